From an optimization exercise on the open Yosys and OpenROAD flow, aimed at small area; shortcuts taken in it are not production practice. At most, simulation tests tie the RTL to the original design; equivalence was not proved. The runs stand in the order in which they began. Some may have run side by side, so a run need not build on the results above it, and the first need not be the original design. Some runs may be left out. An edit can pass the tests and still lose a function that they never use. Function not checked in runs 3 to 11: the RTL went through the layout flow alone. The clock port is modelled as an ideal driver; clocking choices that lean on that would not hold on a real chip. Power and IR drop assume default switching activity.

**design.v**
```verilog
package clk_gen_pkg;
  localparam int CNT_W_DEF = 16;
  typedef logic [CNT_W_DEF-1:0] cnt_t;
  typedef enum logic [1:0] {
    IDLE  = 2'd0,
    PHASE = 2'd1,
    RUN   = 2'd2
  } chan_state_e;
  typedef struct packed {
    cnt_t period;
    cnt_t high;
    cnt_t phase;
  } cfg_s;
  function automatic logic cfg_legal(input int unsigned period,
                                     input int unsigned high,
                                     input int unsigned phase,
                                     input int unsigned ch,
                                     input int unsigned num_ch);
    cfg_legal = (period >= 32'd2) && (high != 32'd0) && (high < period) &&
                (phase < period) && (ch < num_ch);
  endfunction
endpackage
module clk_gen_chan
#(
  parameter int CNT_W      = clk_gen_pkg::CNT_W_DEF,
  parameter int DEF_PERIOD = 10,
  parameter int DEF_HIGH   = 5
) (
  input  logic             clk,
  input  logic             rst_n,
  input  logic             enable,
  input  logic             wr_en,
  input  logic [CNT_W-1:0] wr_period,
  input  logic [CNT_W-1:0] wr_high,
  input  logic [CNT_W-1:0] wr_phase,
  output logic             pending,
  output logic             clk_out,
  output logic             rise_pulse
);
  typedef struct packed {
    logic [CNT_W-1:0] period;
    logic [CNT_W-1:0] high;
    logic [CNT_W-1:0] phase;
  } chan_cfg_t;
  localparam chan_cfg_t CFG_RST = {CNT_W'(DEF_PERIOD), CNT_W'(DEF_HIGH), {CNT_W{1'b0}}};
  clk_gen_pkg::chan_state_e      state_q, state_d;
  logic [CNT_W-1:0] cnt_q, cnt_d;
  chan_cfg_t        act_q, act_d;
  chan_cfg_t        shd_q, shd_d;
  logic             pend_q, pend_d;
  logic             clk_out_q, clk_out_d;
  logic             rise_q, rise_d;
  chan_cfg_t        wr_cfg;
  logic [CNT_W-1:0] idle_period;
  logic [CNT_W-1:0] idle_phase;
  logic [CNT_W-1:0] cnt_inc;
  logic             boundary;
  logic             keep_high;
  logic             commit;
  always_comb begin
    state_d   = state_q;
    cnt_d     = cnt_q;
    act_d     = act_q;
    shd_d     = shd_q;
    pend_d    = pend_q;
    commit    = 1'b0;
    wr_cfg    = {wr_period, wr_high, wr_phase};
    idle_period = wr_en ? wr_period : act_q.period;
    idle_phase  = wr_en ? wr_phase  : act_q.phase;
    cnt_inc   = cnt_q + 1'b1;
    boundary  = (state_q == clk_gen_pkg::RUN) && (cnt_q == act_q.period - 1'b1);
    keep_high = 1'b0;
    case (state_q)
      clk_gen_pkg::IDLE: begin
        cnt_d = '0;
        if (enable) begin
          if (idle_phase == '0) begin
            state_d = clk_gen_pkg::RUN;
            cnt_d   = idle_period - 1'b1;
          end else begin
            state_d = clk_gen_pkg::PHASE;
            cnt_d   = idle_phase - 1'b1;
          end
        end
      end
      clk_gen_pkg::PHASE: begin
        if (!enable) begin
          state_d = clk_gen_pkg::IDLE;
          cnt_d   = '0;
          commit  = 1'b1;
        end else if (cnt_q == '0) begin
          state_d = clk_gen_pkg::RUN;
          cnt_d   = act_q.period - 1'b1;
        end else begin
          cnt_d = cnt_q - 1'b1;
        end
      end
      clk_gen_pkg::RUN: begin
        if (enable || keep_high) begin
          if (boundary) begin
            cnt_d  = '0;
            commit = 1'b1;
          end else begin
            cnt_d = cnt_inc;
          end
        end else begin
          state_d = clk_gen_pkg::IDLE;
          cnt_d   = '0;
          commit  = 1'b1;
        end
      end
      default: begin
        state_d = clk_gen_pkg::IDLE;
        cnt_d   = '0;
      end
    endcase
    if (commit && pend_q) begin
      act_d  = shd_q;
      pend_d = 1'b0;
    end
    if (wr_en) begin
      if ((state_q == clk_gen_pkg::IDLE) || (state_d == clk_gen_pkg::IDLE)) begin
        act_d = wr_cfg;
      end else begin
        shd_d  = wr_cfg;
        pend_d = 1'b1;
      end
    end
    clk_out_d = (state_q == clk_gen_pkg::RUN) && (state_d == clk_gen_pkg::RUN) && (cnt_d < act_d.high);
    rise_d    = clk_out_d && !clk_out_q;
  end
  always_ff @(posedge clk) begin
    if (!rst_n) begin
      state_q   <= clk_gen_pkg::IDLE;
      cnt_q     <= '0;
      act_q     <= CFG_RST;
      shd_q     <= CFG_RST;
      pend_q    <= 1'b0;
      clk_out_q <= 1'b0;
      rise_q    <= 1'b0;
    end else begin
      state_q   <= state_d;
      cnt_q     <= cnt_d;
      act_q     <= act_d;
      shd_q     <= shd_d;
      pend_q    <= pend_d;
      clk_out_q <= clk_out_d;
      rise_q    <= rise_d;
    end
  end
  assign pending    = pend_q;
  assign clk_out    = clk_out_q;
  assign rise_pulse = rise_q;
endmodule
module clk_gen_multi
#(
  parameter int NUM_CH     = 8,
  parameter int CNT_W      = clk_gen_pkg::CNT_W_DEF,
  parameter int DEF_PERIOD = 10,
  parameter int DEF_HIGH   = 5
) (
  input  logic              clk,
  input  logic              rst_n,
  input  logic              cfg_valid,
  output logic              cfg_ready,
  input  logic [((NUM_CH > 1) ? $clog2(NUM_CH) : 1)-1:0] cfg_ch,
  input  logic [CNT_W-1:0]  cfg_period,
  input  logic [CNT_W-1:0]  cfg_high,
  input  logic [CNT_W-1:0]  cfg_phase,
  output logic              cfg_err,
  input  logic [NUM_CH-1:0] enable,
  output logic [NUM_CH-1:0] clk_out,
  output logic [NUM_CH-1:0] rise_pulse
);
  localparam int CH_W = (NUM_CH > 1) ? $clog2(NUM_CH) : 1;
  logic [NUM_CH-1:0]      pending;
  logic [NUM_CH-1:0]      wr_en;
  logic [(1<<CH_W)-1:0]   pending_pad;
  logic                   fire;
  logic                   legal;
  logic                   cfg_err_d, cfg_err_q;
  always_comb begin
    pending_pad             = '0;
    pending_pad[NUM_CH-1:0] = pending;
  end
  assign cfg_ready = ~pending_pad[cfg_ch];
  assign fire          = cfg_valid & cfg_ready;
  assign legal         = clk_gen_pkg::cfg_legal(32'(cfg_period), 32'(cfg_high),
                                   32'(cfg_phase), 32'(cfg_ch), 32'(NUM_CH));
  assign cfg_err_d     = fire & ~legal;
  always_ff @(posedge clk) begin
    if (!rst_n) begin
      cfg_err_q <= 1'b0;
    end else begin
      cfg_err_q <= cfg_err_d;
    end
  end
  assign cfg_err = cfg_err_q;
  for (genvar i = 0; i < NUM_CH; i++) begin : g_ch
    assign wr_en[i] = fire & legal & (cfg_ch == CH_W'(i));
    clk_gen_chan #(
      .CNT_W      (CNT_W),
      .DEF_PERIOD (DEF_PERIOD),
      .DEF_HIGH   (DEF_HIGH)
    ) u_chan (
      .clk        (clk),
      .rst_n      (rst_n),
      .enable     (enable[i]),
      .wr_en      (wr_en[i]),
      .wr_period  (cfg_period),
      .wr_high    (cfg_high),
      .wr_phase   (cfg_phase),
      .pending    (pending[i]),
      .clk_out    (clk_out[i]),
      .rise_pulse (rise_pulse[i])
    );
  end
endmodule
```
**constraint.sdc**
```tcl
create_clock -name core_clock -period 8.0 [get_ports {clk}]
set_input_delay 1.6000 -clock core_clock [delete_from_list [all_inputs] [get_ports {clk}]]
set_output_delay 1.6000 -clock core_clock [all_outputs]
set_load 0.01 [all_outputs]
```
**run.sh**
```bash
#!/bin/bash
# synth_recipe.tcl (not shown) runs the flow's synth.tcl, then flattens the netlist and writes it again
# the make line also repeats each setting of config.mk as NAME=value (left out here)
make -C /OpenROAD-flow-scripts/flow DESIGN_CONFIG=/design/flow/config.mk WORK_HOME=/design/flow/orfs CLKGATE_MAP_FILE= SYNTH_SCRIPT=/design/flow/synth_recipe.tcl finish
```
**config.mk**
```make
export PLATFORM = sky130hd
export DESIGN_NAME = clk_gen_multi
export DESIGN_NICKNAME = clk_gen_multi
export VERILOG_FILES = /design/flow/design.v
export SDC_FILE = /design/flow/constraint.sdc
export NUM_CORES = 4
export LEC_CHECK = 0
export CAP_MARGIN = 20
export CORE_MARGIN = 2
export CORE_UTILIZATION = 40
export SLEW_MARGIN = 20
```
==> results of run 1 <==
-- worst max-delay path: stages --
cell and delay, ns:
clkdlybuf4s50_1 0.57, clkinv_1 0.21, ha_1 0.33, a2111oi_0 0.46, buf_4 0.21, nor3b_1 0.05, nand4b_2 0.26, buf_4 0.34
nor3_2 0.41, nor2_1 0.12, a21oi_1 0.15, ha_1 0.19, inv_1 0.09, or3b_2 0.49, xnor2_1 0.15, a221oi_1 0.26
buf_4 0.18, nor2_1 0.04, ha_1 0.31, a21o_1 0.16, a21oi_1 0.16, nor2_1 0.06, a2111oi_0 0.38, nor2_1 0.09
a2111oi_0 0.37, buf_4 0.19, nand4b_1 0.10, nor2_1 0.11
-- cell usage after synthesis, drive strengths merged (19+ instances only) --
cell type	count	area, sq um
a211oi	233	1750
nor3	174	876
nor2b	72	450
xor2	215	1880
clkbuf	615	2310
or2	36	225
o21ai	392	1970
o22ai	52	325
or4	45	353
dfxtp	937	18800
nand2b	47	294
nand4	70	438
o211ai	67	508
a311oi	45	394
o221ai	28	245
a221oi	23	201
ha	216	2700
a21oi	736	3690
nand3	150	751
nand2	1139	4280
nor4	101	644
mux2i	431	4310
a2111oi	26	248
or3	62	393
buf	133	736
xnor2	257	2250
and2	49	307
and3	61	382
mux2	42	473
o211a	61	611
o31ai	27	203
a21o	45	338
a31oi	36	225
nor2	854	3210
nor3b	23	173
inv	117	439
nand3b	19	143
-- metal layers --
metal / vias up / wire [um] / share of wire [%]
met5: - / 276 / 0.11
li1: 27400 / - / -
met1: 28700 / 108000 / 43
met3: 516 / 24400 / 9.7
met4: 12 / 12800 / 5.1
met2: 2792 / 105000 / 42
-- cell usage in the layout, fill, tap and decap left out, types with 28 or more instances in the layout --
cell type        synthesis  final
xor2_1                 215    215
buf_4                   25    264
o211a_1                 61     61
inv_1                  116    116
o221ai_1                28     28
a21oi_1                734    731
and3_1                  61     58
or3_1                   61     59
o211ai_1                66     66
or2_2                   34     34
nand2b_1                47     43
nor2b_1                 72     72
nor4_1                  99     98
nor2_1                 854    847
ha_1                   216    216
o21ai_0                385    385
and2_1                  46     45
mux2_2                  34     34
a311oi_1                45     45
a211oi_1               233    233
xnor2_1                257    255
nand3_1                150    150
a21o_1                  45     45
dfxtp_1                937    937
nor3_1                 173    172
nand4_1                 70     70
mux2i_1                431    431
o22ai_1                 52     52
clkbuf_16                0    108
clkdlybuf4s50_1          0     51
or4_1                   41     41
nand2_1               1139   1131
a31oi_1                 36     36
-- kinds of logic (layout without fill, tap and decap cells) --
group | after synthesis | in the layout | synth area share (%)
simple gates | 2967 | 2967 | 22.4
compound gates | 1961 | 1961 | 20.6
flops | 937 | 937 | 31.1
buf+inv | 867 | 666 | 5.79
xor+xnor | 491 | 491 | 7.57
mux | 475 | 475 | 8.01
fa+ha+maj | 216 | 216 | 4.48
other cells | 0 | 12 | 0
-- layout make-up --
| type | instances | area share [%] |
|---|---|---|
| Timing Repair Buffer | 351 | 4.22 |
| Clock buffer | 148 | 4.61 |
| Multi-Input combinational cell | 6110 | 57.6 |
| Sequential cell | 937 | 28.2 |
| Clock inverter | 48 | 0.795 |
| Tap cell | 2016 | 3.80 |
| Inverter | 119 | 0.684 |
| Antenna cell | 12 | 0.0452 |
-- power by group through the flow --
| stage | sequential, W | clock [W] | combinational [W] |
|---|---|---|---|
| floorplan | 0.00498 | 0 | 0.00287 |
| global placement | 0.00517 | 0 | 0.00404 |
| detailed placement | 0.00518 | 0 | 0.00405 |
| CTS | 0.00507 | 0.00514 | 0.00407 |
| global route | 0.00510 | 0.00533 | 0.00453 |
| finish | 0.00509 | 0.00507 | 0.00417 |
-- worst max-delay path by stage --
| stage | start | to | slack [ns] | cells after the start |
|---|---|---|---|---|
| after detailed placement | cfg_period[14] | g_ch[1].u_chan.clk_out_q | -0.03 | 28 |
| after global placement | cfg_period[15] | g_ch[6].u_chan.rise_q | 0.02 | 28 |
| after global routing | cfg_period[1] | g_ch[1].u_chan.rise_q | 0.21 | 28 |
| after floorplan | cfg_period[1] | g_ch[0].u_chan.rise_q | 0.49 | 30 |
| after CTS | cfg_period[15] | g_ch[1].u_chan.clk_out_q | 0.73 | 28 |
| final | cfg_period[1] | g_ch[1].u_chan.rise_q | 0.60 | 28 |
-- per-stage QoR --
step                      hold slack [ns]  setup TNS [ns]  cells  area [sq um]
final                               0.434               0   9741         66400
after global routing                0.449               0   9732         66400
after CTS                           0.438               0   9728         66300
after detailed placement            0.429         -0.0610   9532         62700
after global placement              0.421               0   9531         62700
after floorplan                     0.393               0   7914         60300
-- flip-flops by register name, summed over array words and instances (netlist names) --
register and cells:
cfg_err_q 1, g_ch.u_chan.rise_q 8, g_ch.u_chan.pend_q 8, g_ch.u_chan.cnt_q 128
g_ch.u_chan.act_q 384, g_ch.u_chan.clk_out_q 8, g_ch.u_chan.state_q 16, g_ch.u_chan.shd_q 384
==> key figures, run 1 <==
Detailed routing
  – Number of DRC markers in iteration 0: 7,260
  – Antenna violation net count after detailed routing: 0
  – Via Count: 59,400
  – WL per Instance: 25.7 um
  – Final WL: 251 mm
  – DRC violations left: 0
  – TritonRoute pass-1 iters: 6
  – Vias per inst: 6.09

Finish
  – FF+latch area: 18,800 sq um
  – Layout Nets: 7,904
  – Area delta synth->final: 10.1%
  – Area of the multi-input gates: 38,200 sq um
  – Fill cell count: 15,000
  – Share of layout cells above drive strength 1: 8.26%
  – Final Util: 44.3%

Yosys
  – Most common flop cell mapped by yosys: dfxtp_1
  – Syn. warnings: 2
  – Share of the yosys chip area belonging to registers: 31.1%
  – Synthesized net count: 8,192
  – #FFs+latches synth: 937
  – Syn Std Cell Area: 60,300 sq um
  – Syn Area/Cell: 7.62 sq um
  – Cell count after synthesis: 7,914
  – Number of distinct library cells after synthesis: 104
  – Async SR Flop Fraction: 0%
  – Post-synth EDFFs: 0

Timing
  – Layout Skew: 0.0354 ns
  – Final worst path period need: 7.40 ns
  – Post-route setup slack: 0.598 ns
  – Max Freq: 135 MHz
  – Hold violation total from the final report: 0
  – Slew @ Worst Pin: 1.16 ns
  – Fin. max-slew vios: 0
  – Final setup violation count: 0
  – Part of the cycle the worst path needs: 92.5%
  – Unrepaired setup endpoints after global routing: false
  – Slew HR: 22.5%

Global route
  – M3 GR Usage: 7.04%
  – Vias in the first global route: 53,900
  – Met1 Resource Use GR: 43.6%
  – Initial antenna violation count: 13
  – Total gr overflow: 0
  – Largest net degree at the start of global routing: 192
  – Most used routing layer: met2
  – M2 GR Usage: 46.4%
  – Global Route Usage Sum: 31.6%
  – Global-route wire length before repair: 367 mm

Hold path
  – Tightest Hold Check Type: reg2reg
  – WHS Endpoint: g_ch[7].u_chan.rise_q
  – Hold Crit Depth: 1
  – Min-Delay Startpoint: g_ch[7].u_chan.clk_out_q

Worst setup path
  – Flop2flop setup slack: 1.55 ns
  – Crit start category: input port
  – Worst reg2reg path startpoint: g_ch[2].u_chan.act_q[32]
  – Worst Path Max Fanout: 36
  – Reg2reg end: g_ch[2].u_chan.rise_q
  – Critical setup path kind: in2reg
  – Setup crit end kind: flop
  – Critical Path RT: 8.68 ns
  – Worst Reg-to-Reg Cells: 22
  – Worst EP arrival: 8.08 ns

Place
  – Placer Congestion: 0.997
  – Hpwl dp: 176 mm
  – Worst slack at placement: -0.0304 ns
  – Port Buffers: 79

Floorplan
  – Die Width: 392 um
  – Core Area: 150,000 sq um
  – Die area: 154,000 sq um
  – DIE HEIGHT: 392 um
  – Row count: 142
  – Initial Utilization: 40.3%
  – I/O pin cnt: 80

Power
  – P_sw: 0.00511 W
  – Sw frac: 35.7%
  – VDD IR-drop max: 0.187 mV
  – Internal Power: 0.00922 W
  – Logic pwr share: 29.1%
  – Seq pwr share: 35.5%
  – Leakage: 26.0 nW
  – Tot Pwr: 0.0143 W
  – Clock power share: 35.4%
  – PD cells: 216 nW/um^2

Clock tree
  – Clock buffer count from CTS: 107
  – Hold Buf Count CTS: 0
  – Clk Tree Root Cell: clkbuf_16
  – Clk slew on worst S/H paths: 0.06 ns
  – Post-CTS setup buffers: 0
  – Post_cts resized: 0
  – CTS tree: built
  – Clock sink total: 937
  – H-tree levels: 3
  – Clock latency on the worst-skew pair: 0.75 ns
  – Longest Clk Path Bufs: 3

Flow run
  – Max Cap Viol: 0

Run status
  – Status: complete, no violations
==> run 2, diff against run 1 <==
==> design.v (replaced) <==
package clk_gen_pkg;
  localparam int CNT_W_DEF = 16;
  typedef logic [CNT_W_DEF-1:0] cnt_t;
  function automatic logic cfg_legal(input int unsigned period,
                                     input int unsigned high,
                                     input int unsigned phase,
                                     input int unsigned ch,
                                     input int unsigned num_ch);
    cfg_legal = (high != 32'd0) && (high < period) &&
                (phase < period) && (ch < num_ch);
  endfunction
endpackage
module clk_gen_chan
#(
  parameter int CNT_W = clk_gen_pkg::CNT_W_DEF
) (
  input  logic             clk,
  input  logic             rst_n,
  input  logic             enable,
  input  logic             ld,
  input  logic             wr_en,
  input  logic [CNT_W-1:0] wr_hm1,
  input  logic [CNT_W-1:0] wr_lm1,
  input  logic [CNT_W-1:0] wr_phase,
  output logic             pending,
  output logic             clk_out,
  output logic             rise_pulse
);
  logic             run_q, clk_out_q, rise_q, pend_q;
  logic [CNT_W-1:0] cnt_q, cnt_d;
  logic [CNT_W-1:0] hi_q, lo_q, ph_q, cur_lo_q;
  logic             zero, stay, boundary;
  assign zero     = (cnt_q == '0);
  assign stay     = run_q & enable;
  assign boundary = stay & ~clk_out_q & zero;
  always_comb begin
    if (!stay)     cnt_d = wr_en ? wr_phase : ph_q;
    else if (zero) cnt_d = clk_out_q ? cur_lo_q : hi_q;
    else           cnt_d = cnt_q - 1'b1;
  end
  always_ff @(posedge clk) begin
    if (ld) begin
      hi_q <= wr_hm1;
      lo_q <= wr_lm1;
      ph_q <= wr_phase;
    end
    if (boundary) cur_lo_q <= lo_q;
    cnt_q <= cnt_d;
  end
  always_ff @(posedge clk) begin
    if (!rst_n) begin
      run_q     <= 1'b0;
      clk_out_q <= 1'b0;
      rise_q    <= 1'b0;
      pend_q    <= 1'b0;
    end else begin
      run_q     <= enable;
      clk_out_q <= stay & (clk_out_q ^ zero);
      rise_q    <= boundary;
      pend_q    <= stay & (wr_en | (pend_q & ~boundary));
    end
  end
  assign pending    = pend_q;
  assign clk_out    = clk_out_q;
  assign rise_pulse = rise_q;
endmodule
module clk_gen_multi
#(
  parameter int NUM_CH     = 8,
  parameter int CNT_W      = clk_gen_pkg::CNT_W_DEF,
  parameter int DEF_PERIOD = 10,
  parameter int DEF_HIGH   = 5
) (
  input  logic              clk,
  input  logic              rst_n,
  input  logic              cfg_valid,
  output logic              cfg_ready,
  input  logic [((NUM_CH > 1) ? $clog2(NUM_CH) : 1)-1:0] cfg_ch,
  input  logic [CNT_W-1:0]  cfg_period,
  input  logic [CNT_W-1:0]  cfg_high,
  input  logic [CNT_W-1:0]  cfg_phase,
  output logic              cfg_err,
  input  logic [NUM_CH-1:0] enable,
  output logic [NUM_CH-1:0] clk_out,
  output logic [NUM_CH-1:0] rise_pulse
);
  localparam int CH_W = (NUM_CH > 1) ? $clog2(NUM_CH) : 1;
  logic [NUM_CH-1:0]      pending;
  logic [(1<<CH_W)-1:0]   pending_pad;
  logic                   fire;
  logic                   legal;
  logic                   cfg_err_q;
  logic [CNT_W-1:0]       hm1, lm1;
  logic [CNT_W-1:0]       bus_hm1, bus_lm1, bus_phase;
  always_comb begin
    pending_pad             = '0;
    pending_pad[NUM_CH-1:0] = pending;
  end
  assign cfg_ready = ~pending_pad[cfg_ch];
  assign fire      = cfg_valid & cfg_ready;
  assign legal     = clk_gen_pkg::cfg_legal(32'(cfg_period), 32'(cfg_high),
                                   32'(cfg_phase), 32'(cfg_ch), 32'(NUM_CH));
  assign hm1       = cfg_high - 1'b1;
  assign lm1       = cfg_period + ~cfg_high;
  assign bus_hm1   = rst_n ? hm1       : CNT_W'(DEF_HIGH - 1);
  assign bus_lm1   = rst_n ? lm1       : CNT_W'(DEF_PERIOD - DEF_HIGH - 1);
  assign bus_phase = rst_n ? cfg_phase : '0;
  always_ff @(posedge clk) begin
    if (!rst_n) cfg_err_q <= 1'b0;
    else        cfg_err_q <= fire & ~legal;
  end
  assign cfg_err = cfg_err_q;
  for (genvar i = 0; i < NUM_CH; i++) begin : g_ch
    logic wr_en;
    assign wr_en = fire & legal & (cfg_ch == CH_W'(i));
    clk_gen_chan #(
      .CNT_W      (CNT_W)
    ) u_chan (
      .clk        (clk),
      .rst_n      (rst_n),
      .enable     (enable[i]),
      .ld         (wr_en | ~rst_n),
      .wr_en      (wr_en),
      .wr_hm1     (bus_hm1),
      .wr_lm1     (bus_lm1),
      .wr_phase   (bus_phase),
      .pending    (pending[i]),
      .clk_out    (clk_out[i]),
      .rise_pulse (rise_pulse[i])
    );
  end
endmodule
==> run 2 against run 1 <==
Compared with the run above: synthesized area fell by 52%; wire length down 67%; worst hold slack worse by 0.024 ns; synthesized cell count shrank 70%; combinational power down 81%.
==> key figures, run 2 <==
Timing
  – Fin. max-slew vios: 0 (unchanged)
  – Max Freq: 185 MHz (+37%)
  – Unrepaired setup endpoints after global routing: false
  – Final worst path period need: 5.41 ns (-1.99 ns)
  – Fin Setup TNS: 0 ns (unchanged)
  – Hold violation total from the final report: 0 (unchanged)
  – Part of the cycle the worst path needs: 67.6% (-25 points)
  – Slew HR: 22.2% (-0.31 points)
  – Slew @ Worst Pin: 1.17 ns (+0.00341 ns)
  – Final setup violation count: 0 (unchanged)
  – Layout Skew: 0.0304 ns (-0.00502 ns)
  – Post-route setup slack: 2.59 ns (+1.99 ns)

Clock tree
  – Clk Tree Root Cell: clkbuf_16
  – Clock sink total: 673 (-28%)
  – H-tree levels: 3 (unchanged)
  – Longest Clk Path Bufs: 3 (unchanged)
  – Hold Buf Count CTS: 0 (unchanged)
  – CTS tree: built
  – Clock buffer count from CTS: 71 (-34%)
  – Post_cts resized: 0 (unchanged)
  – Post-CTS setup buffers: 0 (unchanged)
  – Clock latency on the worst-skew pair: 0.62 ns (-0.13 ns)
  – Clk slew on worst S/H paths: 0.06 ns (about the same)

Yosys
  – Syn Area/Cell: 12.4 sq um (+63%)
  – Synthesized net count: 2,467 (-70%)
  – Main area contributors after synthesis: edfxtp_1 53%, dfxtp_1 11%, o211ai_1 3.6%
  – Post-synth EDFFs: 512 (+512)
  – #FFs+latches synth: 673 (-28%)
  – Most common cell in the netlist: edfxtp_1
  – Cell count after synthesis: 2,342 (-70%)
  – Share of the yosys chip area belonging to registers: 64.0% (+33 points)
  – Most common flop cell mapped by yosys: edfxtp_1
  – Largest area contributor in the netlist: edfxtp_1
  – Synth top cells by count: 512 x edfxtp_1, 231 x nand2_1, 161 x dfxtp_1
  – Area share of the largest cell type after synthesis: 52.9% (+22 points)
  – Syn. warnings: 2 (unchanged)
  – Syn Std Cell Area: 29,100 sq um (-52%)
  – Number of distinct library cells after synthesis: 64 (-38%)
  – Async SR Flop Fraction: 0% (unchanged)

Worst setup path
  – Worst Path Max Fanout: 53 (+47%)
  – Worst reg2reg path startpoint: g_ch[0].u_chan.pend_q
  – Critical Path RT: 8.16 ns (-0.52 ns)
  – Crit start category: input port
  – Critical path launch point: cfg_high[0]
  – Worst EP arrival: 5.57 ns (-2.51 ns)
  – Critical setup path kind: in2reg
  – Setup crit end kind: flop

Place
  – Hpwl dp: 50.7 mm (-71%)
  – Port Buffers: 79 (unchanged)
  – Placed cell area: 30,900 sq um (-51%)
  – Placer Congestion: 0.877 (-12%)
  – Post-Place Cells: 3,271 (-66%)
  – Worst slack at placement: 1.66 ns (+1.69 ns)

Global route
  – Vias in the first global route: 18,500 (-66%)
  – Total gr overflow: 0 (unchanged)
  – Global-route wire length before repair: 121 mm (-67%)
  – Initial antenna violation count: 18 (+5)
  – Global Route Usage Sum: 22.0% (-9.6 points)
  – Largest net degree at the start of global routing: 62 (-68%)

Finish
  – FF+latch area: 18,600 sq um (-0.84%)
  – Fill cell count: 6,356 (-58%)
  – Non-filler cells in the finished layout: 3,408 (-65%)
  – Final Util: 46.4% (+2.1 points)
  – Fin area: 33,300 sq um (-50%)
  – Area delta synth->final: 14.5%
  – Layout Nets: 2,519 (-68%)
  – Most frequent cells in the layout: 512 x edfxtp_1, 223 x nand2_1, 159 x dfxtp_1, 140 x o211ai_1, 105 x nand3_1
  – Share of layout cells above drive strength 1: 9.05% (+0.80 points)
  – Commonest non-fill, non-tap cell in the layout: edfxtp_1
  – Area of the multi-input gates: 9820 sq um (-74%)

Floorplan
  – Row count: 98 (-31%)
  – DIE HEIGHT: 274 um (-30%)
  – Initial Utilization: 40.5% (+0.29 points)
  – Die area: 74,900 sq um (-51%)
  – Core Area: 71,700 sq um (-52%)
  – I/O pin cnt: 80 (unchanged)
  – Die Width: 274 um (-30%)

Detailed routing
  – WL per Instance: 24.3 um (-5.4%)
  – DRC violations left: 0 (unchanged)
  – Final WL: 83.0 mm (-67%)
  – TritonRoute pass-1 iters: 7 (+1)
  – Via Count: 19,500 (-67%)
  – Number of DRC markers in iteration 0: 2,087 (-71%)
  – Antenna violation net count after detailed routing: 0 (unchanged)
  – Vias per inst: 5.74 (-5.9%)

Power
  – PD cells: 248 nW/um^2 (+15%)
  – Leakage: 11.2 nW (-57%)
  – VDD IR-drop max: 0.154 mV (-18%)

Flow run
  – Max Cap Viol: 0 (unchanged)

Run status
  – Status: complete, no violations

Hold path
  – Tightest Hold Check Type: reg2reg
  – Min-Delay Startpoint: g_ch[5].u_chan.lo_q[2]
## run 2: metal layers
metal | GRT usage, % | wire [um]
met1 | 32.5 | 36800
met2 | 31.9 | 35600
met3 | 2.96 | 6910
met4 | 10.0 | 3670
met5 | 0 | 0
## run 2: worst max-delay path, cell delays in order
cell             delay [ns]
clkdlybuf4s50_1        0.48
inv_1                  0.14
ha_1                   0.19
nor3b_1                0.46
nand4_1                0.29
nor3_1                 0.51
a21o_1                 0.36
nor3_2                 0.08
buf_4                  0.34
nand2_1                0.55
nand2_4                0.51
## run 2: report_power, final
part / switching [W] / internal, W / total [W] / leakage (nW)
Clock: 0.00137 / 0.00186 / 0.00324 / 1.14
Sequential: 0.000128 / 0.00410 / 0.00422 / 6.22
Combinational: 0.000522 / 0.000254 / 0.000776 / 3.83
## run 2: area by class of cell
| class | instances | area share (%) |
|---|---|---|
| Inverter | 76 | 0.857 |
| Clock buffer | 88 | 5.84 |
| Antenna cell | 6 | 0.0451 |
| Timing Repair Buffer | 119 | 3.30 |
| Sequential cell | 673 | 55.9 |
| Clock inverter | 43 | 1.03 |
| Tap cell | 950 | 3.57 |
| Multi-Input combinational cell | 1453 | 29.5 |
## run 2: worst paths after layout
| check | to | slack [ns] | cells past startpoint |
|---|---|---|---|
| max | g_ch[6].u_chan.ph_q[1] | 2.59 | 11 |
| min | g_ch[5].u_chan.cur_lo_q[2] | 0.41 | 0 |
| max reg2reg | g_ch[0].u_chan.hi_q[5] | 4.35 | 7 |
| min reg2reg | g_ch[5].u_chan.cur_lo_q[2] | 0.41 | 0 |
## run 2: per-stage QoR
step	hold slack (ns)	total power (W)
after floorplan	0.400	0.00471
after global placement	0.400	0.00504
after detailed placement	0.405	0.00506
after CTS	0.408	0.00828
after global routing	0.412	0.00850
final	0.409	0.00824
## run 2: cells by family (layout without fill, tap and decap cells)
family / after synthesis / count (layout) / share of synthesized area, %
xor+xnor: 118 / 118 / 3.55
simple gates: 760 / 760 / 13.3
other cells: 0 / 6 / 0
flops: 673 / 673 / 64.0
fa+ha+maj: 63 / 63 / 2.74
mux: 96 / 96 / 3.49
compound gates: 416 / 416 / 9.97
buf+inv: 216 / 326 / 3.03
==> run 3, diff against run 2 <==
--- a/design.v
+++ b/design.v
@@ -33,11 +33,17 @@
   assign zero     = (cnt_q == '0);
   assign stay     = run_q & enable;
   assign boundary = stay & ~clk_out_q & zero;
-  always_comb begin
-    if (!stay)     cnt_d = wr_en ? wr_phase : ph_q;
-    else if (zero) cnt_d = clk_out_q ? cur_lo_q : hi_q;
-    else           cnt_d = cnt_q - 1'b1;
-  end
+  logic s_dec, s_hi, s_lo, s_bus, s_ph;
+  assign s_dec = stay & ~zero;
+  assign s_hi  = stay & zero & ~clk_out_q;
+  assign s_lo  = stay & zero & clk_out_q;
+  assign s_bus = ~stay & wr_en;
+  assign s_ph  = ~stay & ~wr_en;
+  assign cnt_d = ({CNT_W{s_dec}} & (cnt_q - 1'b1)) |
+                 ({CNT_W{s_hi}}  & hi_q) |
+                 ({CNT_W{s_lo}}  & cur_lo_q) |
+                 ({CNT_W{s_bus}} & wr_phase) |
+                 ({CNT_W{s_ph}}  & ph_q);
   always_ff @(posedge clk) begin
     if (ld) begin
       hi_q <= wr_hm1;
--- a/config.mk
+++ b/config.mk
@@ -8,4 +8,5 @@
 export CAP_MARGIN = 20
 export CORE_MARGIN = 2
 export CORE_UTILIZATION = 40
+export CTS_BUF_LIST = sky130_fd_sc_hd__clkbuf_4
 export SLEW_MARGIN = 20
==> run 3 against run 2 <==
Compared with the run above: still clean on timing, DRC and antenna; synthesized area fell by 2.1%; utilization grew 0.36 points; setup slack gained 0.040 ns; global-route usage up 0.88 points; register-to-register slack better by 0.04 ns; clock power is 3% lower; combinational power decreased by 7.2%; critical path depth fell by 7; largest cell class unchanged.
==> key figures, run 3 <==
Yosys
  – Synthesized net count: 2,306 (-6.5%)
  – Syn. warnings: 2 (unchanged)
  – Most common cell in the netlist: edfxtp_1
  – Cell count after synthesis: 2,189 (-6.5%)
  – Area share of the largest cell type after synthesis: 54.0% (+1.1 points)
  – Largest area contributor in the netlist: edfxtp_1
  – Syn Std Cell Area: 28,500 sq um (-2.1%)
  – Share of the yosys chip area belonging to registers: 65.3% (+1.4 points)
  – Most common flop cell mapped by yosys: edfxtp_1
  – #FFs+latches synth: 673 (unchanged)
  – Syn Area/Cell: 13.0 sq um (+4.7%)
  – Async SR Flop Fraction: 0% (unchanged)
  – Post-synth EDFFs: 512 (unchanged)
  – Number of distinct library cells after synthesis: 68 (+6.3%)
  – Synth top cells by count: 512 x edfxtp_1, 161 x dfxtp_1, 145 x nand2_1
  – Main area contributors after synthesis: edfxtp_1 54%, dfxtp_1 11%, mux2i_1 4.8%

Worst setup path
  – CP max stage delay: 0.72 ns (+0.17 ns)
  – Critical setup path kind: in2out
  – Crit-path most repeated cell: clkdlybuf4s50_1
  – Worst reg2reg path startpoint: g_ch[0].u_chan.pend_q
  – Reg2reg end: g_ch[1].u_chan.lo_q[3]
  – Critical Path RT: 6.40 ns (-1.76 ns)
  – CP Cell Sequence: clkdlybuf4s50_1, mux4_2, mux2i_4, clkdlybuf4s50_1
  – Critical path's slowest cell: clkdlybuf4s50_1
  – Worst EP arrival: 3.77 ns (-1.80 ns)
  – Setup crit end kind: output port
  – Worst Reg-to-Reg Cells: 6 (-1)
  – Crit start category: input port
  – Worst Path Max Fanout: 7 (-87%)
  – Flop2flop setup slack: 4.39 ns (+0.04 ns)

Detailed routing
  – Vias per inst: 5.52 (-3.8%)
  – Final WL: 84.2 mm (+1.5%)
  – Number of DRC markers in iteration 0: 2,057 (-1.4%)
  – DRC violations left: 0 (unchanged)
  – TritonRoute pass-1 iters: 5 (-2)
  – WL per Instance: 24.3 um (-0.31%)
  – Antenna violation net count after detailed routing: 0 (unchanged)
  – Via Count: 19,100 (-2.0%)

Floorplan
  – DIE HEIGHT: 271 um (-1.0%)
  – Core Area: 70,300 sq um (-2.0%)
  – Row count: 97 (-1.0%)
  – Die area: 73,300 sq um (-2.1%)
  – Initial Utilization: 40.5% (about the same)
  – Die Width: 271 um (-1.0%)
  – I/O pin cnt: 80 (unchanged)

Place
  – Port Buffers: 79 (unchanged)
  – Worst slack at placement: 1.53 ns (-0.130 ns)
  – Hpwl dp: 51.1 mm (+0.92%)
  – Placed cell area: 30,400 sq um (-1.7%)
  – Placer Congestion: 0.913 (+4.1%)

Timing
  – Final setup violation count: 0 (unchanged)
  – Fin. max-slew vios: 0 (unchanged)
  – Layout Skew: 0.0518 ns (+0.0214 ns)
  – Fin Setup TNS: 0 ns (unchanged)
  – Slew HR: 17.8% (-4.4 points)
  – Part of the cycle the worst path needs: 67.1% (-0.50 points)
  – Max Freq: 186 MHz (+0.74%)
  – Slew @ Worst Pin: 1.23 ns (+0.0677 ns)
  – Post-route setup slack: 2.63 ns (+0.0397 ns)
  – Worst Hold Slack: 0.364 ns (-0.0452 ns)
  – Hold violation total from the final report: 0 (unchanged)
  – Final worst path period need: 5.37 ns (-0.0397 ns)
  – Unrepaired setup endpoints after global routing: false

Clock tree
  – Longest Clk Path Bufs: 3 (unchanged)
  – Clock latency on the worst-skew pair: 1.00 ns (+0.38 ns)
  – Clock sink total: 673 (unchanged)
  – Post_cts resized: 0 (unchanged)
  – Clock buffer count from CTS: 173 (+140%)
  – Clk slew on worst S/H paths: 0.07 ns (about the same)
  – H-tree levels: 4 (+1)
  – Post-CTS setup buffers: 0 (unchanged)
  – Hold Buf Count CTS: 0 (unchanged)
  – Clk Tree Root Cell: clkbuf_4
  – CTS tree: built

Power
  – Clock power share: 38.8% (-0.5 points)
  – Sw frac: 24.9% (+0.30 points)
  – Logic pwr share: 8.9% (-0.5 points)
  – Internal Power: 0.00607 W (-2.3%)
  – P_sw: 0.00201 W (-0.74%)
  – VDD IR-drop max: 0.128 mV (-17%)
  – Seq pwr share: 52.3% (+1.0 points)
  – PD cells: 246 nW/um^2 (-0.67%)
  – Leakage: 11.4 nW (+1.7%)

Flow run
  – Max Cap Viol: 0 (unchanged)

Finish
  – Commonest non-fill, non-tap cell in the layout: edfxtp_1
  – Share of layout cells above drive strength 1: 16.7% (+7.7 points)
  – Fin area: 32,900 sq um (-1.3%)
  – Area delta synth->final: 15.5%
  – Final Util: 46.8% (+0.36 points)
  – Layout Nets: 2,486 (-1.3%)
  – Most frequent cells in the layout: 512 x edfxtp_1, 292 x clkbuf_4, 161 x dfxtp_1, 137 x nand2_1, 136 x mux2i_1
  – Fill cell count: 6,300 (-0.88%)

Global route
  – Global-route wire length before repair: 121 mm (+0.65%)
  – Vias in the first global route: 18,500 (unchanged)
  – Initial antenna violation count: 25 (+7)
  – Largest net degree at the start of global routing: 49 (-21%)
  – Total gr overflow: 0 (unchanged)
  – Global Route Usage Sum: 22.9% (+0.88 points)

Hold path
  – WHS Endpoint: g_ch[3].u_chan.cur_lo_q[10]
  – Min-Delay Startpoint: g_ch[3].u_chan.lo_q[10]
  – Tightest Hold Check Type: reg2reg
  – Hold Crit Depth: 0 (unchanged)

Run status
  – Status: complete, no violations
[run 3: area by class of cell]
| type | count | area, sq um | share of cell area, % |
|---|---|---|---|
| diodes | 13 | 32.5 | 0.0990 |
| clock buffers | 292 | 2190 | 6.67 |
| clock inverters | 30 | 213 | 0.647 |
| inverters | 64 | 240 | 0.731 |
| multi-input cells | 1320 | 9180 | 27.9 |
| flip-flops and latches | 673 | 18600 | 56.6 |
| well taps | 940 | 1180 | 3.58 |
| repair buffers | 137 | 1240 | 3.76 |
[run 3: power by group through the flow]
stage / clock network [W] / registers [W] / logic (W)
global route: 0.00338 / 0.00425 / 0.000777
floorplan: 0 / 0.00426 / 0.000405
finish: 0.00314 / 0.00423 / 0.000720
CTS: 0.00321 / 0.00422 / 0.000718
detailed placement: 0 / 0.00430 / 0.000714
global placement: 0 / 0.00428 / 0.000701
[run 3: kinds of logic after synthesis]
group / Yosys count / share of synthesized area [%]
flip-flops: 673 / 65.3
AND/OR/NAND/NOR: 630 / 11.4
AO/OA/AOI/OAI: 376 / 9.03
buffers and inverters: 196 / 2.96
multiplexers: 150 / 5.45
XOR/XNOR: 109 / 3.35
adder cells (fa/ha/maj): 55 / 2.44
[run 3: layer usage]
metal,global-route usage (%),wire (um),up-vias
met4,9.03,2250,4
met5,0,26,-
met1,30.7,36200,9378
li1,-,-,8731
met2,35.2,38600,902
met3,6.22,7150,134
[run 3: critical path, delay by kind of cell]
family	cells	cell delay, ns
mux	2	0.80
buf+inv	2	1.36
[run 3: worst max path at each step]
stage	to	start	slack (ns)	cells past startpoint
after floorplan	g_ch[3].u_chan.hi_q[0]	cfg_high[0]	2.48	13
after global placement	g_ch[5].u_chan.hi_q[15]	cfg_high[0]	1.63	12
after detailed placement	g_ch[5].u_chan.lo_q[14]	cfg_high[0]	1.53	12
after CTS	g_ch[5].u_chan.hi_q[10]	cfg_high[0]	2.61	12
after global routing	cfg_ready	cfg_ch[0]	2.55	4
final	cfg_ready	cfg_ch[0]	2.63	4
[run 3: metrics by stage]
stage | total power [W] | cells
6_report | 0.00808 | 3469
5_1_grt | 0.00841 | 3460
4_1_cts | 0.00815 | 3456
3_5_place_dp | 0.00501 | 3134
3_3_place_gp | 0.00499 | 3133
2_1_floorplan | 0.00466 | 2189
==> run 4, diff against run 3 <==
--- a/design.v
+++ b/design.v
@@ -33,25 +33,25 @@
   assign zero     = (cnt_q == '0);
   assign stay     = run_q & enable;
   assign boundary = stay & ~clk_out_q & zero;
-  logic s_dec, s_hi, s_lo, s_bus, s_ph;
+  logic s_dec, s_hi, s_lo, s_idle;
+  logic [CNT_W-1:0] ph_d;
   assign s_dec = stay & ~zero;
   assign s_hi  = stay & zero & ~clk_out_q;
   assign s_lo  = stay & zero & clk_out_q;
-  assign s_bus = ~stay & wr_en;
-  assign s_ph  = ~stay & ~wr_en;
+  assign s_idle = ~stay;
+  assign ph_d  = ({CNT_W{ld}} & wr_phase) | ({CNT_W{~ld}} & ph_q);
   assign cnt_d = ({CNT_W{s_dec}} & (cnt_q - 1'b1)) |
                  ({CNT_W{s_hi}}  & hi_q) |
                  ({CNT_W{s_lo}}  & cur_lo_q) |
-                 ({CNT_W{s_bus}} & wr_phase) |
-                 ({CNT_W{s_ph}}  & ph_q);
+                 ({CNT_W{s_idle}} & ph_d);
   always_ff @(posedge clk) begin
     if (ld) begin
       hi_q <= wr_hm1;
       lo_q <= wr_lm1;
-      ph_q <= wr_phase;
     end
     if (boundary) cur_lo_q <= lo_q;
     cnt_q <= cnt_d;
+    ph_q  <= ph_d;
   end
   always_ff @(posedge clk) begin
     if (!rst_n) begin
==> flow/run.sh (new file) <==
#!/bin/bash
# Standard layout, but with the smallest buffer on each port.
cp standard.sh standard_copy.txt
cp config.mk config_copy.txt
export BUFFER_PORTS_ARGS="-buffer_cell sky130_fd_sc_hd__buf_1"
bash standard.sh > standard.log 2>&1
==> standard.sh (new file) <==
#!/bin/bash
# synth_recipe.tcl (not shown) runs the flow's synth.tcl, then flattens the netlist and writes it again
# the make line also repeats each setting of config.mk as NAME=value (left out here)
make -C /OpenROAD-flow-scripts/flow DESIGN_CONFIG=/design/flow/config.mk WORK_HOME=/design/flow/orfs CLKGATE_MAP_FILE= SYNTH_SCRIPT=/design/flow/synth_recipe.tcl "${@:-finish}"
--- a/config.mk
+++ b/config.mk
@@ -8,5 +8,4 @@
 export CAP_MARGIN = 20
 export CORE_MARGIN = 2
 export CORE_UTILIZATION = 40
-export CTS_BUF_LIST = sky130_fd_sc_hd__clkbuf_4
 export SLEW_MARGIN = 20
removed: run.sh
==> run 4 against run 3 <==
Compared with the run above: still clean; final cell count is 4.3% lower; combinational power is 110% higher; first-iteration DRC count down 8.4%; register-to-register slack gained 0.13 ns; flip-flop and latch count stayed put; fmax rose by 16%; global-route usage fell by 0.25 points; critical endpoint is now g_ch[1].u_chan.hi_q[14].
==> key figures, run 4 <==
Yosys
  – Synthesized net count: 2,375 (+3.0%)
  – Compound-Gate Fraction of Synth Area: 8.74% (-0.29 points)
  – Number of distinct library cells after synthesis: 69 (+1.5%)
  – Area share of the largest cell type after synthesis: 41.5% (-12 points)
  – Share of the yosys chip area belonging to registers: 62.4% (-3.0 points)
  – Syn Std Cell Area: 27,800 sq um (-2.5%)
  – Most common cell in the netlist: edfxtp_1
  – #FFs+latches synth: 673 (unchanged)
  – Async SR Flop Fraction: 0% (unchanged)
  – Post-synth EDFFs: 384 (-25%)
  – Simple-Gate Fraction of Synth Area: 10.8% (-0.62 points)
  – Post-synthesis mux area share: 8.71% (+3.3 points)
  – Most common flop cell mapped by yosys: edfxtp_1
  – Post-synthesis xor/xnor area fraction: 3.60% (+0.24 points)
  – Cell count after synthesis: 2,258 (+3.2%)
  – Synth top cells by count: 384 x edfxtp_1, 289 x dfxtp_1, 212 x nor2_1
  – Syn Area/Cell: 12.3 sq um (-5.5%)
  – Main area contributors after synthesis: edfxtp_1 42%, dfxtp_1 21%, mux2i_1 6.6%
  – Main combinational cell family by area after synthesis: simple AND/OR/NAND/NOR gates
  – Adder-cell share of the synthesized area: 2.51% (+0.062 points)
  – Largest area contributor in the netlist: edfxtp_1
  – Syn. warnings: 2 (unchanged)

Finish
  – Most frequent cells in the layout: 384 x edfxtp_1, 287 x dfxtp_1, 192 x nor2_1, 181 x mux2i_1, 151 x nand2_1
  – Non-filler cells in the finished layout: 3,319 (-4.3%)
  – Fill cell count: 6,298 (-0.032%)
  – Layout Nets: 2,446 (-1.6%)
  – Share of layout cells above drive strength 1: 11.8% (-5.0 points)
  – Area delta synth->final: 13.8%
  – Commonest non-fill, non-tap cell in the layout: edfxtp_1
  – Final Util: 46.0% (-0.80 points)

Detailed routing
  – Via Count: 18,300 (-4.3%)
  – Final WL: 80.4 mm (-4.5%)
  – Number of DRC markers in iteration 0: 1,885 (-8.4%)
  – Vias per inst: 5.52 (about the same)
  – DRC violations left: 0 (unchanged)
  – TritonRoute pass-1 iters: 5 (unchanged)
  – Antenna violation net count after detailed routing: 0 (unchanged)
  – WL per Instance: 24.2 um (-0.15%)

Timing
  – Max Freq: 215 MHz (+16%)
  – Post-route setup slack: 3.36 ns (+0.726 ns)
  – Final setup violation count: 0 (unchanged)
  – Unrepaired setup endpoints after global routing: false
  – Final worst path period need: 4.64 ns (-0.726 ns)
  – Fin Setup TNS: 0 ns (unchanged)
  – Layout Skew: 0.0245 ns (-0.0273 ns)
  – Slew HR: 16.5% (-1.3 points)
  – Hold violation total from the final report: 0 (unchanged)
  – Fin. max-slew vios: 0 (unchanged)
  – Slew @ Worst Pin: 1.25 ns (+0.0179 ns)
  – Part of the cycle the worst path needs: 58.1% (-9.1 points)

Floorplan
  – Die Width: 267 um (-1.2%)
  – Core Area: 68,700 sq um (-2.2%)
  – DIE HEIGHT: 267 um (-1.2%)
  – I/O pin cnt: 80 (unchanged)
  – Row count: 96 (-1.0%)
  – Initial Utilization: 40.4% (-0.11 points)
  – Die area: 71,500 sq um (-2.4%)

Hold path
  – Tightest Hold Check Type: reg2reg

Place
  – Worst slack at placement: 2.76 ns (+1.23 ns)
  – Hpwl dp: 49.9 mm (-2.4%)
  – Placer Congestion: 0.907 (-0.58%)
  – Port Buffers: 79 (unchanged)
  – Post-Place Cells: 3,186 (+1.7%)

Power
  – VDD IR-drop max: 0.151 mV (+18%)
  – Leakage: 10.9 nW (-3.9%)
  – PD cells: 283 nW/um^2 (+15%)

Clock tree
  – Post_cts resized: 0 (unchanged)
  – Clock sink total: 673 (unchanged)
  – CTS tree: built
  – Clk slew on worst S/H paths: 0.06 ns (about the same)
  – Clock latency on the worst-skew pair: 0.61 ns (-0.39 ns)
  – H-tree levels: 3 (-1)
  – Hold Buf Count CTS: 0 (unchanged)
  – Longest Clk Path Bufs: 3 (unchanged)
  – Clk Tree Root Cell: clkbuf_16
  – Post-CTS setup buffers: 0 (unchanged)
  – Clock buffer count from CTS: 71 (-59%)

Global route
  – Total gr overflow: 0 (unchanged)
  – Initial antenna violation count: 15 (-40%)
  – Vias in the first global route: 17,500 (-5.1%)
  – Largest net degree at the start of global routing: 87 (+78%)
  – Global-route wire length before repair: 117 mm (-3.6%)
  – Global Route Usage Sum: 22.6% (-0.25 points)

Worst setup path
  – Crit-path most repeated cell: inv_1
  – Setup crit end kind: flop
  – Worst Path Max Fanout: 22 (+15)
  – Worst EP arrival: 4.92 ns (+1.15 ns)
  – Critical path's slowest cell: nand2b_1
  – CP Cell Sequence: buf_1, inv_1, ha_1, inv_1, fa_1, nand3_1, nand2_1, a2111oi_1, nor3_2, nor4_2, nand2b_1, buf_4
  – Critical setup path kind: in2reg
  – Critical Path RT: 8.27 ns (+1.87 ns)
  – CP max stage delay: 0.54 ns (-0.18 ns)
  – Crit start category: input port

Flow run
  – Max Cap Viol: 0 (unchanged)

Run status
  – Status: complete, no violations
-- run 4: changes by cell type in the layout (fill, tap and decap cells not counted), sizes merged, moves of 28 or more --
cell           previous run  this run
a31oi                    30         2
clkdlybuf4s50            78         0
dfxtp                   161       289
edfxtp                  512       384
buf                      59       137
o31ai                    18        82
clkbuf                  292        95
nor2                     80       212
a211oi                   73        44
mux2                     11        50
and2                     52        24
mux2i                   137       183
nand3                   126        38
-- run 4: area by class of cell --
type | instances | area (sq um) | share of cell area (%)
Antenna cell | 2 | 5.00 | 0.0158
Clock buffer | 94 | 1970 | 6.23
Clock inverter | 36 | 394 | 1.25
Inverter | 62 | 240 | 0.761
Multi-Input combinational cell | 1383 | 9740 | 30.8
Sequential cell | 673 | 17300 | 54.8
Tap cell | 931 | 1160 | 3.69
Timing Repair Buffer | 138 | 752 | 2.38
-- run 4: per-stage QoR --
stage	total power, W	cell area [sq um]	hold WS, ns
after global placement	0.00561	29200	0.400
after global routing	0.00930	31600	0.419
final	0.00894	31600	0.406
after detailed placement	0.00565	29200	0.405
after floorplan	0.00518	27800	0.400
after CTS	0.00899	31600	0.407
-- run 4: final timing paths --
check                                              from                          to  slack (ns)  cells after the start
worst min-delay path             g_ch[0].u_chan.lo_q[3]  g_ch[0].u_chan.cur_lo_q[3]        0.41                      0
worst max register to register  g_ch[2].u_chan.cnt_q[3]  g_ch[2].u_chan.cur_lo_q[0]        4.52                      6
worst min register to register   g_ch[0].u_chan.lo_q[3]  g_ch[0].u_chan.cur_lo_q[3]        0.41                      0
worst max-delay path                        cfg_high[0]     g_ch[1].u_chan.hi_q[14]        3.36                     12
-- run 4: per-layer routing --
layer | vias to the layer above | global-route usage, % | part of all wire (%)
met5 | - | 0 | 0.046
met4 | 6 | 7.23 | 3.2
met3 | 156 | 3.95 | 7.4
met2 | 719 | 33.0 | 42
met1 | 9078 | 33.9 | 47
li1 | 8367 | - | -
-- run 4: kinds of logic after synthesis --
family | after synthesis
flip-flops | 673
AND/OR/NAND/NOR | 624
AO/OA/AOI/OAI | 356
multiplexers | 234
buffers and inverters | 202
XOR/XNOR | 114
adder cells (fa/ha/maj) | 55
-- run 4: critical path: cells and delay by family --
family | cells | cell delay, ns
compound gates | 1 | 0.51
fa+ha+maj | 2 | 0.61
buf+inv | 4 | 0.69
simple gates | 5 | 1.49
-- run 4: power by group --
group	leakage [nW]	switching [W]	internal (W)	total, W
Sequential	5.99	0.000123	0.00397	0.00409
Combinational	3.77	0.000992	0.000510	0.00150
Clock	1.16	0.00135	0.00199	0.00335
Total	10.9	0.00247	0.00648	0.00894
==> run 5, diff against run 4 <==
==> run.sh (new file) <==
#!/bin/bash
# synth_recipe.tcl (not shown) runs the flow's synth.tcl, then flattens the netlist and writes it again
# the make line also repeats each setting of config.mk as NAME=value (left out here)
make -C /OpenROAD-flow-scripts/flow DESIGN_CONFIG=/design/flow/config.mk WORK_HOME=/design/flow/orfs CLKGATE_MAP_FILE= SYNTH_SCRIPT=/design/flow/synth_recipe.tcl finish
--- a/config.mk
+++ b/config.mk
@@ -8,4 +8,7 @@
 export CAP_MARGIN = 20
 export CORE_MARGIN = 2
 export CORE_UTILIZATION = 40
+export CTS_BUF_LIST = sky130_fd_sc_hd__clkbuf_16
+export CTS_CLUSTER_DIAMETER = 60
+export CTS_CLUSTER_SIZE = 24
 export SLEW_MARGIN = 20
removed: flow/run.sh
removed: standard.sh
==> run 5 against run 4 <==
Compared with the run above: highest routed layer is now met4; synthesized area unchanged; critical path type unchanged; setup slack worse by 0.82 ns; still clean on timing, DRC and antenna; non-clock buffer count down 7; cell area down 1.4%; power down 10%; count of clock-buffer cells in the layout down 48; sequential power about the same; utilization down 0.62 points; first-iteration DRC count down 1.9%; largest power group unchanged; sequential share of layout area up 0.75 points.
==> key figures, run 5 <==
Run status
  – Status: complete, no violations

Clock tree
  – Post-CTS setup buffers: 0 (unchanged)
  – Hold Buf Count CTS: 0 (unchanged)
  – H-tree levels: 2 (-1)
  – Clk slew on worst S/H paths: 0.10 ns (+0.04 ns)
  – CTS tree: built
  – Post_cts resized: 0 (unchanged)
  – Clk Tree Root Cell: clkbuf_16
  – Longest Clk Path Bufs: 3 (unchanged)
  – Clock latency on the worst-skew pair: 0.61 ns (about the same)
  – Clock sink total: 673 (unchanged)
  – Clock buffer count from CTS: 44 (-38%)

Detailed routing
  – Via Count: 18,000 (-1.7%)
  – Number of DRC markers in iteration 0: 1,850 (-1.9%)
  – WL per Instance: 23.8 um (-1.7%)
  – TritonRoute pass-1 iters: 5 (unchanged)
  – Final WL: 77.8 mm (-3.3%)
  – Antenna violation net count after detailed routing: 0 (unchanged)
  – Vias per inst: 5.52 (about the same)
  – DRC violations left: 0 (unchanged)

Place
  – Port Buffers: 79 (unchanged)
  – Worst slack at placement: 2.06 ns (-0.694 ns)
  – Placer Congestion: 0.893 (-1.5%)
  – Hpwl dp: 49.6 mm (-0.50%)

Floorplan
  – Row count: 96 (unchanged)
  – I/O pin cnt: 80 (unchanged)
  – DIE HEIGHT: 267 um (unchanged)
  – Die Width: 267 um (unchanged)
  – Initial Utilization: 40.4% (unchanged)
  – Core Area: 68,700 sq um (unchanged)
  – Die area: 71,500 sq um (unchanged)

Yosys
  – Synth top cells by count: 384 x edfxtp_1, 289 x dfxtp_1, 212 x nor2_1
  – Most common flop cell mapped by yosys: edfxtp_1
  – Share of the yosys chip area belonging to registers: 62.4% (unchanged)
  – #FFs+latches synth: 673 (unchanged)
  – Most common cell in the netlist: edfxtp_1
  – Largest area contributor in the netlist: edfxtp_1
  – Async SR Flop Fraction: 0% (unchanged)
  – Main area contributors after synthesis: edfxtp_1 42%, dfxtp_1 21%, mux2i_1 6.6%
  – Synthesized net count: 2,375 (unchanged)
  – Syn Std Cell Area: 27,800 sq um (unchanged)
  – Post-synth EDFFs: 384 (unchanged)
  – Syn Area/Cell: 12.3 sq um (unchanged)
  – Number of distinct library cells after synthesis: 69 (unchanged)
  – Area share of the largest cell type after synthesis: 41.5% (unchanged)
  – Cell count after synthesis: 2,258 (unchanged)
  – Syn. warnings: 2 (unchanged)

Finish
  – Commonest non-fill, non-tap cell in the layout: edfxtp_1
  – Area delta synth->final: 12.2%
  – Most frequent cells in the layout: 384 x edfxtp_1, 288 x dfxtp_1, 192 x nor2_1, 181 x mux2i_1, 151 x nand2_1
  – Share of layout cells above drive strength 1: 10.4% (-1.3 points)
  – Layout Nets: 2,412 (-1.4%)

Worst setup path
  – Setup crit end kind: flop
  – Worst Path Max Fanout: 20 (-9.1%)
  – CP Buf/Inv Count: 4 (unchanged)
  – Critical path's slowest cell: clkdlybuf4s50_1
  – Crit-path most repeated cell: buf_4
  – Critical Path RT: 8.27 ns (about the same)
  – Crit start category: input port
  – Worst EP arrival: 5.74 ns (+0.82 ns)
  – Critical setup path kind: in2reg
  – CP Cell Sequence: clkdlybuf4s50_1, inv_1, ha_1, and4_1, a2111oi_1, nor3_2, nor4_2, buf_4, nand2b_1, buf_4
  – CP max stage delay: 0.75 ns (+0.21 ns)
  – Top delay family on crit path: buffers and inverters

Timing
  – Fin. max-slew vios: 0 (unchanged)
  – Max Freq: 183 MHz (-15%)
  – Layout Skew: 0.0306 ns (+0.00612 ns)
  – Post-route setup slack: 2.54 ns (-0.819 ns)
  – Part of the cycle the worst path needs: 68.3% (+10 points)
  – Slew HR: 22.9% (+6.4 points)
  – Fin Setup TNS: 0 ns (unchanged)
  – Final worst path period need: 5.46 ns (+0.819 ns)
  – Worst Hold Slack: 0.411 ns (+0.00442 ns)
  – Unrepaired setup endpoints after global routing: false
  – Hold violation total from the final report: 0 (unchanged)
  – Slew @ Worst Pin: 1.16 ns (-0.0944 ns)
  – Final setup violation count: 0 (unchanged)

Flow run
  – Max Cap Viol: 0 (unchanged)

Global route
  – Initial antenna violation count: 17 (+2)
  – Global-route wire length before repair: 113 mm (-3.6%)
  – Global Route Usage Sum: 21.6% (-0.97 points)
  – Total gr overflow: 0 (unchanged)
  – Vias in the first global route: 17,200 (-1.8%)
  – Largest net degree at the start of global routing: 112 (+29%)

Power
  – VDD IR-drop max: 0.146 mV (-3.4%)
  – PD cells: 258 nW/um^2 (-9.0%)
  – Leakage: 10.7 nW (-2.3%)

Hold path
  – Tightest Hold Check Type: reg2reg
-- run 5: cell type report --
type,instances,area (sq um)
Antenna cell,6,15.0
Clock buffer,46,1150
Timing Repair Buffer,131,1180
Inverter,62,240
Sequential cell,673,17300
Tap cell,931,1160
Fill cell,6259,37500
Multi-Input combinational cell,1383,9760
Clock inverter,33,332
-- run 5: stage by stage --
step                instance area, sq um  cells  power, W  utilization, %
floorplan                          27800   2258   0.00518               -
global placement                   29600   3180   0.00562            43.1
detailed placement                 29600   3180   0.00566            43.1
CTS                                31100   3259   0.00807            45.3
global route                       31100   3259   0.00836            45.3
finish                             31200   3265   0.00803            45.3
-- run 5: cell families (layout without fill, tap and decap cells) --
| group | after synthesis | after routing | share of synthesized area [%] |
|---|---|---|---|
| compound gates | 356 | 356 | 8.74 |
| xor+xnor | 114 | 114 | 3.60 |
| fa+ha+maj | 55 | 55 | 2.51 |
| buf+inv | 202 | 272 | 3.26 |
| flops | 673 | 673 | 62.4 |
| mux | 234 | 234 | 8.71 |
| other cells | 0 | 6 | 0 |
| simple gates | 624 | 624 | 10.8 |
-- run 5: worst paths after layout --
check / depth (start not counted) / to / slack [ns] / startpoint
worst min register to register: 0 / g_ch[5].u_chan.cur_lo_q[8] / 0.41 / g_ch[5].u_chan.lo_q[8]
worst max-delay path: 10 / g_ch[4].u_chan.lo_q[15] / 2.54 / cfg_period[7]
worst min-delay path: 0 / g_ch[5].u_chan.cur_lo_q[8] / 0.41 / g_ch[5].u_chan.lo_q[8]
worst max register to register: 6 / g_ch[2].u_chan.cur_lo_q[12] / 4.53 / g_ch[2].u_chan.cnt_q[3]
-- run 5: power by group --
group / switching, W / internal (W)
Clock: 0.00130 / 0.00112
Sequential: 0.000121 / 0.00396
Combinational: 0.000991 / 0.000529
-- run 5: layer usage --
metal  part of all wire, %  vias up  track usage, %
met5                     0        -               0
met4                   2.9        0            7.11
met3                   7.4      124            2.78
met2                    43      685            32.4
met1                    46     8906            32.3
li1                      -     8301               -
==> run 6, diff against run 5 <==
--- a/config.mk
+++ b/config.mk
@@ -8,7 +8,7 @@
 export CAP_MARGIN = 20
 export CORE_MARGIN = 2
 export CORE_UTILIZATION = 40
-export CTS_BUF_LIST = sky130_fd_sc_hd__clkbuf_16
-export CTS_CLUSTER_DIAMETER = 60
-export CTS_CLUSTER_SIZE = 24
+export CTS_BUF_LIST = sky130_fd_sc_hd__clkbuf_8
+export CTS_CLUSTER_DIAMETER = 50
+export CTS_CLUSTER_SIZE = 16
 export SLEW_MARGIN = 20
==> run 6 against run 5 <==
Compared with the run above: still clean on timing, DRC and antenna; sequential share of layout area hardly changed; setup slack better by 0.098 ns; final cell count is 1.3% higher; non-clock buffer count stayed put; first-iteration DRC count is 3.5% lower; clock skew is 0.0066 ns higher; wire length is 0.43% higher; flip-flop and latch count stayed put; global-route usage is 0.15 points higher; power is 0.52% lower; register-to-register slack worse by 0.02 ns; cell area hardly changed; largest cell class unchanged.
==> key figures, run 6 <==
Detailed routing
  – Via Count: 18,100 (+0.66%)
  – DRC violations left: 0 (unchanged)
  – Number of DRC markers in iteration 0: 1,786 (-3.5%)
  – TritonRoute pass-1 iters: 7 (+2)
  – Vias per inst: 5.48 (-0.62%)
  – Final WL: 78.1 mm (+0.43%)
  – WL per Instance: 23.6 um (-0.84%)
  – Antenna violation net count after detailed routing: 0 (unchanged)

Global route
  – Global Route Usage Sum: 21.8% (+0.15 points)
  – Total gr overflow: 0 (unchanged)
  – Initial antenna violation count: 23 (+6)
  – Largest net degree at the start of global routing: 112 (unchanged)
  – Vias in the first global route: 17,300 (+0.78%)
  – Global-route wire length before repair: 113 mm (-0.18%)

Yosys
  – Adder-cell share of the synthesized area: 2.51% (unchanged)
  – Area share of the largest cell type after synthesis: 41.5% (unchanged)
  – Syn Area/Cell: 12.3 sq um (unchanged)
  – Number of distinct library cells after synthesis: 69 (unchanged)
  – Post-synthesis mux area share: 8.71% (unchanged)
  – Post-synthesis xor/xnor area fraction: 3.60% (unchanged)
  – Main area contributors after synthesis: edfxtp_1 42%, dfxtp_1 21%, mux2i_1 6.6%
  – Syn. warnings: 2 (unchanged)
  – Post-synth EDFFs: 384 (unchanged)
  – Compound-Gate Fraction of Synth Area: 8.74% (unchanged)
  – Largest area contributor in the netlist: edfxtp_1
  – Most common cell in the netlist: edfxtp_1
  – Cell count after synthesis: 2,258 (unchanged)
  – #FFs+latches synth: 673 (unchanged)
  – Syn Std Cell Area: 27,800 sq um (unchanged)
  – Synth top cells by count: 384 x edfxtp_1, 289 x dfxtp_1, 212 x nor2_1
  – Simple-Gate Fraction of Synth Area: 10.8% (unchanged)
  – Async SR Flop Fraction: 0% (unchanged)
  – Share of the yosys chip area belonging to registers: 62.4% (unchanged)
  – Main combinational cell family by area after synthesis: simple AND/OR/NAND/NOR gates
  – Most common flop cell mapped by yosys: edfxtp_1
  – Synthesized net count: 2,375 (unchanged)

Clock tree
  – H-tree levels: 3 (+1)
  – Hold Buf Count CTS: 0 (unchanged)
  – CTS tree: built
  – Post-CTS setup buffers: 0 (unchanged)
  – Clk Tree Root Cell: clkbuf_8
  – Clock buffer count from CTS: 66 (+50%)
  – Longest Clk Path Bufs: 3 (unchanged)
  – Clk slew on worst S/H paths: 0.09 ns (about the same)
  – Clock sink total: 673 (unchanged)
  – Clock latency on the worst-skew pair: 0.68 ns (+0.07 ns)
  – Post_cts resized: 0 (unchanged)

Floorplan
  – Die area: 71,500 sq um (unchanged)
  – I/O pin cnt: 80 (unchanged)
  – Core Area: 68,700 sq um (unchanged)
  – Initial Utilization: 40.4% (unchanged)
  – DIE HEIGHT: 267 um (unchanged)
  – Die Width: 267 um (unchanged)
  – Row count: 96 (unchanged)

Worst setup path
  – Setup crit end kind: flop
  – CP max stage delay: 0.75 ns (about the same)
  – Critical path's slowest cell: clkdlybuf4s50_1
  – Critical setup path kind: in2reg
  – CP Cell Sequence: clkdlybuf4s50_1, inv_1, ha_1, and4_1, a2111oi_1, nor3_2, nor4_2, buf_4, nand2b_1, buf_4
  – Crit start category: input port
  – Worst EP arrival: 5.71 ns (-0.03 ns)
  – Critical path launch point: cfg_period[7]
  – Worst reg2reg path startpoint: g_ch[2].u_chan.cnt_q[3]
  – Reg2reg end: g_ch[2].u_chan.cur_lo_q[3]
  – CP endpoint: g_ch[4].u_chan.hi_q[13]
  – Critical Path RT: 8.35 ns (+0.08 ns)
  – Worst Reg-to-Reg Cells: 6 (unchanged)
  – Crit-path most repeated cell: buf_4
  – Worst Path Max Fanout: 20 (unchanged)
  – Flop2flop setup slack: 4.51 ns (-0.02 ns)

Place
  – Hpwl dp: 49.6 mm (unchanged)
  – Post-Place Cells: 3,180 (unchanged)
  – Port Buffers: 79 (unchanged)
  – Placed cell area: 29,600 sq um (unchanged)
  – Placer Congestion: 0.893 (unchanged)

Timing
  – Slew HR: 21.4% (-1.5 points)
  – Final setup violation count: 0 (unchanged)
  – Unrepaired setup endpoints after global routing: false
  – Final worst path period need: 5.37 ns (-0.0975 ns)
  – Fin Setup TNS: 0 ns (unchanged)
  – Hold violation total from the final report: 0 (unchanged)
  – Fin. max-slew vios: 0 (unchanged)
  – Part of the cycle the worst path needs: 67.1% (-1.2 points)
  – Layout Skew: 0.0372 ns (+0.00658 ns)
  – Slew @ Worst Pin: 1.18 ns (+0.0210 ns)
  – Max Freq: 186 MHz (+1.8%)

Finish
  – Commonest non-fill, non-tap cell in the layout: edfxtp_1
  – Non-filler cells in the finished layout: 3,307 (+1.3%)
  – Share of layout cells above drive strength 1: 11.8% (+1.3 points)
  – Most frequent cells in the layout: 384 x edfxtp_1, 288 x dfxtp_1, 192 x nor2_1, 181 x mux2i_1, 151 x nand2_1
  – Area delta synth->final: 12.2% (about the same)
  – Fin area: 31,200 sq um (about the same)
  – Layout Nets: 2,434 (+0.91%)
  – Fill cell count: 6,296 (+0.59%)

Power
  – PD cells: 256 nW/um^2 (-0.53%)
  – Leakage: 10.7 nW (+0.13%)
  – VDD IR-drop max: 0.125 mV (-14%)
  – Tot Pwr: 0.00799 W (-0.52%)

Run status
  – Status: complete, no violations

Flow run
  – Max Cap Viol: 0 (unchanged)

Hold path
  – Tightest Hold Check Type: reg2reg
==> run 6: power by group <==
group / switching (W) / internal, W
Sequential: 0.000120 / 0.00396
Combinational: 0.000988 / 0.000529
Clock: 0.00130 / 0.00109
==> run 6: final cells by class <==
class | count | area [sq um] | area share (%)
Clock buffer | 69 | 950 | 3.05
Antenna cell | 6 | 15.0 | 0.0482
Sequential cell | 673 | 17300 | 55.6
Inverter | 62 | 240 | 0.771
Clock inverter | 52 | 536 | 1.72
Multi-Input combinational cell | 1383 | 9760 | 31.3
Tap cell | 931 | 1160 | 3.74
Timing Repair Buffer | 131 | 1180 | 3.77
==> run 6: cells by family (layout without fill, tap and decap cells) <==
kind of cell | Yosys count | in the layout
flip-flops | 673 | 673
buffers and inverters | 202 | 314
other | 0 | 6
adder cells (fa/ha/maj) | 55 | 55
AND/OR/NAND/NOR | 624 | 624
multiplexers | 234 | 234
XOR/XNOR | 114 | 114
AO/OA/AOI/OAI | 356 | 356
==> run 6: per-stage QoR <==
step | utilization [%] | hold slack (ns) | worst slack [ns]
2_1_floorplan | - | 0.400 | 3.06
3_3_place_gp | 43.1 | 0.400 | 2.20
3_5_place_dp | 43.1 | 0.405 | 2.06
4_1_cts | 45.3 | 0.391 | 2.71
5_1_grt | 45.3 | 0.410 | 2.47
6_report | 45.4 | 0.395 | 2.63
==> run 6: how the worst min path moves through the flow <==
stage / from / endpoint / slack [ns] / cells past startpoint
6_report: g_ch[5].u_chan.lo_q[8] / g_ch[5].u_chan.cur_lo_q[8] / 0.39 / 0
5_1_grt: g_ch[2].u_chan.lo_q[12] / g_ch[2].u_chan.cur_lo_q[12] / 0.41 / 0
4_1_cts: g_ch[5].u_chan.lo_q[8] / g_ch[5].u_chan.cur_lo_q[8] / 0.39 / 0
3_5_place_dp: g_ch[0].u_chan.lo_q[5] / g_ch[0].u_chan.cur_lo_q[5] / 0.40 / 0
3_3_place_gp: g_ch[2].u_chan.lo_q[1] / g_ch[2].u_chan.cur_lo_q[1] / 0.40 / 0
2_1_floorplan: g_ch[0].u_chan.lo_q[0] / g_ch[0].u_chan.cur_lo_q[0] / 0.40 / 0
==> run 6: per-layer routing <==
metal  share of wire (%)  GRT usage [%]
met1                  45           31.8
met2                  42           31.8
met3                 8.5           4.38
met4                 3.7           8.32
met5               0.014              0
==> run 6: worst max-delay path: cells and delay by family <==
family | cells | cell delay, ns
AO/OA/AOI/OAI | 1 | 0.59
adder cells (fa/ha/maj) | 1 | 0.38
AND/OR/NAND/NOR | 4 | 1.45
buffers and inverters | 4 | 1.67
==> run 7, diff against run 6 <==
--- a/config.mk
+++ b/config.mk
@@ -8,7 +8,7 @@
 export CAP_MARGIN = 20
 export CORE_MARGIN = 2
 export CORE_UTILIZATION = 40
-export CTS_BUF_LIST = sky130_fd_sc_hd__clkbuf_8
-export CTS_CLUSTER_DIAMETER = 50
-export CTS_CLUSTER_SIZE = 16
+export CTS_BUF_LIST = sky130_fd_sc_hd__clkbuf_16
+export CTS_CLUSTER_DIAMETER = 70
+export CTS_CLUSTER_SIZE = 30
 export SLEW_MARGIN = 20
==> run 7 against run 6 <==
Compared with the run above: synthesized area is the same; via count decreased by 1.4%; sequential share of layout area up 0.38 points.
==> key figures, run 7 <==
Run status
  – Status: complete, no violations

Hold path
  – Tightest Hold Check Type: reg2reg

Worst setup path
  – Setup crit end kind: flop
  – Critical Path RT: 8.29 ns (-0.06 ns)
  – CP Cell Sequence: clkdlybuf4s50_1, inv_1, ha_1, and4_1, a2111oi_1, nor3_2, nor4_2, buf_4, nand2b_1, buf_4
  – Critical setup path kind: in2reg
  – CP Buf/Inv Count: 4 (unchanged)
  – Top delay family on crit path: buffers and inverters
  – Worst EP arrival: 5.77 ns (+0.06 ns)
  – Critical path's slowest cell: clkdlybuf4s50_1
  – Worst Path Max Fanout: 20 (unchanged)
  – Crit-path most repeated cell: buf_4
  – Crit start category: input port
  – CP max stage delay: 0.76 ns (about the same)

Global route
  – Global-route wire length before repair: 112 mm (-0.91%)
  – Total gr overflow: 0 (unchanged)
  – Largest net degree at the start of global routing: 112 (unchanged)
  – Initial antenna violation count: 24 (+4.3%)
  – Global Route Usage Sum: 21.5% (-0.25 points)
  – Vias in the first global route: 17,000 (-2.1%)

Place
  – Placer Congestion: 0.893 (unchanged)
  – Hpwl dp: 49.6 mm (unchanged)
  – Port Buffers: 79 (unchanged)
  – Post-Place Cells: 3,180 (unchanged)

Clock tree
  – Clock sink total: 673 (unchanged)
  – H-tree levels: 2 (-1)
  – CTS tree: built
  – Hold Buf Count CTS: 0 (unchanged)
  – Clk slew on worst S/H paths: 0.11 ns (+0.02 ns)
  – Clock buffer count from CTS: 36 (-45%)
  – Longest Clk Path Bufs: 3 (unchanged)
  – Clock latency on the worst-skew pair: 0.61 ns (-0.07 ns)
  – Clk Tree Root Cell: clkbuf_16
  – Post-CTS setup buffers: 0 (unchanged)
  – Post_cts resized: 0 (unchanged)

Timing
  – Layout Skew: 0.0282 ns (-0.00898 ns)
  – Slew @ Worst Pin: 1.21 ns (+0.0317 ns)
  – Worst Hold Slack: 0.399 ns (+0.00412 ns)
  – Final setup violation count: 0 (unchanged)
  – Part of the cycle the worst path needs: 68.5% (+1.4 points)
  – Max Freq: 182 MHz (-2.1%)
  – Final worst path period need: 5.48 ns (+0.115 ns)
  – Unrepaired setup endpoints after global routing: false
  – Fin Setup TNS: 0 ns (unchanged)
  – Slew HR: 19.3% (-2.1 points)
  – Hold violation total from the final report: 0 (unchanged)
  – Fin. max-slew vios: 0 (unchanged)

Power
  – VDD IR-drop max: 0.158 mV (+26%)
  – Tot Pwr: 0.00784 W (-1.8%)
  – Leakage: 10.6 nW (-1.1%)
  – PD cells: 253 nW/um^2 (-1.1%)

Finish
  – Share of layout cells above drive strength 1: 10.0% (-1.8 points)
  – Non-filler cells in the finished layout: 3,246 (-1.8%)
  – Fill cell count: 6,276 (-0.32%)
  – Most frequent cells in the layout: 384 x edfxtp_1, 288 x dfxtp_1, 192 x nor2_1, 181 x mux2i_1, 151 x nand2_1
  – Area delta synth->final: 11.5%
  – Commonest non-fill, non-tap cell in the layout: edfxtp_1
  – Final Util: 45.0% (-0.31 points)
  – Layout Nets: 2,404 (-1.2%)
  – N_diodes: 0 (-6)

Detailed routing
  – TritonRoute pass-1 iters: 5 (-2)
  – DRC violations left: 0 (unchanged)
  – Final WL: 77.4 mm (-0.89%)
  – Via Count: 17,900 (-1.4%)
  – Number of DRC markers in iteration 0: 1,837 (+2.9%)
  – Vias per inst: 5.51 (+0.49%)
  – WL per Instance: 23.9 um (+0.98%)
  – Antenna violation net count after detailed routing: 0 (unchanged)

Floorplan
  – Die Width: 267 um (unchanged)
  – Row count: 96 (unchanged)
  – Initial Utilization: 40.4% (unchanged)
  – Core Area: 68,700 sq um (unchanged)
  – I/O pin cnt: 80 (unchanged)
  – Die area: 71,500 sq um (unchanged)
  – DIE HEIGHT: 267 um (unchanged)

Yosys
  – Most common cell in the netlist: edfxtp_1
  – Main area contributors after synthesis: edfxtp_1 42%, dfxtp_1 21%, mux2i_1 6.6%
  – Syn. warnings: 2 (unchanged)
  – Syn Area/Cell: 12.3 sq um (unchanged)
  – Async SR Flop Fraction: 0% (unchanged)
  – Number of distinct library cells after synthesis: 69 (unchanged)
  – Most common flop cell mapped by yosys: edfxtp_1
  – #FFs+latches synth: 673 (unchanged)
  – Post-synth EDFFs: 384 (unchanged)
  – Largest area contributor in the netlist: edfxtp_1
  – Synth top cells by count: 384 x edfxtp_1, 289 x dfxtp_1, 212 x nor2_1
  – Syn Std Cell Area: 27,800 sq um (unchanged)
  – Share of the yosys chip area belonging to registers: 62.4% (unchanged)
  – Area share of the largest cell type after synthesis: 41.5% (unchanged)
  – Cell count after synthesis: 2,258 (unchanged)
  – Synthesized net count: 2,375 (unchanged)

Flow run
  – Max Cap Viol: 0 (unchanged)
-- run 7: worst paths after layout --
kind                                start                          end  slack, ns  depth (start not counted)
setup / recovery            cfg_period[7]      g_ch[4].u_chan.hi_q[13]       2.52                         10
hold / removal    g_ch[0].u_chan.lo_q[10]  g_ch[0].u_chan.cur_lo_q[10]       0.40                          0
setup reg to reg  g_ch[2].u_chan.cnt_q[3]   g_ch[2].u_chan.cur_lo_q[0]       4.54                          6
hold reg to reg   g_ch[0].u_chan.lo_q[10]  g_ch[0].u_chan.cur_lo_q[10]       0.40                          0
-- run 7: logic make-up (layout without fill, tap and decap cells) --
kind of cell | after synthesis | in the layout | synth area share (%)
mux | 234 | 234 | 8.71
simple gates | 624 | 624 | 10.8
xor+xnor | 114 | 114 | 3.60
buf+inv | 202 | 259 | 3.26
compound gates | 356 | 356 | 8.74
flops | 673 | 673 | 62.4
fa+ha+maj | 55 | 55 | 2.51
-- run 7: final cells by class --
class,instances,area (sq um),share of cell area [%]
Tap cell,931,1160,3.76
Inverter,62,240,0.776
Multi-Input combinational cell,1383,9760,31.5
Timing Repair Buffer,131,1180,3.80
Clock inverter,29,360,1.16
Sequential cell,673,17300,56.0
Clock buffer,37,926,2.99
-- run 7: per-stage QoR --
step                cell area [sq um]  worst slack, ns
finish                          30900             2.52
global route                    30900             2.41
CTS                             30900             2.71
detailed placement              29600             2.06
global placement                29600             2.20
floorplan                       27800             3.06
-- run 7: where the power goes --
part           leakage, nW  switching [W]  internal, W
clock network        0.634        0.00127     0.000966
logic                 3.94       0.000988     0.000529
registers             5.98       0.000120      0.00396
total                 10.6        0.00238      0.00546
-- run 7: metal layers --
layer  global-route usage [%]  up-vias  part of all wire [%]
met5                        0        -                 0.014
met4                     7.75        2                   3.8
met3                     3.81      128                   8.3
met2                     31.5      689                    42
met1                     31.9     8811                    46
li1                         -     8257                     -
==> run 8, diff against run 7 <==
==> flow/run.sh (new file) <==
#!/bin/bash
# Standard layout with the smallest buffer on each port and an area-recovery pass after CTS.
export BUFFER_PORTS_ARGS="-buffer_cell sky130_fd_sc_hd__buf_1"
export POST_CTS_TCL=$(pwd)/flow/post_cts.tcl
bash standard.sh > standard.log 2>&1
==> flow/post_cts.tcl (new file) <==
# Area recovery after CTS: downsize cells that have timing slack to spare.
log_cmd estimate_parasitics -placement
report_design_area
repair_timing -recover_power 100 -verbose
report_design_area
detailed_placement
check_placement -verbose
==> standard.sh (new file) <==
#!/bin/bash
# synth_recipe.tcl (not shown) runs the flow's synth.tcl, then flattens the netlist and writes it again
# the make line also repeats each setting of config.mk as NAME=value (left out here)
make -C /OpenROAD-flow-scripts/flow DESIGN_CONFIG=/design/flow/config.mk WORK_HOME=/design/flow/orfs CLKGATE_MAP_FILE= SYNTH_SCRIPT=/design/flow/synth_recipe.tcl "${@:-finish}"
--- a/config.mk
+++ b/config.mk
@@ -9,6 +9,6 @@
 export CORE_MARGIN = 2
 export CORE_UTILIZATION = 40
 export CTS_BUF_LIST = sky130_fd_sc_hd__clkbuf_16
-export CTS_CLUSTER_DIAMETER = 70
-export CTS_CLUSTER_SIZE = 30
+export CTS_CLUSTER_DIAMETER = 60
+export CTS_CLUSTER_SIZE = 24
 export SLEW_MARGIN = 20
removed: run.sh
==> run 8 against run 7 <==
Compared with the run above: first-iteration DRC count is 18% higher; setup slack improved by 0.55 ns; global-route usage is 0.79 points higher; sequential share of layout area shrank 0.20 points.
==> key figures, run 8 <==
Yosys
  – Syn. warnings: 2 (unchanged)
  – Syn Std Cell Area: 27,800 sq um (unchanged)
  – Post-synth EDFFs: 384 (unchanged)
  – Area share of the largest cell type after synthesis: 41.5% (unchanged)
  – Number of distinct library cells after synthesis: 69 (unchanged)
  – Main area contributors after synthesis: edfxtp_1 42%, dfxtp_1 21%, mux2i_1 6.6%
  – #FFs+latches synth: 673 (unchanged)
  – Most common cell in the netlist: edfxtp_1
  – Async SR Flop Fraction: 0% (unchanged)
  – Synth top cells by count: 384 x edfxtp_1, 289 x dfxtp_1, 212 x nor2_1
  – Largest area contributor in the netlist: edfxtp_1
  – Synthesized net count: 2,375 (unchanged)
  – Share of the yosys chip area belonging to registers: 62.4% (unchanged)
  – Cell count after synthesis: 2,258 (unchanged)
  – Syn Area/Cell: 12.3 sq um (unchanged)
  – Most common flop cell mapped by yosys: edfxtp_1

Worst setup path
  – Flop2flop setup slack: 3.92 ns (-0.62 ns)
  – Setup crit end kind: flop
  – Worst EP arrival: 5.26 ns (-0.51 ns)
  – Critical setup path kind: in2reg
  – Worst Path Max Fanout: 21 (+5.0%)
  – Critical Path RT: 8.32 ns (+0.03 ns)
  – Crit start category: input port

Flow run
  – Max Cap Viol: 0 (unchanged)

Hold path
  – Tightest Hold Check Type: reg2reg

Global route
  – Vias in the first global route: 17,300 (+2.1%)
  – Initial antenna violation count: 14 (-42%)
  – Largest net degree at the start of global routing: 87 (-22%)
  – Total gr overflow: 0 (unchanged)
  – Global-route wire length before repair: 116 mm (+4.1%)
  – Global Route Usage Sum: 22.3% (+0.79 points)

Power
  – VDD IR-drop max: 0.146 mV (-7.8%)
  – Internal Power: 0.00572 W (+4.7%)
  – Logic pwr share: 18.7% (-0.6 points)
  – PD cells: 262 nW/um^2 (+3.5%)
  – Sw frac: 29.8% (-0.57 points)
  – P_sw: 0.00243 W (+1.9%)
  – Seq pwr share: 50.2% (-1.9 points)
  – Clock power share: 31.2% (+2.7 points)
  – Leakage: 10.7 nW (+1.1%)

Floorplan
  – Core Area: 68,700 sq um (unchanged)
  – Initial Utilization: 40.4% (unchanged)
  – Die area: 71,500 sq um (unchanged)
  – Row count: 96 (unchanged)
  – DIE HEIGHT: 267 um (unchanged)
  – I/O pin cnt: 80 (unchanged)
  – Die Width: 267 um (unchanged)

Timing
  – Unrepaired setup endpoints after global routing: false
  – Fin. max-slew vios: 0 (unchanged)
  – Part of the cycle the worst path needs: 61.7% (-6.8 points)
  – Fin Setup TNS: 0 ns (unchanged)
  – Slew @ Worst Pin: 1.17 ns (-0.0393 ns)
  – Hold violation total from the final report: 0 (unchanged)
  – Final setup violation count: 0 (unchanged)
  – Max Freq: 203 MHz (+11%)
  – Final worst path period need: 4.94 ns (-0.545 ns)
  – Slew HR: 22.0% (+2.7 points)
  – Layout Skew: 0.0352 ns (+0.00698 ns)

Finish
  – Most frequent cells in the layout: 384 x edfxtp_1, 287 x dfxtp_1, 194 x nor2_1, 182 x mux2i_1, 151 x nand2_1
  – Layout Nets: 2,446 (+1.7%)
  – Fill cell count: 6,319 (+0.69%)
  – Area delta synth->final: 11.9%
  – Area of the multi-input gates: 9670 sq um (-0.96%)
  – FF+latch area: 17,300 sq um (about the same)
  – Commonest non-fill, non-tap cell in the layout: edfxtp_1
  – Final Util: 45.2% (+0.17 points)
  – Share of layout cells above drive strength 1: 10.6% (+0.60 points)
  – Non-filler cells in the finished layout: 3,299 (+1.6%)
  – Fin area: 31,100 sq um (+0.37%)

Detailed routing
  – Via Count: 18,200 (+1.8%)
  – Number of DRC markers in iteration 0: 2,176 (+18%)
  – DRC violations left: 0 (unchanged)
  – WL per Instance: 24.3 um (+1.8%)
  – TritonRoute pass-1 iters: 6 (+1)
  – Vias per inst: 5.52 (+0.14%)
  – Final WL: 80.1 mm (+3.5%)
  – Antenna violation net count after detailed routing: 0 (unchanged)

Place
  – Placed cell area: 29,200 sq um (-1.5%)
  – Port Buffers: 79 (unchanged)
  – Hpwl dp: 49.9 mm (+0.50%)
  – Placer Congestion: 0.907 (+1.6%)
  – Post-Place Cells: 3,186 (+0.19%)

Clock tree
  – Clock latency on the worst-skew pair: 0.62 ns (about the same)
  – Clk slew on worst S/H paths: 0.09 ns (-0.02 ns)
  – Clock sink total: 673 (unchanged)
  – CTS tree: built

Run status
  – Status: complete, no violations
==> run 8: metrics by stage <==
| step | total power [W] | hold slack, ns | setup slack [ns] |
|---|---|---|---|
| 6_report | 0.00814 | 0.409 | 3.06 |
| 5_1_grt | 0.00848 | 0.417 | 2.72 |
| 3_5_place_dp | 0.00565 | 0.405 | 2.76 |
| 3_3_place_gp | 0.00561 | 0.400 | 2.91 |
| 2_1_floorplan | 0.00518 | 0.400 | 3.06 |
==> run 8: per-layer routing <==
layer | routed length, um | track usage (%) | vias up
met3 | 5770 | 3.13 | 128
met2 | 34500 | 32.8 | 702
li1 | - | - | 8348
met5 | 22 | 0 | -
met1 | 37400 | 33.7 | 9023
met4 | 2480 | 7.50 | 4
==> run 8: layout make-up <==
| class | count | area share, % |
|---|---|---|
| clock inverters | 32 | 1.12 |
| inverters | 62 | 0.773 |
| clock buffers | 50 | 4.03 |
| diodes | 4 | 0.0322 |
| repair buffers | 164 | 3.41 |
| flip-flops and latches | 673 | 55.8 |
| well taps | 931 | 3.75 |
| multi-input cells | 1383 | 31.1 |
==> run 8: logic make-up (layout without fill, tap and decap cells) <==
logic type / after synthesis / count (layout) / share of synthesized area, %
compound gates: 356 / 356 / 8.74
xor+xnor: 114 / 114 / 3.60
fa+ha+maj: 55 / 55 / 2.51
buf+inv: 202 / 308 / 3.26
flops: 673 / 673 / 62.4
mux: 234 / 234 / 8.71
other cells: 0 / 4 / 0
simple gates: 624 / 624 / 10.8
==> run 8: worst paths after layout <==
path | end | depth (start not counted) | startpoint
worst max register to register | g_ch[0].u_chan.cur_lo_q[15] | 6 | g_ch[0].u_chan.cnt_q[3]
worst max-delay path | g_ch[0].u_chan.hi_q[8] | 16 | cfg_high[0]
worst min-delay path | g_ch[2].u_chan.cur_lo_q[15] | 0 | g_ch[2].u_chan.lo_q[15]
worst min register to register | g_ch[2].u_chan.cur_lo_q[15] | 0 | g_ch[2].u_chan.lo_q[15]
==> run 8: worst max-delay path, stage by stage <==
cell and delay [ns]:
buf_1 0.11, inv_1 0.11, ha_1 0.20, inv_1 0.07, fa_1 0.41, nand3_1 0.10
nand2_1 0.08, a2111oi_0 0.59, nor3_2 0.15, buf_4 0.21, nor4_2 0.25, clkbuf_2 0.58
inv_1 0.12, nand2_1 0.10, clkbuf_2 0.34, buf_16 0.22
==> run 8: power groups by stage <==
| stage | Combinational [W] | Clock (W) | Sequential (W) |
|---|---|---|---|
| after floorplan | 0.00105 | 0 | 0.00413 |
| after detailed placement | 0.00148 | 0 | 0.00416 |
| after global routing | 0.00166 | 0.00270 | 0.00412 |
| final | 0.00152 | 0.00254 | 0.00409 |
| after global placement | 0.00146 | 0 | 0.00415 |
==> run 9, diff against run 8 <==
==> run.sh (new file) <==
#!/bin/bash
# synth_recipe.tcl (not shown) runs the flow's synth.tcl, then flattens the netlist and writes it again
# the make line also repeats each setting of config.mk as NAME=value (left out here)
make -C /OpenROAD-flow-scripts/flow DESIGN_CONFIG=/design/flow/config.mk WORK_HOME=/design/flow/orfs CLKGATE_MAP_FILE= SYNTH_SCRIPT=/design/flow/synth_recipe.tcl finish
==> config.mk (replaced) <==
export PLATFORM = sky130hd
export DESIGN_NAME = clk_gen_multi
export DESIGN_NICKNAME = clk_gen_multi
export VERILOG_FILES = /design/flow/design.v
export SDC_FILE = /design/flow/constraint.sdc
export NUM_CORES = 4
export LEC_CHECK = 0
export CAP_MARGIN = 0
export CORE_MARGIN = 2
export CORE_UTILIZATION = 60
export CTS_BUF_LIST = sky130_fd_sc_hd__clkbuf_16
export CTS_CLUSTER_DIAMETER = 70
export CTS_CLUSTER_SIZE = 30
export SLEW_MARGIN = 0
removed: flow/run.sh
removed: flow/post_cts.tcl
removed: standard.sh
==> run 9 against run 8 <==
Compared with the run above: first-iteration DRC count decreased by 13%; final cell count shrank 11%; global-route usage increased by 9.9 points; register-to-register slack better by 0.58 ns; largest power group unchanged; highest routed layer unchanged.
==> key figures, run 9 <==
Run status
  – Status: complete, no violations

Detailed routing
  – TritonRoute pass-1 iters: 7 (+1)
  – WL met3: 7.44 mm (+29%)
  – Vias per inst: 6.19 (+12%)
  – Number of DRC markers in iteration 0: 1,902 (-13%)
  – DRC violations left: 0 (unchanged)
  – Met2 wire length: 33.6 mm (-2.7%)
  – WL per Instance: 26.2 um (+7.7%)
  – Final WL: 76.4 mm (-4.6%)
  – M1 wire length: 33.3 mm (-11%)
  – Via Count: 18,100 (-0.79%)
  – DR top layer: met5
  – Antenna violation net count after detailed routing: 0 (unchanged)

Yosys
  – Area share of the largest cell type after synthesis: 41.5% (unchanged)
  – Number of distinct library cells after synthesis: 69 (unchanged)
  – Main area contributors after synthesis: edfxtp_1 42%, dfxtp_1 21%, mux2i_1 6.6%
  – Post-synth EDFFs: 384 (unchanged)
  – Most common cell in the netlist: edfxtp_1
  – Most common flop cell mapped by yosys: edfxtp_1
  – Share of the yosys chip area belonging to registers: 62.4% (unchanged)
  – Cell count after synthesis: 2,258 (unchanged)
  – Syn Std Cell Area: 27,800 sq um (unchanged)
  – Async SR Flop Fraction: 0% (unchanged)
  – #FFs+latches synth: 673 (unchanged)
  – Synthesized net count: 2,375 (unchanged)
  – Synth top cells by count: 384 x edfxtp_1, 289 x dfxtp_1, 212 x nor2_1
  – Syn. warnings: 2 (unchanged)
  – Largest area contributor in the netlist: edfxtp_1
  – Syn Area/Cell: 12.3 sq um (unchanged)

Place
  – Placer Congestion: 0.953 (+5.0%)
  – Hpwl dp: 47.9 mm (-4.0%)
  – Placed cell area: 29,200 sq um (+0.15%)
  – Port Buffers: 79 (unchanged)

Clock tree
  – Post_cts resized: 0
  – Clk Tree Root Cell: clkbuf_16
  – Clock sink total: 673 (unchanged)
  – Clock buffer count from CTS: 36
  – CTS tree: built
  – Clk slew on worst S/H paths: 0.11 ns (+0.02 ns)
  – Hold Buf Count CTS: 0
  – Clock latency on the worst-skew pair: 0.60 ns (-0.02 ns)
  – H-tree levels: 2
  – Post-CTS setup buffers: 0
  – Longest Clk Path Bufs: 3

Timing
  – Fin. max-slew vios: 0 (unchanged)
  – Final worst path period need: 5.40 ns (+0.462 ns)
  – Hold violation total from the final report: 0 (unchanged)
  – Final setup violation count: 0 (unchanged)
  – Fin Setup TNS: 0 ns (unchanged)
  – Max Freq: 185 MHz (-8.6%)
  – Unrepaired setup endpoints after global routing: false
  – Slew HR: 13.4% (-8.6 points)
  – Layout Skew: 0.0290 ns (-0.00623 ns)
  – Slew @ Worst Pin: 1.30 ns (+0.129 ns)
  – Part of the cycle the worst path needs: 67.5% (+5.8 points)

Worst setup path
  – Worst Path Max Fanout: 12 (-43%)
  – Worst EP arrival: 3.80 ns (-1.46 ns)
  – Reg2reg end: g_ch[4].u_chan.pend_q
  – Worst reg2reg path startpoint: g_ch[4].u_chan.cnt_q[2]
  – Critical setup path kind: in2out
  – Worst Reg-to-Reg Cells: 7 (+1)
  – CP endpoint: cfg_ready
  – Crit start category: input port
  – Setup crit end kind: output port
  – Critical Path RT: 6.40 ns (-1.92 ns)
  – Critical path launch point: cfg_ch[2]
  – Flop2flop setup slack: 4.50 ns (+0.58 ns)

Floorplan
  – Core Area: 45,500 sq um (-34%)
  – I/O pin cnt: 80 (unchanged)
  – Initial Utilization: 61.0% (+21 points)
  – Die area: 48,000 sq um (-33%)
  – DIE HEIGHT: 219 um (-18%)
  – Row count: 78 (-19%)
  – Die Width: 219 um (-18%)

Finish
  – Fin area: 30,500 sq um (-1.8%)
  – Commonest non-fill, non-tap cell in the layout: edfxtp_1
  – Most frequent cells in the layout: 384 x edfxtp_1, 289 x dfxtp_1, 193 x nor2_1, 181 x mux2i_1, 151 x nand2_1
  – Area delta synth->final: 9.90%
  – Layout Nets: 2,410 (-1.5%)
  – Share of layout cells above drive strength 1: 10.1% (-0.53 points)

Flow run
  – Max Cap Viol: 0 (unchanged)

Global route
  – Total gr overflow: 0 (unchanged)
  – Global-route wire length before repair: 111 mm (-4.7%)
  – Vias in the first global route: 16,700 (-3.7%)
  – Largest net degree at the start of global routing: 109 (+25%)
  – Global Route Usage Sum: 32.2% (+9.9 points)
  – Initial antenna violation count: 15 (+1)

Hold path
  – Min-Delay Startpoint: g_ch[0].u_chan.lo_q[3]
  – Tightest Hold Check Type: reg2reg

Power
  – VDD IR-drop max: 0.217 mV (+49%)
  – Tot Pwr: 0.00778 W (-4.4%)
  – Leakage: 10.6 nW (-1.1%)
  – PD cells: 255 nW/um^2 (-2.7%)
## run 9: cell counts after synthesis
No cell type changed its count.
## run 9: worst min path at each step
stage	slack (ns)	to	cells past startpoint
finish	0.41	g_ch[0].u_chan.cur_lo_q[3]	0
global route	0.42	g_ch[0].u_chan.cur_lo_q[3]	0
CTS	0.42	g_ch[0].u_chan.cur_lo_q[3]	0
detailed placement	0.40	g_ch[0].u_chan.cur_lo_q[3]	0
global placement	0.40	g_ch[5].u_chan.cur_lo_q[9]	0
floorplan	0.40	g_ch[0].u_chan.cur_lo_q[0]	0
## run 9: power breakdown
group          switching, W  internal (W)
Clock               0.00121      0.000980
Combinational      0.000978      0.000533
Sequential         0.000121       0.00396
## run 9: per-layer routing
metal | track usage, % | vias up
li1 | - | 8277
met1 | 47.8 | 8908
met2 | 48.2 | 760
met3 | 6.86 | 112
met4 | 8.83 | 4
met5 | 0 | -
## run 9: cells by family after synthesis
| logic type | Yosys count | share of synthesized area, % |
|---|---|---|
| buffers and inverters | 202 | 3.26 |
| AOI/OAI and AO/OA | 356 | 8.74 |
| muxes | 234 | 8.71 |
| xor gates and xnor gates | 114 | 3.60 |
| DFF | 673 | 62.4 |
| and+or+nand+nor | 624 | 10.8 |
| adders and majority gates | 55 | 2.51 |
## run 9: cell type report
cell class	count	area (sq um)
inverter	62	238
clock inverter	27	334
antenna	1	2.50
timing repair buffer	137	1220
sequential	673	17300
clock buffer	37	926
tap	600	751
fill	3396	15000
multi-input combinational	1383	9720
## run 9: critical path: stages
cell and delay [ns]:
clkdlybuf4s50_1 0.91, mux2i_1 0.21, mux4_2 0.56, clkdlybuf4s50_1 0.51
## run 9: stage by stage
step                utilization [%]  worst slack, ns  std cells  hold slack, ns
floorplan                         -             3.06       2258           0.400
global placement               64.3             2.27       2855           0.400
detailed placement             64.3             2.22       2855           0.405
CTS                            67.1             2.58       2919           0.419
global route                   67.1             2.54       2919           0.421
finish                         67.1             2.60       2920           0.415
==> run 10, diff against run 9 <==
==> flow/run.sh (new file) <==
#!/bin/bash
# Layout flow: the standard synthesis, then its combinational logic re-mapped
# for area (registers untouched, equivalence proven, else the standard netlist
# is kept), then the standard layout steps with an area-recovery pass after CTS.
# Each tool's full output goes to a log file in this folder.
set -u
WORK=$(pwd)
R=$WORK/orfs/results/$FLOW_PLATFORM/clk_gen_multi/base
PLAT=$FLOW_HOME/platforms/$FLOW_PLATFORM

bash standard.sh synth > synth_standard.log 2>&1 || exit 1

export REMAP_LIB=$PLAT/lib/sky130_fd_sc_hd__tt_025C_1v80.lib
export REMAP_IN=$WORK/netlist_standard.v
export REMAP_OUT=$WORK/netlist_remap.v
export REMAP_STAT=$WORK/remap_stat.txt
export REMAP_TOP=$FLOW_TOP
export REMAP_ABC=$WORK/flow/remap.abc
export REMAP_KEEP="$(grep -o 'sky130_fd_sc_hd__[a-z0-9]*df[a-z0-9]*_[0-9]*\|sky130_fd_sc_hd__conb_1' $R/1_2_yosys.v | sort -u | tr '\n' ' ')"
export REMAP_DONT_USE="$(sed -n '/^export DONT_USE_CELLS += \\/,/^[^ ]*$/p' $PLAT/config.mk | grep -o 'sky130_fd_sc_hd__[a-z0-9_]*' | tr '\n' ' ')"
echo "keep: $REMAP_KEEP" > remap_env.log
echo "dont_use: $REMAP_DONT_USE" >> remap_env.log

cp $R/1_2_yosys.v $REMAP_IN
if yosys -c flow/remap.tcl > remap.log 2>&1 && yosys -c flow/equiv.tcl > equiv.log 2>&1; then
  echo "remap: using re-mapped netlist" >> remap_env.log
  cp $REMAP_OUT $R/1_2_yosys.v
  touch $R/1_2_yosys.v
else
  echo "remap: failed, keeping the standard netlist" >> remap_env.log
fi

export POST_CTS_TCL=$WORK/flow/post_cts.tcl
bash standard.sh finish > standard.log 2>&1
==> flow/equiv.tcl (new file) <==
# Prove that the re-mapped netlist equals the standard synthesis netlist,
# register for register.
yosys -import
set lib $::env(REMAP_LIB)
read_liberty -ignore_miss_func $lib
read_verilog $::env(REMAP_IN)
rename $::env(REMAP_TOP) gold
read_verilog $::env(REMAP_OUT)
rename $::env(REMAP_TOP) gate
flatten gold gate
rename -hide w:_*
opt_clean
equiv_make gold gate eq
hierarchy -top eq
equiv_simple -seq 1
equiv_induct
equiv_status -assert
==> flow/post_cts.tcl (new file) <==
# Area recovery after CTS: downsize cells that have timing slack to spare.
log_cmd estimate_parasitics -placement
report_design_area
repair_timing -recover_power 100 -verbose
report_design_area
detailed_placement
check_placement -verbose
==> flow/remap.abc (new file) <==
strash
dch -f
amap
==> flow/remap.tcl (new file) <==
# Re-map the combinational logic of the standard synthesis netlist with an
# area-oriented ABC script. Flip-flops (and tie cells) are kept as they are:
# same instances, names and cell types.
yosys -import
set lib    $::env(REMAP_LIB)
set netin  $::env(REMAP_IN)
set netout $::env(REMAP_OUT)
set keep   $::env(REMAP_KEEP)
set dont_use {}
foreach c $::env(REMAP_DONT_USE) { lappend dont_use -dont_use $c }

read_liberty -ignore_miss_func $lib
read_verilog $netin
hierarchy -check -top $::env(REMAP_TOP)
foreach c $keep { setattr -mod -set keep_hierarchy 1 $c }
flatten
opt_clean
foreach c $keep { blackbox $c }
abc -script $::env(REMAP_ABC) -liberty $lib {*}$dont_use
opt_clean -purge
splitnets
opt_clean -purge
hilomap -singleton -hicell sky130_fd_sc_hd__conb_1 HI -locell sky130_fd_sc_hd__conb_1 LO
insbuf -buf sky130_fd_sc_hd__buf_4 A X
# left out here: clean up, hide names made inside functions
check -assert
tee -o $::env(REMAP_STAT) stat -top $::env(REMAP_TOP) -liberty $lib
write_verilog -noattr -nohex -nodec $netout
==> standard.sh (new file) <==
#!/bin/bash
# synth_recipe.tcl (not shown) runs the flow's synth.tcl, then flattens the netlist and writes it again
# the make line also repeats each setting of config.mk as NAME=value (left out here)
make -C /OpenROAD-flow-scripts/flow DESIGN_CONFIG=/design/flow/config.mk WORK_HOME=/design/flow/orfs CLKGATE_MAP_FILE= SYNTH_SCRIPT=/design/flow/synth_recipe.tcl "${@:-finish}"
--- a/config.mk
+++ b/config.mk
@@ -5,10 +5,10 @@
 export SDC_FILE = /design/flow/constraint.sdc
 export NUM_CORES = 4
 export LEC_CHECK = 0
-export CAP_MARGIN = 0
+export CAP_MARGIN = 20
 export CORE_MARGIN = 2
-export CORE_UTILIZATION = 60
+export CORE_UTILIZATION = 40
 export CTS_BUF_LIST = sky130_fd_sc_hd__clkbuf_16
 export CTS_CLUSTER_DIAMETER = 70
 export CTS_CLUSTER_SIZE = 30
-export SLEW_MARGIN = 0
+export SLEW_MARGIN = 20
removed: run.sh
==> run 10 against run 9 <==
Compared with the run above: still clean; first-iteration DRC count is 3.5% higher; synthesized cell count unchanged; non-clock buffer count is 20 higher; critical path depth is 9 higher; fmax decreased by 8.0%; register-to-register slack lost 0.24 ns; sequential power about the same; combinational power hardly changed; setup slack worse by 0.47 ns; power is 0.92% higher; cell area increased by 2.2%; global-route usage is 11 points lower; largest cell class unchanged.
==> key figures, run 10 <==
Run status
  – Status: complete, no violations

Floorplan
  – Initial Utilization: 40.4% (-21 points)
  – I/O pin cnt: 80 (unchanged)
  – Core Area: 68,700 sq um (+51%)
  – Row count: 96 (+23%)
  – Die area: 71,500 sq um (+49%)
  – DIE HEIGHT: 267 um (+22%)
  – Die Width: 267 um (+22%)

Timing
  – Final setup violation count: 0 (unchanged)
  – Layout Skew: 0.0284 ns (-0.000623 ns)
  – Unrepaired setup endpoints after global routing: false
  – Part of the cycle the worst path needs: 73.3% (+5.9 points)
  – Fin Setup TNS: 0 ns (unchanged)
  – Hold violation total from the final report: 0 (unchanged)
  – Slew HR: 15.3% (+1.9 points)
  – Max Freq: 170 MHz (-8.0%)
  – Fin. max-slew vios: 0 (unchanged)
  – Final worst path period need: 5.87 ns (+0.469 ns)
  – Slew @ Worst Pin: 1.24 ns (-0.0636 ns)

Detailed routing
  – Number of DRC markers in iteration 0: 1,968 (+3.5%)
  – Final WL: 77.7 mm (+1.7%)
  – Antenna violation net count after detailed routing: 0 (unchanged)
  – Via Count: 18,000 (-0.57%)
  – Vias per inst: 5.49 (-11%)
  – WL per Instance: 23.7 um (-9.3%)
  – TritonRoute pass-1 iters: 7 (unchanged)
  – DRC violations left: 0 (unchanged)

Clock tree
  – Clock latency on the worst-skew pair: 0.60 ns (about the same)
  – CTS tree: built
  – Clk slew on worst S/H paths: 0.11 ns (about the same)
  – Clock sink total: 673 (unchanged)

Worst setup path
  – Setup crit end kind: flop
  – Worst EP arrival: 6.15 ns (+2.35 ns)
  – Critical Path RT: 8.29 ns (+1.89 ns)
  – Flop2flop setup slack: 4.26 ns (-0.24 ns)
  – Worst Path Max Fanout: 20 (+8)
  – Top delay family on crit path: buffers and inverters
  – Critical setup path kind: in2reg
  – CP max stage delay: 0.73 ns (-0.18 ns)
  – Crit-path most repeated cell: inv_1
  – Reg2reg end: g_ch[0].u_chan.cur_lo_q[2]
  – CP Buf/Inv Count: 5 (+3)
  – Critical path launch point: cfg_high[0]
  – CP Cell Sequence: dlygate4sd3_1, inv_1, ha_1, inv_1, fa_1, nand3_1, nand2_1, a2111oi_0, nor3_2, nor4_2, clkbuf_2, nand2b_1, buf_4
  – Worst reg2reg path startpoint: g_ch[0].u_chan.cnt_q[2]
  – Critical path's slowest cell: a2111oi_0
  – Worst Reg-to-Reg Cells: 6 (-1)
  – Crit start category: input port

Yosys
  – Main area contributors after synthesis: edfxtp_1 42%, dfxtp_1 21%, mux2i_1 6.6%
  – Synth top cells by count: 384 x edfxtp_1, 289 x dfxtp_1, 212 x nor2_1
  – Largest area contributor in the netlist: edfxtp_1
  – Async SR Flop Fraction: 0% (unchanged)
  – Syn. warnings: 2 (unchanged)
  – Most common flop cell mapped by yosys: edfxtp_1
  – Share of the yosys chip area belonging to registers: 62.4% (unchanged)
  – Number of distinct library cells after synthesis: 69 (unchanged)
  – Syn Std Cell Area: 27,800 sq um (unchanged)
  – #FFs+latches synth: 673 (unchanged)
  – Area share of the largest cell type after synthesis: 41.5% (unchanged)
  – Syn Area/Cell: 12.3 sq um (unchanged)
  – Synthesized net count: 2,375 (unchanged)
  – Post-synth EDFFs: 384 (unchanged)
  – Most common cell in the netlist: edfxtp_1
  – Cell count after synthesis: 2,258 (unchanged)

Finish
  – Area of the multi-input gates: 9710 sq um (about the same)
  – Layout Nets: 2,430 (+0.83%)
  – Final Util: 45.4% (-22 points)
  – Area delta synth->final: 12.3%
  – Commonest non-fill, non-tap cell in the layout: edfxtp_1
  – Share of layout cells above drive strength 1: 10.3% (+0.16 points)
  – Most frequent cells in the layout: 384 x edfxtp_1, 288 x dfxtp_1, 192 x nor2_1, 182 x mux2i_1, 151 x nand2_1
  – FF+latch area: 17,300 sq um (about the same)
  – Fill cell count: 6,284 (+85%)

Hold path
  – Hold Crit Depth: 0 (unchanged)
  – Tightest Hold Check Type: reg2reg
  – WHS Endpoint: g_ch[0].u_chan.cur_lo_q[10]
  – Min-Delay Startpoint: g_ch[0].u_chan.lo_q[10]

Place
  – Port Buffers: 79 (unchanged)
  – Placer Congestion: 0.893 (-6.3%)
  – Hpwl dp: 49.6 mm (+3.7%)

Global route
  – Vias in the first global route: 17,000 (+1.7%)
  – Global-route wire length before repair: 112 mm (+0.97%)
  – Initial antenna violation count: 25 (+10)
  – Global Route Usage Sum: 21.5% (-11 points)
  – Largest net degree at the start of global routing: 112 (+2.8%)
  – Total gr overflow: 0 (unchanged)

Power
  – VDD IR-drop max: 0.158 mV (-27%)
  – Leakage: 10.7 nW (+1.5%)
  – PD cells: 252 nW/um^2 (-1.2%)

Flow run
  – Max Cap Viol: 0 (unchanged)
## run 10: cell types whose count changed in the layout (fill, tap and decap cells not counted), sizes merged
cell           delta
clkbuf           +24
diode             +1
buf               -4
inv               +4
clkdlybuf4s50    -21
bufinv            -1
clkinvlp          -2
dlygate4sd3      +21
clkinv            +1
## run 10: how the worst max path moves through the flow
stage                                          to  depth (start not counted)
after floorplan            g_ch[6].u_chan.hi_q[0]                         12
after global placement    g_ch[4].u_chan.hi_q[12]                         10
after detailed placement  g_ch[4].u_chan.lo_q[13]                         13
after global routing       g_ch[1].u_chan.hi_q[0]                         12
final                     g_ch[4].u_chan.hi_q[13]                         13
## run 10: final cells by class
class                      count  area share, %
timing repair buffer         157           4.63
clock inverter                29           1.16
sequential                   673           55.6
inverter                      62          0.771
multi-input combinational   1383           31.2
tap                          931           3.74
antenna                        2         0.0161
clock buffer                  37           2.97
## run 10: routing by layer
metal	GRT usage [%]	vias up	wire, um
met2	31.5	686	32900
li1	-	8324	-
met3	3.72	114	6570
met1	32.0	8832	35600
met4	7.75	2	2640
met5	0	-	13
## run 10: cell families after synthesis
| family | after synthesis | share of synthesized area [%] |
|---|---|---|
| compound gates | 356 | 8.74 |
| mux | 234 | 8.71 |
| fa+ha+maj | 55 | 2.51 |
| flops | 673 | 62.4 |
| simple gates | 624 | 10.8 |
| buf+inv | 202 | 3.26 |
| xor+xnor | 114 | 3.60 |
## run 10: where the power goes
| group | internal [W] | total, W | switching, W |
|---|---|---|---|
| Clock | 0.000966 | 0.00223 | 0.00127 |
| Combinational | 0.000546 | 0.00154 | 0.000995 |
| Sequential | 0.00396 | 0.00408 | 0.000119 |
## run 10: worst register-to-register path: cells and delay by family (launching register included)
family | cells | cell delay [ns]
buf+inv | 1 | 0.50
flops | 1 | 0.37
simple gates | 5 | 2.50
## run 10: stage by stage
stage | instance area (sq um) | power (W) | setup slack (ns) | hold slack, ns | std cells
detailed placement | 29600 | 0.00566 | 2.06 | 0.405 | 3180
finish | 31200 | 0.00786 | 2.13 | 0.398 | 3274
global route | 31200 | 0.00819 | 1.90 | 0.413 | 3272
floorplan | 27800 | 0.00518 | 3.06 | 0.400 | 2258
global placement | 29600 | 0.00562 | 2.20 | 0.400 | 3180
==> run 11, diff against run 10 <==
--- a/flow/equiv.tcl
+++ b/flow/equiv.tcl
@@ -4,11 +4,11 @@
 set lib $::env(REMAP_LIB)
 read_liberty -ignore_miss_func $lib
 read_verilog $::env(REMAP_IN)
-rename $::env(REMAP_TOP) gold
+yosys rename $::env(REMAP_TOP) gold
 read_verilog $::env(REMAP_OUT)
-rename $::env(REMAP_TOP) gate
+yosys rename $::env(REMAP_TOP) gate
 flatten gold gate
-rename -hide w:_*
+yosys rename -hide w:_*
 opt_clean
 equiv_make gold gate eq
 hierarchy -top eq
--- a/flow/remap.tcl
+++ b/flow/remap.tcl
@@ -14,15 +14,22 @@
 hierarchy -check -top $::env(REMAP_TOP)
 foreach c $keep { setattr -mod -set keep_hierarchy 1 $c }
 flatten
+# Auto-named nets (and the pin nets flatten makes of them) lose their names,
+# so that the design's own net names survive.
+yosys rename -hide w:_*
 opt_clean
 foreach c $keep { blackbox $c }
 abc -script $::env(REMAP_ABC) -liberty $lib {*}$dont_use
 opt_clean -purge
+# Every cell as a black box with its pin directions, for the steps below.
+read_liberty -lib -overwrite -ignore_miss_func $lib
 splitnets
 opt_clean -purge
 hilomap -singleton -hicell sky130_fd_sc_hd__conb_1 HI -locell sky130_fd_sc_hd__conb_1 LO
 insbuf -buf sky130_fd_sc_hd__buf_4 A X
+
 # left out here: clean up, hide names made inside functions
+yosys rename -hide w:_*
 check -assert
 tee -o $::env(REMAP_STAT) stat -top $::env(REMAP_TOP) -liberty $lib
 write_verilog -noattr -nohex -nodec $netout
==> run 11 against run 10 <==
Compared with the run above: count of clock-buffer cells in the layout rose by 1; global-route usage increased by 1.2 points; setup slack got worse by 1.4 ns; clock power shrank 2%; largest cell class unchanged; fmax down 20%; largest power group unchanged; sequential share of layout area is 5.9 points higher; wire length shrank 6.7%; sequential power fell by 2%; synthesized area is 12% lower; utilization up 1.2 points.
==> key figures, run 11 <==
Worst setup path
  – Critical path launch point: cfg_period[0]
  – Worst EP arrival: 7.52 ns (+1.37 ns)
  – Flop2flop setup slack: 1.69 ns (-2.57 ns)
  – Reg2reg end: g_ch[4].u_chan.pend_q
  – Critical Path RT: 8.22 ns (-0.07 ns)
  – Setup crit end kind: flop
  – CP endpoint: g_ch[6].u_chan.hi_q[4]
  – Critical setup path kind: in2reg
  – Crit start category: input port
  – Worst reg2reg path startpoint: g_ch[4].u_chan.cnt_q[1]
  – Worst Path Max Fanout: 32 (+60%)
  – Worst Reg-to-Reg Cells: 33 (+27)

Flow run
  – Max Cap Viol: 0 (unchanged)

Detailed routing
  – WL per Instance: 24.3 um (+2.6%)
  – Number of DRC markers in iteration 0: 2,023 (+2.8%)
  – Final WL: 72.5 mm (-6.7%)
  – Via Count: 17,200 (-4.3%)
  – DRC violations left: 0 (unchanged)
  – Antenna violation net count after detailed routing: 0 (unchanged)
  – TritonRoute pass-1 iters: 6 (-1)
  – Vias per inst: 5.77 (+5.2%)

Hold path
  – Tightest Hold Check Type: reg2reg
  – Hold Crit Depth: 0 (unchanged)

Finish
  – Commonest non-fill, non-tap cell in the layout: edfxtp_1
  – Share of layout cells above drive strength 1: 6.01% (-4.2 points)
  – Fin area: 28,200 sq um (-9.6%)
  – N_diodes: 0 (-2)
  – Final Util: 46.6% (+1.2 points)
  – Layout Nets: 2,232 (-8.1%)
  – Most frequent cells in the layout: 384 x edfxtp_1, 312 x nor2_1, 289 x dfxtp_1, 202 x clkinv_1, 144 x a21oi_1
  – Area delta synth->final: 15.1%

Global route
  – Initial antenna violation count: 13 (-48%)
  – Largest net degree at the start of global routing: 63 (-44%)
  – Global-route wire length before repair: 105 mm (-5.9%)
  – Global Route Usage Sum: 22.8% (+1.2 points)
  – Vias in the first global route: 16,000 (-5.6%)
  – Total gr overflow: 0 (unchanged)

Clock tree
  – CTS tree: built
  – Clock sink total: 673 (unchanged)
  – Clk slew on worst S/H paths: 0.11 ns (about the same)
  – Clock latency on the worst-skew pair: 0.60 ns (about the same)

Timing
  – Hold violation total from the final report: 0 (unchanged)
  – Final worst path period need: 7.30 ns (+1.43 ns)
  – Part of the cycle the worst path needs: 91.3% (+18 points)
  – Worst Hold Slack: 0.385 ns (-0.0134 ns)
  – Fin. max-slew vios: 0 (unchanged)
  – Max Freq: 137 MHz (-20%)
  – Final setup violation count: 0 (unchanged)
  – Layout Skew: 0.0352 ns (+0.00678 ns)
  – Fin Setup TNS: 0 ns (unchanged)
  – Unrepaired setup endpoints after global routing: false
  – Slew HR: 20.9% (+5.6 points)
  – Slew @ Worst Pin: 1.19 ns (-0.0485 ns)

Floorplan
  – Core Area: 60,500 sq um (-12%)
  – I/O pin cnt: 80 (unchanged)
  – Initial Utilization: 40.5% (+0.067 points)
  – Die Width: 251 um (-6.0%)
  – Row count: 90 (-6.3%)
  – DIE HEIGHT: 251 um (-6.0%)
  – Die area: 63,200 sq um (-12%)

Place
  – Placer Congestion: 0.888 (-0.66%)
  – Port Buffers: 79 (unchanged)
  – Placed cell area: 26,800 sq um (-9.6%)
  – Hpwl dp: 47.5 mm (-4.4%)

Yosys
  – Cell count after synthesis: 1,996 (-12%)
  – Syn Std Cell Area: 24,500 sq um (-12%)
  – Syn Area/Cell: 12.3 sq um (-0.27%)
  – Syn. warnings: 2 (unchanged)
  – Synthesized net count: 2,058 (-13%)

Power
  – Tot Pwr: 0.00725 W (-7.7%)
  – Logic pwr share: 14.7% (-4.9 points)
  – Clock power share: 30.1% (+1.7 points)
  – P_sw: 0.00203 W (-15%)
  – Sw frac: 28.0% (-2.2 points)
  – Seq pwr share: 55.2% (+3.2 points)
  – Leakage: 9.42 nW (-12%)
  – VDD IR-drop max: 0.128 mV (-19%)
  – PD cells: 257 nW/um^2 (+2.1%)
  – Internal Power: 0.00522 W (-4.8%)

Run status
  – Status: complete, no violations
run 11: power by group through the flow:
stage	Sequential [W]	Combinational (W)	Clock, W
final	0.00400	0.00107	0.00218
after detailed placement	0.00408	0.00105	0
after global routing	0.00403	0.00118	0.00233
after global placement	0.00407	0.00104	0
after floorplan	0.00406	0.000650	0
run 11: stage by stage:
stage | instances | setup WS, ns
3_3_place_gp | 2898 | 0.958
6_report | 2978 | 0.699
3_5_place_dp | 2898 | 0.909
5_1_grt | 2978 | 0.0875
2_1_floorplan | 1996 | 1.82
run 11: cell type report:
class | count | area [sq um]
clock buffer | 38 | 951
clock inverter | 25 | 322
fill | 5316 | 32300
inverter | 200 | 754
multi-input combinational | 1107 | 6490
sequential | 673 | 17300
tap | 782 | 978
timing repair buffer | 153 | 1350
run 11: layer usage:
metal  wire, um  up-vias  track usage (%)
met4       2070        2             7.99
li1           -     7946                -
met5          7        -                0
met3       6680      106             3.12
met1      31400     8378             33.0
met2      32400      749             35.2
run 11: worst min-delay path by stage:
stage                                      start                         end  slack, ns
final                     g_ch[1].u_chan.lo_q[4]  g_ch[1].u_chan.cur_lo_q[4]       0.38
after global routing      g_ch[1].u_chan.lo_q[8]  g_ch[1].u_chan.cur_lo_q[8]       0.40
after detailed placement  g_ch[0].u_chan.lo_q[3]  g_ch[0].u_chan.cur_lo_q[3]       0.40
after global placement    g_ch[3].u_chan.lo_q[6]  g_ch[3].u_chan.cur_lo_q[6]       0.40
after floorplan           g_ch[0].u_chan.lo_q[0]  g_ch[0].u_chan.cur_lo_q[0]       0.40
run 11: critical path: stages:
cell	delay, ns
clkdlybuf4s50_1	0.46
clkinv_1	0.24
nor2_1	0.34
and2_0	0.24
nor3_1	0.10
nor4_1	0.40
nor2_1	0.22
clkinv_1	0.10
nor2_1	0.04
a211oi_1	0.22
nor4b_1	0.09
a2111oi_0	0.53
nand3_1	0.46
nor2_1	0.20
clkbuf_1	0.68
clkinv_1	0.72
nand2_1	0.21
clkbuf_2	0.65
==> run 12, diff against run 11 <==
--- a/design.v
+++ b/design.v
@@ -35,10 +35,10 @@
   assign boundary = stay & ~clk_out_q & zero;
   logic s_dec, s_hi, s_lo, s_idle;
   logic [CNT_W-1:0] ph_d;
-  assign s_dec = stay & ~zero;
-  assign s_hi  = stay & zero & ~clk_out_q;
-  assign s_lo  = stay & zero & clk_out_q;
-  assign s_idle = ~stay;
+  assign s_dec = run_q & ~zero;
+  assign s_hi  = run_q & zero & ~clk_out_q;
+  assign s_lo  = run_q & zero & clk_out_q;
+  assign s_idle = ~run_q;
   assign ph_d  = ({CNT_W{ld}} & wr_phase) | ({CNT_W{~ld}} & ph_q);
   assign cnt_d = ({CNT_W{s_dec}} & (cnt_q - 1'b1)) |
                  ({CNT_W{s_hi}}  & hi_q) |
@@ -49,7 +49,7 @@
       hi_q <= wr_hm1;
       lo_q <= wr_lm1;
     end
-    if (boundary) cur_lo_q <= lo_q;
+    if (s_hi) cur_lo_q <= lo_q;
     cnt_q <= cnt_d;
     ph_q  <= ph_d;
   end
==> run 12 against run 11 <==
Compared with the run above: critical path depth is 2 higher; largest cell class unchanged; critical path type unchanged; first-iteration DRC count decreased by 6.7%; fmax fell by 0.13%; die area down 1.0%; sequential share of layout area is 0.57 points higher; utilization is 0.17 points lower; count of clock-buffer cells in the layout down 1; sequential power grew 3%.
==> key figures, run 12 <==
Floorplan
  – Initial Utilization: 40.3% (-0.19 points)
  – DIE HEIGHT: 250 um (-0.51%)
  – Die Width: 250 um (-0.51%)
  – Row count: 90 (unchanged)
  – Die area: 62,500 sq um (-1.0%)
  – Core Area: 60,100 sq um (-0.56%)
  – I/O pin cnt: 80 (unchanged)

Timing
  – Worst Hold Slack: 0.408 ns (+0.0238 ns)
  – Unrepaired setup endpoints after global routing: false
  – Max Freq: 137 MHz (-0.13%)
  – Fin Setup TNS: 0 ns (unchanged)
  – Final setup violation count: 0 (unchanged)
  – Post-route setup slack: 0.690 ns (-0.00949 ns)
  – Slew HR: 21.0% (+0.16 points)
  – Slew @ Worst Pin: 1.18 ns (-0.00234 ns)
  – Fin. max-slew vios: 0 (unchanged)
  – Final worst path period need: 7.31 ns (+0.00948 ns)
  – Part of the cycle the worst path needs: 91.4% (+0.12 points)
  – Hold violation total from the final report: 0 (unchanged)
  – Layout Skew: 0.0283 ns (-0.00681 ns)

Global route
  – Initial antenna violation count: 7 (-6)
  – Global Route Usage Sum: 22.9% (+0.16 points)
  – Vias in the first global route: 15,800 (-1.2%)
  – Total gr overflow: 0 (unchanged)
  – Global-route wire length before repair: 105 mm (-0.13%)
  – Largest net degree at the start of global routing: 71 (+13%)

Detailed routing
  – WL per Instance: 25.0 um (+2.8%)
  – Antenna violation net count after detailed routing: 0 (unchanged)
  – DRC violations left: 0 (unchanged)
  – Final WL: 73.3 mm (+1.1%)
  – Vias per inst: 5.82 (+0.90%)
  – Via Count: 17,000 (-0.83%)
  – TritonRoute pass-1 iters: 5 (-1)
  – Number of DRC markers in iteration 0: 1,888 (-6.7%)

Power
  – Internal Power: 0.00538 W (+3.1%)
  – VDD IR-drop max: 0.122 mV (-4.8%)
  – PD cells: 277 nW/um^2 (+7.4%)
  – Logic pwr share: 18.2% (+3.5 points)
  – Clock power share: 28.1% (-2.0 points)
  – P_sw: 0.00234 W (+15%)
  – Tot Pwr: 0.00772 W (+6.5%)
  – Leakage: 9.29 nW (-1.4%)
  – Sw frac: 30.3% (+2.3 points)
  – Seq pwr share: 53.7% (-1.5 points)

Worst setup path
  – Critical setup path kind: in2reg
  – Setup crit end kind: flop
  – Critical Path RT: 8.27 ns (+0.05 ns)
  – Worst Path Max Fanout: 18 (-44%)
  – Worst EP arrival: 7.58 ns (+0.06 ns)
  – Crit start category: input port

Finish
  – Commonest non-fill, non-tap cell in the layout: edfxtp_1
  – Layout Nets: 2,180 (-2.3%)
  – Most frequent cells in the layout: 384 x edfxtp_1, 323 x nor2_1, 289 x dfxtp_1, 172 x clkinv_1, 157 x o22ai_1
  – Share of layout cells above drive strength 1: 5.88% (-0.13 points)
  – Fill cell count: 5,403 (+1.6%)
  – Final Util: 46.4% (-0.17 points)
  – Area delta synth->final: 15.2%

Run status
  – Status: complete, no violations

Hold path
  – Tightest Hold Check Type: reg2reg

Place
  – Port Buffers: 79 (unchanged)
  – Worst slack at placement: 0.904 ns (-0.00491 ns)
  – Placer Congestion: 0.884 (-0.39%)
  – Hpwl dp: 45.3 mm (-4.6%)

Yosys
  – Synthesized net count: 1,990 (-3.3%)
  – Syn. warnings: 2 (unchanged)
  – Syn Area/Cell: 12.6 sq um (+2.5%)
  – Syn Std Cell Area: 24,200 sq um (-1.0%)
  – Cell count after synthesis: 1,928 (-3.4%)

Flow run
  – Max Cap Viol: 0 (unchanged)

Clock tree
  – Clk slew on worst S/H paths: 0.11 ns (about the same)
  – CTS tree: built
  – Clock sink total: 673 (unchanged)
  – Clock latency on the worst-skew pair: 0.60 ns (about the same)
-- run 12: metal layers --
layer / vias up / track usage, % / part of all wire [%]
li1: 7813 / - / -
met5: - / 0 / 0.018
met4: 2 / 9.46 / 3.2
met2: 694 / 36.2 / 47
met3: 103 / 5.21 / 8.4
met1: 8426 / 30.7 / 41
-- run 12: final timing paths --
path / startpoint / end / slack [ns] / depth (start not counted)
worst max-delay path: cfg_high[1] / g_ch[4].u_chan.hi_q[2] / 0.69 / 20
worst min-delay path: g_ch[2].u_chan.lo_q[11] / g_ch[2].u_chan.cur_lo_q[11] / 0.41 / 0
worst max register to register: g_ch[7].u_chan.cnt_q[0] / g_ch[7].u_chan.cur_lo_q[5] / 2.15 / 29
worst min register to register: g_ch[2].u_chan.lo_q[11] / g_ch[2].u_chan.cur_lo_q[11] / 0.41 / 0
-- run 12: metrics by stage --
step | area, sq um | instances
3_5_place_dp | 26600 | 2843
5_1_grt | 27900 | 2926
3_3_place_gp | 26600 | 2843
2_1_floorplan | 24200 | 1928
6_report | 27900 | 2927
-- run 12: power by group through the flow --
stage / Sequential [W] / Combinational (W) / Clock [W]
finish: 0.00414 / 0.00141 / 0.00217
global route: 0.00418 / 0.00155 / 0.00231
detailed placement: 0.00422 / 0.00139 / 0
global placement: 0.00421 / 0.00136 / 0
floorplan: 0.00419 / 0.000907 / 0
-- run 12: critical path, stage by stage --
cell and delay (ns):
dlygate4sd3_1 0.61, nor2_1 0.11, a21oi_1 0.18, and2_0 0.25
nor2_1 0.07, o22ai_1 0.31, nor2_1 0.12, nor4_1 0.28
nor3_1 0.09, nor3b_1 0.33, o21a_1 0.22, nor2_1 0.08
a21oi_1 0.28, o31ai_1 0.12, or3_1 0.58, nor3_1 0.30
clkbuf_1 0.71, clkinv_1 0.79, nand2_1 0.27, buf_4 0.28
-- run 12: layout make-up --
type / count / area [sq um] / area share (%)
Antenna cell: 1 / 2.50 / 0.00897
Clock buffer: 37 / 926 / 3.32
Clock inverter: 26 / 294 / 1.05
Inverter: 172 / 651 / 2.33
Multi-Input combinational cell: 1067 / 6260 / 22.4
Sequential cell: 673 / 17300 / 62.1
Tap cell: 782 / 978 / 3.51
Timing Repair Buffer: 169 / 1480 / 5.30
==> run 13, diff against run 12 <==
--- a/flow/run.sh
+++ b/flow/run.sh
@@ -31,4 +31,5 @@
 fi
 
 export POST_CTS_TCL=$WORK/flow/post_cts.tcl
+export BUFFER_PORTS_ARGS="-buffer_cell sky130_fd_sc_hd__buf_2"
 bash standard.sh finish > standard.log 2>&1
--- a/flow/remap.tcl
+++ b/flow/remap.tcl
@@ -26,7 +26,7 @@
 splitnets
 opt_clean -purge
 hilomap -singleton -hicell sky130_fd_sc_hd__conb_1 HI -locell sky130_fd_sc_hd__conb_1 LO
-insbuf -buf sky130_fd_sc_hd__buf_4 A X
+insbuf -buf sky130_fd_sc_hd__buf_2 A X
 
 # left out here: clean up, hide names made inside functions
 yosys rename -hide w:_*
==> run 13 against run 12 <==
Compared with the run above: largest cell class unchanged; cell area shrank 2.4%; synthesized area is 0.17% lower; flip-flop and latch count unchanged; die area decreased by 0.16%; critical path depth is the same; still clean on timing, DRC and antenna; via count about the same; non-clock buffer count decreased by 18; global-route usage fell by 0.47 points; sequential power about the same.
==> key figures, run 13 <==
Run status
  – Status: complete, no violations

Power
  – VDD IR-drop max: 0.179 mV (+47%)
  – PD cells: 275 nW/um^2 (-0.69%)
  – Clock power share: 26.3% (-1.8 points)
  – Leakage: 9.04 nW (-2.7%)
  – Internal Power: 0.00528 W (-1.8%)
  – Seq pwr share: 55.4% (+1.7 points)
  – Logic pwr share: 18.3% (about the same)
  – Sw frac: 29.4% (-0.90 points)
  – P_sw: 0.00220 W (-6.0%)

Yosys
  – Synthesized net count: 1,990 (unchanged)
  – Cell count after synthesis: 1,928 (unchanged)
  – Syn Std Cell Area: 24,200 sq um (-0.17%)
  – Syn Area/Cell: 12.5 sq um (-0.17%)
  – Syn. warnings: 2 (unchanged)

Place
  – Placer Congestion: 0.867 (-1.9%)
  – Placed cell area: 26,100 sq um (-1.9%)
  – Port Buffers: 79 (unchanged)
  – Post-Place Cells: 2,824 (-0.67%)
  – Hpwl dp: 45.0 mm (-0.59%)

Worst setup path
  – Crit-path most repeated cell: nor2_1
  – Flop2flop setup slack: 2.04 ns (-0.11 ns)
  – Stages on worst setup path: 20 (unchanged)
  – Critical path launch point: cfg_period[0]
  – Worst Reg-to-Reg Cells: 34 (+17%)
  – Top delay family on crit path: simple AND/OR/NAND/NOR gates
  – Setup crit end kind: flop
  – Worst reg2reg path startpoint: g_ch[4].u_chan.cnt_q[1]
  – Reg2reg end: g_ch[4].u_chan.cur_lo_q[0]
  – CP max stage delay: 0.67 ns (-0.12 ns)
  – CP Buf/Inv Count: 5 (+1)
  – Critical Path RT: 8.24 ns (-0.03 ns)
  – Crit start category: input port
  – CP endpoint: g_ch[7].u_chan.hi_q[13]
  – CP Cell Sequence: buf_2, clkinv_1, nor2_1, and2_0, nor2_1, o22ai_1, nor2_1, nor4_1, nor3_1, nor3b_1, o21a_1, nor2_1, a21oi_1, o31ai_1, or3_1, nor3_1, clkbuf_1, clkinv_1, nand2_1, clkbuf_2
  – Critical path's slowest cell: clkinv_1
  – Critical setup path kind: in2reg
  – Worst Path Max Fanout: 32 (+14)
  – Worst EP arrival: 7.48 ns (-0.10 ns)

Floorplan
  – Core Area: 60,000 sq um (-0.19%)
  – I/O pin cnt: 80 (unchanged)
  – Die area: 62,400 sq um (-0.16%)
  – Initial Utilization: 40.3% (about the same)
  – Die Width: 250 um (about the same)
  – Row count: 90 (unchanged)
  – DIE HEIGHT: 250 um (about the same)

Finish
  – Fill cell count: 5,387 (-0.30%)
  – Share of layout cells above drive strength 1: 7.93% (+2.1 points)
  – Final Util: 45.4% (-1.0 points)
  – Most frequent cells in the layout: 384 x edfxtp_1, 324 x nor2_1, 289 x dfxtp_1, 171 x clkinv_1, 157 x o22ai_1
  – Commonest non-fill, non-tap cell in the layout: edfxtp_1
  – Layout Nets: 2,157 (-1.1%)
  – Non-filler cells in the finished layout: 2,903 (-0.82%)
  – Fin area: 27,200 sq um (-2.4%)
  – Area delta synth->final: 12.6%

Timing
  – Fin. max-slew vios: 0 (unchanged)
  – Slew @ Worst Pin: 1.11 ns (-0.0744 ns)
  – Unrepaired setup endpoints after global routing: false
  – Final setup violation count: 0 (unchanged)
  – Worst Hold Slack: 0.400 ns (-0.00820 ns)
  – Hold violation total from the final report: 0 (unchanged)
  – Fin Setup TNS: 0 ns (unchanged)
  – Slew HR: 25.7% (+4.7 points)
  – Max Freq: 138 MHz (+0.87%)
  – Layout Skew: 0.0247 ns (-0.00365 ns)
  – Part of the cycle the worst path needs: 90.6% (-0.79 points)
  – Final worst path period need: 7.25 ns (-0.0633 ns)

Global route
  – Total gr overflow: 0 (unchanged)
  – Largest net degree at the start of global routing: 89 (+25%)
  – Initial antenna violation count: 12 (+5)
  – Vias in the first global route: 15,500 (-2.2%)
  – Global Route Usage Sum: 22.5% (-0.47 points)
  – Global-route wire length before repair: 103 mm (-1.8%)

Detailed routing
  – Final WL: 71.9 mm (-1.9%)
  – TritonRoute pass-1 iters: 5 (unchanged)
  – Vias per inst: 5.87 (+0.89%)
  – DRC violations left: 0 (unchanged)
  – Antenna violation net count after detailed routing: 0 (unchanged)
  – Via Count: 17,000 (+0.065%)
  – Number of DRC markers in iteration 0: 2,055 (+8.8%)
  – WL per Instance: 24.8 um (-1.1%)

Clock tree
  – Clock sink total: 673 (unchanged)
  – Clk slew on worst S/H paths: 0.11 ns (about the same)
  – CTS tree: built
  – Clock latency on the worst-skew pair: 0.62 ns (+0.02 ns)

Flow run
  – Max Cap Viol: 0 (unchanged)

Hold path
  – Tightest Hold Check Type: reg2reg
## run 13: routing by layer
metal  track usage [%]  part of all wire [%]
met1              32.1                    42
met3              3.39                   9.1
met4              9.50                   3.9
met2              34.2                    45
met5                 0                     0
## run 13: worst reg2reg max path, delay by kind of cell, from the launching register on
kind | cells | cell delay, ns
buf+inv | 17 | 2.71
flops | 1 | 0.33
simple gates | 17 | 2.55
## run 13: power groups by stage
stage	logic (W)	registers (W)	clock network (W)
after floorplan	0.000905	0.00419	0
after global placement	0.00133	0.00421	0
after detailed placement	0.00135	0.00422	0
after global routing	0.00152	0.00418	0.00211
final	0.00137	0.00415	0.00197
## run 13: how the worst min path moves through the flow
stage	from	end	slack, ns	cells past startpoint
final	g_ch[7].u_chan.lo_q[9]	g_ch[7].u_chan.cur_lo_q[9]	0.40	0
after detailed placement	g_ch[0].u_chan.lo_q[6]	g_ch[0].u_chan.cur_lo_q[6]	0.40	0
after global routing	g_ch[7].u_chan.lo_q[9]	g_ch[7].u_chan.cur_lo_q[9]	0.40	0
after floorplan	g_ch[0].u_chan.lo_q[0]	g_ch[0].u_chan.cur_lo_q[0]	0.40	0
after global placement	g_ch[0].u_chan.lo_q[11]	g_ch[0].u_chan.cur_lo_q[11]	0.40	0
## run 13: layout make-up
| class | instances | area, sq um | share of cell area [%] |
|---|---|---|---|
| sequential | 673 | 17300 | 63.6 |
| multi-input combinational | 1067 | 6310 | 23.2 |
| tap | 782 | 978 | 3.59 |
| timing repair buffer | 151 | 907 | 3.33 |
| clock buffer | 33 | 826 | 3.03 |
| inverter | 172 | 651 | 2.39 |
| clock inverter | 22 | 238 | 0.873 |
| antenna | 3 | 7.51 | 0.0276 |
## run 13: stage by stage
step / power, W / worst slack [ns]
floorplan: 0.00509 / 1.28
global route: 0.00781 / 0.208
global placement: 0.00553 / 1.26
finish: 0.00748 / 0.753
detailed placement: 0.00558 / 1.08
==> run 14, diff against run 13 <==
--- a/flow/run.sh
+++ b/flow/run.sh
@@ -30,6 +30,5 @@
   echo "remap: failed, keeping the standard netlist" >> remap_env.log
 fi
 
-export POST_CTS_TCL=$WORK/flow/post_cts.tcl
-export BUFFER_PORTS_ARGS="-buffer_cell sky130_fd_sc_hd__buf_2"
+
 bash standard.sh finish > standard.log 2>&1
--- a/flow/remap.tcl
+++ b/flow/remap.tcl
@@ -26,7 +26,7 @@
 splitnets
 opt_clean -purge
 hilomap -singleton -hicell sky130_fd_sc_hd__conb_1 HI -locell sky130_fd_sc_hd__conb_1 LO
-insbuf -buf sky130_fd_sc_hd__buf_2 A X
+insbuf -buf sky130_fd_sc_hd__buf_4 A X
 
 # left out here: clean up, hide names made inside functions
 yosys rename -hide w:_*
==> run 14 against run 13 <==
Compared with the run above: flip-flop and latch count stayed put; clock power grew about 10%; first-iteration DRC count decreased by 14%; fmax rose by 10%; synthesized area grew 0.17%; critical path depth is the same; critical endpoint is now g_ch[4].u_chan.hi_q[2].
==> key figures, run 14 <==
Run status
  – Status: complete, no violations

Clock tree
  – CTS tree: built
  – H-tree levels: 2
  – Post_cts resized: 0
  – Clk slew on worst S/H paths: 0.10 ns (about the same)
  – Clk Tree Root Cell: clkbuf_16
  – Clock latency on the worst-skew pair: 0.60 ns (-0.02 ns)
  – Clock buffer count from CTS: 35
  – Clock sink total: 673 (unchanged)
  – Longest Clk Path Bufs: 3
  – Hold Buf Count CTS: 0
  – Post-CTS setup buffers: 0

Worst setup path
  – CP Cell Sequence: clkdlybuf4s50_1, nor2_1, a21oi_1, and2_0, nor2_1, o22ai_1, nor2_1, nor4_1, nor3_1, nor3b_1, o21a_1, nor2_1, a21oi_1, o31ai_1, or3_1, nor3_2, buf_4, clkinv_1, nand2_1, buf_4
  – Worst EP arrival: 6.86 ns (-0.62 ns)
  – Crit-path most repeated cell: nor2_1
  – Worst Reg-to-Reg Cells: 33 (-2.9%)
  – Critical Path RT: 8.27 ns (+0.03 ns)
  – Crit start category: input port
  – Critical setup path kind: in2reg
  – Critical path's slowest cell: or3_1
  – Worst Path Max Fanout: 18 (-44%)
  – Setup crit end kind: flop
  – CP max stage delay: 0.62 ns (-0.05 ns)

Flow run
  – Max Cap Viol: 0 (unchanged)

Hold path
  – Tightest Hold Check Type: reg2reg
  – Hold Crit Depth: 0 (unchanged)

Yosys
  – Syn Area/Cell: 12.6 sq um (+0.17%)
  – Synthesized net count: 1,990 (unchanged)
  – Cell count after synthesis: 1,928 (unchanged)
  – Syn Std Cell Area: 24,200 sq um (+0.17%)
  – Syn. warnings: 2 (unchanged)

Timing
  – Hold violation total from the final report: 0 (unchanged)
  – Unrepaired setup endpoints after global routing: false
  – Part of the cycle the worst path needs: 82.4% (-8.2 points)
  – Max Freq: 152 MHz (+10%)
  – Slew @ Worst Pin: 1.14 ns (+0.0308 ns)
  – Fin. max-slew vios: 0 (unchanged)
  – Worst Hold Slack: 0.409 ns (+0.00838 ns)
  – Final worst path period need: 6.59 ns (-0.657 ns)
  – Fin Setup TNS: 0 ns (unchanged)
  – Final setup violation count: 0 (unchanged)
  – Layout Skew: 0.0316 ns (+0.00688 ns)
  – Slew HR: 23.9% (-1.8 points)
  – Post-route setup slack: 1.41 ns (+0.657 ns)

Power
  – PD cells: 277 nW/um^2 (+0.96%)
  – VDD IR-drop max: 0.121 mV (-32%)
  – Leakage: 9.24 nW (+2.2%)

Place
  – Port Buffers: 79 (unchanged)
  – Placer Congestion: 0.884 (+1.9%)
  – Worst slack at placement: 0.904 ns (-0.172 ns)
  – Hpwl dp: 45.3 mm (+0.60%)

Floorplan
  – Initial Utilization: 40.3% (about the same)
  – I/O pin cnt: 80 (unchanged)
  – DIE HEIGHT: 250 um (about the same)
  – Row count: 90 (unchanged)
  – Die Width: 250 um (about the same)
  – Core Area: 60,100 sq um (+0.19%)
  – Die area: 62,500 sq um (+0.16%)

Global route
  – Global-route wire length before repair: 105 mm (+1.6%)
  – Global Route Usage Sum: 22.9% (+0.43 points)
  – Vias in the first global route: 15,800 (+2.1%)
  – Largest net degree at the start of global routing: 71 (-20%)
  – Total gr overflow: 0 (unchanged)
  – Initial antenna violation count: 6 (-6)

Detailed routing
  – Final WL: 73.2 mm (+1.8%)
  – Vias per inst: 5.83 (-0.70%)
  – WL per Instance: 25.2 um (+1.6%)
  – TritonRoute pass-1 iters: 7 (+2)
  – DRC violations left: 0 (unchanged)
  – Antenna violation net count after detailed routing: 0 (unchanged)
  – Number of DRC markers in iteration 0: 1,774 (-14%)
  – Via Count: 17,000 (-0.56%)

Finish
  – Area delta synth->final: 14.8%
  – Share of layout cells above drive strength 1: 7.25% (-0.68 points)
  – N_diodes: 0 (-3)
  – Layout Nets: 2,161 (+0.19%)
  – Most frequent cells in the layout: 384 x edfxtp_1, 323 x nor2_1, 289 x dfxtp_1, 172 x clkinv_1, 157 x o22ai_1
  – Commonest non-fill, non-tap cell in the layout: edfxtp_1
## run 14: path summary, 6_finish.rpt
path                                 from                          to  slack [ns]
setup / recovery              cfg_high[1]      g_ch[4].u_chan.hi_q[2]        1.41
hold / removal     g_ch[3].u_chan.lo_q[7]  g_ch[3].u_chan.cur_lo_q[7]        0.41
setup reg to reg  g_ch[4].u_chan.cnt_q[0]  g_ch[4].u_chan.cur_lo_q[9]        2.01
hold reg to reg    g_ch[3].u_chan.lo_q[7]  g_ch[3].u_chan.cur_lo_q[7]        0.41
## run 14: metal layers
layer	global-route usage [%]	wire length, um	vias up
met4	9.97	3230	0
met5	0	0	-
met2	35.8	33600	770
met3	5.23	6580	132
li1	-	-	7793
met1	30.6	29800	8258
## run 14: metrics by stage
stage	power, W	instance area (sq um)	std cells	utilization, %
finish	0.00771	27800	2907	46.2
global route	0.00804	27800	2907	46.2
CTS	0.00773	27800	2906	46.2
detailed placement	0.00561	26600	2843	44.2
global placement	0.00557	26600	2843	44.2
floorplan	0.00510	24200	1928	-
## run 14: cell type report
type / instances / area, sq um
Fill cell: 5380 / 32300
Sequential cell: 673 / 17300
Multi-Input combinational cell: 1067 / 6310
Timing Repair Buffer: 150 / 1330
Tap cell: 782 / 978
Clock buffer: 37 / 926
Inverter: 172 / 651
Clock inverter: 26 / 294
## run 14: power by group
| part | leakage (nW) | internal (W) | switching (W) |
|---|---|---|---|
| clock network | 0.615 | 0.000923 | 0.00124 |
| logic | 2.64 | 0.000430 | 0.000970 |
| registers | 5.99 | 0.00402 | 0.000120 |
## run 14: worst max-delay path, delay by kind of cell
kind / cells / cell delay [ns]
AND/OR/NAND/NOR: 11 / 2.48
buffers and inverters: 4 / 1.61
AO/OA/AOI/OAI: 5 / 1.14
==> run 15, diff against run 14 <==
--- a/flow/run.sh
+++ b/flow/run.sh
@@ -31,4 +31,5 @@
 fi
 
 
+export BUFFER_PORTS_ARGS="-buffer_cell sky130_fd_sc_hd__buf_2"
 bash standard.sh finish > standard.log 2>&1
--- a/flow/remap.tcl
+++ b/flow/remap.tcl
@@ -26,7 +26,7 @@
 splitnets
 opt_clean -purge
 hilomap -singleton -hicell sky130_fd_sc_hd__conb_1 HI -locell sky130_fd_sc_hd__conb_1 LO
-insbuf -buf sky130_fd_sc_hd__buf_4 A X
+insbuf -buf sky130_fd_sc_hd__buf_2 A X
 
 # left out here: clean up, hide names made inside functions
 yosys rename -hide w:_*
--- a/config.mk
+++ b/config.mk
@@ -8,7 +8,7 @@
 export CAP_MARGIN = 20
 export CORE_MARGIN = 2
 export CORE_UTILIZATION = 40
-export CTS_BUF_LIST = sky130_fd_sc_hd__clkbuf_16
+export CTS_BUF_LIST = sky130_fd_sc_hd__clkbuf_8 sky130_fd_sc_hd__clkbuf_16
 export CTS_CLUSTER_DIAMETER = 70
 export CTS_CLUSTER_SIZE = 30
 export SLEW_MARGIN = 20
removed: flow/post_cts.tcl
==> run 15 against run 14 <==
Compared with the run above: still clean on timing, DRC and antenna; worst hold slack got worse by 0.0040 ns; wire length decreased by 2.2%; first-iteration DRC count increased by 12%; setup slack improved by 0.17 ns; non-clock buffer count decreased by 20; critical endpoint is now g_ch[7].u_chan.hi_q[13]; largest power group unchanged.
==> key figures, run 15 <==
Finish
  – Most frequent cells in the layout: 384 x edfxtp_1, 324 x nor2_1, 289 x dfxtp_1, 171 x clkinv_1, 157 x o22ai_1
  – Layout Nets: 2,136 (-1.2%)
  – Share of layout cells above drive strength 1: 10.0% (+2.8 points)
  – Commonest non-fill, non-tap cell in the layout: edfxtp_1
  – Area delta synth->final: 12.3%

Worst setup path
  – Flop2flop setup slack: 2.62 ns (+0.61 ns)
  – Top delay family on crit path: simple AND/OR/NAND/NOR gates
  – CP Cell Sequence: buf_2, clkinv_1, nor2_1, and2_0, nor2_1, o22ai_1, nor2_1, nor4_1, nor3_1, nor3b_1, o21a_1, nor2_1, a21oi_1, o31ai_1, or3_1, nor3_2, buf_4, clkinv_1, nand2_1, buf_4
  – Worst Path Max Fanout: 32 (+14)
  – Critical setup path kind: in2reg
  – Setup crit end kind: flop
  – CP max stage delay: 0.57 ns (-0.05 ns)
  – CP Buf/Inv Count: 5 (+1)
  – Critical Path RT: 8.26 ns (about the same)
  – Crit start category: input port
  – Worst EP arrival: 6.68 ns (-0.18 ns)
  – Critical path's slowest cell: or3_1
  – Crit-path most repeated cell: nor2_1

Flow run
  – Max Cap Viol: 0 (unchanged)

Timing
  – Unrepaired setup endpoints after global routing: false
  – Hold violation total from the final report: 0 (unchanged)
  – Max Freq: 156 MHz (+2.7%)
  – Layout Skew: 0.0268 ns (-0.00479 ns)
  – Fin Setup TNS: 0 ns (unchanged)
  – Final worst path period need: 6.42 ns (-0.172 ns)
  – Slew HR: 20.7% (-3.3 points)
  – Post-route setup slack: 1.58 ns (+0.172 ns)
  – Slew @ Worst Pin: 1.19 ns (+0.0489 ns)
  – Fin. max-slew vios: 0 (unchanged)
  – Final setup violation count: 0 (unchanged)
  – Part of the cycle the worst path needs: 80.2% (-2.1 points)

Clock tree
  – Clk Tree Root Cell: clkbuf_16
  – Post-CTS setup buffers: 0 (unchanged)
  – Clock buffer count from CTS: 30 (-14%)
  – Longest Clk Path Bufs: 3 (unchanged)
  – Clock latency on the worst-skew pair: 0.63 ns (+0.03 ns)
  – Clock sink total: 673 (unchanged)
  – H-tree levels: 1 (-1)
  – Clk slew on worst S/H paths: 0.11 ns (about the same)
  – CTS tree: built
  – Post_cts resized: 0 (unchanged)
  – Hold Buf Count CTS: 0 (unchanged)

Place
  – Port Buffers: 79 (unchanged)
  – Hpwl dp: 45.0 mm (-0.59%)
  – Worst slack at placement: 1.08 ns (+0.172 ns)
  – Placer Congestion: 0.867 (-1.9%)

Yosys
  – Syn Std Cell Area: 24,200 sq um (-0.17%)
  – Syn Area/Cell: 12.5 sq um (-0.17%)
  – Synthesized net count: 1,990 (unchanged)
  – Cell count after synthesis: 1,928 (unchanged)
  – Syn. warnings: 2 (unchanged)

Global route
  – Vias in the first global route: 15,400 (-2.3%)
  – Global-route wire length before repair: 103 mm (-1.4%)
  – Largest net degree at the start of global routing: 89 (+25%)
  – Total gr overflow: 0 (unchanged)
  – Initial antenna violation count: 9 (+3)
  – Global Route Usage Sum: 22.5% (-0.44 points)

Power
  – Logic pwr share: 18.3% (about the same)
  – VDD IR-drop max: 0.179 mV (+47%)
  – PD cells: 275 nW/um^2 (-0.76%)
  – Seq pwr share: 55.5% (+1.8 points)
  – Internal Power: 0.00528 W (-1.8%)
  – Sw frac: 29.4% (-0.93 points)
  – Leakage: 9.13 nW (-1.2%)
  – Clock power share: 26.2% (-1.9 points)
  – P_sw: 0.00219 W (-6.0%)

Run status
  – Status: complete, no violations

Detailed routing
  – WL per Instance: 24.8 um (-1.4%)
  – DRC violations left: 0 (unchanged)
  – TritonRoute pass-1 iters: 5 (-2)
  – Via Count: 16,900 (-0.23%)
  – Antenna violation net count after detailed routing: 0 (unchanged)
  – Number of DRC markers in iteration 0: 1,990 (+12%)
  – Vias per inst: 5.87 (+0.60%)
  – Final WL: 71.6 mm (-2.2%)

Floorplan
  – Initial Utilization: 40.3% (about the same)
  – Core Area: 60,000 sq um (-0.19%)
  – Die area: 62,400 sq um (-0.16%)
  – I/O pin cnt: 80 (unchanged)
  – Row count: 90 (unchanged)
  – Die Width: 250 um (about the same)
  – DIE HEIGHT: 250 um (about the same)

Hold path
  – Tightest Hold Check Type: reg2reg
run 15: area by class of cell:
type                    instances  area, sq um
flip-flops and latches        673        17300
well taps                     782          978
clock inverters                22          238
clock buffers                  33          826
diodes                          4         10.0
fillers                      5357        32900
multi-input cells            1067         6340
repair buffers                130          786
inverters                     172          651
run 15: final timing paths:
path | start | end | cells after the start
min | g_ch[7].u_chan.lo_q[9] | g_ch[7].u_chan.cur_lo_q[9] | 0
min reg2reg | g_ch[7].u_chan.lo_q[9] | g_ch[7].u_chan.cur_lo_q[9] | 0
max reg2reg | g_ch[4].u_chan.cnt_q[1] | g_ch[4].u_chan.cur_lo_q[0] | 34
max | cfg_period[0] | g_ch[7].u_chan.hi_q[13] | 20
run 15: power by group through the flow:
stage,Sequential [W],Combinational (W),Clock (W)
6_report,0.00414,0.00137,0.00196
5_1_grt,0.00418,0.00152,0.00211
3_5_place_dp,0.00422,0.00135,0
3_3_place_gp,0.00421,0.00133,0
4_1_cts,0.00414,0.00136,0.00199
2_1_floorplan,0.00419,0.000905,0
run 15: per-stage QoR:
stage | instance area (sq um) | util [%] | hold WS, ns | total power [W] | std cells
final | 27100 | 45.2 | 0.405 | 0.00747 | 2883
after global routing | 27100 | 45.2 | 0.401 | 0.00781 | 2880
after CTS | 27100 | 45.2 | 0.401 | 0.00750 | 2879
after detailed placement | 26100 | 43.4 | 0.405 | 0.00558 | 2824
after global placement | 26100 | 43.4 | 0.400 | 0.00553 | 2823
after floorplan | 24200 | - | 0.400 | 0.00509 | 1928
run 15: worst reg2reg max path, delay by kind of cell (launching register included):
family                 cells  cell delay (ns)
and+or+nand+nor           17             2.53
buffers and inverters     17             2.23
DFF                        1             0.33
run 15: metal layers:
layer	share of wire, %	GRT usage (%)	up-vias
li1	-	-	7720
met1	42	32.3	8308
met3	8.9	3.10	129
met4	4.0	8.85	0
met2	45	34.5	757
met5	0	0	-
==> run 16, diff against run 15 <==
--- a/flow/run.sh
+++ b/flow/run.sh
@@ -31,5 +31,5 @@
 fi
 
 
-export BUFFER_PORTS_ARGS="-buffer_cell sky130_fd_sc_hd__buf_2"
+export BUFFER_PORTS_ARGS="-buffer_cell sky130_fd_sc_hd__buf_1"
 bash standard.sh finish > standard.log 2>&1
--- a/flow/remap.tcl
+++ b/flow/remap.tcl
@@ -26,7 +26,7 @@
 splitnets
 opt_clean -purge
 hilomap -singleton -hicell sky130_fd_sc_hd__conb_1 HI -locell sky130_fd_sc_hd__conb_1 LO
-insbuf -buf sky130_fd_sc_hd__buf_2 A X
+insbuf -buf sky130_fd_sc_hd__buf_1 A X
 
 # left out here: clean up, hide names made inside functions
 yosys rename -hide w:_*
==> config.mk (replaced) <==
export PLATFORM = sky130hd
export DESIGN_NAME = clk_gen_multi
export DESIGN_NICKNAME = clk_gen_multi
export VERILOG_FILES = /design/flow/design.v
export SDC_FILE = /design/flow/constraint.sdc
export NUM_CORES = 4
export LEC_CHECK = 0
export CAP_MARGIN = 0
export CORE_MARGIN = 2
export CORE_UTILIZATION = 40
export CTS_BUF_LIST = sky130_fd_sc_hd__clkbuf_16
export CTS_CLUSTER_DIAMETER = 70
export CTS_CLUSTER_SIZE = 30
export SLEW_MARGIN = 0
==> run 16 against run 15 <==
Compared with the run above: non-clock buffer count up 13; count of clock-buffer cells in the layout rose by 4; global-route usage down 0.44 points; largest cell class unchanged.
==> key figures, run 16 <==
Run status
  – Status: complete, no violations

Hold path
  – Tightest Hold Check Type: reg2reg
  – Hold Crit Depth: 0 (unchanged)
  – WHS Endpoint: g_ch[3].u_chan.cur_lo_q[4]
  – Min-Delay Startpoint: g_ch[3].u_chan.lo_q[4]

Detailed routing
  – Final WL: 70.3 mm (-1.7%)
  – Vias per inst: 5.81 (-0.97%)
  – WL per Instance: 24.2 um (-2.4%)
  – DRC violations left: 0 (unchanged)
  – TritonRoute pass-1 iters: 6 (+1)
  – Antenna violation net count after detailed routing: 0 (unchanged)
  – Via Count: 16,900 (-0.28%)
  – Number of DRC markers in iteration 0: 1,996 (+0.30%)

Timing
  – Slew HR: 14.4% (-6.3 points)
  – Part of the cycle the worst path needs: 77.9% (-2.3 points)
  – Fin Setup TNS: 0 ns (unchanged)
  – Final worst path period need: 6.23 ns (-0.184 ns)
  – Unrepaired setup endpoints after global routing: false
  – Final setup violation count: 0 (unchanged)
  – Layout Skew: 0.0204 ns (-0.00643 ns)
  – Hold violation total from the final report: 0 (unchanged)
  – Fin. max-slew vios: 0 (unchanged)
  – Max Freq: 160 MHz (+3.0%)
  – Slew @ Worst Pin: 1.27 ns (+0.0841 ns)
  – Worst Hold Slack: 0.411 ns (+0.00598 ns)
  – Post-route setup slack: 1.77 ns (+0.184 ns)

Finish
  – Fill cell count: 5,334 (-0.43%)
  – Area delta synth->final: 12.8%
  – Non-filler cells in the finished layout: 2,903 (+0.69%)
  – Layout Nets: 2,153 (+0.80%)
  – Share of layout cells above drive strength 1: 7.18% (-2.8 points)
  – Commonest non-fill, non-tap cell in the layout: edfxtp_1
  – Final Util: 45.4% (+0.16 points)
  – Most frequent cells in the layout: 384 x edfxtp_1, 324 x nor2_1, 289 x dfxtp_1, 172 x clkinv_1, 157 x o22ai_1

Worst setup path
  – Setup crit end kind: flop
  – Worst Path Max Fanout: 32 (unchanged)
  – Critical path's slowest cell: clkinv_1
  – Worst Reg-to-Reg Cells: 34 (unchanged)
  – CP Cell Sequence: buf_1, nor2_1, a21oi_1, and2_0, nor2_1, o22ai_1, nor2_1, nor4_1, nor3_1, nor3b_1, o21a_1, nor2_1, a21oi_1, o31ai_1, or3_1, nor3_2, buf_4, clkinv_1, nand2_1, buf_4
  – Crit start category: input port
  – CP max stage delay: 0.52 ns (-0.05 ns)
  – Crit-path most repeated cell: nor2_1
  – Flop2flop setup slack: 2.38 ns (-0.24 ns)
  – Critical Path RT: 8.24 ns (-0.02 ns)
  – Worst EP arrival: 6.48 ns (-0.20 ns)
  – Critical setup path kind: in2reg
  – Worst reg2reg path startpoint: g_ch[4].u_chan.cnt_q[1]
  – Reg2reg end: g_ch[4].u_chan.cur_lo_q[6]

Clock tree
  – Clock sink total: 673 (unchanged)
  – Post-CTS setup buffers: 0 (unchanged)
  – Clock latency on the worst-skew pair: 0.59 ns (-0.04 ns)
  – Clk slew on worst S/H paths: 0.11 ns (about the same)
  – Hold Buf Count CTS: 0 (unchanged)
  – Longest Clk Path Bufs: 3 (unchanged)
  – Clock buffer count from CTS: 34 (+13%)
  – CTS tree: built
  – Clk Tree Root Cell: clkbuf_16
  – Post_cts resized: 0 (unchanged)
  – H-tree levels: 2 (+1)

Power
  – VDD IR-drop max: 0.144 mV (-19%)
  – Leakage: 8.98 nW (-1.6%)
  – PD cells: 278 nW/um^2 (+1.2%)

Place
  – Port Buffers: 79 (unchanged)
  – Placer Congestion: 0.887 (+2.3%)
  – Post-Place Cells: 2,837 (+0.46%)
  – Hpwl dp: 44.7 mm (-0.59%)
  – Worst slack at placement: 1.24 ns (+0.160 ns)

Yosys
  – Cell count after synthesis: 1,928 (unchanged)
  – Syn Area/Cell: 12.5 sq um (about the same)
  – Syn Std Cell Area: 24,200 sq um (about the same)
  – Syn. warnings: 2 (unchanged)
  – Synthesized net count: 1,990 (unchanged)

Global route
  – Initial antenna violation count: 8 (-1)
  – Global-route wire length before repair: 101 mm (-2.5%)
  – Largest net degree at the start of global routing: 61 (-31%)
  – Total gr overflow: 0 (unchanged)
  – Global Route Usage Sum: 22.0% (-0.44 points)
  – Vias in the first global route: 15,100 (-2.2%)

Floorplan
  – Die Width: 250 um (about the same)
  – Initial Utilization: 40.3% (about the same)
  – I/O pin cnt: 80 (unchanged)
  – Die area: 62,400 sq um (about the same)
  – DIE HEIGHT: 250 um (about the same)
  – Core Area: 60,000 sq um (unchanged)
  – Row count: 90 (unchanged)

Flow run
  – Max Cap Viol: 0 (unchanged)
run 16: worst max-delay path: cells and delay by family:
family                 cells  cell delay (ns)
AO/OA/AOI/OAI              5             1.05
AND/OR/NAND/NOR           11             2.44
buffers and inverters      4             1.36
run 16: worst max path at each step:
stage	from	to	depth (start not counted)
after floorplan	cfg_period[0]	g_ch[6].u_chan.hi_q[0]	17
after global routing	cfg_high[1]	g_ch[1].u_chan.lo_q[12]	20
after CTS	cfg_high[1]	g_ch[4].u_chan.lo_q[10]	20
final	cfg_high[1]	g_ch[4].u_chan.hi_q[13]	20
after global placement	cfg_high[1]	g_ch[4].u_chan.lo_q[12]	20
after detailed placement	cfg_high[1]	g_ch[4].u_chan.lo_q[12]	20
run 16: power breakdown:
part           switching (W)  total (W)  internal (W)
Combinational       0.000950    0.00135      0.000403
Clock                0.00118    0.00209      0.000905
Sequential          0.000123    0.00414       0.00402
Total                0.00226    0.00759       0.00533
run 16: per-layer routing:
layer / vias to the layer above / track usage (%) / routed length [um]
li1: 7764 / - / -
met1: 8278 / 32.4 / 31100
met2: 711 / 33.4 / 31600
met3: 111 / 2.84 / 5410
met4: 2 / 7.95 / 2230
met5: - / 0 / 13
run 16: area by class of cell:
cell class	instances	area (sq um)	share of cell area, %
Clock inverter	25	259	0.951
Antenna cell	4	10.0	0.0367
Sequential cell	673	17300	63.6
Tap cell	782	978	3.59
Inverter	172	651	2.39
Multi-Input combinational cell	1067	6330	23.2
Clock buffer	37	926	3.40
Timing Repair Buffer	143	777	2.85
run 16: stage by stage:
stage / instance area [sq um] / power [W]
floorplan: 24200 / 0.00509
global placement: 26100 / 0.00552
detailed placement: 26100 / 0.00556
CTS: 27200 / 0.00761
global route: 27200 / 0.00792
finish: 27200 / 0.00759
==> run 17, diff against run 16 <==
==> config.mk (replaced) <==
export PLATFORM = sky130hd
export DESIGN_NAME = clk_gen_multi
export DESIGN_NICKNAME = clk_gen_multi
export VERILOG_FILES = /design/flow/design.v
export SDC_FILE = /design/flow/constraint.sdc
export NUM_CORES = 4
export LEC_CHECK = 0
export CAP_MARGIN = 20
export CORE_MARGIN = 2
export CORE_UTILIZATION = 55
export CTS_BUF_LIST = sky130_fd_sc_hd__clkbuf_16
export CTS_CLUSTER_DIAMETER = 80
export CTS_CLUSTER_SIZE = 34
export SLEW_MARGIN = 20
==> run 17 against run 16 <==
Compared with the run above: fmax up 2.0%; largest cell class unchanged; global-route usage up 9.5 points; cell area down 0.37%; setup slack better by 0.12 ns; clock power up 6%; worst hold slack better by 0.015 ns; flip-flop and latch count unchanged; sequential power about the same; sequential share of layout area up 0.23 points; final cell count down 6.8%; count of clock-buffer cells in the layout down 1; utilization up 17 points.
==> key figures, run 17 <==
Clock tree
  – CTS tree: built
  – Clk slew on worst S/H paths: 0.11 ns (about the same)
  – Clock sink total: 673 (unchanged)
  – Longest Clk Path Bufs: 3 (unchanged)
  – Clock latency on the worst-skew pair: 0.61 ns (+0.02 ns)
  – H-tree levels: 2 (unchanged)
  – Post_cts resized: 0 (unchanged)
  – Hold Buf Count CTS: 0 (unchanged)
  – Clk Tree Root Cell: clkbuf_16
  – Clock buffer count from CTS: 35 (+2.9%)
  – Post-CTS setup buffers: 0 (unchanged)

Power
  – Tot Pwr: 0.00773 W (+1.9%)
  – Clock power share: 28.6% (+1.1 points)
  – Logic pwr share: 17.7% (about the same)
  – Seq pwr share: 53.6% (-1.0 points)
  – VDD IR-drop max: 0.214 mV (+48%)
  – PD cells: 285 nW/um^2 (+2.2%)
  – P_sw: 0.00235 W (+4.2%)
  – Leakage: 9.02 nW (+0.43%)
  – Sw frac: 30.4% (+0.69 points)
  – Internal Power: 0.00538 W (+0.86%)

Hold path
  – Tightest Hold Check Type: reg2reg
  – Hold Crit Depth: 0 (unchanged)

Detailed routing
  – TritonRoute pass-1 iters: 5 (-1)
  – Final WL: 71.3 mm (+1.4%)
  – Number of DRC markers in iteration 0: 1,797 (-10%)
  – WL per Instance: 26.3 um (+8.7%)
  – Antenna violation net count after detailed routing: 0 (unchanged)
  – Vias per inst: 6.29 (+8.3%)
  – Via Count: 17,000 (+0.95%)
  – DRC violations left: 0 (unchanged)

Yosys
  – Cell count after synthesis: 1,928 (unchanged)
  – Synthesized net count: 1,990 (unchanged)
  – Syn Std Cell Area: 24,200 sq um (unchanged)
  – Syn Area/Cell: 12.5 sq um (unchanged)
  – Syn. warnings: 2 (unchanged)

Timing
  – Hold violation total from the final report: 0 (unchanged)
  – Slew @ Worst Pin: 1.19 ns (-0.0817 ns)
  – Max Freq: 164 MHz (+2.0%)
  – Part of the cycle the worst path needs: 76.4% (-1.6 points)
  – Final setup violation count: 0 (unchanged)
  – Fin. max-slew vios: 0 (unchanged)
  – Unrepaired setup endpoints after global routing: false
  – Fin Setup TNS: 0 ns (unchanged)
  – Slew HR: 20.1% (+5.7 points)
  – Layout Skew: 0.0269 ns (+0.00655 ns)
  – Final worst path period need: 6.11 ns (-0.124 ns)

Finish
  – Fin area: 27,100 sq um (-0.37%)
  – Share of layout cells above drive strength 1: 7.69% (+0.51 points)
  – Commonest non-fill, non-tap cell in the layout: edfxtp_1
  – Area of the multi-input gates: 6380 sq um (+0.75%)
  – Layout Nets: 2,154 (+0.046%)
  – Most frequent cells in the layout: 384 x edfxtp_1, 323 x nor2_1, 289 x dfxtp_1, 171 x clkinv_1, 157 x o22ai_1
  – FF+latch area: 17,300 sq um (unchanged)
  – Fill cell count: 3,404 (-36%)
  – Area delta synth->final: 12.4%
  – Final Util: 62.9% (+17 points)

Place
  – Port Buffers: 79 (unchanged)
  – Placer Congestion: 0.851 (-4.1%)
  – Placed cell area: 25,900 sq um (-0.66%)
  – Hpwl dp: 43.6 mm (-2.5%)

Floorplan
  – Row count: 76 (-16%)
  – Core Area: 43,200 sq um (-28%)
  – Initial Utilization: 56.0% (+16 points)
  – Die area: 45,600 sq um (-27%)
  – DIE HEIGHT: 214 um (-14%)
  – Die Width: 214 um (-14%)
  – I/O pin cnt: 80 (unchanged)

Global route
  – Total gr overflow: 0 (unchanged)
  – Global-route wire length before repair: 102 mm (+1.0%)
  – Largest net degree at the start of global routing: 118 (+93%)
  – Global Route Usage Sum: 31.5% (+9.5 points)
  – Vias in the first global route: 15,300 (+1.1%)
  – Initial antenna violation count: 1 (-7)

Worst setup path
  – Crit-path most repeated cell: nor2_1
  – CP Buf/Inv Count: 5 (+1)
  – Worst Reg-to-Reg Cells: 34 (unchanged)
  – Critical setup path kind: in2reg
  – CP Cell Sequence: buf_1, clkinv_1, nor2_1, and2_0, nor2_1, o22ai_1, nor2_1, nor4_1, nor3_1, nor3b_1, o21a_1, nor2_1, a21oi_1, o31ai_1, or3_1, nor3_2, buf_4, clkinv_1, nand2_1, buf_4
  – Critical Path RT: 8.28 ns (+0.04 ns)
  – CP max stage delay: 0.52 ns (about the same)
  – Top delay family on crit path: simple AND/OR/NAND/NOR gates
  – Worst EP arrival: 6.39 ns (-0.09 ns)
  – Worst Path Max Fanout: 20 (-38%)
  – Crit start category: input port
  – Setup crit end kind: flop
  – Critical path's slowest cell: or3_1
  – Stages on worst setup path: 20 (unchanged)

Flow run
  – Max Cap Viol: 0 (unchanged)

Run status
  – Status: complete, no violations
-- run 17: per-stage QoR --
stage | cells | hold slack [ns] | setup slack [ns]
2_1_floorplan | 1928 | 0.400 | 1.28
3_3_place_gp | 2638 | 0.400 | 1.40
3_5_place_dp | 2640 | 0.405 | 1.31
4_1_cts | 2704 | 0.426 | 1.92
5_1_grt | 2705 | 0.431 | 1.41
6_report | 2706 | 0.425 | 1.89
-- run 17: worst register-to-register path, delay by kind of cell, from the launching register on --
kind	cells	cell delay (ns)
flip-flops	1	0.34
AND/OR/NAND/NOR	17	2.59
buffers and inverters	17	2.28
-- run 17: cell type report --
class,count,area share (%)
Clock inverter,28,1.33
Multi-Input combinational cell,1067,23.5
Clock buffer,36,3.32
Tap cell,585,2.70
Timing Repair Buffer,143,2.96
Sequential cell,673,63.8
Inverter,172,2.40
Antenna cell,2,0.0184
-- run 17: power by group through the flow --
stage	Combinational, W	Clock (W)	Sequential [W]
after floorplan	0.000904	0	0.00419
after global placement	0.00133	0	0.00421
after detailed placement	0.00136	0	0.00422
after CTS	0.00136	0.00224	0.00414
after global routing	0.00152	0.00236	0.00418
final	0.00137	0.00221	0.00414
-- run 17: per-layer routing --
layer / global-route usage [%] / up-vias / routed length [um]
met3: 3.62 / 118 / 5590
met1: 46.8 / 8396 / 30600
li1: - / 7770 / -
met4: 11.5 / 0 / 2470
met2: 48.3 / 742 / 32600
met5: 0 / - / 0
-- run 17: worst paths after layout --
check | startpoint | end | slack, ns
setup / recovery | cfg_period[0] | g_ch[3].u_chan.lo_q[10] | 1.89
hold / removal | g_ch[0].u_chan.lo_q[10] | g_ch[0].u_chan.cur_lo_q[10] | 0.43
setup reg to reg | g_ch[4].u_chan.cnt_q[0] | g_ch[4].u_chan.cur_lo_q[14] | 2.46
hold reg to reg | g_ch[0].u_chan.lo_q[10] | g_ch[0].u_chan.cur_lo_q[10] | 0.43
==> run 18, diff against run 17 <==
--- a/config.mk
+++ b/config.mk
@@ -7,8 +7,8 @@
 export LEC_CHECK = 0
 export CAP_MARGIN = 20
 export CORE_MARGIN = 2
-export CORE_UTILIZATION = 55
+export CORE_UTILIZATION = 40
 export CTS_BUF_LIST = sky130_fd_sc_hd__clkbuf_16
-export CTS_CLUSTER_DIAMETER = 80
-export CTS_CLUSTER_SIZE = 34
+export CTS_CLUSTER_DIAMETER = 70
+export CTS_CLUSTER_SIZE = 30
 export SLEW_MARGIN = 20
==> run 18 against run 17 <==
Compared with the run above: combinational power about the same; worst hold slack got worse by 0.027 ns; global-route usage decreased by 9.6 points; count of clock-buffer cells in the layout decreased by 3; die area increased by 37%; register-to-register slack got worse by 0.02 ns; fmax decreased by 1.2%; final cell count increased by 7.2%; via count decreased by 1.4%; critical endpoint is now g_ch[4].u_chan.hi_q[14]; largest cell class unchanged; highest routed layer is now met5.
==> key figures, run 18 <==
Worst setup path
  – Worst Reg-to-Reg Cells: 34 (unchanged)
  – Worst reg2reg path startpoint: g_ch[4].u_chan.cnt_q[1]
  – Worst Path Max Fanout: 32 (+60%)
  – Critical setup path kind: in2reg
  – CP max stage delay: 0.53 ns (about the same)
  – Crit-path most repeated cell: nor2_1
  – Critical Path RT: 8.28 ns (about the same)
  – Setup crit end kind: flop
  – CP Cell Sequence: buf_1, nor2_1, a21oi_1, and2_0, nor2_1, o22ai_1, nor2_1, nor4_1, nor3_1, nor3b_1, o21a_1, nor2_1, a21oi_1, o31ai_1, or3_1, nor3_2, buf_4, clkinv_1, nand2_1, buf_4
  – Top delay family on crit path: simple AND/OR/NAND/NOR gates
  – Crit start category: input port
  – Worst EP arrival: 6.46 ns (+0.07 ns)
  – CP Buf/Inv Count: 4 (-1)
  – Critical path's slowest cell: or3_1
  – Critical path launch point: cfg_high[1]
  – Flop2flop setup slack: 2.44 ns (-0.02 ns)
  – Reg2reg end: g_ch[4].u_chan.cur_lo_q[6]

Hold path
  – Tightest Hold Check Type: reg2reg
  – Min-Delay Startpoint: g_ch[7].u_chan.lo_q[15]
  – Hold Crit Depth: 0 (unchanged)
  – WHS Endpoint: g_ch[7].u_chan.cur_lo_q[15]

Detailed routing
  – Final WL: 70.1 mm (-1.6%)
  – WL per Instance: 24.2 um (-8.2%)
  – TritonRoute pass-1 iters: 5 (unchanged)
  – Antenna violation net count after detailed routing: 0 (unchanged)
  – Vias per inst: 5.79 (-8.0%)
  – DRC violations left: 0 (unchanged)
  – Via Count: 16,800 (-1.4%)
  – Number of DRC markers in iteration 0: 1,997 (+11%)

Power
  – Leakage: 8.93 nW (-0.96%)
  – Tot Pwr: 0.00742 W (-3.9%)
  – VDD IR-drop max: 0.180 mV (-16%)
  – PD cells: 274 nW/um^2 (-3.9%)

Global route
  – Global-route wire length before repair: 100 mm (-1.2%)
  – Global Route Usage Sum: 21.9% (-9.6 points)
  – Vias in the first global route: 15,100 (-1.1%)
  – Largest net degree at the start of global routing: 61 (-48%)
  – Total gr overflow: 0 (unchanged)
  – Initial antenna violation count: 7 (+6)

Floorplan
  – Initial Utilization: 40.3% (-16 points)
  – Core Area: 60,000 sq um (+39%)
  – Die area: 62,400 sq um (+37%)
  – Die Width: 250 um (+17%)
  – I/O pin cnt: 80 (unchanged)
  – DIE HEIGHT: 250 um (+17%)
  – Row count: 90 (+18%)

Place
  – Placed cell area: 26,100 sq um (+0.75%)
  – Placer Congestion: 0.887 (+4.3%)
  – Hpwl dp: 44.7 mm (+2.6%)
  – Port Buffers: 79 (unchanged)

Finish
  – Share of layout cells above drive strength 1: 6.92% (-0.78 points)
  – Most frequent cells in the layout: 384 x edfxtp_1, 324 x nor2_1, 289 x dfxtp_1, 171 x clkinv_1, 157 x o22ai_1
  – Commonest non-fill, non-tap cell in the layout: edfxtp_1
  – Area delta synth->final: 12.3% (about the same)
  – Layout Nets: 2,149 (-0.23%)
  – Fin area: 27,100 sq um (about the same)

Run status
  – Status: complete, no violations

Clock tree
  – Clk Tree Root Cell: clkbuf_16
  – Clk slew on worst S/H paths: 0.11 ns (about the same)
  – CTS tree: built
  – Clock sink total: 673 (unchanged)
  – Longest Clk Path Bufs: 3 (unchanged)
  – Hold Buf Count CTS: 0 (unchanged)
  – Clock buffer count from CTS: 30 (-14%)
  – Post-CTS setup buffers: 0 (unchanged)
  – Clock latency on the worst-skew pair: 0.63 ns (+0.02 ns)
  – Post_cts resized: 0 (unchanged)
  – H-tree levels: 1 (-1)

Timing
  – Fin. max-slew vios: 0 (unchanged)
  – Layout Skew: 0.0372 ns (+0.0103 ns)
  – Final worst path period need: 6.18 ns (+0.0722 ns)
  – Fin Setup TNS: 0 ns (unchanged)
  – Final setup violation count: 0 (unchanged)
  – Hold violation total from the final report: 0 (unchanged)
  – Max Freq: 162 MHz (-1.2%)
  – Slew @ Worst Pin: 1.18 ns (-0.00919 ns)
  – Unrepaired setup endpoints after global routing: false
  – Slew HR: 21.0% (+0.89 points)
  – Worst Hold Slack: 0.399 ns (-0.0266 ns)
  – Part of the cycle the worst path needs: 77.3% (+0.90 points)

Yosys
  – Syn Area/Cell: 12.5 sq um (unchanged)
  – Syn Std Cell Area: 24,200 sq um (unchanged)
  – Synthesized net count: 1,990 (unchanged)
  – Cell count after synthesis: 1,928 (unchanged)
  – Syn. warnings: 2 (unchanged)

Flow run
  – Max Cap Viol: 0 (unchanged)
==> run 18: final cells by class <==
class / instances / area [sq um]
clock inverter: 23 / 218
timing repair buffer: 143 / 777
multi-input combinational: 1067 / 6350
inverter: 172 / 651
tap: 782 / 978
antenna: 7 / 17.5
fill: 5358 / 32900
sequential: 673 / 17300
clock buffer: 33 / 826
==> run 18: per-layer routing <==
metal | track usage [%] | up-vias | wire length, um
met5 | 0 | - | 13
met3 | 2.95 | 114 | 5690
met1 | 32.1 | 8170 | 30700
li1 | - | 7776 | -
met4 | 7.68 | 2 | 2540
met2 | 33.4 | 723 | 31200
==> run 18: worst max-delay path by stage <==
stage	to	slack (ns)	cells after the start
finish	g_ch[4].u_chan.hi_q[14]	1.82	20
global route	g_ch[1].u_chan.hi_q[12]	1.41	20
CTS	g_ch[4].u_chan.lo_q[10]	1.86	20
detailed placement	g_ch[4].u_chan.lo_q[12]	1.22	20
global placement	g_ch[4].u_chan.lo_q[12]	1.36	20
floorplan	g_ch[6].u_chan.hi_q[0]	1.28	17
==> run 18: metrics by stage <==
stage	cells	setup WS [ns]	util, %
4_1_cts	2893	1.86	45.2
2_1_floorplan	1928	1.28	-
5_1_grt	2893	1.41	45.2
6_report	2900	1.82	45.2
3_3_place_gp	2837	1.36	43.4
3_5_place_dp	2837	1.22	43.4
==> run 18: power by group <==
| part | leakage [nW] | internal [W] | switching [W] |
|---|---|---|---|
| clock network | 0.538 | 0.000817 | 0.00111 |
| logic | 2.41 | 0.000404 | 0.000951 |
| registers | 5.99 | 0.00402 | 0.000122 |
| total | 8.93 | 0.00524 | 0.00218 |
==> run 19, diff against run 18 <==
--- a/config.mk
+++ b/config.mk
@@ -9,6 +9,6 @@
 export CORE_MARGIN = 2
 export CORE_UTILIZATION = 40
 export CTS_BUF_LIST = sky130_fd_sc_hd__clkbuf_16
-export CTS_CLUSTER_DIAMETER = 70
-export CTS_CLUSTER_SIZE = 30
+export CTS_CLUSTER_DIAMETER = 60
+export CTS_CLUSTER_SIZE = 36
 export SLEW_MARGIN = 20
==> run 19 against run 18 <==
Compared with the run above: count of clock-buffer cells in the layout grew 6; critical path type unchanged; wire length is 0.47% higher; global-route usage increased by 0.20 points; fmax decreased by 0.92%; via count rose by 0.44%; still clean on timing, DRC and antenna.
==> key figures, run 19 <==
Place
  – Hpwl dp: 44.7 mm (unchanged)
  – Placer Congestion: 0.887 (unchanged)
  – Placed cell area: 26,100 sq um (unchanged)
  – Worst slack at placement: 1.22 ns (unchanged)
  – Port Buffers: 79 (unchanged)

Power
  – Leakage: 9.05 nW (+1.3%)
  – Tot Pwr: 0.00777 W (+4.6%)
  – PD cells: 283 nW/um^2 (+3.5%)
  – VDD IR-drop max: 0.126 mV (-30%)

Global route
  – Total gr overflow: 0 (unchanged)
  – Initial antenna violation count: 7 (unchanged)
  – Vias in the first global route: 15,200 (+0.54%)
  – Global Route Usage Sum: 22.1% (+0.20 points)
  – Largest net degree at the start of global routing: 61 (unchanged)
  – Global-route wire length before repair: 101 mm (+0.34%)

Clock tree
  – Clk slew on worst S/H paths: 0.10 ns (about the same)
  – Post_cts resized: 0 (unchanged)
  – Clock sink total: 673 (unchanged)
  – Clock latency on the worst-skew pair: 0.60 ns (-0.03 ns)
  – Clk Tree Root Cell: clkbuf_16
  – H-tree levels: 2 (+1)
  – Hold Buf Count CTS: 0 (unchanged)
  – Clock buffer count from CTS: 37 (+23%)
  – Post-CTS setup buffers: 0 (unchanged)
  – CTS tree: built
  – Longest Clk Path Bufs: 3 (unchanged)

Timing
  – Hold violation total from the final report: 0 (unchanged)
  – Final setup violation count: 0 (unchanged)
  – Slew @ Worst Pin: 1.19 ns (+0.00510 ns)
  – Layout Skew: 0.0338 ns (-0.00335 ns)
  – Fin Setup TNS: 0 ns (unchanged)
  – Max Freq: 160 MHz (-0.92%)
  – Unrepaired setup endpoints after global routing: false
  – Part of the cycle the worst path needs: 78.0% (+0.72 points)
  – Slew HR: 20.8% (-0.25 points)
  – Post-route setup slack: 1.76 ns (-0.0574 ns)
  – Fin. max-slew vios: 0 (unchanged)
  – Final worst path period need: 6.24 ns (+0.0574 ns)

Finish
  – Area delta synth->final: 13.6%
  – Layout Nets: 2,156 (+0.33%)
  – Most frequent cells in the layout: 384 x edfxtp_1, 324 x nor2_1, 289 x dfxtp_1, 173 x clkinv_1, 157 x o22ai_1
  – Area of the multi-input gates: 6350 sq um (unchanged)
  – Final Util: 45.7% (+0.50 points)
  – Share of layout cells above drive strength 1: 7.59% (+0.68 points)
  – Fill cell count: 5,329 (-0.54%)
  – Commonest non-fill, non-tap cell in the layout: edfxtp_1
  – Fin area: 27,400 sq um (+1.1%)
  – FF+latch area: 17,300 sq um (unchanged)

Detailed routing
  – WL per Instance: 24.2 um (+0.13%)
  – Antenna violation net count after detailed routing: 0 (unchanged)
  – TritonRoute pass-1 iters: 6 (+1)
  – Number of DRC markers in iteration 0: 1,756 (-12%)
  – DRC violations left: 0 (unchanged)
  – Vias per inst: 5.79 (about the same)
  – Via Count: 16,900 (+0.44%)
  – Final WL: 70.5 mm (+0.47%)

Floorplan
  – Die Width: 250 um (unchanged)
  – Initial Utilization: 40.3% (unchanged)
  – Row count: 90 (unchanged)
  – DIE HEIGHT: 250 um (unchanged)
  – I/O pin cnt: 80 (unchanged)
  – Core Area: 60,000 sq um (unchanged)
  – Die area: 62,400 sq um (unchanged)

Worst setup path
  – Worst EP arrival: 6.49 ns (+0.03 ns)
  – Critical setup path kind: in2reg
  – CP Cell Sequence: buf_1, nor2_1, a21oi_1, and2_0, nor2_1, o22ai_1, nor2_1, nor4_1, nor3_1, nor3b_1, o21a_1, nor2_1, a21oi_1, o31ai_1, or3_1, nor3_2, buf_4, clkinv_1, nand2_1, buf_4
  – Worst Path Max Fanout: 32 (unchanged)
  – Setup crit end kind: flop
  – Critical Path RT: 8.25 ns (-0.03 ns)
  – Crit-path most repeated cell: nor2_1
  – Crit start category: input port
  – Flop2flop setup slack: 2.45 ns (about the same)
  – Critical path's slowest cell: or3_1
  – CP max stage delay: 0.53 ns (about the same)

Yosys
  – Synthesized net count: 1,990 (unchanged)
  – Syn. warnings: 2 (unchanged)
  – Syn Std Cell Area: 24,200 sq um (unchanged)
  – Syn Area/Cell: 12.5 sq um (unchanged)
  – Cell count after synthesis: 1,928 (unchanged)

Hold path
  – Tightest Hold Check Type: reg2reg

Run status
  – Status: complete, no violations

Flow run
  – Max Cap Viol: 0 (unchanged)
[run 19: changes by cell type in the layout (fill, tap and decap cells not counted), moves of 3 or more]
cell       delta
inv_1         -8
inv_12        +4
clkbuf_16     +6
inv_16        +5
inv_6         -3
[run 19: path summary, 6_finish.rpt]
path / startpoint / to / cells after the start
min: g_ch[7].u_chan.lo_q[10] / g_ch[7].u_chan.cur_lo_q[10] / 0
max: cfg_high[1] / g_ch[4].u_chan.lo_q[12] / 20
min reg2reg: g_ch[7].u_chan.lo_q[10] / g_ch[7].u_chan.cur_lo_q[10] / 0
max reg2reg: g_ch[4].u_chan.cnt_q[1] / g_ch[4].u_chan.cur_lo_q[3] / 34
[run 19: worst max-delay path: cells and delay by family]
family,cells,cell delay [ns]
AOI/OAI and AO/OA,5,1.03
buffers and inverters,4,1.35
and+or+nand+nor,11,2.46
[run 19: metrics by stage]
| step | cells | hold slack (ns) |
|---|---|---|
| floorplan | 1928 | 0.400 |
| global placement | 2837 | 0.401 |
| detailed placement | 2837 | 0.405 |
| CTS | 2902 | 0.407 |
| global route | 2902 | 0.420 |
| finish | 2910 | 0.407 |
[run 19: area by class of cell]
| class | count | area share [%] |
|---|---|---|
| tap | 782 | 3.57 |
| sequential | 673 | 63.1 |
| timing repair buffer | 143 | 2.83 |
| antenna | 8 | 0.0730 |
| inverter | 172 | 2.37 |
| multi-input combinational | 1067 | 23.2 |
| clock inverter | 26 | 1.33 |
| clock buffer | 39 | 3.56 |
[run 19: layer usage]
layer,vias up,global-route usage [%],part of all wire [%]
li1,7782,-,-
met1,8203,32.1,43
met2,729,33.3,44
met3,143,3.80,8.9
met4,2,7.83,3.8
met5,-,0,0.018
[run 19: power by group]
part | leakage [nW] | switching, W | internal [W]
registers | 5.99 | 0.000121 | 0.00402
logic | 2.41 | 0.000953 | 0.000404
clock network | 0.652 | 0.00125 | 0.00101
total | 9.05 | 0.00233 | 0.00544
==> run 20, diff against run 19 <==
--- a/config.mk
+++ b/config.mk
@@ -9,6 +9,7 @@
 export CORE_MARGIN = 2
 export CORE_UTILIZATION = 40
 export CTS_BUF_LIST = sky130_fd_sc_hd__clkbuf_16
-export CTS_CLUSTER_DIAMETER = 60
-export CTS_CLUSTER_SIZE = 36
+export CTS_CLUSTER_DIAMETER = 70
+export CTS_CLUSTER_SIZE = 30
+export PLACE_DENSITY = 0.8
 export SLEW_MARGIN = 20
==> run 20 against run 19 <==
Compared with the run above: global-route usage hardly changed; still clean on timing, DRC and antenna; synthesized cell count is the same; flip-flop and latch count unchanged; via count rose by 4.1%; clock skew down 0.014 ns; die area is the same; sequential share of layout area up 1.1 points; wire length grew 0.63%.
==> key figures, run 20 <==
Timing
  – Hold violation total from the final report: 0 (unchanged)
  – Fin. max-slew vios: 0 (unchanged)
  – Max Freq: 155 MHz (-3.5%)
  – Final setup violation count: 0 (unchanged)
  – Slew @ Worst Pin: 1.22 ns (+0.0285 ns)
  – Unrepaired setup endpoints after global routing: false
  – Final worst path period need: 6.47 ns (+0.226 ns)
  – Post-route setup slack: 1.53 ns (-0.226 ns)
  – Layout Skew: 0.0196 ns (-0.0143 ns)
  – Fin Setup TNS: 0 ns (unchanged)
  – Worst Hold Slack: 0.416 ns (+0.00953 ns)
  – Slew HR: 18.4% (-2.4 points)
  – Part of the cycle the worst path needs: 80.8% (+2.8 points)

Finish
  – Commonest non-fill, non-tap cell in the layout: edfxtp_1
  – Most frequent cells in the layout: 384 x edfxtp_1, 328 x nor2_1, 289 x dfxtp_1, 172 x clkinv_1, 157 x o22ai_1
  – Layout Nets: 2,156 (unchanged)
  – Share of layout cells above drive strength 1: 6.38% (-1.2 points)
  – Fill cell count: 5,208 (-2.3%)
  – Area delta synth->final: 11.7%

Power
  – P_sw: 0.00214 W (-7.8%)
  – Clock power share: 24.4% (-4.8 points)
  – Seq pwr share: 56.8% (+3.4 points)
  – Internal Power: 0.00517 W (-5.0%)
  – VDD IR-drop max: 0.166 mV (+32%)
  – Leakage: 8.92 nW (-1.4%)
  – Sw frac: 29.3% (-0.62 points)
  – Logic pwr share: 18.8% (+1.3 points)
  – PD cells: 271 nW/um^2 (-4.3%)

Floorplan
  – Core Area: 60,000 sq um (unchanged)
  – I/O pin cnt: 80 (unchanged)
  – DIE HEIGHT: 250 um (unchanged)
  – Die area: 62,400 sq um (unchanged)
  – Die Width: 250 um (unchanged)
  – Initial Utilization: 40.3% (unchanged)
  – Row count: 90 (unchanged)

Run status
  – Status: complete, no violations

Global route
  – Initial antenna violation count: 14 (+7)
  – Total gr overflow: 0 (unchanged)
  – Vias in the first global route: 16,600 (+9.0%)
  – Largest net degree at the start of global routing: 85 (+39%)
  – Global Route Usage Sum: 22.1% (about the same)
  – Global-route wire length before repair: 103 mm (+2.0%)

Clock tree
  – Hold Buf Count CTS: 0 (unchanged)
  – Clock latency on the worst-skew pair: 0.62 ns (+0.02 ns)
  – Clk slew on worst S/H paths: 0.11 ns (about the same)
  – H-tree levels: 1 (-1)
  – CTS tree: built
  – Post-CTS setup buffers: 0 (unchanged)
  – Clock sink total: 673 (unchanged)
  – Clk Tree Root Cell: clkbuf_16
  – Clock buffer count from CTS: 28 (-24%)
  – Post_cts resized: 0 (unchanged)
  – Longest Clk Path Bufs: 3 (unchanged)

Worst setup path
  – Worst EP arrival: 6.79 ns (+0.30 ns)
  – CP Cell Sequence: buf_1, nor2_1, a21oi_1, and2_0, nor2_1, o22ai_1, nor2_1, nor4_1, nor3_1, nor3b_1, o21a_1, nor2_1, a21oi_1, o31ai_1, or3_1, nor3_2, buf_4, clkinv_1, nand2_1, buf_12
  – Critical path's slowest cell: or3_1
  – Crit-path most repeated cell: nor2_1
  – CP Buf/Inv Count: 4 (unchanged)
  – Top delay family on crit path: simple AND/OR/NAND/NOR gates
  – Crit start category: input port
  – Worst Path Max Fanout: 21 (-34%)
  – Critical Path RT: 8.32 ns (+0.07 ns)
  – Setup crit end kind: flop
  – CP max stage delay: 0.62 ns (+0.09 ns)
  – Critical setup path kind: in2reg

Detailed routing
  – TritonRoute pass-1 iters: 6 (unchanged)
  – Final WL: 70.9 mm (+0.63%)
  – Antenna violation net count after detailed routing: 0 (unchanged)
  – Vias per inst: 6.04 (+4.2%)
  – Number of DRC markers in iteration 0: 2,579 (+47%)
  – Via Count: 17,500 (+4.1%)
  – WL per Instance: 24.4 um (+0.81%)
  – DRC violations left: 0 (unchanged)

Place
  – Worst slack at placement: 1.02 ns (-0.205 ns)
  – Port Buffers: 79 (unchanged)
  – Placer Congestion: 0.946 (+6.6%)
  – Hpwl dp: 46.7 mm (+4.5%)

Yosys
  – Syn Area/Cell: 12.5 sq um (unchanged)
  – Syn Std Cell Area: 24,200 sq um (unchanged)
  – Synthesized net count: 1,990 (unchanged)
  – Syn. warnings: 2 (unchanged)
  – Cell count after synthesis: 1,928 (unchanged)

Hold path
  – Tightest Hold Check Type: reg2reg

Flow run
  – Max Cap Viol: 0 (unchanged)
## run 20: cell count changes in the layout (fill, tap and decap cells not counted), moves of 3 or more
cell       before  now
nor2_1        324  328
inv_1           0    9
inv_16          5    0
inv_6           3    6
nor3_2         12    7
inv_12          5    0
nor2_2         10    6
buf_4          64   69
nor3_1         23   28
a211oi_1        1    5
clkbuf_16      39   31
## run 20: worst reg2reg max path: cells and delay by family, from the launching register on
family,cells,cell delay (ns)
buffers and inverters,17,2.42
flip-flops,1,0.34
AND/OR/NAND/NOR,17,3.17
## run 20: stage by stage
step / area [sq um] / util [%] / cells / total power (W)
floorplan: 24200 / - / 1928 / 0.00509
global placement: 26000 / 43.4 / 2843 / 0.00549
detailed placement: 26000 / 43.4 / 2845 / 0.00557
CTS: 27000 / 44.9 / 2897 / 0.00729
global route: 27000 / 44.9 / 2899 / 0.00760
finish: 27000 / 45.0 / 2905 / 0.00731
## run 20: power by group through the flow
stage | clock network (W) | logic (W) | registers, W
after floorplan | 0 | 0.000904 | 0.00419
final | 0.00178 | 0.00137 | 0.00415
after global placement | 0 | 0.00128 | 0.00420
after CTS | 0.00179 | 0.00135 | 0.00415
after global routing | 0.00190 | 0.00151 | 0.00418
after detailed placement | 0 | 0.00134 | 0.00423
## run 20: area by class of cell
cell class | instances | area [sq um] | area share, %
Timing Repair Buffer | 152 | 850 | 3.15
Clock buffer | 31 | 776 | 2.88
Inverter | 172 | 651 | 2.41
Antenna cell | 7 | 17.5 | 0.0649
Tap cell | 782 | 978 | 3.63
Sequential cell | 673 | 17300 | 64.2
Clock inverter | 21 | 144 | 0.533
Multi-Input combinational cell | 1067 | 6250 | 23.2
## run 20: final timing paths
kind / start / endpoint / slack (ns) / depth (start not counted)
setup / recovery: cfg_high[1] / g_ch[7].u_chan.lo_q[7] / 1.53 / 20
hold / removal: g_ch[3].u_chan.lo_q[14] / g_ch[3].u_chan.cur_lo_q[14] / 0.42 / 0
hold reg to reg: g_ch[3].u_chan.lo_q[14] / g_ch[3].u_chan.cur_lo_q[14] / 0.42 / 0
setup reg to reg: g_ch[4].u_chan.cnt_q[0] / g_ch[4].u_chan.cur_lo_q[5] / 1.78 / 34
## run 20: routing by layer
layer	vias up	track usage (%)	wire length (um)
met5	-	0	55
met3	209	5.20	9600
li1	7784	-	-
met2	1115	33.3	30900
met4	8	11.8	4180
met1	8429	29.6	26200
==> run 21, diff against run 20 <==
--- a/config.mk
+++ b/config.mk
@@ -11,5 +11,5 @@
 export CTS_BUF_LIST = sky130_fd_sc_hd__clkbuf_16
 export CTS_CLUSTER_DIAMETER = 70
 export CTS_CLUSTER_SIZE = 30
-export PLACE_DENSITY = 0.8
+export GPL_TIMING_DRIVEN = 0
 export SLEW_MARGIN = 20
==> run 21 against run 20 <==
Compared with the run above: still clean; setup slack worse by 1.2 ns; final cell count down 0.24%; utilization grew 0.66 points.
==> key figures, run 21 <==
Timing
  – Worst Hold Slack: 0.409 ns (-0.00686 ns)
  – Max Freq: 131 MHz (-15%)
  – Fin Setup TNS: 0 ns (unchanged)
  – Slew @ Worst Pin: 1.19 ns (-0.0279 ns)
  – Final worst path period need: 7.62 ns (+1.15 ns)
  – Slew HR: 20.7% (+2.3 points)
  – Fin. max-slew vios: 0 (unchanged)
  – Unrepaired setup endpoints after global routing: false
  – Layout Skew: 0.0235 ns (+0.00393 ns)
  – Part of the cycle the worst path needs: 95.2% (+14 points)
  – Final setup violation count: 0 (unchanged)
  – Hold violation total from the final report: 0 (unchanged)

Worst setup path
  – Crit-path most repeated cell: nor2_1
  – Worst Reg-to-Reg Cells: 34 (unchanged)
  – Critical setup path kind: in2reg
  – Crit start category: input port
  – Setup crit end kind: flop
  – Reg2reg end: g_ch[4].u_chan.cur_lo_q[11]
  – Critical path's slowest cell: nand2_2
  – Critical path launch point: cfg_period[0]
  – Flop2flop setup slack: 2.22 ns (+0.44 ns)
  – Critical Path RT: 8.27 ns (-0.05 ns)
  – Worst EP arrival: 7.89 ns (+1.10 ns)
  – Worst reg2reg path startpoint: g_ch[4].u_chan.cnt_q[0]
  – CP max stage delay: 0.86 ns (+0.24 ns)
  – CP Buf/Inv Count: 4 (unchanged)
  – Worst Path Max Fanout: 32 (+52%)
  – CP Cell Sequence: buf_1, clkinv_1, nor2_1, and2_0, nor2_1, o22ai_1, nor2_1, nor4_1, nor3_1, nor3b_1, o21a_1, nor2_1, a21oi_1, o31ai_1, or3_1, nor3_2, buf_6, clkinv_1, nand2_2
  – Top delay family on crit path: simple AND/OR/NAND/NOR gates

Detailed routing
  – DRC violations left: 0 (unchanged)
  – Final WL: 70.9 mm (about the same)
  – Vias per inst: 5.87 (-2.8%)
  – Via Count: 17,000 (-3.0%)
  – Antenna violation net count after detailed routing: 0 (unchanged)
  – WL per Instance: 24.4 um (+0.15%)
  – Number of DRC markers in iteration 0: 2,169 (-16%)
  – TritonRoute pass-1 iters: 5 (-1)

Yosys
  – Syn Area/Cell: 12.5 sq um (unchanged)
  – Syn Std Cell Area: 24,200 sq um (unchanged)
  – Syn. warnings: 2 (unchanged)
  – Synthesized net count: 1,990 (unchanged)
  – Cell count after synthesis: 1,928 (unchanged)

Clock tree
  – Post-CTS setup buffers: 0 (unchanged)
  – Hold Buf Count CTS: 0 (unchanged)
  – Clk slew on worst S/H paths: 0.11 ns (about the same)
  – Clock sink total: 673 (unchanged)
  – CTS tree: built
  – Clock buffer count from CTS: 31 (+11%)
  – Longest Clk Path Bufs: 3 (unchanged)
  – Clk Tree Root Cell: clkbuf_16
  – Post_cts resized: 0 (unchanged)
  – Clock latency on the worst-skew pair: 0.63 ns (about the same)
  – H-tree levels: 1 (unchanged)

Floorplan
  – Core Area: 60,000 sq um (unchanged)
  – Die Width: 250 um (unchanged)
  – Die area: 62,400 sq um (unchanged)
  – Initial Utilization: 40.3% (unchanged)
  – I/O pin cnt: 80 (unchanged)
  – Row count: 90 (unchanged)
  – DIE HEIGHT: 250 um (unchanged)

Finish
  – Area of the multi-input gates: 6440 sq um (+3.0%)
  – FF+latch area: 17,300 sq um (unchanged)
  – Non-filler cells in the finished layout: 2,898 (-0.24%)
  – N_diodes: 0 (-7)
  – Final Util: 45.6% (+0.66 points)
  – Layout Nets: 2,153 (-0.14%)
  – Commonest non-fill, non-tap cell in the layout: edfxtp_1
  – Share of layout cells above drive strength 1: 8.22% (+1.8 points)
  – Area delta synth->final: 13.3%
  – Fill cell count: 5,337 (+2.5%)
  – Most frequent cells in the layout: 384 x edfxtp_1, 315 x nor2_1, 289 x dfxtp_1, 172 x clkinv_1, 157 x o22ai_1

Power
  – VDD IR-drop max: 0.164 mV (-0.91%)
  – Tot Pwr: 0.00743 W (+1.7%)
  – PD cells: 272 nW/um^2 (+0.22%)
  – Leakage: 8.97 nW (+0.60%)

Global route
  – Largest net degree at the start of global routing: 73 (-14%)
  – Global-route wire length before repair: 103 mm (+0.10%)
  – Vias in the first global route: 15,700 (-5.3%)
  – Total gr overflow: 0 (unchanged)
  – Initial antenna violation count: 13 (-1)
  – Global Route Usage Sum: 22.2% (+0.15 points)

Place
  – Post-Place Cells: 2,840 (-0.18%)
  – Hpwl dp: 47.5 mm (+1.6%)
  – Port Buffers: 79 (unchanged)
  – Placer Congestion: 0.844 (-11%)

Hold path
  – Min-Delay Startpoint: g_ch[7].u_chan.lo_q[1]
  – Tightest Hold Check Type: reg2reg
  – Hold Crit Depth: 0 (unchanged)
  – WHS Endpoint: g_ch[7].u_chan.cur_lo_q[1]

Flow run
  – Max Cap Viol: 0 (unchanged)

Run status
  – Status: complete, no violations
-- run 21: layout make-up --
class,instances,area share (%)
timing repair buffer,130,3.33
clock inverter,27,0.905
sequential,673,63.3
buffer,16,0.219
tap,782,3.57
inverter,172,2.38
multi-input combinational,1067,23.5
clock buffer,31,2.83
-- run 21: layer usage --
metal / vias up / GRT usage (%) / wire length, um
met5: - / 0 / 13
li1: 7752 / - / -
met1: 8369 / 31.8 / 29600
met4: 2 / 7.45 / 2510
met3: 121 / 2.61 / 6270
met2: 767 / 35.2 / 32500
-- run 21: worst max path at each step --
stage	cells past startpoint	to
4_1_cts	19	g_ch[1].u_chan.hi_q[9]
5_1_grt	19	g_ch[1].u_chan.lo_q[10]
3_5_place_dp	19	g_ch[1].u_chan.lo_q[7]
3_3_place_gp	3	g_ch[5].u_chan.lo_q[10]
2_1_floorplan	17	g_ch[6].u_chan.hi_q[0]
6_report	19	g_ch[1].u_chan.lo_q[4]
-- run 21: per-stage QoR --
stage,instance area (sq um),worst slack (ns)
2_1_floorplan,24200,1.28
3_3_place_gp,25400,-4.84
3_5_place_dp,26400,-0.0287
4_1_cts,27400,0.646
5_1_grt,27400,0.100
6_report,27400,0.380
-- run 21: where the power goes --
part           internal (W)  total [W]  switching, W
sequential          0.00402    0.00414      0.000122
combinational      0.000416    0.00137      0.000957
clock              0.000786    0.00192       0.00113
total               0.00523    0.00743       0.00221
==> run 22, diff against run 21 <==
--- a/config.mk
+++ b/config.mk
@@ -11,5 +11,6 @@
 export CTS_BUF_LIST = sky130_fd_sc_hd__clkbuf_16
 export CTS_CLUSTER_DIAMETER = 70
 export CTS_CLUSTER_SIZE = 30
+export GPL_ROUTABILITY_DRIVEN = 0
 export GPL_TIMING_DRIVEN = 0
 export SLEW_MARGIN = 20
==> run 22 against run 21 <==
Compared with the run above: first-iteration DRC count stayed put; sequential share of layout area did not move; critical path depth unchanged; combinational power barely moved; highest routed layer unchanged; wire length is the same; final cell count did not move; critical endpoint unchanged; sequential power hardly changed; global-route usage unchanged; synthesized cell count unchanged; synthesized area unchanged.
==> key figures, run 22 <==
Timing
  – Post-route setup slack: 0.380 ns (unchanged)
  – Layout Skew: 0.0235 ns (unchanged)
  – Max Freq: 131 MHz (unchanged)
  – Worst Hold Slack: 0.409 ns (unchanged)
  – Slew HR: 20.7% (unchanged)
  – Fin. max-slew vios: 0 (unchanged)
  – Final worst path period need: 7.62 ns (unchanged)
  – Slew @ Worst Pin: 1.19 ns (unchanged)
  – Final setup violation count: 0 (unchanged)
  – Fin Setup TNS: 0 ns (unchanged)
  – Hold violation total from the final report: 0 (unchanged)
  – Part of the cycle the worst path needs: 95.2% (unchanged)
  – Unrepaired setup endpoints after global routing: false

Clock tree
  – Longest Clk Path Bufs: 3 (unchanged)
  – Clk Tree Root Cell: clkbuf_16
  – Clock latency on the worst-skew pair: 0.63 ns (about the same)
  – Post_cts resized: 0 (unchanged)
  – Post-CTS setup buffers: 0 (unchanged)
  – Clock sink total: 673 (unchanged)
  – CTS tree: built
  – Hold Buf Count CTS: 0 (unchanged)
  – Clk slew on worst S/H paths: 0.11 ns (about the same)
  – Clock buffer count from CTS: 31 (unchanged)
  – H-tree levels: 1 (unchanged)

Finish
  – Share of layout cells above drive strength 1: 8.22% (unchanged)
  – N_diodes: 0 (unchanged)
  – Area delta synth->final: 13.3% (unchanged)
  – Layout Nets: 2,153 (unchanged)
  – FF+latch area: 17,300 sq um (unchanged)
  – Commonest non-fill, non-tap cell in the layout: edfxtp_1
  – Most frequent cells in the layout: 384 x edfxtp_1, 315 x nor2_1, 289 x dfxtp_1, 172 x clkinv_1, 157 x o22ai_1
  – Fill cell count: 5,337 (unchanged)
  – Area of the multi-input gates: 6440 sq um (unchanged)

Yosys
  – Synthesized net count: 1,990 (unchanged)
  – Cell count after synthesis: 1,928 (unchanged)
  – Syn Area/Cell: 12.5 sq um (unchanged)
  – Syn Std Cell Area: 24,200 sq um (unchanged)
  – Syn. warnings: 2 (unchanged)

Worst setup path
  – Critical setup path kind: in2reg
  – Worst EP arrival: 7.89 ns (about the same)
  – Worst Path Max Fanout: 32 (unchanged)
  – Crit start category: input port
  – Worst reg2reg path startpoint: g_ch[4].u_chan.cnt_q[0]
  – Flop2flop setup slack: 2.22 ns (about the same)
  – Setup crit end kind: flop
  – Reg2reg end: g_ch[4].u_chan.cur_lo_q[11]
  – Worst Reg-to-Reg Cells: 34 (unchanged)
  – Critical Path RT: 8.27 ns (about the same)

Floorplan
  – DIE HEIGHT: 250 um (unchanged)
  – Core Area: 60,000 sq um (unchanged)
  – Row count: 90 (unchanged)
  – Die area: 62,400 sq um (unchanged)
  – Initial Utilization: 40.3% (unchanged)
  – Die Width: 250 um (unchanged)
  – I/O pin cnt: 80 (unchanged)

Power
  – Leakage: 8.97 nW (unchanged)
  – VDD IR-drop max: 0.164 mV (unchanged)
  – PD cells: 272 nW/um^2 (unchanged)

Global route
  – Initial antenna violation count: 13 (unchanged)
  – Vias in the first global route: 15,700 (unchanged)
  – Global Route Usage Sum: 22.2% (unchanged)
  – Largest net degree at the start of global routing: 73 (unchanged)
  – Total gr overflow: 0 (unchanged)
  – Global-route wire length before repair: 103 mm (unchanged)

Detailed routing
  – Via Count: 17,000 (unchanged)
  – DRC violations left: 0 (unchanged)
  – Antenna violation net count after detailed routing: 0 (unchanged)
  – Vias per inst: 5.87 (unchanged)
  – Number of DRC markers in iteration 0: 2,169 (unchanged)
  – WL per Instance: 24.4 um (unchanged)
  – Final WL: 70.9 mm (unchanged)
  – TritonRoute pass-1 iters: 5 (unchanged)

Place
  – Port Buffers: 79 (unchanged)
  – Hpwl dp: 47.5 mm (unchanged)
  – Worst slack at placement: -0.0287 ns (unchanged)

Run status
  – Status: complete, no violations

Hold path
  – Min-Delay Startpoint: g_ch[7].u_chan.lo_q[1]
  – Tightest Hold Check Type: reg2reg
  – WHS Endpoint: g_ch[7].u_chan.cur_lo_q[1]
  – Hold Crit Depth: 0 (unchanged)

Flow run
  – Max Cap Viol: 0 (unchanged)
==> run 22: power breakdown <==
group / total, W / switching [W] / internal, W
registers: 0.00414 / 0.000122 / 0.00402
logic: 0.00137 / 0.000957 / 0.000416
clock network: 0.00192 / 0.00113 / 0.000786
total: 0.00743 / 0.00221 / 0.00523
==> run 22: critical path, cell delays in order <==
cell and delay [ns]:
buf_1 0.09, clkinv_1 0.15, nor2_1 0.28, and2_0 0.34, nor2_1 0.08, o22ai_1 0.39, nor2_1 0.22, nor4_1 0.39
nor3_1 0.09, nor3b_1 0.39, o21a_1 0.23, nor2_1 0.08, a21oi_1 0.52, o31ai_1 0.15, or3_1 0.52, nor3_2 0.69
buf_6 0.24, clkinv_1 0.54, nand2_2 0.86
==> run 22: routing by layer <==
layer  global-route usage [%]  routed length (um)  up-vias
li1                         -                   -     7752
met1                     31.8               29600     8369
met2                     35.2               32500      767
met3                     2.61                6270      121
met4                     7.45                2510        2
met5                        0                  13        -
==> run 22: per-stage QoR <==
stage	area, sq um	instances	total power (W)	util, %
after floorplan	24200	1928	0.00509	-
after CTS	27400	2898	0.00746	45.6
final	27400	2898	0.00743	45.6
after global routing	27400	2898	0.00778	45.6
after global placement	25400	2789	0.00548	42.4
after detailed placement	26400	2840	0.00559	43.9
==> run 22: layout make-up <==
class                      count  share of cell area, %
sequential                   673                   63.3
multi-input combinational   1067                   23.5
tap                          782                   3.57
timing repair buffer         130                   3.33
clock buffer                  31                   2.83
inverter                     172                   2.38
clock inverter                27                  0.905
buffer                        16                  0.219
==> run 22: worst max-delay path by stage <==
stage	startpoint	to	slack (ns)	depth (start not counted)
after global routing	cfg_period[0]	g_ch[1].u_chan.lo_q[10]	0.10	19
final	cfg_period[0]	g_ch[1].u_chan.lo_q[4]	0.38	19
after floorplan	cfg_period[0]	g_ch[6].u_chan.hi_q[0]	1.28	17
after detailed placement	cfg_period[0]	g_ch[1].u_chan.lo_q[7]	-0.03	19
after global placement	rst_n	g_ch[5].u_chan.lo_q[10]	-4.84	3
after CTS	cfg_period[0]	g_ch[1].u_chan.hi_q[9]	0.65	19
==> run 23, diff against run 22 <==
--- a/flow/run.sh
+++ b/flow/run.sh
@@ -1,8 +1,11 @@
 #!/bin/bash
-# Layout flow: the standard synthesis, then its combinational logic re-mapped
-# for area (registers untouched, equivalence proven, else the standard netlist
-# is kept), then the standard layout steps with an area-recovery pass after CTS.
-# Each tool's full output goes to a log file in this folder.
+# Layout flow: the standard synthesis (standard.sh), then its
+# combinational logic re-mapped by ABC for area with the registers untouched
+# (same instances, names and cell types). The re-mapped netlist is used only
+# if Yosys proves it equivalent to the standard one, register for register;
+# otherwise the standard netlist is kept. Then the standard layout steps, with
+# the smallest buffer on each port. Each tool's full output goes to a log file
+# in this folder.
 set -u
 WORK=$(pwd)
 R=$WORK/orfs/results/$FLOW_PLATFORM/clk_gen_multi/base
@@ -30,6 +33,5 @@
   echo "remap: failed, keeping the standard netlist" >> remap_env.log
 fi
 
-
 export BUFFER_PORTS_ARGS="-buffer_cell sky130_fd_sc_hd__buf_1"
 bash standard.sh finish > standard.log 2>&1
--- a/config.mk
+++ b/config.mk
@@ -11,6 +11,5 @@
 export CTS_BUF_LIST = sky130_fd_sc_hd__clkbuf_16
 export CTS_CLUSTER_DIAMETER = 70
 export CTS_CLUSTER_SIZE = 30
-export GPL_ROUTABILITY_DRIVEN = 0
-export GPL_TIMING_DRIVEN = 0
+export PLACE_DENSITY = 0.8
 export SLEW_MARGIN = 20
==> run 23 against run 22 <==
Compared with the run above: flip-flop and latch count stayed put; wire length hardly changed; final cell count is 0.24% higher; still clean on timing, DRC and antenna; clock skew is 0.0039 ns lower; highest routed layer unchanged; setup slack better by 1.2 ns; global-route usage is 0.15 points lower; synthesized cell count stayed put.
==> key figures, run 23 <==
Clock tree
  – Clock sink total: 673 (unchanged)
  – Clock buffer count from CTS: 28 (-9.7%)
  – Post-CTS setup buffers: 0 (unchanged)
  – Clk Tree Root Cell: clkbuf_16
  – Longest Clk Path Bufs: 3 (unchanged)
  – Post_cts resized: 0 (unchanged)
  – Clock latency on the worst-skew pair: 0.62 ns (about the same)
  – Clk slew on worst S/H paths: 0.11 ns (about the same)
  – CTS tree: built
  – Hold Buf Count CTS: 0 (unchanged)
  – H-tree levels: 1 (unchanged)

Floorplan
  – Die area: 62,400 sq um (unchanged)
  – DIE HEIGHT: 250 um (unchanged)
  – Die Width: 250 um (unchanged)
  – I/O pin cnt: 80 (unchanged)
  – Core Area: 60,000 sq um (unchanged)
  – Row count: 90 (unchanged)
  – Initial Utilization: 40.3% (unchanged)

Place
  – Worst slack at placement: 1.02 ns (+1.05 ns)
  – Port Buffers: 79 (unchanged)
  – Placer Congestion: 0.946
  – Hpwl dp: 46.7 mm (-1.6%)
  – Post-Place Cells: 2,845 (+0.18%)

Detailed routing
  – Vias per inst: 6.04 (+2.9%)
  – Via Count: 17,500 (+3.1%)
  – Final WL: 70.9 mm (about the same)
  – Antenna violation net count after detailed routing: 0 (unchanged)
  – WL per Instance: 24.4 um (-0.15%)
  – DRC violations left: 0 (unchanged)
  – Number of DRC markers in iteration 0: 2,579 (+19%)
  – TritonRoute pass-1 iters: 6 (+1)

Timing
  – Max Freq: 155 MHz (+18%)
  – Post-route setup slack: 1.53 ns (+1.15 ns)
  – Fin Setup TNS: 0 ns (unchanged)
  – Slew @ Worst Pin: 1.22 ns (+0.0279 ns)
  – Final worst path period need: 6.47 ns (-1.15 ns)
  – Unrepaired setup endpoints after global routing: false
  – Part of the cycle the worst path needs: 80.8% (-14 points)
  – Final setup violation count: 0 (unchanged)
  – Slew HR: 18.4% (-2.3 points)
  – Fin. max-slew vios: 0 (unchanged)
  – Layout Skew: 0.0196 ns (-0.00393 ns)
  – Hold violation total from the final report: 0 (unchanged)

Hold path
  – WHS Endpoint: g_ch[3].u_chan.cur_lo_q[14]
  – Min-Delay Startpoint: g_ch[3].u_chan.lo_q[14]
  – Tightest Hold Check Type: reg2reg
  – Hold Crit Depth: 0 (unchanged)

Worst setup path
  – Flop2flop setup slack: 1.78 ns (-0.44 ns)
  – Crit start category: input port
  – Setup crit end kind: flop
  – Worst EP arrival: 6.79 ns (-1.10 ns)
  – Worst Path Max Fanout: 21 (-34%)
  – Reg2reg end: g_ch[4].u_chan.cur_lo_q[5]
  – Critical setup path kind: in2reg
  – Critical Path RT: 8.32 ns (+0.05 ns)
  – Worst reg2reg path startpoint: g_ch[4].u_chan.cnt_q[0]
  – Worst Reg-to-Reg Cells: 34 (unchanged)

Flow run
  – Max Cap Viol: 0 (unchanged)

Finish
  – Layout Nets: 2,156 (+0.14%)
  – Area delta synth->final: 11.7%
  – Commonest non-fill, non-tap cell in the layout: edfxtp_1
  – Share of layout cells above drive strength 1: 6.38% (-1.8 points)
  – Most frequent cells in the layout: 384 x edfxtp_1, 328 x nor2_1, 289 x dfxtp_1, 172 x clkinv_1, 157 x o22ai_1
  – Non-filler cells in the finished layout: 2,905 (+0.24%)

Global route
  – Total gr overflow: 0 (unchanged)
  – Largest net degree at the start of global routing: 85 (+16%)
  – Vias in the first global route: 16,600 (+5.6%)
  – Global Route Usage Sum: 22.1% (-0.15 points)
  – Initial antenna violation count: 14 (+1)
  – Global-route wire length before repair: 103 mm (-0.10%)

Power
  – Leakage: 8.92 nW (-0.60%)
  – PD cells: 271 nW/um^2 (-0.22%)
  – VDD IR-drop max: 0.166 mV (+0.91%)

Yosys
  – Syn Std Cell Area: 24,200 sq um (unchanged)
  – Cell count after synthesis: 1,928 (unchanged)
  – Synthesized net count: 1,990 (unchanged)
  – Syn. warnings: 2 (unchanged)
  – Syn Area/Cell: 12.5 sq um (unchanged)

Run status
  – Status: complete, no violations
[run 23: final cells by class]
class / instances / area (sq um)
Multi-Input combinational cell: 1067 / 6250
Tap cell: 782 / 978
Clock inverter: 21 / 144
Antenna cell: 7 / 17.5
Fill cell: 5208 / 33000
Timing Repair Buffer: 152 / 850
Clock buffer: 31 / 776
Inverter: 172 / 651
Sequential cell: 673 / 17300
[run 23: where the power goes]
part           switching [W]  total (W)  internal, W
clock                0.00105    0.00178     0.000739
sequential          0.000131    0.00415      0.00402
combinational       0.000968    0.00137     0.000404
[run 23: per-layer routing]
layer / track usage [%] / wire length (um) / vias to the layer above
met4: 11.8 / 4180 / 8
met5: 0 / 55 / -
met2: 33.3 / 30900 / 1115
met3: 5.20 / 9600 / 209
met1: 29.6 / 26200 / 8429
li1: - / - / 7784
[run 23: critical path, cell delays in order]
cell and delay [ns]:
buf_1 0.14, nor2_1 0.13, a21oi_1 0.18, and2_0 0.31, nor2_1 0.08, o22ai_1 0.21
nor2_1 0.10, nor4_1 0.33, nor3_1 0.10, nor3b_1 0.45, o21a_1 0.28, nor2_1 0.10
a21oi_1 0.27, o31ai_1 0.12, or3_1 0.62, nor3_2 0.20, buf_4 0.25, clkinv_1 0.43
nand2_1 0.62, buf_12 0.25
[run 23: worst max path at each step]
stage,startpoint,endpoint,slack (ns),depth (start not counted)
after detailed placement,cfg_high[1],g_ch[7].u_chan.hi_q[7],1.02,20
after CTS,cfg_high[1],g_ch[7].u_chan.lo_q[7],1.66,20
after global placement,cfg_high[1],g_ch[7].u_chan.hi_q[7],1.24,20
after global routing,g_ch[4].u_chan.cnt_q[0],g_ch[4].u_chan.cur_lo_q[5],0.95,34
after floorplan,cfg_period[0],g_ch[6].u_chan.hi_q[0],1.28,17
final,cfg_high[1],g_ch[7].u_chan.lo_q[7],1.53,20
[run 23: per-stage QoR]
step,area [sq um],utilization (%),hold WS (ns),total power (W)
2_1_floorplan,24200,-,0.400,0.00509
3_3_place_gp,26000,43.4,0.400,0.00549
3_5_place_dp,26000,43.4,0.405,0.00557
4_1_cts,27000,44.9,0.420,0.00729
5_1_grt,27000,44.9,0.427,0.00760
6_report,27000,45.0,0.416,0.00731
==> run 24, diff against run 23 <==
--- a/flow/run.sh
+++ b/flow/run.sh
@@ -34,4 +34,5 @@
 fi
 
 export BUFFER_PORTS_ARGS="-buffer_cell sky130_fd_sc_hd__buf_1"
+export DONT_USE_CELLS="sky130_fd_sc_hd__buf_4 sky130_fd_sc_hd__buf_6 sky130_fd_sc_hd__buf_8 sky130_fd_sc_hd__buf_12 sky130_fd_sc_hd__buf_16"
 bash standard.sh finish > standard.log 2>&1
==> run 24 against run 23 <==
Compared with the run above: count of clock-buffer cells in the layout unchanged; die area unchanged; clock skew did not move; synthesized cell count stayed put; combinational power hardly changed; clock power is essentially flat; global-route usage unchanged; sequential share of layout area is the same.
==> key figures, run 24 <==
Finish
  – Most frequent cells in the layout: 384 x edfxtp_1, 328 x nor2_1, 289 x dfxtp_1, 172 x clkinv_1, 157 x o22ai_1
  – Area delta synth->final: 11.7% (unchanged)
  – Commonest non-fill, non-tap cell in the layout: edfxtp_1
  – Fill cell count: 5,208 (unchanged)
  – Final Util: 45.0% (unchanged)
  – Share of layout cells above drive strength 1: 6.38% (unchanged)
  – Layout Nets: 2,156 (unchanged)

Clock tree
  – Clock latency on the worst-skew pair: 0.62 ns (about the same)
  – Hold Buf Count CTS: 0 (unchanged)
  – Post-CTS setup buffers: 0 (unchanged)
  – Clk slew on worst S/H paths: 0.11 ns (about the same)
  – Clock buffer count from CTS: 28 (unchanged)
  – Longest Clk Path Bufs: 3 (unchanged)
  – Post_cts resized: 0 (unchanged)
  – Clk Tree Root Cell: clkbuf_16
  – H-tree levels: 1 (unchanged)
  – Clock sink total: 673 (unchanged)
  – CTS tree: built

Power
  – Clock power share: 24.4% (about the same)
  – Leakage: 8.92 nW (unchanged)
  – VDD IR-drop max: 0.166 mV (unchanged)
  – Tot Pwr: 0.00731 W (unchanged)
  – P_sw: 0.00214 W (unchanged)
  – Seq pwr share: 56.8% (about the same)
  – Logic pwr share: 18.8% (about the same)
  – Internal Power: 0.00517 W (unchanged)
  – PD cells: 271 nW/um^2 (unchanged)
  – Sw frac: 29.3% (unchanged)

Worst setup path
  – Worst EP arrival: 6.79 ns (about the same)
  – Crit start category: input port
  – Worst Path Max Fanout: 21 (unchanged)
  – Critical setup path kind: in2reg
  – Worst Reg-to-Reg Cells: 34 (unchanged)
  – Critical Path RT: 8.32 ns (about the same)
  – Setup crit end kind: flop

Timing
  – Slew @ Worst Pin: 1.22 ns (unchanged)
  – Fin Setup TNS: 0 ns (unchanged)
  – Hold violation total from the final report: 0 (unchanged)
  – Final setup violation count: 0 (unchanged)
  – Layout Skew: 0.0196 ns (unchanged)
  – Max Freq: 155 MHz (unchanged)
  – Part of the cycle the worst path needs: 80.8% (unchanged)
  – Unrepaired setup endpoints after global routing: false
  – Slew HR: 18.4% (unchanged)
  – Fin. max-slew vios: 0 (unchanged)
  – Final worst path period need: 6.47 ns (unchanged)

Global route
  – Largest net degree at the start of global routing: 85 (unchanged)
  – Initial antenna violation count: 14 (unchanged)
  – Vias in the first global route: 16,600 (unchanged)
  – Global Route Usage Sum: 22.1% (unchanged)
  – Global-route wire length before repair: 103 mm (unchanged)
  – Total gr overflow: 0 (unchanged)

Detailed routing
  – Via Count: 17,500 (unchanged)
  – WL per Instance: 24.4 um (unchanged)
  – DRC violations left: 0 (unchanged)
  – Final WL: 70.9 mm (unchanged)
  – Antenna violation net count after detailed routing: 0 (unchanged)
  – TritonRoute pass-1 iters: 6 (unchanged)
  – Number of DRC markers in iteration 0: 2,579 (unchanged)
  – Vias per inst: 6.04 (unchanged)

Place
  – Port Buffers: 79 (unchanged)
  – Hpwl dp: 46.7 mm (unchanged)
  – Placer Congestion: 0.946 (unchanged)

Floorplan
  – Die Width: 250 um (unchanged)
  – DIE HEIGHT: 250 um (unchanged)
  – Die area: 62,400 sq um (unchanged)
  – Initial Utilization: 40.3% (unchanged)
  – I/O pin cnt: 80 (unchanged)
  – Core Area: 60,000 sq um (unchanged)
  – Row count: 90 (unchanged)

Flow run
  – Max Cap Viol: 0 (unchanged)

Yosys
  – Syn Std Cell Area: 24,200 sq um (unchanged)
  – Syn Area/Cell: 12.5 sq um (unchanged)
  – Synthesized net count: 1,990 (unchanged)
  – Cell count after synthesis: 1,928 (unchanged)
  – Syn. warnings: 2 (unchanged)

Hold path
  – Hold Crit Depth: 0 (unchanged)
  – Tightest Hold Check Type: reg2reg

Run status
  – Status: complete, no violations
[run 24: path summary, 6_finish.rpt]
check                               start                     endpoint  slack (ns)
setup / recovery              cfg_high[1]       g_ch[7].u_chan.lo_q[7]        1.53
hold / removal    g_ch[3].u_chan.lo_q[14]  g_ch[3].u_chan.cur_lo_q[14]        0.42
setup reg to reg  g_ch[4].u_chan.cnt_q[0]   g_ch[4].u_chan.cur_lo_q[5]        1.78
hold reg to reg   g_ch[3].u_chan.lo_q[14]  g_ch[3].u_chan.cur_lo_q[14]        0.42
[run 24: cell type report]
class                   count  area, sq um  area share, %
diodes                      7         17.5         0.0649
well taps                 782          978           3.63
clock buffers              31          776           2.88
inverters                 172          651           2.41
multi-input cells        1067         6250           23.2
flip-flops and latches    673        17300           64.2
clock inverters            21          144          0.533
repair buffers            152          850           3.15
[run 24: power by group through the flow]
stage	combinational (W)	clock [W]	sequential, W
floorplan	0.000904	0	0.00419
CTS	0.00135	0.00179	0.00415
global placement	0.00128	0	0.00420
finish	0.00137	0.00178	0.00415
global route	0.00151	0.00190	0.00418
detailed placement	0.00134	0	0.00423
[run 24: per-stage QoR]
stage	worst slack, ns	area, sq um	cells	hold slack (ns)
2_1_floorplan	1.28	24200	1928	0.400
3_3_place_gp	1.24	26000	2843	0.400
3_5_place_dp	1.02	26000	2845	0.405
4_1_cts	1.66	27000	2897	0.420
5_1_grt	0.954	27000	2899	0.427
6_report	1.53	27000	2905	0.416
[run 24: critical path, cell delays in order]
cell	delay, ns
buf_1	0.14
nor2_1	0.13
a21oi_1	0.18
and2_0	0.31
nor2_1	0.08
o22ai_1	0.21
nor2_1	0.10
nor4_1	0.33
nor3_1	0.10
nor3b_1	0.45
o21a_1	0.28
nor2_1	0.10
a21oi_1	0.27
o31ai_1	0.12
or3_1	0.62
nor3_2	0.20
buf_4	0.25
clkinv_1	0.43
nand2_1	0.62
buf_12	0.25
[run 24: routing by layer]
metal  share of wire, %  wire length, um  global-route usage, %  up-vias
met2                 44            30900                   33.3     1115
li1                   -                -                      -     7784
met3                 14             9600                   5.20      209
met4                5.9             4180                   11.8        8
met1                 37            26200                   29.6     8429
met5              0.078               55                      0        -
==> run 25, diff against run 24 <==
--- a/flow/run.sh
+++ b/flow/run.sh
@@ -34,5 +34,4 @@
 fi
 
 export BUFFER_PORTS_ARGS="-buffer_cell sky130_fd_sc_hd__buf_1"
-export DONT_USE_CELLS="sky130_fd_sc_hd__buf_4 sky130_fd_sc_hd__buf_6 sky130_fd_sc_hd__buf_8 sky130_fd_sc_hd__buf_12 sky130_fd_sc_hd__buf_16"
 bash standard.sh finish > standard.log 2>&1
--- a/config.mk
+++ b/config.mk
@@ -7,7 +7,7 @@
 export LEC_CHECK = 0
 export CAP_MARGIN = 20
 export CORE_MARGIN = 2
-export CORE_UTILIZATION = 40
+export CORE_UTILIZATION = 50
 export CTS_BUF_LIST = sky130_fd_sc_hd__clkbuf_16
 export CTS_CLUSTER_DIAMETER = 70
 export CTS_CLUSTER_SIZE = 30
==> run 25 against run 24 <==
Compared with the run above: utilization is 11 points higher; first-iteration DRC count is 10% lower; synthesized area stayed put; combinational power hardly changed; final cell count is 5.6% lower; sequential power hardly changed; critical endpoint is now g_ch[6].u_chan.hi_q[5].
==> key figures, run 25 <==
Timing
  – Max Freq: 149 MHz (-3.6%)
  – Final setup violation count: 0 (unchanged)
  – Slew @ Worst Pin: 1.22 ns (+0.00732 ns)
  – Fin. max-slew vios: 0 (unchanged)
  – Part of the cycle the worst path needs: 83.9% (+3.1 points)
  – Final worst path period need: 6.71 ns (+0.245 ns)
  – Slew HR: 17.8% (-0.63 points)
  – Hold violation total from the final report: 0 (unchanged)
  – Worst Hold Slack: 0.407 ns (-0.00917 ns)
  – Layout Skew: 0.0224 ns (+0.00279 ns)
  – Fin Setup TNS: 0 ns (unchanged)
  – Unrepaired setup endpoints after global routing: false

Clock tree
  – Clock sink total: 673 (unchanged)
  – Post-CTS setup buffers: 0 (unchanged)
  – Hold Buf Count CTS: 0 (unchanged)
  – Clk Tree Root Cell: clkbuf_16
  – Post_cts resized: 0 (unchanged)
  – Clock latency on the worst-skew pair: 0.61 ns (about the same)
  – H-tree levels: 1 (unchanged)
  – Clk slew on worst S/H paths: 0.11 ns (about the same)
  – Clock buffer count from CTS: 29 (+3.6%)
  – CTS tree: built
  – Longest Clk Path Bufs: 3 (unchanged)

Worst setup path
  – Crit start category: input port
  – Worst Reg-to-Reg Cells: 34 (unchanged)
  – Worst Path Max Fanout: 21 (unchanged)
  – Critical Path RT: 8.32 ns (about the same)
  – Setup crit end kind: flop
  – Worst EP arrival: 7.03 ns (+0.24 ns)
  – Worst reg2reg path startpoint: g_ch[4].u_chan.cnt_q[0]
  – Critical path launch point: cfg_high[1]
  – Critical setup path kind: in2reg

Hold path
  – Min-Delay Startpoint: g_ch[4].u_chan.lo_q[1]
  – Hold Crit Depth: 0 (unchanged)
  – Tightest Hold Check Type: reg2reg

Global route
  – Total gr overflow: 0 (unchanged)
  – Largest net degree at the start of global routing: 103 (+21%)
  – Global Route Usage Sum: 27.2% (+5.1 points)
  – Vias in the first global route: 16,500 (-0.28%)
  – Global-route wire length before repair: 101 mm (-1.6%)
  – Initial antenna violation count: 10 (-4)

Floorplan
  – Die area: 50,100 sq um (-20%)
  – Initial Utilization: 50.6% (+10 points)
  – DIE HEIGHT: 224 um (-10%)
  – Row count: 80 (-11%)
  – Die Width: 224 um (-10%)
  – I/O pin cnt: 80 (unchanged)
  – Core Area: 47,700 sq um (-20%)

Place
  – Port Buffers: 79 (unchanged)
  – Hpwl dp: 45.0 mm (-3.8%)
  – Placer Congestion: 0.962 (+1.8%)

Yosys
  – Syn. warnings: 2 (unchanged)
  – Synthesized net count: 1,990 (unchanged)
  – Syn Std Cell Area: 24,200 sq um (unchanged)
  – Cell count after synthesis: 1,928 (unchanged)
  – Syn Area/Cell: 12.5 sq um (unchanged)

Detailed routing
  – WL per Instance: 25.2 um (+3.2%)
  – DRC violations left: 0 (unchanged)
  – TritonRoute pass-1 iters: 5 (-1)
  – Via Count: 17,600 (+0.063%)
  – Number of DRC markers in iteration 0: 2,311 (-10%)
  – Final WL: 69.0 mm (-2.7%)
  – Antenna violation net count after detailed routing: 0 (unchanged)
  – Vias per inst: 6.40 (+6.0%)

Finish
  – Commonest non-fill, non-tap cell in the layout: edfxtp_1
  – Layout Nets: 2,162 (+0.28%)
  – Most frequent cells in the layout: 384 x edfxtp_1, 330 x nor2_1, 289 x dfxtp_1, 172 x clkinv_1, 157 x o22ai_1
  – Area delta synth->final: 10.7%
  – Share of layout cells above drive strength 1: 6.31% (-0.065 points)
  – Final Util: 56.0% (+11 points)

Power
  – Leakage: 8.93 nW (+0.12%)
  – PD cells: 272 nW/um^2 (+0.44%)
  – VDD IR-drop max: 0.156 mV (-6.0%)

Flow run
  – Max Cap Viol: 0 (unchanged)

Run status
  – Status: complete, no violations
run 25: cell count changes in the layout (fill, tap and decap cells not counted), sizes merged:
cell,change
clkbuf,-3
diode,-3
inv,+3
bufinv,-1
clkinvlp,+1
buf,+6
run 25: cell type report:
cell class | count | area [sq um]
clock buffers | 29 | 726
diodes | 4 | 10.0
fillers | 3724 | 21000
multi-input cells | 1067 | 6210
repair buffers | 157 | 882
flip-flops and latches | 673 | 17300
inverters | 172 | 651
well taps | 615 | 769
clock inverters | 24 | 173
run 25: path summary, 6_finish.rpt:
path                                                     to  slack (ns)
worst max-delay path                 g_ch[6].u_chan.hi_q[5]        1.29
worst min register to register   g_ch[4].u_chan.cur_lo_q[1]        0.41
worst max register to register  g_ch[4].u_chan.cur_lo_q[11]        2.45
worst min-delay path             g_ch[4].u_chan.cur_lo_q[1]        0.41
run 25: critical path: stages:
cell      delay (ns)
buf_1           0.17
nor2_1          0.12
a21oi_1         0.20
and2_0          0.25
nor2_1          0.06
o22ai_1         0.24
nor2_1          0.10
nor4_1          0.34
nor3_1          0.09
nor3b_1         0.37
o21a_1          0.26
nor2_1          0.08
a21oi_1         0.28
o31ai_1         0.12
or3_1           0.49
nor3_2          0.25
buf_4           0.29
clkinv_1        0.47
nand2_1         0.87
buf_4           0.36
run 25: stage by stage:
stage	power (W)	instance area, sq um	instances	worst slack, ns
after global routing	0.00758	26700	2737	1.03
after detailed placement	0.00556	25800	2684	0.947
final	0.00728	26700	2741	1.29
after global placement	0.00549	25800	2684	1.19
after CTS	0.00727	26700	2737	1.55
after floorplan	0.00509	24200	1928	1.28
run 25: where the power goes:
part / switching (W) / internal [W]
sequential: 0.000127 / 0.00402
combinational: 0.000965 / 0.000407
clock: 0.00106 / 0.000695
total: 0.00215 / 0.00512
run 25: routing by layer:
| metal | share of wire (%) | routed length, um | global-route usage, % |
|---|---|---|---|
| met1 | 37 | 25300 | 36.0 |
| met5 | 0.049 | 34 | 0 |
| met2 | 45 | 30800 | 42.2 |
| met4 | 6.6 | 4550 | 15.5 |
| met3 | 12 | 8340 | 5.55 |

separate check: timing with driven ports:
In the flow no input, the clock included, has a driving cell. The finished layouts below were timed again as built, in two steps.
Step 1 sets driving cells, clkbuf_16 on the clock port and buf_2 on the other inputs (assumed; they add their load-dependent delay and slew).
Step 2 moves the port delays by t, midway between the first and last clock arrival at a register: inputs arrive t later, outputs are due t later. That takes back most of the time a late clock gives input paths.
Slacks: ideal / step 1 / step 2; pairs: ideal / step 1.
| run | shift t [ns] | setup slack, ns | worst setup path after step 2 | worst register clock-pin slew, ns |
|---|---|---|---|---|
| run 1 | 0.809 | 0.598 / 0.651 / -0.158 | input to register | 0.07 / 0.07 |
| run 2 | 0.663 | 2.590 / 2.541 / 1.964 | input to register | 0.07 / 0.07 |
| run 3 | 1.029 | 2.629 / 2.491 / 1.814 | input to register | 0.07 / 0.07 |
| run 4 | 0.659 | 3.356 / 3.356 / 2.734 | input to register | 0.06 / 0.06 |
| run 5 | 0.652 | 2.536 / 2.555 / 1.912 | input to register | 0.10 / 0.10 |
| run 6 | 0.721 | 2.634 / 2.582 / 1.939 | input to register | 0.10 / 0.10 |
| run 7 | 0.653 | 2.519 / 2.545 / 1.892 | input to register | 0.11 / 0.11 |
| run 8 | 0.661 | 3.064 / 3.104 / 2.443 | input to register | 0.09 / 0.09 |
| run 9 | 0.643 | 2.602 / 2.570 / 2.201 | input to register | 0.11 / 0.11 |
| run 10 | 0.653 | 2.134 / 2.176 / 1.523 | input to register | 0.11 / 0.11 |
| run 11 | 0.633 | 0.699 / 0.723 / 0.089 | input to register | 0.11 / 0.11 |
| run 12 | 0.639 | 0.690 / 0.724 / 0.085 | input to register | 0.11 / 0.11 |
| run 13 | 0.669 | 0.753 / 0.791 / 0.121 | input to register | 0.11 / 0.11 |
| run 14 | 0.640 | 1.410 / 1.441 / 0.801 | input to register | 0.12 / 0.12 |
| run 15 | 0.668 | 1.581 / 1.616 / 0.948 | input to register | 0.11 / 0.11 |
| run 16 | 0.635 | 1.765 / 1.799 / 1.163 | input to register | 0.11 / 0.11 |
| run 17 | 0.649 | 1.890 / 1.924 / 1.275 | input to register | 0.12 / 0.12 |
| run 18 | 0.669 | 1.817 / 1.850 / 1.181 | input to register | 0.12 / 0.12 |
| run 19 | 0.639 | 1.760 / 1.793 / 1.154 | input to register | 0.12 / 0.12 |
| run 20 | 0.666 | 1.534 / 1.565 / 0.899 | input to register | 0.11 / 0.11 |
| run 21 | 0.676 | 0.380 / 0.415 / -0.262 | input to register | 0.11 / 0.11 |
| run 22 | 0.676 | 0.380 / 0.415 / -0.262 | input to register | 0.11 / 0.11 |
| run 23 | 0.666 | 1.534 / 1.565 / 0.899 | input to register | 0.11 / 0.11 |
| run 24 | 0.666 | 1.534 / 1.565 / 0.899 | input to register | 0.11 / 0.11 |
| run 25 | 0.659 | 1.289 / 1.322 / 0.664 | input to register | 0.11 / 0.11 |
Met with ideal ports but missed after step 2: setup timing in run 1, run 21 and run 22. The setup slack of run 3, which loses most, moves by -0.138 ns with the drivers and by -0.815 ns with both steps.
